This design comes from an exercise in tuning for small area on the open sky130 flow, not from production work. In this exercise RTL edits were held to simulation tests only and were not proved equivalent to the original. The runs stand in the order in which they began. Some may have run side by side, so a run need not build on the results above it, and the first need not be the original design. Not every run is shown, and edits may drop behaviour that the tests do not exercise. The clock port is modelled as an ideal driver; clocking choices that lean on that would not hold on a real chip. Power is estimated from default activity; no workload was simulated.

--- design/flow/config.mk ---
export PLATFORM = sky130hd
export DESIGN_NAME = twiddle_mul_stage4
export DESIGN_NICKNAME = twiddle_mul_stage4
export VERILOG_FILES = /design/flow/design.v
export SDC_FILE = /design/flow/constraint.sdc
export NUM_CORES = 4
export LEC_CHECK = 0
export CAP_MARGIN = 20
export CORE_MARGIN = 2
export CORE_UTILIZATION = 40
export SLEW_MARGIN = 20
--- design/flow/constraint.sdc ---
create_clock -name core_clock -period 7.0 [get_ports {clk}]
set_input_delay 1.4000 -clock core_clock [delete_from_list [all_inputs] [get_ports {clk}]]
set_output_delay 1.4000 -clock core_clock [all_outputs]
set_load 0.01 [all_outputs]
--- design/flow/design.v ---
module twiddle_mul_stage4 (
    input  logic               clk,
    input  logic               rst,
    input  logic               in_valid,
    input  logic               in_start,
    input  logic signed [15:0] in_r,
    input  logic signed [15:0] in_i,
    output logic [1:0]         rom_4_counter,
    input  logic signed [8:0]  w_r,
    input  logic signed [8:0]  w_i,
    output logic               out_valid,
    output logic               out_last,
    output logic signed [15:0] out_r,
    output logic signed [15:0] out_i
);
    logic [4:0] cnt_q, cnt_d;
    logic [4:0] cnt_eff;
    always_comb begin
        cnt_eff = (in_valid && in_start) ? 5'd0 : cnt_q;
        cnt_d   = in_valid ? (cnt_eff + 5'd1) : cnt_q;
    end
    assign rom_4_counter = cnt_eff[2] ? cnt_eff[1:0] : 2'd0;
    always_ff @(posedge clk) begin
        if (rst) begin
            cnt_q <= 5'd0;
        end else begin
            cnt_q <= cnt_d;
        end
    end
    logic               s1_valid_q, s1_last_q;
    logic signed [15:0] s1_r_q, s1_i_q;
    logic signed [8:0]  s1_wr_q, s1_wi_q;
    always_ff @(posedge clk) begin
        if (rst) begin
            s1_valid_q <= 1'b0;
            s1_last_q  <= 1'b0;
            s1_r_q     <= '0;
            s1_i_q     <= '0;
            s1_wr_q    <= '0;
            s1_wi_q    <= '0;
        end else begin
            s1_valid_q <= in_valid;
            s1_last_q  <= in_valid && (cnt_eff == 5'd31);
            s1_r_q     <= in_r;
            s1_i_q     <= in_i;
            s1_wr_q    <= w_r;
            s1_wi_q    <= w_i;
        end
    end
    logic signed [24:0] rr_d, ii_d, ri_d, ir_d;
    logic signed [24:0] rr_q, ii_q, ri_q, ir_q;
    logic               s2_valid_q, s2_last_q;
    always_comb begin
        rr_d = 25'(s1_r_q) * 25'(s1_wr_q);
        ii_d = 25'(s1_i_q) * 25'(s1_wi_q);
        ri_d = 25'(s1_r_q) * 25'(s1_wi_q);
        ir_d = 25'(s1_i_q) * 25'(s1_wr_q);
    end
    always_ff @(posedge clk) begin
        if (rst) begin
            s2_valid_q <= 1'b0;
            s2_last_q  <= 1'b0;
            rr_q       <= '0;
            ii_q       <= '0;
            ri_q       <= '0;
            ir_q       <= '0;
        end else begin
            s2_valid_q <= s1_valid_q;
            s2_last_q  <= s1_last_q;
            rr_q       <= rr_d;
            ii_q       <= ii_d;
            ri_q       <= ri_d;
            ir_q       <= ir_d;
        end
    end
    logic signed [25:0] re_sum, im_sum;
    logic signed [25:0] re_sh, im_sh;
    logic signed [15:0] re_sat, im_sat;
    always_comb begin
        re_sum = 26'(rr_q) - 26'(ii_q);
        im_sum = 26'(ri_q) + 26'(ir_q);
        re_sh = re_sum >>> 7;
        im_sh = im_sum >>> 7;
        if (re_sh > 26'sd32767) begin
            re_sat = 16'sh7FFF;
        end else if (re_sh < -26'sd32768) begin
            re_sat = 16'sh8000;
        end else begin
            re_sat = re_sh[15:0];
        end
        if (im_sh > 26'sd32767) begin
            im_sat = 16'sh7FFF;
        end else if (im_sh < -26'sd32768) begin
            im_sat = 16'sh8000;
        end else begin
            im_sat = im_sh[15:0];
        end
    end
    logic               out_valid_q, out_last_q;
    logic signed [15:0] out_r_q, out_i_q;
    always_ff @(posedge clk) begin
        if (rst) begin
            out_valid_q <= 1'b0;
            out_last_q  <= 1'b0;
            out_r_q     <= '0;
            out_i_q     <= '0;
        end else begin
            out_valid_q <= s2_valid_q;
            out_last_q  <= s2_last_q;
            if (s2_valid_q) begin
                out_r_q <= re_sat;
                out_i_q <= im_sat;
            end
        end
    end
    assign out_valid = out_valid_q;
    assign out_last  = out_last_q;
    assign out_r     = out_r_q;
    assign out_i     = out_i_q;
endmodule
--- design/flow/run.sh ---
#!/bin/bash
# synth_recipe.tcl (not shown) runs the flow's synth.tcl, then flattens the netlist and writes it again
# the make line also repeats each setting of config.mk as NAME=value (left out here)
make -C /OpenROAD-flow-scripts/flow DESIGN_CONFIG=/design/flow/config.mk WORK_HOME=/design/flow/orfs CLKGATE_MAP_FILE= SYNTH_SCRIPT=/design/flow/synth_recipe.tcl finish
==> impl_metrics.ini, run 1 <==
[status]
outcome = complete, no violations

[grt]
grt_pass1_wl_um = 104000
track_usage_pct = 18.9
gr-total-overflow = 0
antenna_found_initial = 1
grt_pass1_vias = 19574
grt_start_max_net_pins = 75

[flow_run]
drv_cap = 0

[detailed_routing]
m1WireLength_um = 29700
wl_met3_um = 3570
drtAntennaViolNets = 0
first_iter_violations = 1229
routedWlPerCell_um = 16.0
avgViaCountPerCell = 5.04
first_pass_iters = 5
routed_wl_um = 62000
wl_met2_um = 27700
top_layer = met5
drc_errors = 0
num_vias = 19510

[layout]
fillCellCount = 6588
seq_area_sq_mm = 0.00386
antennaDiodeCount = 0
layout-drive-gt1-share_pct = 3.97
nNetsFinal = 3770
fin_cells = 3868
final_util_pct = 44.1
multi_input_area_sq_mm = 0.0210
design_area_sq_mm = 0.0296
area_growth_syn_to_layout_pct = 9.00

[critical_path]
rrSetupSlack_ns = 0.91
crit_slowest_cell = dfxtp_1
worstReg2RegEnd = rr_q[21]$_SDFF_PP0_
r2r_start = s1_wr_q[5]$_SDFF_PP0_
crit_top_cell = a21oi_1
worst_ep_arrival_time_ns = 6.50
crit_path_cell_trace = buf_4 -> and2_1 -> fa_1 -> ha_1 -> inv_1 -> fa_1 -> inv_1 -> fa_1 -> ha_1 -> ha_1 -> a21o_1 -> a21oi_1 -> o21bai_1 -> a21oi_1 -> o21bai_1 -> a21oi_1 -> o21ai_0 -> a221oi_1 -> a21oi_1 -> mux2_2
crit_type = flop to flop
worstPathRequired_ns = 7.40
start_kind = flop
worst_setup_path_end_kind = flop
cp_max_fo = 19
cpPeakStageDelay_ns = 0.89
reg2reg_depth = 20

[synth]
syn_area_sq_mm = 0.0271
async_reset_ff_share_pct = 0
ys_seq_elements = 193
ys_warn_count = 1
synth_top_area_cell = fa_1
synth_edf_count = 0
seq_area_frac_synth_pct = 14.2
synth_ff_type = dfxtp_1
synth_top_area_share_pct = 35.1
synth_cell_type_count = 81
netlist_instances = 2957
syn_avg_cell_area_sq_um = 9.18
synth.top_cells.by_area = fa_1 35%, dfxtp_1 14%, ha_1 12%, inv_1 6.4%, and2_1 5.8%

[timing]
period_share_pct = 87.0
finalSetupTns_ns = 0
rsz0062_at_grt = no
period_needed_ns = 6.09
max_clock_freq_ghz = 0.164
finalMaxSlewViolations = 0
setup_viol = 0
worst_pin_slew_ns = 1.02
worst_slack_ns = 0.908
clock_skew_ns = 0.0241
hold_viol = 0
slew_headroom_pct = 31.7
holdWs_ns = 0.447

[clock_tree]
ctsResizeCount = 0
numCtsBuffers = 17
clkSlewWorstSetupHoldPaths_ns = 0.10
clockBufferDepth = 2
hold_buffers = 0
cts_setup_buffers = 0
root_buffer = clkbuf_16
cts_htree_levels = 4
clock_latency_ns = 0.52
clkSinkCount = 193
cts_tree = done

[power]
ir_drop_uv = 169
pwr-share-comb_pct = 59.0
seqPwrFrac_pct = 23.8
power_frac_clock_pct = 17.2
p_switching_mw = 2.76
intPower_mw = 3.22
power_mw = 5.99
power_density_mw_per_mm2 = 202
leakagePower_nw = 14.8
swShare_pct = 46.1

[floorplan]
fp.coreArea_sq_mm = 0.0672
chipHeight_um = 265
start_util_pct = 40.4
die_w_um = 265
die-area_sq_mm = 0.0700
rows = 95
ios = 90

[hold_path]
hold_depth = 1
hold_class = flop to flop
min-delay-start = s1_last_q$_SDFF_PP0_
min_to = s2_last_q$_SDFF_PP0_

[place]
placed_cells = 3836
port_buffers = 89
place_hpwl_um = 49900
dpl_cell_area_sq_mm = 0.0290
place_ws_ns = 0.933
gp_congestion = 0.835
## layout make-up
type	instances	area share, %
Multi-Input combinational cell	2160	70.9
Sequential cell	193	13.1
Inverter	468	5.94
Timing Repair Buffer	142	4.40
Tap cell	873	3.69
Clock buffer	18	1.48
Clock inverter	14	0.478
## placed cells by master (no fill, tap or decap), drive strengths merged, types with 26 or more instances in the layout
master,synthesis,layout
a21o,37,37
a21oi,89,89
and2,251,251
buf,11,54
clkdlybuf4s50,0,88
dfxtp,193,193
fa,476,476
ha,258,258
inv,466,473
nand2,306,306
nor2,184,184
nor2b,89,89
nor3,42,42
o21ai,52,52
o21bai,27,27
xnor2,76,76
xor2,26,26
## routing by layer
| layer | vias up | track usage (%) |
|---|---|---|
| met5 | - | 0 |
| met4 | 2 | 4.84 |
| met3 | 51 | 3.53 |
| met2 | 446 | 29.0 |
| met1 | 9701 | 27.3 |
| li1 | 9310 | - |
## Yosys cell counts, drive strengths merged (37+ instances only)
cell      n
nor3     42
dfxtp   193
nor2b    89
clkbuf  125
xnor2    76
fa      476
and2    251
o21ai    52
a21o     37
inv     466
nor2    184
nand2   306
a21oi    89
ha      258
## cells by family (layout without fill, tap and decap cells)
family / count (synthesis) / in the layout / share of synthesized area (%)
AND/OR/NAND/NOR: 960 / 960 / 17.5
AO/OA/AOI/OAI: 356 / 356 / 9.21
flip-flops: 193 / 193 / 14.2
XOR/XNOR: 102 / 102 / 3.29
multiplexers: 8 / 8 / 0.318
buffers and inverters: 604 / 642 / 8.43
adder cells (fa/ha/maj): 734 / 734 / 47.0
## worst max-delay path by stage
stage | start | to | slack [ns] | cells after the start
finish | s1_wr_q[5]$_SDFF_PP0_ | rr_q[21]$_SDFF_PP0_ | 0.91 | 20
CTS | s1_r_q[4]$_SDFF_PP0_ | rr_q[21]$_SDFF_PP0_ | 0.89 | 21
detailed placement | s1_r_q[4]$_SDFF_PP0_ | rr_q[21]$_SDFF_PP0_ | 0.93 | 21
global placement | s1_r_q[4]$_SDFF_PP0_ | rr_q[23]$_SDFF_PP0_ | 1.00 | 21
floorplan | s1_r_q[5]$_SDFF_PP0_ | rr_q[21]$_SDFF_PP0_ | 1.39 | 23
global route | s1_r_q[4]$_SDFF_PP0_ | rr_q[21]$_SDFF_PP0_ | 0.47 | 21
## critical path, delay by kind of cell (launching register included)
family          cells  cell delay (ns)
simple gates        1             0.16
buf+inv             3             0.43
flops               1             0.89
mux                 1             0.29
fa+ha+maj           6             2.22
compound gates      9             1.97
## registers in the layout, indices dropped and copies added (netlist names), 16 cells and up
register,count
ri_q,25
ii_q,25
out_i_q,16
ir_q,25
rr_q,25
s1_r_q,16
s1_i_q,16
out_r_q,16
## power groups by stage
| stage | clock (mW) | sequential, mW | combinational, mW |
|---|---|---|---|
| 6_report | 1.03 | 1.43 | 3.53 |
| 5_1_grt | 1.11 | 1.45 | 4.00 |
| 4_1_cts | 1.07 | 1.43 | 3.54 |
| 3_5_place_dp | 0 | 1.45 | 3.51 |
| 3_3_place_gp | 0 | 1.45 | 3.50 |
| 2_1_floorplan | 0 | 1.37 | 2.75 |
==> run 2, diff against run 1 <==
==> design/flow/design.v (replaced) <==
module twiddle_mul_stage4 (
    input  logic               clk,
    input  logic               rst,
    input  logic               in_valid,
    input  logic               in_start,
    input  logic signed [15:0] in_r,
    input  logic signed [15:0] in_i,
    output logic [1:0]         rom_4_counter,
    input  logic signed [8:0]  w_r,
    input  logic signed [8:0]  w_i,
    output logic               out_valid,
    output logic               out_last,
    output logic signed [15:0] out_r,
    output logic signed [15:0] out_i
);
    logic [4:0] cnt_q;
    wire  [4:0] cnt_eff = (in_valid && in_start) ? 5'd0 : cnt_q;
    assign rom_4_counter = cnt_eff[2] ? cnt_eff[1:0] : 2'd0;
    always_ff @(posedge clk) begin
        if (rst)
            cnt_q <= 5'd0;
        else if (in_valid)
            cnt_q <= cnt_eff + 5'd1;
    end
    logic v1_q, v2_q, l1_q, l2_q, out_valid_q, out_last_q;
    always_ff @(posedge clk) begin
        if (rst) begin
            v1_q        <= 1'b0;
            v2_q        <= 1'b0;
            out_valid_q <= 1'b0;
            out_last_q  <= 1'b0;
        end else begin
            v1_q        <= in_valid;
            v2_q        <= v1_q;
            out_valid_q <= v2_q;
            out_last_q  <= v2_q & l2_q;
        end
    end
    always_ff @(posedge clk) begin
        l1_q <= (cnt_eff == 5'd31);
        l2_q <= l1_q;
    end
    logic [15:0] ma, mb;
    logic [8:0]  mc, md;
    always_ff @(posedge clk) begin
        ma <= in_r;
        mb <= in_i;
        mc <= w_r;
        md <= w_i;
    end
    wire ecw0 = mc[1] & ~mc[0];
    wire eco1 = mc[2] ^ mc[1];
    wire ecw2 = (mc[3] & ~mc[2] & ~mc[1]) | (~mc[3] & mc[2] & mc[1]);
    wire eco3 = mc[4] ^ mc[3];
    wire ecw4 = (mc[5] & ~mc[4] & ~mc[3]) | (~mc[5] & mc[4] & mc[3]);
    wire eco5 = mc[6] ^ mc[5];
    wire ecw6 = (mc[7] & ~mc[6] & ~mc[5]) | (~mc[7] & mc[6] & mc[5]);
    wire eco7 = mc[8] ^ mc[7];
    wire edw8 = md[1] & ~md[0];
    wire edo9 = md[2] ^ md[1];
    wire edw10 = (md[3] & ~md[2] & ~md[1]) | (~md[3] & md[2] & md[1]);
    wire edo11 = md[4] ^ md[3];
    wire edw12 = (md[5] & ~md[4] & ~md[3]) | (~md[5] & md[4] & md[3]);
    wire edo13 = md[6] ^ md[5];
    wire edw14 = (md[7] & ~md[6] & ~md[5]) | (~md[7] & md[6] & md[5]);
    wire edo15 = md[8] ^ md[7];
    wire [16:0] rw16;
    tw_row2 u_rw16 (.x(ma), .s1(mc[0]), .s2(ecw0), .n(mc[1]), .p(rw16));
    wire [16:0] rw17;
    tw_row2 u_rw17 (.x(ma), .s1(eco1), .s2(ecw2), .n(mc[3]), .p(rw17));
    wire [16:0] rw18;
    tw_row2 u_rw18 (.x(ma), .s1(eco3), .s2(ecw4), .n(mc[5]), .p(rw18));
    wire [16:0] rw19;
    tw_row2 u_rw19 (.x(ma), .s1(eco5), .s2(ecw6), .n(mc[7]), .p(rw19));
    wire [15:0] rw20;
    tw_row1 u_rw20 (.x(ma), .s(eco7), .n(mc[8]), .p(rw20));
    wire nn21 = ~md[1];
    wire [16:0] rw22;
    tw_row2 u_rw22 (.x(mb), .s1(md[0]), .s2(edw8), .n(nn21), .p(rw22));
    wire nn23 = ~md[3];
    wire [16:0] rw24;
    tw_row2 u_rw24 (.x(mb), .s1(edo9), .s2(edw10), .n(nn23), .p(rw24));
    wire nn25 = ~md[5];
    wire [16:0] rw26;
    tw_row2 u_rw26 (.x(mb), .s1(edo11), .s2(edw12), .n(nn25), .p(rw26));
    wire nn27 = ~md[7];
    wire [16:0] rw28;
    tw_row2 u_rw28 (.x(mb), .s1(edo13), .s2(edw14), .n(nn27), .p(rw28));
    wire nn29 = ~md[8];
    wire [15:0] rw30;
    tw_row1 u_rw30 (.x(mb), .s(edo15), .n(nn29), .p(rw30));
    wire ci31 = ~rw17[15];
    wire ci32 = ~rw17[16];
    wire ci33 = ~rw18[16];
    wire ci34 = ~rw19[16];
    wire h35, h36;
    tw_ha u_h35 (.a(rw16[6]), .b(rw17[4]), .s(h35), .co(h36));
    wire f37, f38;
    tw_fa u_f37 (.a(rw16[8]), .b(rw17[6]), .c(rw18[4]), .s(f37), .co(f38));
    wire h39, h40;
    tw_ha u_h39 (.a(rw19[2]), .b(rw20[0]), .s(h39), .co(h40));
    wire f41, f42;
    tw_fa u_f41 (.a(rw16[9]), .b(rw17[7]), .c(rw18[5]), .s(f41), .co(f42));
    wire h43, h44;
    tw_ha u_h43 (.a(rw19[3]), .b(rw20[1]), .s(h43), .co(h44));
    wire f45, f46;
    tw_fa u_f45 (.a(rw16[10]), .b(rw17[8]), .c(rw18[6]), .s(f45), .co(f46));
    wire h47, h48;
    tw_ha u_h47 (.a(rw19[4]), .b(rw20[2]), .s(h47), .co(h48));
    wire f49, f50;
    tw_fa u_f49 (.a(rw16[11]), .b(rw17[9]), .c(rw18[7]), .s(f49), .co(f50));
    wire h51, h52;
    tw_ha u_h51 (.a(rw19[5]), .b(rw20[3]), .s(h51), .co(h52));
    wire f53, f54;
    tw_fa u_f53 (.a(rw16[12]), .b(rw17[10]), .c(rw18[8]), .s(f53), .co(f54));
    wire h55, h56;
    tw_ha u_h55 (.a(rw19[6]), .b(rw20[4]), .s(h55), .co(h56));
    wire f57, f58;
    tw_fa u_f57 (.a(rw16[13]), .b(rw17[11]), .c(rw18[9]), .s(f57), .co(f58));
    wire h59, h60;
    tw_ha u_h59 (.a(rw19[7]), .b(rw20[5]), .s(h59), .co(h60));
    wire f61, f62;
    tw_fa u_f61 (.a(rw16[14]), .b(rw17[12]), .c(rw18[10]), .s(f61), .co(f62));
    wire h63, h64;
    tw_ha u_h63 (.a(rw19[8]), .b(rw20[6]), .s(h63), .co(h64));
    wire f65, f66;
    tw_fa u_f65 (.a(rw16[15]), .b(rw17[13]), .c(rw18[11]), .s(f65), .co(f66));
    wire h67, h68;
    tw_ha u_h67 (.a(rw19[9]), .b(rw20[7]), .s(h67), .co(h68));
    wire f69, f70;
    tw_fa u_f69 (.a(rw16[16]), .b(rw17[14]), .c(rw18[12]), .s(f69), .co(f70));
    wire h71, h72;
    tw_ha u_h71 (.a(rw19[10]), .b(rw20[8]), .s(h71), .co(h72));
    wire h73, h74;
    tw_ha u_h73 (.a(rw18[13]), .b(rw19[11]), .s(h73), .co(h74));
    wire h75, h76;
    tw_ha u_h75 (.a(rw18[14]), .b(rw19[12]), .s(h75), .co(h76));
    wire f77, f78;
    tw_fa u_f77 (.a(rw16[4]), .b(rw17[2]), .c(rw18[0]), .s(f77), .co(f78));
    wire h79, h80;
    tw_ha u_h79 (.a(rw16[5]), .b(rw17[3]), .s(h79), .co(h80));
    wire f81, f82;
    tw_fa u_f81 (.a(h35), .b(rw18[2]), .c(rw19[0]), .s(f81), .co(f82));
    wire f83, f84;
    tw_fa u_f83 (.a(mc[7]), .b(rw22[6]), .c(rw24[4]), .s(f83), .co(f84));
    wire f85, f86;
    tw_fa u_f85 (.a(h36), .b(rw16[7]), .c(rw17[5]), .s(f85), .co(f86));
    wire f87, f88;
    tw_fa u_f87 (.a(rw18[3]), .b(rw19[1]), .c(rw22[7]), .s(f87), .co(f88));
    wire h89, h90;
    tw_ha u_h89 (.a(rw24[5]), .b(rw26[3]), .s(h89), .co(h90));
    wire f91, f92;
    tw_fa u_f91 (.a(f37), .b(h39), .c(mc[8]), .s(f91), .co(f92));
    wire f93, f94;
    tw_fa u_f93 (.a(rw22[8]), .b(rw24[6]), .c(rw26[4]), .s(f93), .co(f94));
    wire f95, f96;
    tw_fa u_f95 (.a(rw28[2]), .b(rw30[0]), .c(nn29), .s(f95), .co(f96));
    wire f97, f98;
    tw_fa u_f97 (.a(f38), .b(h40), .c(f41), .s(f97), .co(f98));
    wire f99, f100;
    tw_fa u_f99 (.a(h43), .b(rw22[9]), .c(rw24[7]), .s(f99), .co(f100));
    wire f101, f102;
    tw_fa u_f101 (.a(rw26[5]), .b(rw28[3]), .c(rw30[1]), .s(f101), .co(f102));
    wire f103, f104;
    tw_fa u_f103 (.a(f42), .b(h44), .c(f45), .s(f103), .co(f104));
    wire f105, f106;
    tw_fa u_f105 (.a(h47), .b(rw22[10]), .c(rw24[8]), .s(f105), .co(f106));
    wire f107, f108;
    tw_fa u_f107 (.a(rw26[6]), .b(rw28[4]), .c(rw30[2]), .s(f107), .co(f108));
    wire f109, f110;
    tw_fa u_f109 (.a(f46), .b(h48), .c(f49), .s(f109), .co(f110));
    wire f111, f112;
    tw_fa u_f111 (.a(h51), .b(rw22[11]), .c(rw24[9]), .s(f111), .co(f112));
    wire f113, f114;
    tw_fa u_f113 (.a(rw26[7]), .b(rw28[5]), .c(rw30[3]), .s(f113), .co(f114));
    wire f115, f116;
    tw_fa u_f115 (.a(f50), .b(h52), .c(f53), .s(f115), .co(f116));
    wire f117, f118;
    tw_fa u_f117 (.a(h55), .b(rw22[12]), .c(rw24[10]), .s(f117), .co(f118));
    wire f119, f120;
    tw_fa u_f119 (.a(rw26[8]), .b(rw28[6]), .c(rw30[4]), .s(f119), .co(f120));
    wire f121, f122;
    tw_fa u_f121 (.a(f54), .b(h56), .c(f57), .s(f121), .co(f122));
    wire f123, f124;
    tw_fa u_f123 (.a(h59), .b(rw22[13]), .c(rw24[11]), .s(f123), .co(f124));
    wire f125, f126;
    tw_fa u_f125 (.a(rw26[9]), .b(rw28[7]), .c(rw30[5]), .s(f125), .co(f126));
    wire f127, f128;
    tw_fa u_f127 (.a(f58), .b(h60), .c(f61), .s(f127), .co(f128));
    wire f129, f130;
    tw_fa u_f129 (.a(h63), .b(rw22[14]), .c(rw24[12]), .s(f129), .co(f130));
    wire f131, f132;
    tw_fa u_f131 (.a(rw26[10]), .b(rw28[8]), .c(rw30[6]), .s(f131), .co(f132));
    wire f133, f134;
    tw_fa u_f133 (.a(f62), .b(h64), .c(f65), .s(f133), .co(f134));
    wire f135, f136;
    tw_fa u_f135 (.a(h67), .b(rw22[15]), .c(rw24[13]), .s(f135), .co(f136));
    wire f137, f138;
    tw_fa u_f137 (.a(rw26[11]), .b(rw28[9]), .c(rw30[7]), .s(f137), .co(f138));
    wire f139, f140;
    tw_fa u_f139 (.a(f66), .b(h68), .c(f69), .s(f139), .co(f140));
    wire f141, f142;
    tw_fa u_f141 (.a(h71), .b(rw22[16]), .c(rw24[14]), .s(f141), .co(f142));
    wire f143, f144;
    tw_fa u_f143 (.a(rw26[12]), .b(rw28[10]), .c(rw30[8]), .s(f143), .co(f144));
    wire f145, f146;
    tw_fa u_f145 (.a(f70), .b(h72), .c(h73), .s(f145), .co(f146));
    wire f147, f148;
    tw_fa u_f147 (.a(rw20[9]), .b(rw24[15]), .c(rw26[13]), .s(f147), .co(f148));
    wire f149, f150;
    tw_fa u_f149 (.a(rw28[11]), .b(rw30[9]), .c(ci31), .s(f149), .co(f150));
    wire f151, f152;
    tw_fa u_f151 (.a(h74), .b(h75), .c(rw20[10]), .s(f151), .co(f152));
    wire f153, f154;
    tw_fa u_f153 (.a(rw24[16]), .b(rw26[14]), .c(rw28[12]), .s(f153), .co(f154));
    wire f155, f156;
    tw_fa u_f155 (.a(rw30[10]), .b(rw17[15]), .c(ci32), .s(f155), .co(f156));
    wire f157, f158;
    tw_fa u_f157 (.a(h76), .b(rw18[15]), .c(rw19[13]), .s(f157), .co(f158));
    wire f159, f160;
    tw_fa u_f159 (.a(rw20[11]), .b(rw26[15]), .c(rw28[13]), .s(f159), .co(f160));
    wire h161, h162;
    tw_ha u_h161 (.a(rw30[11]), .b(rw17[16]), .s(h161), .co(h162));
    wire f163, f164;
    tw_fa u_f163 (.a(rw19[14]), .b(rw20[12]), .c(rw26[16]), .s(f163), .co(f164));
    wire h165, h166;
    tw_ha u_h165 (.a(rw28[14]), .b(rw30[12]), .s(h165), .co(h166));
    wire h167, h168;
    tw_ha u_h167 (.a(rw19[15]), .b(rw20[13]), .s(h167), .co(h168));
    wire f169, f170;
    tw_fa u_f169 (.a(rw16[2]), .b(rw17[0]), .c(mc[3]), .s(f169), .co(f170));
    wire h171, h172;
    tw_ha u_h171 (.a(rw16[3]), .b(rw17[1]), .s(h171), .co(h172));
    wire f173, f174;
    tw_fa u_f173 (.a(f77), .b(mc[5]), .c(rw22[4]), .s(f173), .co(f174));
    wire h175, h176;
    tw_ha u_h175 (.a(rw24[2]), .b(rw26[0]), .s(h175), .co(h176));
    wire f177, f178;
    tw_fa u_f177 (.a(f78), .b(h79), .c(rw18[1]), .s(f177), .co(f178));
    wire f179, f180;
    tw_fa u_f179 (.a(rw22[5]), .b(rw24[3]), .c(rw26[1]), .s(f179), .co(f180));
    wire f181, f182;
    tw_fa u_f181 (.a(h80), .b(f81), .c(f83), .s(f181), .co(f182));
    wire f183, f184;
    tw_fa u_f183 (.a(rw26[2]), .b(rw28[0]), .c(nn27), .s(f183), .co(f184));
    wire f185, f186;
    tw_fa u_f185 (.a(f82), .b(f84), .c(f85), .s(f185), .co(f186));
    wire f187, f188;
    tw_fa u_f187 (.a(f87), .b(h89), .c(rw28[1]), .s(f187), .co(f188));
    wire f189, f190;
    tw_fa u_f189 (.a(f86), .b(f88), .c(h90), .s(f189), .co(f190));
    wire f191, f192;
    tw_fa u_f191 (.a(f91), .b(f93), .c(f95), .s(f191), .co(f192));
    wire f193, f194;
    tw_fa u_f193 (.a(f92), .b(f94), .c(f96), .s(f193), .co(f194));
    wire f195, f196;
    tw_fa u_f195 (.a(f97), .b(f99), .c(f101), .s(f195), .co(f196));
    wire f197, f198;
    tw_fa u_f197 (.a(f98), .b(f100), .c(f102), .s(f197), .co(f198));
    wire f199, f200;
    tw_fa u_f199 (.a(f103), .b(f105), .c(f107), .s(f199), .co(f200));
    wire f201, f202;
    tw_fa u_f201 (.a(f104), .b(f106), .c(f108), .s(f201), .co(f202));
    wire f203, f204;
    tw_fa u_f203 (.a(f109), .b(f111), .c(f113), .s(f203), .co(f204));
    wire f205, f206;
    tw_fa u_f205 (.a(f110), .b(f112), .c(f114), .s(f205), .co(f206));
    wire f207, f208;
    tw_fa u_f207 (.a(f115), .b(f117), .c(f119), .s(f207), .co(f208));
    wire f209, f210;
    tw_fa u_f209 (.a(f116), .b(f118), .c(f120), .s(f209), .co(f210));
    wire f211, f212;
    tw_fa u_f211 (.a(f121), .b(f123), .c(f125), .s(f211), .co(f212));
    wire f213, f214;
    tw_fa u_f213 (.a(f122), .b(f124), .c(f126), .s(f213), .co(f214));
    wire f215, f216;
    tw_fa u_f215 (.a(f127), .b(f129), .c(f131), .s(f215), .co(f216));
    wire f217, f218;
    tw_fa u_f217 (.a(f128), .b(f130), .c(f132), .s(f217), .co(f218));
    wire f219, f220;
    tw_fa u_f219 (.a(f133), .b(f135), .c(f137), .s(f219), .co(f220));
    wire f221, f222;
    tw_fa u_f221 (.a(f134), .b(f136), .c(f138), .s(f221), .co(f222));
    wire f223, f224;
    tw_fa u_f223 (.a(f139), .b(f141), .c(f143), .s(f223), .co(f224));
    wire f225, f226;
    tw_fa u_f225 (.a(f140), .b(f142), .c(f144), .s(f225), .co(f226));
    wire f227, f228;
    tw_fa u_f227 (.a(f145), .b(f147), .c(f149), .s(f227), .co(f228));
    wire f229, f230;
    tw_fa u_f229 (.a(f146), .b(f148), .c(f150), .s(f229), .co(f230));
    wire f231, f232;
    tw_fa u_f231 (.a(f151), .b(f153), .c(f155), .s(f231), .co(f232));
    wire f233, f234;
    tw_fa u_f233 (.a(f152), .b(f154), .c(f156), .s(f233), .co(f234));
    wire f235, f236;
    tw_fa u_f235 (.a(f157), .b(f159), .c(h161), .s(f235), .co(f236));
    wire f237, f238;
    tw_fa u_f237 (.a(f158), .b(f160), .c(h162), .s(f237), .co(f238));
    wire f239, f240;
    tw_fa u_f239 (.a(f163), .b(h165), .c(ci33), .s(f239), .co(f240));
    wire f241, f242;
    tw_fa u_f241 (.a(f164), .b(h166), .c(h167), .s(f241), .co(f242));
    wire f243, f244;
    tw_fa u_f243 (.a(rw28[15]), .b(rw30[13]), .c(rw18[16]), .s(f243), .co(f244));
    wire f245, f246;
    tw_fa u_f245 (.a(h168), .b(rw20[14]), .c(rw28[16]), .s(f245), .co(f246));
    wire h247, h248;
    tw_ha u_h247 (.a(rw30[14]), .b(ci34), .s(h247), .co(h248));
    wire h249, h250;
    tw_ha u_h249 (.a(rw20[15]), .b(rw30[15]), .s(h249), .co(h250));
    wire h251, h252;
    tw_ha u_h251 (.a(rw16[0]), .b(mc[1]), .s(h251), .co(h252));
    wire h253, h254;
    tw_ha u_h253 (.a(f169), .b(rw22[2]), .s(h253), .co(h254));
    wire f255, f256;
    tw_fa u_f255 (.a(f170), .b(h171), .c(rw22[3]), .s(f255), .co(f256));
    wire f257, f258;
    tw_fa u_f257 (.a(h172), .b(f173), .c(h175), .s(f257), .co(f258));
    wire f259, f260;
    tw_fa u_f259 (.a(f174), .b(h176), .c(f177), .s(f259), .co(f260));
    wire f261, f262;
    tw_fa u_f261 (.a(f178), .b(f180), .c(f181), .s(f261), .co(f262));
    wire f263, f264;
    tw_fa u_f263 (.a(f182), .b(f184), .c(f185), .s(f263), .co(f264));
    wire f265, f266;
    tw_fa u_f265 (.a(f186), .b(f188), .c(f189), .s(f265), .co(f266));
    wire f267, f268;
    tw_fa u_f267 (.a(f190), .b(f192), .c(f193), .s(f267), .co(f268));
    wire f269, f270;
    tw_fa u_f269 (.a(f194), .b(f196), .c(f197), .s(f269), .co(f270));
    wire f271, f272;
    tw_fa u_f271 (.a(f198), .b(f200), .c(f201), .s(f271), .co(f272));
    wire f273, f274;
    tw_fa u_f273 (.a(f202), .b(f204), .c(f205), .s(f273), .co(f274));
    wire f275, f276;
    tw_fa u_f275 (.a(f206), .b(f208), .c(f209), .s(f275), .co(f276));
    wire f277, f278;
    tw_fa u_f277 (.a(f210), .b(f212), .c(f213), .s(f277), .co(f278));
    wire f279, f280;
    tw_fa u_f279 (.a(f214), .b(f216), .c(f217), .s(f279), .co(f280));
    wire f281, f282;
    tw_fa u_f281 (.a(f218), .b(f220), .c(f221), .s(f281), .co(f282));
    wire f283, f284;
    tw_fa u_f283 (.a(f222), .b(f224), .c(f225), .s(f283), .co(f284));
    wire f285, f286;
    tw_fa u_f285 (.a(f226), .b(f228), .c(f229), .s(f285), .co(f286));
    wire f287, f288;
    tw_fa u_f287 (.a(f230), .b(f232), .c(f233), .s(f287), .co(f288));
    wire f289, f290;
    tw_fa u_f289 (.a(f234), .b(f236), .c(f237), .s(f289), .co(f290));
    wire f291, f292;
    tw_fa u_f291 (.a(f238), .b(f240), .c(f241), .s(f291), .co(f292));
    wire f293, f294;
    tw_fa u_f293 (.a(f242), .b(f244), .c(f245), .s(f293), .co(f294));
    wire f295, f296;
    tw_fa u_f295 (.a(f246), .b(h248), .c(h249), .s(f295), .co(f296));
    wire h297, h298;
    tw_ha u_h297 (.a(h251), .b(rw22[0]), .s(h297), .co(h298));
    wire f299, f300;
    tw_fa u_f299 (.a(h252), .b(rw16[1]), .c(rw22[1]), .s(f299), .co(f300));
    wire f301, f302;
    tw_fa u_f301 (.a(h253), .b(rw24[0]), .c(nn23), .s(f301), .co(f302));
    wire f303, f304;
    tw_fa u_f303 (.a(h254), .b(f255), .c(rw24[1]), .s(f303), .co(f304));
    wire f305, f306;
    tw_fa u_f305 (.a(f256), .b(f257), .c(nn25), .s(f305), .co(f306));
    wire f307, f308;
    tw_fa u_f307 (.a(f258), .b(f259), .c(f179), .s(f307), .co(f308));
    wire f309, f310;
    tw_fa u_f309 (.a(f260), .b(f261), .c(f183), .s(f309), .co(f310));
    wire f311, f312;
    tw_fa u_f311 (.a(f262), .b(f263), .c(f187), .s(f311), .co(f312));
    wire f313, f314;
    tw_fa u_f313 (.a(f264), .b(f265), .c(f191), .s(f313), .co(f314));
    wire f315, f316;
    tw_fa u_f315 (.a(f266), .b(f267), .c(f195), .s(f315), .co(f316));
    wire f317, f318;
    tw_fa u_f317 (.a(f268), .b(f269), .c(f199), .s(f317), .co(f318));
    wire f319, f320;
    tw_fa u_f319 (.a(f270), .b(f271), .c(f203), .s(f319), .co(f320));
    wire f321, f322;
    tw_fa u_f321 (.a(f272), .b(f273), .c(f207), .s(f321), .co(f322));
    wire f323, f324;
    tw_fa u_f323 (.a(f274), .b(f275), .c(f211), .s(f323), .co(f324));
    wire f325, f326;
    tw_fa u_f325 (.a(f276), .b(f277), .c(f215), .s(f325), .co(f326));
    wire f327, f328;
    tw_fa u_f327 (.a(f278), .b(f279), .c(f219), .s(f327), .co(f328));
    wire f329, f330;
    tw_fa u_f329 (.a(f280), .b(f281), .c(f223), .s(f329), .co(f330));
    wire f331, f332;
    tw_fa u_f331 (.a(f282), .b(f283), .c(f227), .s(f331), .co(f332));
    wire f333, f334;
    tw_fa u_f333 (.a(f284), .b(f285), .c(f231), .s(f333), .co(f334));
    wire f335, f336;
    tw_fa u_f335 (.a(f286), .b(f287), .c(f235), .s(f335), .co(f336));
    wire f337, f338;
    tw_fa u_f337 (.a(f288), .b(f289), .c(f239), .s(f337), .co(f338));
    wire f339, f340;
    tw_fa u_f339 (.a(f290), .b(f291), .c(f243), .s(f339), .co(f340));
    wire f341, f342;
    tw_fa u_f341 (.a(f292), .b(f293), .c(h247), .s(f341), .co(f342));
    wire f343, f344;
    tw_fa u_f343 (.a(f294), .b(f295), .c(rw19[16]), .s(f343), .co(f344));
    wire h345, h346;
    tw_ha u_h345 (.a(f296), .b(h250), .s(h345), .co(h346));
    wire [25:0] rsa = {h346, f344, f342, f340, f338, f336, f334, f332, f330, f328, f326, f324, f322, f320, f318, f316, f314, f312, f310, f308, f306, f304, f302, f300, h298, h297};
    wire [25:0] rsb = {1'b1, h345, f343, f341, f339, f337, f335, f333, f331, f329, f327, f325, f323, f321, f319, f317, f315, f313, f311, f309, f307, f305, f303, f301, f299, nn21};
    wire [25:0] re_sum = rsa + rsb;
    wire [16:0] rw347;
    tw_row2 u_rw347 (.x(ma), .s1(md[0]), .s2(edw8), .n(md[1]), .p(rw347));
    wire [16:0] rw348;
    tw_row2 u_rw348 (.x(ma), .s1(edo9), .s2(edw10), .n(md[3]), .p(rw348));
    wire [16:0] rw349;
    tw_row2 u_rw349 (.x(ma), .s1(edo11), .s2(edw12), .n(md[5]), .p(rw349));
    wire [16:0] rw350;
    tw_row2 u_rw350 (.x(ma), .s1(edo13), .s2(edw14), .n(md[7]), .p(rw350));
    wire [15:0] rw351;
    tw_row1 u_rw351 (.x(ma), .s(edo15), .n(md[8]), .p(rw351));
    wire [16:0] rw352;
    tw_row2 u_rw352 (.x(mb), .s1(mc[0]), .s2(ecw0), .n(mc[1]), .p(rw352));
    wire [16:0] rw353;
    tw_row2 u_rw353 (.x(mb), .s1(eco1), .s2(ecw2), .n(mc[3]), .p(rw353));
    wire [16:0] rw354;
    tw_row2 u_rw354 (.x(mb), .s1(eco3), .s2(ecw4), .n(mc[5]), .p(rw354));
    wire [16:0] rw355;
    tw_row2 u_rw355 (.x(mb), .s1(eco5), .s2(ecw6), .n(mc[7]), .p(rw355));
    wire [15:0] rw356;
    tw_row1 u_rw356 (.x(mb), .s(eco7), .n(mc[8]), .p(rw356));
    wire ci357 = ~rw348[15];
    wire ci358 = ~rw348[16];
    wire ci359 = ~rw349[16];
    wire ci360 = ~rw350[16];
    wire h361, h362;
    tw_ha u_h361 (.a(rw347[6]), .b(rw348[4]), .s(h361), .co(h362));
    wire f363, f364;
    tw_fa u_f363 (.a(rw347[8]), .b(rw348[6]), .c(rw349[4]), .s(f363), .co(f364));
    wire h365, h366;
    tw_ha u_h365 (.a(rw350[2]), .b(rw351[0]), .s(h365), .co(h366));
    wire f367, f368;
    tw_fa u_f367 (.a(rw347[9]), .b(rw348[7]), .c(rw349[5]), .s(f367), .co(f368));
    wire h369, h370;
    tw_ha u_h369 (.a(rw350[3]), .b(rw351[1]), .s(h369), .co(h370));
    wire f371, f372;
    tw_fa u_f371 (.a(rw347[10]), .b(rw348[8]), .c(rw349[6]), .s(f371), .co(f372));
    wire h373, h374;
    tw_ha u_h373 (.a(rw350[4]), .b(rw351[2]), .s(h373), .co(h374));
    wire f375, f376;
    tw_fa u_f375 (.a(rw347[11]), .b(rw348[9]), .c(rw349[7]), .s(f375), .co(f376));
    wire h377, h378;
    tw_ha u_h377 (.a(rw350[5]), .b(rw351[3]), .s(h377), .co(h378));
    wire f379, f380;
    tw_fa u_f379 (.a(rw347[12]), .b(rw348[10]), .c(rw349[8]), .s(f379), .co(f380));
    wire h381, h382;
    tw_ha u_h381 (.a(rw350[6]), .b(rw351[4]), .s(h381), .co(h382));
    wire f383, f384;
    tw_fa u_f383 (.a(rw347[13]), .b(rw348[11]), .c(rw349[9]), .s(f383), .co(f384));
    wire h385, h386;
    tw_ha u_h385 (.a(rw350[7]), .b(rw351[5]), .s(h385), .co(h386));
    wire f387, f388;
    tw_fa u_f387 (.a(rw347[14]), .b(rw348[12]), .c(rw349[10]), .s(f387), .co(f388));
    wire h389, h390;
    tw_ha u_h389 (.a(rw350[8]), .b(rw351[6]), .s(h389), .co(h390));
    wire f391, f392;
    tw_fa u_f391 (.a(rw347[15]), .b(rw348[13]), .c(rw349[11]), .s(f391), .co(f392));
    wire h393, h394;
    tw_ha u_h393 (.a(rw350[9]), .b(rw351[7]), .s(h393), .co(h394));
    wire f395, f396;
    tw_fa u_f395 (.a(rw347[16]), .b(rw348[14]), .c(rw349[12]), .s(f395), .co(f396));
    wire h397, h398;
    tw_ha u_h397 (.a(rw350[10]), .b(rw351[8]), .s(h397), .co(h398));
    wire h399, h400;
    tw_ha u_h399 (.a(rw349[13]), .b(rw350[11]), .s(h399), .co(h400));
    wire h401, h402;
    tw_ha u_h401 (.a(rw349[14]), .b(rw350[12]), .s(h401), .co(h402));
    wire f403, f404;
    tw_fa u_f403 (.a(rw347[4]), .b(rw348[2]), .c(rw349[0]), .s(f403), .co(f404));
    wire h405, h406;
    tw_ha u_h405 (.a(rw347[5]), .b(rw348[3]), .s(h405), .co(h406));
    wire f407, f408;
    tw_fa u_f407 (.a(h361), .b(rw349[2]), .c(rw350[0]), .s(f407), .co(f408));
    wire f409, f410;
    tw_fa u_f409 (.a(md[7]), .b(rw352[6]), .c(rw353[4]), .s(f409), .co(f410));
    wire f411, f412;
    tw_fa u_f411 (.a(h362), .b(rw347[7]), .c(rw348[5]), .s(f411), .co(f412));
    wire f413, f414;
    tw_fa u_f413 (.a(rw349[3]), .b(rw350[1]), .c(rw352[7]), .s(f413), .co(f414));
    wire h415, h416;
    tw_ha u_h415 (.a(rw353[5]), .b(rw354[3]), .s(h415), .co(h416));
    wire f417, f418;
    tw_fa u_f417 (.a(f363), .b(h365), .c(md[8]), .s(f417), .co(f418));
    wire f419, f420;
    tw_fa u_f419 (.a(rw352[8]), .b(rw353[6]), .c(rw354[4]), .s(f419), .co(f420));
    wire f421, f422;
    tw_fa u_f421 (.a(rw355[2]), .b(rw356[0]), .c(mc[8]), .s(f421), .co(f422));
    wire f423, f424;
    tw_fa u_f423 (.a(f364), .b(h366), .c(f367), .s(f423), .co(f424));
    wire f425, f426;
    tw_fa u_f425 (.a(h369), .b(rw352[9]), .c(rw353[7]), .s(f425), .co(f426));
    wire f427, f428;
    tw_fa u_f427 (.a(rw354[5]), .b(rw355[3]), .c(rw356[1]), .s(f427), .co(f428));
    wire f429, f430;
    tw_fa u_f429 (.a(f368), .b(h370), .c(f371), .s(f429), .co(f430));
    wire f431, f432;
    tw_fa u_f431 (.a(h373), .b(rw352[10]), .c(rw353[8]), .s(f431), .co(f432));
    wire f433, f434;
    tw_fa u_f433 (.a(rw354[6]), .b(rw355[4]), .c(rw356[2]), .s(f433), .co(f434));
    wire f435, f436;
    tw_fa u_f435 (.a(f372), .b(h374), .c(f375), .s(f435), .co(f436));
    wire f437, f438;
    tw_fa u_f437 (.a(h377), .b(rw352[11]), .c(rw353[9]), .s(f437), .co(f438));
    wire f439, f440;
    tw_fa u_f439 (.a(rw354[7]), .b(rw355[5]), .c(rw356[3]), .s(f439), .co(f440));
    wire f441, f442;
    tw_fa u_f441 (.a(f376), .b(h378), .c(f379), .s(f441), .co(f442));
    wire f443, f444;
    tw_fa u_f443 (.a(h381), .b(rw352[12]), .c(rw353[10]), .s(f443), .co(f444));
    wire f445, f446;
    tw_fa u_f445 (.a(rw354[8]), .b(rw355[6]), .c(rw356[4]), .s(f445), .co(f446));
    wire f447, f448;
    tw_fa u_f447 (.a(f380), .b(h382), .c(f383), .s(f447), .co(f448));
    wire f449, f450;
    tw_fa u_f449 (.a(h385), .b(rw352[13]), .c(rw353[11]), .s(f449), .co(f450));
    wire f451, f452;
    tw_fa u_f451 (.a(rw354[9]), .b(rw355[7]), .c(rw356[5]), .s(f451), .co(f452));
    wire f453, f454;
    tw_fa u_f453 (.a(f384), .b(h386), .c(f387), .s(f453), .co(f454));
    wire f455, f456;
    tw_fa u_f455 (.a(h389), .b(rw352[14]), .c(rw353[12]), .s(f455), .co(f456));
    wire f457, f458;
    tw_fa u_f457 (.a(rw354[10]), .b(rw355[8]), .c(rw356[6]), .s(f457), .co(f458));
    wire f459, f460;
    tw_fa u_f459 (.a(f388), .b(h390), .c(f391), .s(f459), .co(f460));
    wire f461, f462;
    tw_fa u_f461 (.a(h393), .b(rw352[15]), .c(rw353[13]), .s(f461), .co(f462));
    wire f463, f464;
    tw_fa u_f463 (.a(rw354[11]), .b(rw355[9]), .c(rw356[7]), .s(f463), .co(f464));
    wire f465, f466;
    tw_fa u_f465 (.a(f392), .b(h394), .c(f395), .s(f465), .co(f466));
    wire f467, f468;
    tw_fa u_f467 (.a(h397), .b(rw352[16]), .c(rw353[14]), .s(f467), .co(f468));
    wire f469, f470;
    tw_fa u_f469 (.a(rw354[12]), .b(rw355[10]), .c(rw356[8]), .s(f469), .co(f470));
    wire f471, f472;
    tw_fa u_f471 (.a(f396), .b(h398), .c(h399), .s(f471), .co(f472));
    wire f473, f474;
    tw_fa u_f473 (.a(rw351[9]), .b(rw353[15]), .c(rw354[13]), .s(f473), .co(f474));
    wire f475, f476;
    tw_fa u_f475 (.a(rw355[11]), .b(rw356[9]), .c(ci357), .s(f475), .co(f476));
    wire f477, f478;
    tw_fa u_f477 (.a(h400), .b(h401), .c(rw351[10]), .s(f477), .co(f478));
    wire f479, f480;
    tw_fa u_f479 (.a(rw353[16]), .b(rw354[14]), .c(rw355[12]), .s(f479), .co(f480));
    wire f481, f482;
    tw_fa u_f481 (.a(rw356[10]), .b(rw348[15]), .c(ci358), .s(f481), .co(f482));
    wire f483, f484;
    tw_fa u_f483 (.a(h402), .b(rw349[15]), .c(rw350[13]), .s(f483), .co(f484));
    wire f485, f486;
    tw_fa u_f485 (.a(rw351[11]), .b(rw354[15]), .c(rw355[13]), .s(f485), .co(f486));
    wire h487, h488;
    tw_ha u_h487 (.a(rw356[11]), .b(rw348[16]), .s(h487), .co(h488));
    wire f489, f490;
    tw_fa u_f489 (.a(rw350[14]), .b(rw351[12]), .c(rw354[16]), .s(f489), .co(f490));
    wire h491, h492;
    tw_ha u_h491 (.a(rw355[14]), .b(rw356[12]), .s(h491), .co(h492));
    wire h493, h494;
    tw_ha u_h493 (.a(rw350[15]), .b(rw351[13]), .s(h493), .co(h494));
    wire f495, f496;
    tw_fa u_f495 (.a(rw347[2]), .b(rw348[0]), .c(md[3]), .s(f495), .co(f496));
    wire h497, h498;
    tw_ha u_h497 (.a(rw347[3]), .b(rw348[1]), .s(h497), .co(h498));
    wire f499, f500;
    tw_fa u_f499 (.a(f403), .b(md[5]), .c(rw352[4]), .s(f499), .co(f500));
    wire h501, h502;
    tw_ha u_h501 (.a(rw353[2]), .b(rw354[0]), .s(h501), .co(h502));
    wire f503, f504;
    tw_fa u_f503 (.a(f404), .b(h405), .c(rw349[1]), .s(f503), .co(f504));
    wire f505, f506;
    tw_fa u_f505 (.a(rw352[5]), .b(rw353[3]), .c(rw354[1]), .s(f505), .co(f506));
    wire f507, f508;
    tw_fa u_f507 (.a(h406), .b(f407), .c(f409), .s(f507), .co(f508));
    wire f509, f510;
    tw_fa u_f509 (.a(rw354[2]), .b(rw355[0]), .c(mc[7]), .s(f509), .co(f510));
    wire f511, f512;
    tw_fa u_f511 (.a(f408), .b(f410), .c(f411), .s(f511), .co(f512));
    wire f513, f514;
    tw_fa u_f513 (.a(f413), .b(h415), .c(rw355[1]), .s(f513), .co(f514));
    wire f515, f516;
    tw_fa u_f515 (.a(f412), .b(f414), .c(h416), .s(f515), .co(f516));
    wire f517, f518;
    tw_fa u_f517 (.a(f417), .b(f419), .c(f421), .s(f517), .co(f518));
    wire f519, f520;
    tw_fa u_f519 (.a(f418), .b(f420), .c(f422), .s(f519), .co(f520));
    wire f521, f522;
    tw_fa u_f521 (.a(f423), .b(f425), .c(f427), .s(f521), .co(f522));
    wire f523, f524;
    tw_fa u_f523 (.a(f424), .b(f426), .c(f428), .s(f523), .co(f524));
    wire f525, f526;
    tw_fa u_f525 (.a(f429), .b(f431), .c(f433), .s(f525), .co(f526));
    wire f527, f528;
    tw_fa u_f527 (.a(f430), .b(f432), .c(f434), .s(f527), .co(f528));
    wire f529, f530;
    tw_fa u_f529 (.a(f435), .b(f437), .c(f439), .s(f529), .co(f530));
    wire f531, f532;
    tw_fa u_f531 (.a(f436), .b(f438), .c(f440), .s(f531), .co(f532));
    wire f533, f534;
    tw_fa u_f533 (.a(f441), .b(f443), .c(f445), .s(f533), .co(f534));
    wire f535, f536;
    tw_fa u_f535 (.a(f442), .b(f444), .c(f446), .s(f535), .co(f536));
    wire f537, f538;
    tw_fa u_f537 (.a(f447), .b(f449), .c(f451), .s(f537), .co(f538));
    wire f539, f540;
    tw_fa u_f539 (.a(f448), .b(f450), .c(f452), .s(f539), .co(f540));
    wire f541, f542;
    tw_fa u_f541 (.a(f453), .b(f455), .c(f457), .s(f541), .co(f542));
    wire f543, f544;
    tw_fa u_f543 (.a(f454), .b(f456), .c(f458), .s(f543), .co(f544));
    wire f545, f546;
    tw_fa u_f545 (.a(f459), .b(f461), .c(f463), .s(f545), .co(f546));
    wire f547, f548;
    tw_fa u_f547 (.a(f460), .b(f462), .c(f464), .s(f547), .co(f548));
    wire f549, f550;
    tw_fa u_f549 (.a(f465), .b(f467), .c(f469), .s(f549), .co(f550));
    wire f551, f552;
    tw_fa u_f551 (.a(f466), .b(f468), .c(f470), .s(f551), .co(f552));
    wire f553, f554;
    tw_fa u_f553 (.a(f471), .b(f473), .c(f475), .s(f553), .co(f554));
    wire f555, f556;
    tw_fa u_f555 (.a(f472), .b(f474), .c(f476), .s(f555), .co(f556));
    wire f557, f558;
    tw_fa u_f557 (.a(f477), .b(f479), .c(f481), .s(f557), .co(f558));
    wire f559, f560;
    tw_fa u_f559 (.a(f478), .b(f480), .c(f482), .s(f559), .co(f560));
    wire f561, f562;
    tw_fa u_f561 (.a(f483), .b(f485), .c(h487), .s(f561), .co(f562));
    wire f563, f564;
    tw_fa u_f563 (.a(f484), .b(f486), .c(h488), .s(f563), .co(f564));
    wire f565, f566;
    tw_fa u_f565 (.a(f489), .b(h491), .c(ci359), .s(f565), .co(f566));
    wire f567, f568;
    tw_fa u_f567 (.a(f490), .b(h492), .c(h493), .s(f567), .co(f568));
    wire f569, f570;
    tw_fa u_f569 (.a(rw355[15]), .b(rw356[13]), .c(rw349[16]), .s(f569), .co(f570));
    wire f571, f572;
    tw_fa u_f571 (.a(h494), .b(rw351[14]), .c(rw355[16]), .s(f571), .co(f572));
    wire h573, h574;
    tw_ha u_h573 (.a(rw356[14]), .b(ci360), .s(h573), .co(h574));
    wire h575, h576;
    tw_ha u_h575 (.a(rw351[15]), .b(rw356[15]), .s(h575), .co(h576));
    wire h577, h578;
    tw_ha u_h577 (.a(rw347[0]), .b(md[1]), .s(h577), .co(h578));
    wire h579, h580;
    tw_ha u_h579 (.a(f495), .b(rw352[2]), .s(h579), .co(h580));
    wire f581, f582;
    tw_fa u_f581 (.a(f496), .b(h497), .c(rw352[3]), .s(f581), .co(f582));
    wire f583, f584;
    tw_fa u_f583 (.a(h498), .b(f499), .c(h501), .s(f583), .co(f584));
    wire f585, f586;
    tw_fa u_f585 (.a(f500), .b(h502), .c(f503), .s(f585), .co(f586));
    wire f587, f588;
    tw_fa u_f587 (.a(f504), .b(f506), .c(f507), .s(f587), .co(f588));
    wire f589, f590;
    tw_fa u_f589 (.a(f508), .b(f510), .c(f511), .s(f589), .co(f590));
    wire f591, f592;
    tw_fa u_f591 (.a(f512), .b(f514), .c(f515), .s(f591), .co(f592));
    wire f593, f594;
    tw_fa u_f593 (.a(f516), .b(f518), .c(f519), .s(f593), .co(f594));
    wire f595, f596;
    tw_fa u_f595 (.a(f520), .b(f522), .c(f523), .s(f595), .co(f596));
    wire f597, f598;
    tw_fa u_f597 (.a(f524), .b(f526), .c(f527), .s(f597), .co(f598));
    wire f599, f600;
    tw_fa u_f599 (.a(f528), .b(f530), .c(f531), .s(f599), .co(f600));
    wire f601, f602;
    tw_fa u_f601 (.a(f532), .b(f534), .c(f535), .s(f601), .co(f602));
    wire f603, f604;
    tw_fa u_f603 (.a(f536), .b(f538), .c(f539), .s(f603), .co(f604));
    wire f605, f606;
    tw_fa u_f605 (.a(f540), .b(f542), .c(f543), .s(f605), .co(f606));
    wire f607, f608;
    tw_fa u_f607 (.a(f544), .b(f546), .c(f547), .s(f607), .co(f608));
    wire f609, f610;
    tw_fa u_f609 (.a(f548), .b(f550), .c(f551), .s(f609), .co(f610));
    wire f611, f612;
    tw_fa u_f611 (.a(f552), .b(f554), .c(f555), .s(f611), .co(f612));
    wire f613, f614;
    tw_fa u_f613 (.a(f556), .b(f558), .c(f559), .s(f613), .co(f614));
    wire f615, f616;
    tw_fa u_f615 (.a(f560), .b(f562), .c(f563), .s(f615), .co(f616));
    wire f617, f618;
    tw_fa u_f617 (.a(f564), .b(f566), .c(f567), .s(f617), .co(f618));
    wire f619, f620;
    tw_fa u_f619 (.a(f568), .b(f570), .c(f571), .s(f619), .co(f620));
    wire f621, f622;
    tw_fa u_f621 (.a(f572), .b(h574), .c(h575), .s(f621), .co(f622));
    wire h623, h624;
    tw_ha u_h623 (.a(h577), .b(rw352[0]), .s(h623), .co(h624));
    wire f625, f626;
    tw_fa u_f625 (.a(h578), .b(rw347[1]), .c(rw352[1]), .s(f625), .co(f626));
    wire f627, f628;
    tw_fa u_f627 (.a(h579), .b(rw353[0]), .c(mc[3]), .s(f627), .co(f628));
    wire f629, f630;
    tw_fa u_f629 (.a(h580), .b(f581), .c(rw353[1]), .s(f629), .co(f630));
    wire f631, f632;
    tw_fa u_f631 (.a(f582), .b(f583), .c(mc[5]), .s(f631), .co(f632));
    wire f633, f634;
    tw_fa u_f633 (.a(f584), .b(f585), .c(f505), .s(f633), .co(f634));
    wire f635, f636;
    tw_fa u_f635 (.a(f586), .b(f587), .c(f509), .s(f635), .co(f636));
    wire f637, f638;
    tw_fa u_f637 (.a(f588), .b(f589), .c(f513), .s(f637), .co(f638));
    wire f639, f640;
    tw_fa u_f639 (.a(f590), .b(f591), .c(f517), .s(f639), .co(f640));
    wire f641, f642;
    tw_fa u_f641 (.a(f592), .b(f593), .c(f521), .s(f641), .co(f642));
    wire f643, f644;
    tw_fa u_f643 (.a(f594), .b(f595), .c(f525), .s(f643), .co(f644));
    wire f645, f646;
    tw_fa u_f645 (.a(f596), .b(f597), .c(f529), .s(f645), .co(f646));
    wire f647, f648;
    tw_fa u_f647 (.a(f598), .b(f599), .c(f533), .s(f647), .co(f648));
    wire f649, f650;
    tw_fa u_f649 (.a(f600), .b(f601), .c(f537), .s(f649), .co(f650));
    wire f651, f652;
    tw_fa u_f651 (.a(f602), .b(f603), .c(f541), .s(f651), .co(f652));
    wire f653, f654;
    tw_fa u_f653 (.a(f604), .b(f605), .c(f545), .s(f653), .co(f654));
    wire f655, f656;
    tw_fa u_f655 (.a(f606), .b(f607), .c(f549), .s(f655), .co(f656));
    wire f657, f658;
    tw_fa u_f657 (.a(f608), .b(f609), .c(f553), .s(f657), .co(f658));
    wire f659, f660;
    tw_fa u_f659 (.a(f610), .b(f611), .c(f557), .s(f659), .co(f660));
    wire f661, f662;
    tw_fa u_f661 (.a(f612), .b(f613), .c(f561), .s(f661), .co(f662));
    wire f663, f664;
    tw_fa u_f663 (.a(f614), .b(f615), .c(f565), .s(f663), .co(f664));
    wire f665, f666;
    tw_fa u_f665 (.a(f616), .b(f617), .c(f569), .s(f665), .co(f666));
    wire f667, f668;
    tw_fa u_f667 (.a(f618), .b(f619), .c(h573), .s(f667), .co(f668));
    wire f669, f670;
    tw_fa u_f669 (.a(f620), .b(f621), .c(rw350[16]), .s(f669), .co(f670));
    wire h671, h672;
    tw_ha u_h671 (.a(f622), .b(h576), .s(h671), .co(h672));
    wire [25:0] isa = {h672, f670, f668, f666, f664, f662, f660, f658, f656, f654, f652, f650, f648, f646, f644, f642, f640, f638, f636, f634, f632, f630, f628, f626, h624, h623};
    wire [25:0] isb = {1'b1, h671, f669, f667, f665, f663, f661, f659, f657, f655, f653, f651, f649, f647, f645, f643, f641, f639, f637, f635, f633, f631, f629, f627, f625, mc[1]};
    wire [25:0] im_sum = isa + isb;
    wire re_sat_ovf = ~(&re_sum[25:22] | ~|re_sum[25:22]);
    wire [15:0] re_sat = re_sat_ovf ? {re_sum[25], {15{~re_sum[25]}}} : re_sum[22:7];
    wire im_sat_ovf = ~(&im_sum[25:22] | ~|im_sum[25:22]);
    wire [15:0] im_sat = im_sat_ovf ? {im_sum[25], {15{~im_sum[25]}}} : im_sum[22:7];
    logic [15:0] r2_q, i2_q;
    always_ff @(posedge clk) begin
        r2_q <= re_sat;
        i2_q <= im_sat;
    end
    logic [15:0] out_r_q, out_i_q;
    always_ff @(posedge clk) begin
        if (rst) begin
            out_r_q <= 16'd0;
            out_i_q <= 16'd0;
        end else if (v2_q) begin
            out_r_q <= r2_q;
            out_i_q <= i2_q;
        end
    end
    assign out_valid = out_valid_q;
    assign out_last  = out_last_q;
    assign out_r     = out_r_q;
    assign out_i     = out_i_q;
endmodule
module tw_row2 (input logic [15:0] x, input logic s1, s2, n, output logic [16:0] p);
    wire [16:0] t = (({x[15], x} & {17{s1}}) | ({x, 1'b0} & {17{s2}})) ^ {17{n}};
    assign p = {~t[16], t[15:0]};
endmodule
module tw_row1 (input logic [15:0] x, input logic s, n, output logic [15:0] p);
    wire [15:0] t = (x & {16{s}}) ^ {16{n}};
    assign p = {~t[15], t[14:0]};
endmodule
module tw_fa (input logic a, b, c, output logic s, co);
    assign s  = a ^ b ^ c;
    assign co = (a & b) | (a & c) | (b & c);
endmodule
module tw_ha (input logic a, b, output logic s, co);
    assign s  = a ^ b;
    assign co = a & b;
endmodule
--- a/design/flow/config.mk
+++ b/design/flow/config.mk
@@ -9,3 +9,4 @@
 export CORE_MARGIN = 2
 export CORE_UTILIZATION = 40
 export SLEW_MARGIN = 20
+export SYNTH_HIERARCHICAL = 1
==> impl_metrics.ini, run 2 <==
[grt]
gr-total-overflow = 0
track_usage_pct = 22.1
antenna_found_initial = 0
grt_pass1_vias = 14716
grt_pass1_wl_um = 83800
grt_start_max_net_pins = 41

[synth]
yosys-top-cells-count = 337 x xnor2_1, 262 x fa_1, 176 x a22oi_2, 125 x dfxtp_1, 100 x ha_1
synth_edf_count = 0
syn_area_sq_mm = 0.0190
ys_warn_count = 7
ys_seq_elements = 125
yosysMostFrequentCell = xnor2_1
seq_area_frac_synth_pct = 13.2
synth_ff_type = dfxtp_1
synth.top_cells.by_area = fa_1 28%, xnor2_1 16%, dfxtp_1 13%, a22oi_2 12%, ha_1 6.6%
synth_cell_type_count = 64
syn_avg_cell_area_sq_um = 11.2
synth_top_area_cell = fa_1
netlist_instances = 1692
synth_top_area_share_pct = 27.6
async_reset_ff_share_pct = 0

[layout]
area_growth_syn_to_layout_pct = 11.4
final_cell_mix = 337 x xnor2_1, 262 x fa_1, 176 x a22oi_2
nNetsFinal = 2215
layout_commonest_cell = xnor2_1
layout-drive-gt1-share_pct = 21.5
design_area_sq_mm = 0.0212
antennaDiodeCount = 0

[clock_tree]
cts_htree_levels = 4
numCtsBuffers = 17
clkSlewWorstSetupHoldPaths_ns = 0.07
clockBufferDepth = 2
cts_tree = done
clkSinkCount = 125
clock_latency_ns = 0.50
root_buffer = clkbuf_16

[critical_path]
r2r_start = md[5]$_DFF_P_
worst-path-buf-inv = 4
crit_slowest_cell = fa_1
cpPeakStageDelay_ns = 0.53
cp_top_family = adder cells
crit_type = flop to flop
crit_top_cell = fa_1
worstPathRequired_ns = 7.37
rrSetupSlack_ns = 0.36
crit_cells = 23
worst_ep_arrival_time_ns = 7.02
cp_max_fo = 15
crit_path_cell_trace = buf_4 -> inv_1 -> nand3_1 -> o21ai_4 -> buf_12 -> a22oi_2 -> xnor2_1 -> fa_1 -> fa_1 -> fa_1 -> fa_1 -> fa_1 -> ha_1 -> a21oi_1 -> o21ai_1 -> a221oi_1 -> o41ai_1 -> a41oi_2 -> xor2_2 -> o31ai_1 -> a211oi_4 -> buf_12 -> o41ai_1
worst_setup_path_end_kind = flop
start_kind = flop
startpoint = md[5]$_DFF_P_
reg2reg_depth = 23
worstReg2RegEnd = i2_q[13]$_DFF_P_

[floorplan]
fp.coreArea_sq_mm = 0.0468
ios = 90
die-area_sq_mm = 0.0493
chipHeight_um = 222
start_util_pct = 40.6
rows = 79
die_w_um = 222

[place]
port_buffers = 89
place_hpwl_um = 40700
gp_congestion = 0.956
dpl_cell_area_sq_mm = 0.0203

[timing]
rsz0062_at_grt = no
finalMaxSlewViolations = 0
finalSetupTns_ns = 0
worst_pin_slew_ns = 1.02
clock_skew_ns = 0.0239
hold_viol = 0
setup_viol = 0
period_share_pct = 94.9
max_clock_freq_ghz = 0.151
slew_headroom_pct = 31.7
period_needed_ns = 6.64

[detailed_routing]
first_pass_iters = 7
routedWlPerCell_um = 21.9
drc_errors = 0
avgViaCountPerCell = 5.52
first_iter_violations = 677
drtAntennaViolNets = 0
num_vias = 13364
routed_wl_um = 52900

[hold_path]
hold_depth = 0
min-delay-start = l1_q$_DFF_P_
min_to = l2_q$_DFF_P_
hold_class = flop to flop

[status]
outcome = complete, no violations

[flow_run]
drv_cap = 0
[run 2: worst max-delay path by stage]
stage | endpoint | slack, ns
final | i2_q[13]$_DFF_P_ | 0.36
after global routing | i2_q[13]$_DFF_P_ | 0.002
after CTS | i2_q[13]$_DFF_P_ | 0.15
after detailed placement | i2_q[13]$_DFF_P_ | 0.16
after global placement | i2_q[13]$_DFF_P_ | 0.32
after floorplan | i2_q[4]$_DFF_P_ | 0.32
[run 2: per-stage QoR]
step	cells	hold WS, ns	utilization, %	setup WS (ns)
6_report	2419	0.332	45.3	0.358
5_1_grt	2419	0.340	45.3	0.00218
4_1_cts	2398	0.337	44.7	0.146
3_5_place_dp	2366	0.320	43.5	0.162
3_3_place_gp	2366	0.311	43.5	0.320
2_1_floorplan	1692	0.310	-	0.324
[run 2: logic make-up (layout without fill, tap and decap cells)]
family                     after synthesis  in the layout  synth area share, %
xor gates and xnor gates               380            380                 17.6
DFF                                    125            125                 13.2
muxes                                   37             37                 1.96
and+or+nand+nor                        228            228                 5.62
buffers and inverters                  142            262                 7.18
adders and majority gates              362            362                 34.2
AOI/OAI and AO/OA                      418            418                 20.3
[run 2: final cells by class]
cell class,instances,area (sq um)
Inverter,23,86.3
Multi-Input combinational cell,1425,15400
Tap cell,607,759
Sequential cell,125,2510
Clock inverter,15,150
Fill cell,4325,25600
Clock buffer,17,425
Timing Repair Buffer,207,1880
[run 2: layer usage]
| metal | vias up | share of wire (%) | track usage, % |
|---|---|---|---|
| met1 | 6788 | 42 | 26.9 |
| met3 | 103 | 5.5 | 4.20 |
| met5 | - | 0 | 0 |
| met2 | 400 | 49 | 37.7 |
| li1 | 6073 | - | - |
| met4 | 0 | 3.8 | 10.4 |
[run 2: repair_timing]
item,in CTS,in global routing
setup endpoints to repair,0,30
setup buffers,0,21
resized for setup,0,4
hold buffers,0,0
[run 2: per-module statistics from Yosys (local to each module, per instance)]
module              flops+latches  area [sq um]  copies in the design
tw_row2                         0           383                    16
twiddle_mul_stage4            125          5930                     1
tw_ha                           0          12.5                    50
tw_row1                         0           270                     4
tw_fa                           0          20.0                   262
Power of run 2 is not shown: default switching activity piles up to over one toggle a cycle in this logic, so the estimate is an artifact.
==> run 3, diff against run 2 <==
==> design/flow/flow/run.sh (new file) <==
#!/bin/bash
# Standard synthesis, then every cell swapped to the smallest drive strength
# of its family (flow/downsize.tcl), then the standard layout steps, whose
# timing repair sizes cells back up where the clock period needs it.
set -euo pipefail
R=orfs/results/$FLOW_PLATFORM/twiddle_mul_stage4/base
bash standard.sh synth > synth.log 2>&1
cp $R/1_synth.odb 1_synth_standard.odb
LIB=$(ls $FLOW_HOME/platforms/$FLOW_PLATFORM/lib/sky130_fd_sc_hd__tt_025C_1v80.lib) \
PLATFORM_DIR=$FLOW_HOME/platforms/$FLOW_PLATFORM \
IN_ODB=1_synth_standard.odb IN_SDC=$R/1_synth.sdc OUT_ODB=$R/1_synth.odb REMOVE_BUFS=1 \
  openroad -exit -no_init flow/downsize.tcl > downsize.log 2>&1
touch $R/1_synth.sdc
rm -f 1_synth_standard.odb
bash standard.sh > layout.log 2>&1
==> design/flow/flow/downsize.tcl (new file) <==
# Swap every standard cell to the smallest-area cell of the same function
# family (same name up to the drive-strength suffix), after removing the
# buffers synthesis inserted. Timing repair in the later flow steps sizes
# cells back up where the clock period needs it.
read_liberty $::env(LIB)
read_db $::env(IN_ODB)
read_sdc $::env(IN_SDC)
source $::env(PLATFORM_DIR)/setRC.tcl
set db [ord::get_db]
set block [ord::get_db_block]
set before 0.0
foreach inst [$block getInsts] {
  set m [$inst getMaster]
  set before [expr {$before + double([$m getWidth]) * [$m getHeight]}]
}
if {[info exists ::env(REMOVE_BUFS)] && $::env(REMOVE_BUFS)} {
  remove_buffers
}
array set best {}
foreach lib [$db getLibs] {
  foreach m [$lib getMasters] {
    set n [$m getName]
    if {![regexp {^(sky130_fd_sc_hd__[a-z0-9]+)_([0-9]+)$} $n -> base sz]} continue
    if {[string match *lpflow* $n] || [string match *probe* $n]} continue
    if {[get_lib_cells -quiet */$n] eq ""} continue
    set a [expr {double([$m getWidth]) * [$m getHeight]}]
    if {![info exists best($base)] || $a < [lindex $best($base) 1]} {
      set best($base) [list $m $a]
    }
  }
}
set swapped 0
foreach inst [$block getInsts] {
  set n [[$inst getMaster] getName]
  if {![regexp {^(sky130_fd_sc_hd__[a-z0-9]+)_([0-9]+)$} $n -> base sz]} continue
  if {![info exists best($base)]} continue
  set nm [lindex $best($base) 0]
  if {[$nm getName] ne $n} {
    $inst swapMaster $nm
    incr swapped
  }
}
set after 0.0
foreach inst [$block getInsts] {
  set m [$inst getMaster]
  set after [expr {$after + double([$m getWidth]) * [$m getHeight]}]
}
set dbu [$block getDbUnitsPerMicron]
puts "downsize: swapped $swapped cells, area [expr {$before/$dbu/$dbu}] -> [expr {$after/$dbu/$dbu}]"
write_db $::env(OUT_ODB)
==> design/flow/standard.sh (new file) <==
#!/bin/bash
# synth_recipe.tcl (not shown) runs the flow's synth.tcl, then flattens the netlist and writes it again
# the make line also repeats each setting of config.mk as NAME=value (left out here)
make -C /OpenROAD-flow-scripts/flow DESIGN_CONFIG=/design/flow/config.mk WORK_HOME=/design/flow/orfs CLKGATE_MAP_FILE= SYNTH_SCRIPT=/design/flow/synth_recipe.tcl "${@:-finish}"
removed: design/flow/run.sh
==> impl_metrics.ini, run 3 <==
[status]
outcome = complete, no violations

[floorplan]
ios = 90
die_w_um = 208
start_util_pct = 40.6
fp.coreArea_sq_mm = 0.0410
rows = 74
die-area_sq_mm = 0.0433
chipHeight_um = 208

[place]
dpl_cell_area_sq_mm = 0.0191
gp_congestion = 0.917
port_buffers = 89
place_hpwl_um = 37700

[critical_path]
cp_top_family = adder cells
worst_setup_path_end_kind = flop
crit_slowest_cell = fa_1
worstPathRequired_ns = 7.36
crit_type = flop to flop
crit_top_cell = fa_1
cp_max_fo = 15
cpPeakStageDelay_ns = 0.58
worst-path-buf-inv = 2
worst_ep_arrival_time_ns = 6.96
crit_path_cell_trace = inv_1 -> nor2_4 -> o21ai_0 -> xor2_1 -> fa_1 -> fa_1 -> fa_1 -> fa_1 -> fa_1 -> ha_1 -> a21oi_1 -> o21ai_0 -> a221oi_1 -> o41ai_1 -> a41oi_1 -> xor2_1 -> o31ai_1 -> a211oi_2 -> buf_4 -> o41ai_1
start_kind = flop

[synth]
syn_avg_cell_area_sq_um = 10.6
ys_warn_count = 7
syn_area_sq_mm = 0.0167
netlist_instances = 1573

[hold_path]
hold_class = flop to flop

[grt]
grt_start_max_net_pins = 41
grt_pass1_vias = 14384
track_usage_pct = 23.4
gr-total-overflow = 0
grt_pass1_wl_um = 79700
antenna_found_initial = 0

[timing]
clock_skew_ns = 0.0210
worst_pin_slew_ns = 0.860
holdWs_ns = 0.327
hold_viol = 0
period_needed_ns = 6.59
period_share_pct = 94.2
setup_viol = 0
finalMaxSlewViolations = 0
slew_headroom_pct = 42.7
max_clock_freq_ghz = 0.152
rsz0062_at_grt = no
finalSetupTns_ns = 0

[clock_tree]
cts_htree_levels = 4
numCtsBuffers = 17
cts_tree = done
hold_buffers = 0
clock_latency_ns = 0.47
clockBufferDepth = 2
clkSlewWorstSetupHoldPaths_ns = 0.06
clkSinkCount = 125
root_buffer = clkbuf_16

[layout]
layout-drive-gt1-share_pct = 8.56
final_cell_mix = 337 x xnor2_1, 262 x fa_1, 240 x a22oi_1
layout_commonest_cell = xnor2_1
nNetsFinal = 2190
area_growth_syn_to_layout_pct = 18.4
antennaDiodeCount = 0
design_area_sq_mm = 0.0197

[detailed_routing]
drc_errors = 0
routed_wl_um = 48900
first_iter_violations = 1155
routedWlPerCell_um = 21.1
drtAntennaViolNets = 0
avgViaCountPerCell = 5.72
first_pass_iters = 7
num_vias = 13261

[flow_run]
drv_cap = 0
## run 3: path summary, 6_finish.rpt
| kind | startpoint | end | slack [ns] | depth (start not counted) |
|---|---|---|---|---|
| worst min register to register | l1_q$_DFF_P_ | l2_q$_DFF_P_ | 0.33 | 0 |
| worst min-delay path | l1_q$_DFF_P_ | l2_q$_DFF_P_ | 0.33 | 0 |
| worst max-delay path | md[1]$_DFF_P_ | i2_q[13]$_DFF_P_ | 0.41 | 20 |
| worst max register to register | md[1]$_DFF_P_ | i2_q[13]$_DFF_P_ | 0.41 | 20 |
## run 3: through the flow
step | std cells | utilization, % | worst slack (ns)
finish | 2319 | 48.1 | 0.406
global route | 2319 | 48.1 | 0.0385
CTS | 2318 | 48.0 | 0.0180
detailed placement | 2286 | 46.5 | 0.0583
global placement | 2286 | 46.5 | 0.140
floorplan | 1573 | - | 0.129
## run 3: timing repair
action / 4_1_cts / 5_1_grt
pin swaps: 0 / 1
endpoints found under the setup margin: 2 / 30
cloned: 0 / 0
resized for setup: 1 / 7
setup buffers: 0 / 1
## run 3: cell type report
class                           instances  area (sq um)
Tap cell                              532           666
Sequential cell                       125          2520
Clock inverter                         12           159
Fill cell                            3823         21300
Timing Repair Buffer                  182          1600
Clock buffer                           20           447
Inverter                               23          86.3
Multi-Input combinational cell       1425         14200
## run 3: routing by layer
| metal | vias to the layer above | wire length [um] | global-route usage (%) | share of wire, % |
|---|---|---|---|---|
| met5 | - | 0 | 0 | 0 |
| met4 | 0 | 979 | 8.21 | 2.0 |
| met3 | 74 | 2630 | 4.02 | 5.4 |
| met2 | 433 | 24000 | 39.3 | 49 |
| met1 | 6734 | 21300 | 30.4 | 44 |
| li1 | 6020 | - | - | - |
Power of run 3 is left out for the same reason.
==> run 4, diff against run 3 <==
==> design/flow/flow/run.sh (replaced) <==
#!/bin/bash
# Standard synthesis, then every cell swapped to the smallest drive strength
# of its family (flow/downsize.tcl), then the standard layout steps, whose
# timing repair sizes cells back up where the clock period needs it. After
# CTS, flow/post_cts.tcl shrinks cells that have slack to spare.
set -euo pipefail
R=orfs/results/$FLOW_PLATFORM/twiddle_mul_stage4/base
export FLOW_FLOW_DIR=$PWD/flow
bash standard.sh synth > synth.log 2>&1
cp $R/1_synth.odb 1_synth_standard.odb
LIB=$(ls $FLOW_HOME/platforms/$FLOW_PLATFORM/lib/sky130_fd_sc_hd__tt_025C_1v80.lib) \
PLATFORM_DIR=$FLOW_HOME/platforms/$FLOW_PLATFORM \
IN_ODB=1_synth_standard.odb IN_SDC=$R/1_synth.sdc OUT_ODB=$R/1_synth.odb REMOVE_BUFS=1 \
  openroad -exit -no_init flow/downsize.tcl > downsize.log 2>&1
touch $R/1_synth.sdc
rm -f 1_synth_standard.odb
bash standard.sh POST_CTS_TCL=$PWD/flow/post_cts.tcl finish > layout.log 2>&1
==> design/flow/flow/post_cts.tcl (new file) <==
# Hooked in after CTS (POST_CTS_TCL): give back drive strength the timing
# repair did not need.
source $::env(FLOW_FLOW_DIR)/shrink.tcl
shrink_cells 0.05
==> design/flow/flow/shrink.tcl (new file) <==
# Greedy area recovery: try each cell at the smallest drive strength of its
# family that keeps setup slack >= margin and adds no slew/cap violation.
proc shrink_cells {margin} {
  set db [ord::get_db]
  set block [ord::get_db_block]
  array set fam {}
  foreach lib [$db getLibs] {
    foreach m [$lib getMasters] {
      set n [$m getName]
      if {![regexp {^(sky130_fd_sc_hd__[a-z0-9]+)_([0-9]+)$} $n -> base sz]} continue
      if {[string match *lpflow* $n] || [string match *probe* $n]} continue
      if {[get_lib_cells -quiet */$n] eq ""} continue
      lappend fam($base) [list [expr {double([$m getWidth]) * [$m getHeight]}] $n]
    }
  }
  foreach b [array names fam] { set fam($b) [lsort -real -index 0 $fam($b)] }
  set cands {}
  foreach inst [$block getInsts] {
    set n [[$inst getMaster] getName]
    if {![regexp {^(sky130_fd_sc_hd__[a-z0-9]+)_([0-9]+)$} $n -> base sz]} continue
    if {[string match *clkbuf* $n] || [string match *clkinv* $n] || [string match *dlygate* $n] || [string match *clkdlybuf* $n]} continue
    if {![info exists fam($base)]} continue
    set m [$inst getMaster]
    set a [expr {double([$m getWidth]) * [$m getHeight]}]
    if {$a <= [lindex $fam($base) 0 0]} continue
    lappend cands [list $a [$inst getName] $base $n]
  }
  set cands [lsort -real -decreasing -index 0 $cands]
  set ws0 [sta::worst_slack_cmd max]
  set thr [expr {min($ws0, $margin * 1e-9)}]
  set vs0 [sta::max_slew_violation_count]
  set vc0 [sta::max_capacitance_violation_count]
  set saved 0.0
  set nsw 0
  foreach c $cands {
    lassign $c a iname base orig
    set inst [get_cells $iname]
    foreach alt $fam($base) {
      lassign $alt aa an
      if {$aa >= $a} break
      replace_cell $inst [get_lib_cells */$an]
      estimate_parasitics -placement
      if {[sta::worst_slack_cmd max] >= $thr && [sta::max_slew_violation_count] <= $vs0 && [sta::max_capacitance_violation_count] <= $vc0} {
        set saved [expr {$saved + $a - $aa}]
        incr nsw
        break
      }
      replace_cell $inst [get_lib_cells */$orig]
      estimate_parasitics -placement
    }
  }
  puts "shrink: resized $nsw cells, saved [format %.1f [expr {$saved / 1e6}]] um2"
}
--- a/design/flow/config.mk
+++ b/design/flow/config.mk
@@ -5,8 +5,9 @@
 export SDC_FILE = /design/flow/constraint.sdc
 export NUM_CORES = 4
 export LEC_CHECK = 0
-export CAP_MARGIN = 20
+export CAP_MARGIN = 0
 export CORE_MARGIN = 2
 export CORE_UTILIZATION = 40
-export SLEW_MARGIN = 20
+export CTS_BUF_LIST = sky130_fd_sc_hd__clkbuf_8
+export SLEW_MARGIN = 0
 export SYNTH_HIERARCHICAL = 1
==> impl_metrics.ini, run 4 <==
[status]
outcome = complete, no violations

[detailed_routing]
avgViaCountPerCell = 5.73
drtAntennaViolNets = 0
first_iter_violations = 994
routed_wl_um = 48900
routedWlPerCell_um = 21.1
num_vias = 13305
drc_errors = 0
first_pass_iters = 5

[synth]
netlist_instances = 1573
syn_avg_cell_area_sq_um = 10.6
syn_area_sq_mm = 0.0167
ys_warn_count = 7

[timing]
clock_skew_ns = 0.0257
rsz0062_at_grt = no
holdWs_ns = 0.331
period_needed_ns = 6.62
max_clock_freq_ghz = 0.151
worst_pin_slew_ns = 1.40
finalSetupTns_ns = 0
setup_viol = 0
period_share_pct = 94.5
finalMaxSlewViolations = 0
slew_headroom_pct = 6.54
hold_viol = 0

[grt]
track_usage_pct = 23.4
gr-total-overflow = 0
grt_pass1_wl_um = 79800
antenna_found_initial = 0
grt_start_max_net_pins = 41
grt_pass1_vias = 14369

[clock_tree]
cts_tree = done
clkSlewWorstSetupHoldPaths_ns = 0.08
clkSinkCount = 125
clock_latency_ns = 0.52

[layout]
nNetsFinal = 2193
multi_input_area_sq_mm = 0.0142
layout-drive-gt1-share_pct = 5.20
antennaDiodeCount = 0
area_growth_syn_to_layout_pct = 15.5
seq_area_sq_mm = 0.00251
layout_commonest_cell = xnor2_1
final_cell_mix = 337 x xnor2_1, 262 x fa_1, 240 x a22oi_1
fillCellCount = 3920

[floorplan]
ios = 90
rows = 74
die_w_um = 208
die-area_sq_mm = 0.0433
fp.coreArea_sq_mm = 0.0410
start_util_pct = 40.6
chipHeight_um = 208

[critical_path]
worstPathRequired_ns = 7.39
worst_ep_arrival_time_ns = 7.01
worst_setup_path_end_kind = flop
crit_type = flop to flop
start_kind = flop
cp_max_fo = 15

[place]
gp_congestion = 0.917
port_buffers = 89
place_hpwl_um = 37700

[hold_path]
hold_class = flop to flop

[flow_run]
drv_cap = 0
[run 4: metal layers]
metal	part of all wire, %	GRT usage (%)	vias to the layer above
met4	2.3	7.49	0
li1	-	-	6028
met3	5.9	4.42	70
met5	0	0	-
met1	43	30.2	6731
met2	49	39.5	476
[run 4: per-stage QoR]
| step | std cells | setup slack [ns] | instance area (sq um) | utilization, % |
|---|---|---|---|---|
| after floorplan | 1573 | 0.129 | 16800 | - |
| after global placement | 2286 | 0.140 | 19100 | 46.5 |
| after detailed placement | 2286 | 0.0583 | 19100 | 46.5 |
| after global routing | 2322 | 0.00194 | 19300 | 46.9 |
| final | 2322 | 0.382 | 19300 | 46.9 |
[run 4: path summary, 6_finish.rpt]
path                                     from          endpoint  slack, ns  cells after the start
worst max-delay path            ma[7]$_DFF_P_  i2_q[13]$_DFF_P_       0.38                     19
worst min-delay path             l1_q$_DFF_P_      l2_q$_DFF_P_       0.33                      0
worst max register to register  ma[7]$_DFF_P_  i2_q[13]$_DFF_P_       0.38                     19
worst min register to register   l1_q$_DFF_P_      l2_q$_DFF_P_       0.33                      0
[run 4: critical path, stage by stage (launching register included)]
cell	delay, ns
dfxtp_1	0.57
buf_1	0.49
a22oi_1	0.19
xnor2_1	0.28
fa_1	0.50
fa_1	0.49
fa_1	0.46
fa_1	0.55
fa_1	0.45
ha_1	0.38
a211oi_1	0.27
o211ai_1	0.15
a21oi_1	0.14
o21ai_1	0.17
a31o_1	0.33
a21oi_1	0.29
mux2_1	0.19
a211oi_1	0.04
buf_4	0.19
o41ai_1	0.35
[run 4: final cells by class]
type	instances	share of cell area, %
Sequential cell	125	13.1
Clock buffer	18	1.29
Clock inverter	14	0.604
Tap cell	532	3.46
Multi-Input combinational cell	1425	74.0
Inverter	23	0.448
Timing Repair Buffer	185	7.18
Power of run 4 is left out for the same reason.
==> run 5, diff against run 4 <==
--- a/design/flow/flow/run.sh
+++ b/design/flow/flow/run.sh
@@ -14,4 +14,4 @@
   openroad -exit -no_init flow/downsize.tcl > downsize.log 2>&1
 touch $R/1_synth.sdc
 rm -f 1_synth_standard.odb
-bash standard.sh POST_CTS_TCL=$PWD/flow/post_cts.tcl finish > layout.log 2>&1
+bash standard.sh POST_CTS_TCL=$PWD/flow/post_cts.tcl "BUFFER_PORTS_ARGS=-buffer_cell sky130_fd_sc_hd__buf_1" finish > layout.log 2>&1
==> impl_metrics.ini, run 5 <==
[status]
outcome = complete, no violations

[floorplan]
fp.coreArea_sq_mm = 0.0410
chipHeight_um = 208
die-area_sq_mm = 0.0433
ios = 90
die_w_um = 208
start_util_pct = 40.6
rows = 74

[timing]
period_needed_ns = 6.62
worst_pin_slew_ns = 1.40
slew_headroom_pct = 6.99
max_clock_freq_ghz = 0.151
worst_slack_ns = 0.384
hold_viol = 0
clock_skew_ns = 0.0204
finalMaxSlewViolations = 0
period_share_pct = 94.5
setup_viol = 0

[layout]
area_growth_syn_to_layout_pct = 12.4
nNetsFinal = 2194
layout-drive-gt1-share_pct = 5.42
layout_commonest_cell = xnor2_1
final_util_pct = 45.7
antennaDiodeCount = 0
final_cell_mix = 337 x xnor2_1, 262 x fa_1, 240 x a22oi_1

[critical_path]
start_kind = flop
worst_ep_arrival_time_ns = 7.04
crit_type = flop to flop
cp_max_fo = 15
worstPathRequired_ns = 7.42
worst_setup_path_end_kind = flop

[flow_run]
drv_cap = 0

[clock_tree]
clkSinkCount = 125
clkSlewWorstSetupHoldPaths_ns = 0.08
clock_latency_ns = 0.53
cts_tree = done

[synth]
syn_area_sq_mm = 0.0167
ys_warn_count = 7
netlist_instances = 1573
syn_avg_cell_area_sq_um = 10.6

[detailed_routing]
drtAntennaViolNets = 0
drc_errors = 0
routedWlPerCell_um = 20.8
first_iter_violations = 967
num_vias = 13221
avgViaCountPerCell = 5.69
routed_wl_um = 48200
first_pass_iters = 8

[place]
place_ws_ns = 0.0258
place_hpwl_um = 37400
gp_congestion = 0.900
port_buffers = 89

[grt]
gr-total-overflow = 0
track_usage_pct = 23.2
grt_start_max_net_pins = 41
grt_pass1_vias = 14276
grt_pass1_wl_um = 78800
antenna_found_initial = 0

[hold_path]
hold_class = flop to flop
run 5: metal layers:
layer	global-route usage, %	wire (um)
met5	0	0
met2	38.9	23300
met1	29.7	20500
met4	9.53	1460
met3	4.14	2920
run 5: worst paths after layout:
check                                   start               to  slack [ns]  cells after the start
worst min register to register   l1_q$_DFF_P_     l2_q$_DFF_P_        0.33                      0
worst min-delay path             l1_q$_DFF_P_     l2_q$_DFF_P_        0.33                      0
worst max-delay path            mc[1]$_DFF_P_  r2_q[5]$_DFF_P_        0.38                     20
worst max register to register  mc[1]$_DFF_P_  r2_q[5]$_DFF_P_        0.38                     20
run 5: through the flow:
stage | instances | setup TNS [ns] | hold WS (ns) | instance area [sq um]
3_3_place_gp | 2289 | 0 | 0.314 | 18500
3_5_place_dp | 2289 | 0 | 0.312 | 18500
5_1_grt | 2323 | -0.000826 | 0.346 | 18700
6_report | 2323 | 0 | 0.331 | 18700
2_1_floorplan | 1573 | 0 | 0.310 | 16800
run 5: cell type report:
class | count | area (sq um)
clock buffers | 20 | 275
inverters | 23 | 86.3
clock inverters | 12 | 120
well taps | 532 | 666
repair buffers | 186 | 806
multi-input cells | 1425 | 14300
fillers | 3994 | 22300
flip-flops and latches | 125 | 2520
run 5: worst max-delay path, cell delays in order, from the launching register on:
cell	delay [ns]
dfxtp_2	0.47
xor2_4	0.48
buf_1	0.31
a22oi_1	0.16
xnor2_1	0.17
ha_1	0.34
fa_1	0.47
fa_1	0.60
fa_1	0.45
fa_1	0.46
ha_1	0.40
a21oi_1	0.18
o21ai_0	0.10
a21oi_1	0.28
o21ai_0	0.19
a21oi_1	0.36
o31a_1	0.22
xor2_1	0.27
a31oi_1	0.12
clkbuf_2	0.25
a21o_1	0.21
Power of run 5 is left out for the same reason.
==> run 6, diff against run 5 <==
--- a/design/flow/flow/run.sh
+++ b/design/flow/flow/run.sh
@@ -14,4 +14,4 @@
   openroad -exit -no_init flow/downsize.tcl > downsize.log 2>&1
 touch $R/1_synth.sdc
 rm -f 1_synth_standard.odb
-bash standard.sh POST_CTS_TCL=$PWD/flow/post_cts.tcl "BUFFER_PORTS_ARGS=-buffer_cell sky130_fd_sc_hd__buf_1" finish > layout.log 2>&1
+bash standard.sh POST_CTS_TCL=$PWD/flow/post_cts.tcl "BUFFER_PORTS_ARGS=-buffer_cell sky130_fd_sc_hd__buf_1" "CTS_ARGS=-sink_clustering_enable -repair_clock_nets -dont_use_dummy_load -sink_clustering_size 30 -sink_clustering_max_diameter 200 -buf_list sky130_fd_sc_hd__clkbuf_8" finish > layout.log 2>&1
==> impl_metrics.ini, run 6 <==
[status]
outcome = complete, no violations

[detailed_routing]
routedWlPerCell_um = 20.9
routed_wl_um = 48300
first_pass_iters = 6
num_vias = 13211
avgViaCountPerCell = 5.72
first_iter_violations = 997
drtAntennaViolNets = 0
top_layer = met4
wl_met3_um = 2990
wl_met2_um = 23200
m1WireLength_um = 20600
drc_errors = 0

[timing]
clock_skew_ns = 0.0290
hold_viol = 0
period_needed_ns = 6.63
period_share_pct = 94.8
worst_pin_slew_ns = 1.42
finalMaxSlewViolations = 0
slew_headroom_pct = 5.42
setup_viol = 0
max_clock_freq_ghz = 0.151

[critical_path]
r2r_start = mc[1]$_DFF_P_
worst_setup_path_end_kind = flop
worstReg2RegEnd = r2_q[3]$_DFF_P_
cp_max_fo = 15
reg2reg_depth = 20
worst_ep_arrival_time_ns = 7.03
rrSetupSlack_ns = 0.37
worstPathRequired_ns = 7.40
startpoint = mc[1]$_DFF_P_
crit_type = flop to flop
start_kind = flop

[clock_tree]
clkSinkCount = 125
clock_latency_ns = 0.53
clkSlewWorstSetupHoldPaths_ns = 0.07
cts_tree = done

[layout]
layout-drive-gt1-share_pct = 4.79
multi_input_area_sq_mm = 0.0143
antennaDiodeCount = 0
layout_commonest_cell = xnor2_1
seq_area_sq_mm = 0.00252
nNetsFinal = 2194
final_cell_mix = 337 x xnor2_1, 262 x fa_1, 240 x a22oi_1
area_growth_syn_to_layout_pct = 11.4
fin_cells = 2308
fillCellCount = 4003

[floorplan]
die-area_sq_mm = 0.0433
fp.coreArea_sq_mm = 0.0410
chipHeight_um = 208
die_w_um = 208
rows = 74
ios = 90
start_util_pct = 40.6

[grt]
track_usage_pct = 23.2
antenna_found_initial = 0
grt_start_max_net_pins = 41
grt_pass1_wl_um = 78700
gr-total-overflow = 0
grt_pass1_vias = 14255

[hold_path]
hold_depth = 0
hold_class = flop to flop
min-delay-start = l1_q$_DFF_P_
min_to = l2_q$_DFF_P_

[synth]
ys_warn_count = 7
syn_area_sq_mm = 0.0167
syn_avg_cell_area_sq_um = 10.6
netlist_instances = 1573

[place]
port_buffers = 89
gp_congestion = 0.900
place_hpwl_um = 37400
placed_cells = 2289

[flow_run]
drv_cap = 0
==> run 6: how the worst max path moves through the flow <==
stage / cells after the start / endpoint / slack (ns)
3_3_place_gp: 18 / r2_q[7]$_DFF_P_ / 0.19
6_report: 20 / r2_q[3]$_DFF_P_ / 0.37
5_1_grt: 18 / i2_q[13]$_DFF_P_ / -0.004
3_5_place_dp: 19 / i2_q[10]$_DFF_P_ / 0.03
2_1_floorplan: 19 / i2_q[0]$_DFF_P_ / 0.13
==> run 6: layer usage <==
metal | track usage [%] | vias to the layer above
met3 | 4.09 | 94
met1 | 29.7 | 6653
met5 | 0 | -
met2 | 39.1 | 448
li1 | - | 6016
met4 | 9.33 | 0
==> run 6: worst max-delay path: stages (launching register included) <==
cell and delay (ns):
dfxtp_2 0.47, xor2_4 0.48, buf_1 0.32, a22oi_1 0.16, xnor2_1 0.17, ha_1 0.34
fa_1 0.47, fa_1 0.60, fa_1 0.45, fa_1 0.46, ha_1 0.40, a21oi_1 0.18
o21ai_0 0.10, a21oi_1 0.29, o21ai_0 0.19, a21oi_1 0.36, o31a_1 0.22, xor2_1 0.27
a31oi_1 0.12, clkbuf_2 0.24, a21o_1 0.20
==> run 6: metrics by stage <==
step	hold WS [ns]	setup slack (ns)	utilization [%]	TNS, ns	cell area, sq um
after global routing	0.345	-0.00444	45.3	-0.00444	18600
after floorplan	0.310	0.129	-	0	16800
final	0.329	0.366	45.3	0	18600
after detailed placement	0.312	0.0258	45.2	0	18500
after global placement	0.314	0.192	45.2	0	18500
==> run 6: cell type report <==
class                   count  share of cell area (%)
repair buffers            186                    4.34
flip-flops and latches    125                    13.6
well taps                 532                    3.58
inverters                  23                   0.465
clock buffers              17                    1.26
multi-input cells        1425                    76.8
Power of run 6 is left out for the same reason.
==> run 7, diff against run 6 <==
--- a/design/flow/config.mk
+++ b/design/flow/config.mk
@@ -7,7 +7,8 @@
 export LEC_CHECK = 0
 export CAP_MARGIN = 0
 export CORE_MARGIN = 2
-export CORE_UTILIZATION = 40
+export CORE_UTILIZATION = 60
 export CTS_BUF_LIST = sky130_fd_sc_hd__clkbuf_8
+export PLACE_DENSITY = 0.75
 export SLEW_MARGIN = 0
 export SYNTH_HIERARCHICAL = 1
==> impl_metrics.ini, run 7 <==
[status]
outcome = complete, no violations

[detailed_routing]
first_iter_violations = 1453
wl_met3_um = 5010
routed_wl_um = 49000
wl_met2_um = 23300
top_layer = met4
num_vias = 13790
avgViaCountPerCell = 6.41
drtAntennaViolNets = 0
first_pass_iters = 7
m1WireLength_um = 18900
drc_errors = 0
routedWlPerCell_um = 22.8

[grt]
antenna_found_initial = 0
track_usage_pct = 34.7
gr-total-overflow = 0
grt_pass1_vias = 14392
grt_pass1_wl_um = 77000
grt_start_max_net_pins = 41

[place]
place_hpwl_um = 37200
gp_congestion = 0.983
placed_cells = 2131
port_buffers = 89
place_ws_ns = 0.0550

[clock_tree]
cts_tree = done
clock_latency_ns = 0.46
clkSinkCount = 125
clkSlewWorstSetupHoldPaths_ns = 0.08

[layout]
layout_commonest_cell = xnor2_1
area_growth_syn_to_layout_pct = 10.4
final_cell_mix = 337 x xnor2_1, 262 x fa_1, 240 x a22oi_1
layout-drive-gt1-share_pct = 4.63
nNetsFinal = 2190
fillCellCount = 2217
antennaDiodeCount = 0
fin_cells = 2150

[critical_path]
crit_slowest_cell = dfxtp_1
worst_setup_path_end_kind = flop
worst-path-buf-inv = 2
cp_top_family = adder cells
crit_type = flop to flop
worstPathRequired_ns = 7.32
crit_top_cell = fa_1
crit_path_cell_trace = buf_1 -> a22oi_1 -> xnor2_1 -> fa_1 -> fa_1 -> fa_1 -> fa_1 -> fa_1 -> ha_1 -> a211oi_1 -> o211ai_1 -> a21oi_1 -> o21ai_1 -> a31o_1 -> a21oi_1 -> mux2_1 -> a211oi_1 -> buf_2 -> o41ai_2
crit_cells = 19
start_kind = flop
worst_ep_arrival_time_ns = 7.16
cp_max_fo = 15
reg2reg_depth = 19
cpPeakStageDelay_ns = 0.72

[timing]
finalMaxSlewViolations = 0
slew_headroom_pct = 10.4
clock_skew_ns = 0.0206
period_needed_ns = 6.84
max_clock_freq_ghz = 0.146
holdWs_ns = 0.330
setup_viol = 0
worst_slack_ns = 0.164
period_share_pct = 97.7
worst_pin_slew_ns = 1.34
hold_viol = 0

[synth]
ys_warn_count = 7
syn_avg_cell_area_sq_um = 10.6
syn_area_sq_mm = 0.0167
netlist_instances = 1573

[hold_path]
hold_class = flop to flop
hold_depth = 0

[floorplan]
fp.coreArea_sq_mm = 0.0276
die-area_sq_mm = 0.0291
rows = 61
ios = 90
start_util_pct = 60.5
chipHeight_um = 171
die_w_um = 171

[flow_run]
drv_cap = 0
-- run 7: per-layer routing --
metal / vias up / global-route usage (%)
met5: - / 0
met4: 0 / 14.6
met3: 143 / 8.17
met2: 758 / 57.6
met1: 6879 / 43.5
li1: 6010 / -
-- run 7: through the flow --
step / area, sq um / util (%) / setup TNS (ns)
2_1_floorplan: 16800 / - / 0
3_3_place_gp: 18300 / 66.4 / 0
3_5_place_dp: 18300 / 66.4 / 0
5_1_grt: 18400 / 66.8 / -0.00604
6_report: 18400 / 66.8 / 0
-- run 7: final timing paths --
check	from	endpoint	slack, ns
max	ma[4]$_DFF_P_	i2_q[13]$_DFF_P_	0.16
min reg2reg	l1_q$_DFF_P_	l2_q$_DFF_P_	0.33
max reg2reg	ma[4]$_DFF_P_	i2_q[13]$_DFF_P_	0.16
min	l1_q$_DFF_P_	l2_q$_DFF_P_	0.33
-- run 7: area by class of cell --
class / count / area [sq um] / share of cell area, %
Tap cell: 378 / 473 / 2.57
Clock buffer: 17 / 234 / 1.27
Sequential cell: 125 / 2520 / 13.7
Timing Repair Buffer: 182 / 801 / 4.35
Multi-Input combinational cell: 1425 / 14300 / 77.7
Inverter: 23 / 86.3 / 0.469
Power of run 7 is left out for the same reason.
==> run 8, diff against run 7 <==
==> design/flow/design.v (replaced) <==
module twiddle_mul_stage4 (
    input  logic               clk,
    input  logic               rst,
    input  logic               in_valid,
    input  logic               in_start,
    input  logic signed [15:0] in_r,
    input  logic signed [15:0] in_i,
    output logic [1:0]         rom_4_counter,
    input  logic signed [8:0]  w_r,
    input  logic signed [8:0]  w_i,
    output logic               out_valid,
    output logic               out_last,
    output logic signed [15:0] out_r,
    output logic signed [15:0] out_i
);
    logic [4:0] cnt_q;
    wire  [4:0] cnt_eff = (in_valid && in_start) ? 5'd0 : cnt_q;
    assign rom_4_counter = cnt_eff[2] ? cnt_eff[1:0] : 2'd0;
    always_ff @(posedge clk) begin
        if (rst)
            cnt_q <= 5'd0;
        else if (in_valid)
            cnt_q <= cnt_eff + 5'd1;
    end
    logic v1_q, v2_q, l1_q, l2_q, out_valid_q, out_last_q;
    always_ff @(posedge clk) begin
        if (rst) begin
            v1_q        <= 1'b0;
            v2_q        <= 1'b0;
            out_valid_q <= 1'b0;
            out_last_q  <= 1'b0;
        end else begin
            v1_q        <= in_valid;
            v2_q        <= v1_q;
            out_valid_q <= v2_q;
            out_last_q  <= v2_q & l2_q;
        end
    end
    always_ff @(posedge clk) begin
        l1_q <= (cnt_eff == 5'd31);
        l2_q <= l1_q;
    end
    logic [15:0] ma, mb;
    logic [8:0]  mc, md;
    always_ff @(posedge clk) begin
        ma <= in_r;
        mb <= in_i;
        mc <= w_r;
        md <= w_i;
    end
    wire ecw0 = mc[1] & ~mc[0];
    wire eco1 = mc[2] ^ mc[1];
    wire ecw2 = (mc[3] & ~mc[2] & ~mc[1]) | (~mc[3] & mc[2] & mc[1]);
    wire eco3 = mc[4] ^ mc[3];
    wire ecw4 = (mc[5] & ~mc[4] & ~mc[3]) | (~mc[5] & mc[4] & mc[3]);
    wire eco5 = mc[6] ^ mc[5];
    wire ecw6 = (mc[7] & ~mc[6] & ~mc[5]) | (~mc[7] & mc[6] & mc[5]);
    wire eco7 = mc[8] ^ mc[7];
    wire edw8 = md[1] & ~md[0];
    wire edo9 = md[2] ^ md[1];
    wire edw10 = (md[3] & ~md[2] & ~md[1]) | (~md[3] & md[2] & md[1]);
    wire edo11 = md[4] ^ md[3];
    wire edw12 = (md[5] & ~md[4] & ~md[3]) | (~md[5] & md[4] & md[3]);
    wire edo13 = md[6] ^ md[5];
    wire edw14 = (md[7] & ~md[6] & ~md[5]) | (~md[7] & md[6] & md[5]);
    wire edo15 = md[8] ^ md[7];
    wire [16:0] rw16;
    tw_row2 u_rw16 (.x(ma), .s1(mc[0]), .s2(ecw0), .n(mc[1]), .p(rw16));
    wire [16:0] rw17;
    tw_row2 u_rw17 (.x(ma), .s1(eco1), .s2(ecw2), .n(mc[3]), .p(rw17));
    wire [16:0] rw18;
    tw_row2 u_rw18 (.x(ma), .s1(eco3), .s2(ecw4), .n(mc[5]), .p(rw18));
    wire [16:0] rw19;
    tw_row2 u_rw19 (.x(ma), .s1(eco5), .s2(ecw6), .n(mc[7]), .p(rw19));
    wire [15:0] rw20;
    tw_row1 u_rw20 (.x(ma), .s(eco7), .n(mc[8]), .p(rw20));
    wire nn21 = ~md[1];
    wire [16:0] rw22;
    tw_row2 u_rw22 (.x(mb), .s1(md[0]), .s2(edw8), .n(nn21), .p(rw22));
    wire nn23 = ~md[3];
    wire [16:0] rw24;
    tw_row2 u_rw24 (.x(mb), .s1(edo9), .s2(edw10), .n(nn23), .p(rw24));
    wire nn25 = ~md[5];
    wire [16:0] rw26;
    tw_row2 u_rw26 (.x(mb), .s1(edo11), .s2(edw12), .n(nn25), .p(rw26));
    wire nn27 = ~md[7];
    wire [16:0] rw28;
    tw_row2 u_rw28 (.x(mb), .s1(edo13), .s2(edw14), .n(nn27), .p(rw28));
    wire nn29 = ~md[8];
    wire [15:0] rw30;
    tw_row1 u_rw30 (.x(mb), .s(edo15), .n(nn29), .p(rw30));
    wire ci31 = ~rw17[15];
    wire ci32 = ~rw17[16];
    wire ci33 = ~rw18[16];
    wire ci34 = ~rw19[16];
    wire f35, f36;
    tw_fa u_f35 (.a(rw16[0]), .b(mc[1]), .c(rw22[0]), .s(f35), .co(f36));
    wire f37, f38;
    tw_fa u_f37 (.a(rw16[2]), .b(rw17[0]), .c(mc[3]), .s(f37), .co(f38));
    wire f39, f40;
    tw_fa u_f39 (.a(rw22[2]), .b(rw24[0]), .c(nn23), .s(f39), .co(f40));
    wire f41, f42;
    tw_fa u_f41 (.a(rw16[3]), .b(rw17[1]), .c(rw22[3]), .s(f41), .co(f42));
    wire f43, f44;
    tw_fa u_f43 (.a(rw16[4]), .b(rw17[2]), .c(rw18[0]), .s(f43), .co(f44));
    wire f45, f46;
    tw_fa u_f45 (.a(mc[5]), .b(rw22[4]), .c(rw24[2]), .s(f45), .co(f46));
    wire h47, h48;
    tw_ha u_h47 (.a(rw26[0]), .b(nn25), .s(h47), .co(h48));
    wire f49, f50;
    tw_fa u_f49 (.a(rw16[5]), .b(rw17[3]), .c(rw18[1]), .s(f49), .co(f50));
    wire f51, f52;
    tw_fa u_f51 (.a(rw22[5]), .b(rw24[3]), .c(rw26[1]), .s(f51), .co(f52));
    wire f53, f54;
    tw_fa u_f53 (.a(rw16[6]), .b(rw17[4]), .c(rw18[2]), .s(f53), .co(f54));
    wire f55, f56;
    tw_fa u_f55 (.a(rw19[0]), .b(mc[7]), .c(rw22[6]), .s(f55), .co(f56));
    wire f57, f58;
    tw_fa u_f57 (.a(rw24[4]), .b(rw26[2]), .c(rw28[0]), .s(f57), .co(f58));
    wire f59, f60;
    tw_fa u_f59 (.a(rw16[7]), .b(rw17[5]), .c(rw18[3]), .s(f59), .co(f60));
    wire f61, f62;
    tw_fa u_f61 (.a(rw19[1]), .b(rw22[7]), .c(rw24[5]), .s(f61), .co(f62));
    wire h63, h64;
    tw_ha u_h63 (.a(rw26[3]), .b(rw28[1]), .s(h63), .co(h64));
    wire f65, f66;
    tw_fa u_f65 (.a(rw16[8]), .b(rw17[6]), .c(rw18[4]), .s(f65), .co(f66));
    wire f67, f68;
    tw_fa u_f67 (.a(rw19[2]), .b(rw20[0]), .c(mc[8]), .s(f67), .co(f68));
    wire f69, f70;
    tw_fa u_f69 (.a(rw22[8]), .b(rw24[6]), .c(rw26[4]), .s(f69), .co(f70));
    wire f71, f72;
    tw_fa u_f71 (.a(rw28[2]), .b(rw30[0]), .c(nn29), .s(f71), .co(f72));
    wire f73, f74;
    tw_fa u_f73 (.a(rw16[9]), .b(rw17[7]), .c(rw18[5]), .s(f73), .co(f74));
    wire f75, f76;
    tw_fa u_f75 (.a(rw19[3]), .b(rw20[1]), .c(rw22[9]), .s(f75), .co(f76));
    wire f77, f78;
    tw_fa u_f77 (.a(rw24[7]), .b(rw26[5]), .c(rw28[3]), .s(f77), .co(f78));
    wire f79, f80;
    tw_fa u_f79 (.a(rw16[10]), .b(rw17[8]), .c(rw18[6]), .s(f79), .co(f80));
    wire f81, f82;
    tw_fa u_f81 (.a(rw19[4]), .b(rw20[2]), .c(rw22[10]), .s(f81), .co(f82));
    wire f83, f84;
    tw_fa u_f83 (.a(rw24[8]), .b(rw26[6]), .c(rw28[4]), .s(f83), .co(f84));
    wire f85, f86;
    tw_fa u_f85 (.a(rw16[11]), .b(rw17[9]), .c(rw18[7]), .s(f85), .co(f86));
    wire f87, f88;
    tw_fa u_f87 (.a(rw19[5]), .b(rw20[3]), .c(rw22[11]), .s(f87), .co(f88));
    wire f89, f90;
    tw_fa u_f89 (.a(rw24[9]), .b(rw26[7]), .c(rw28[5]), .s(f89), .co(f90));
    wire f91, f92;
    tw_fa u_f91 (.a(rw16[12]), .b(rw17[10]), .c(rw18[8]), .s(f91), .co(f92));
    wire f93, f94;
    tw_fa u_f93 (.a(rw19[6]), .b(rw20[4]), .c(rw22[12]), .s(f93), .co(f94));
    wire f95, f96;
    tw_fa u_f95 (.a(rw24[10]), .b(rw26[8]), .c(rw28[6]), .s(f95), .co(f96));
    wire f97, f98;
    tw_fa u_f97 (.a(rw16[13]), .b(rw17[11]), .c(rw18[9]), .s(f97), .co(f98));
    wire f99, f100;
    tw_fa u_f99 (.a(rw19[7]), .b(rw20[5]), .c(rw22[13]), .s(f99), .co(f100));
    wire f101, f102;
    tw_fa u_f101 (.a(rw24[11]), .b(rw26[9]), .c(rw28[7]), .s(f101), .co(f102));
    wire f103, f104;
    tw_fa u_f103 (.a(rw16[14]), .b(rw17[12]), .c(rw18[10]), .s(f103), .co(f104));
    wire f105, f106;
    tw_fa u_f105 (.a(rw19[8]), .b(rw20[6]), .c(rw22[14]), .s(f105), .co(f106));
    wire f107, f108;
    tw_fa u_f107 (.a(rw24[12]), .b(rw26[10]), .c(rw28[8]), .s(f107), .co(f108));
    wire f109, f110;
    tw_fa u_f109 (.a(rw16[15]), .b(rw17[13]), .c(rw18[11]), .s(f109), .co(f110));
    wire f111, f112;
    tw_fa u_f111 (.a(rw19[9]), .b(rw20[7]), .c(rw22[15]), .s(f111), .co(f112));
    wire f113, f114;
    tw_fa u_f113 (.a(rw24[13]), .b(rw26[11]), .c(rw28[9]), .s(f113), .co(f114));
    wire f115, f116;
    tw_fa u_f115 (.a(rw16[16]), .b(rw17[14]), .c(rw18[12]), .s(f115), .co(f116));
    wire f117, f118;
    tw_fa u_f117 (.a(rw19[10]), .b(rw20[8]), .c(rw22[16]), .s(f117), .co(f118));
    wire h119, h120;
    tw_ha u_h119 (.a(rw24[14]), .b(rw26[12]), .s(h119), .co(h120));
    wire f121, f122;
    tw_fa u_f121 (.a(rw18[13]), .b(rw19[11]), .c(rw20[9]), .s(f121), .co(f122));
    wire f123, f124;
    tw_fa u_f123 (.a(rw24[15]), .b(rw26[13]), .c(rw28[11]), .s(f123), .co(f124));
    wire h125, h126;
    tw_ha u_h125 (.a(rw30[9]), .b(ci31), .s(h125), .co(h126));
    wire f127, f128;
    tw_fa u_f127 (.a(rw18[14]), .b(rw19[12]), .c(rw20[10]), .s(f127), .co(f128));
    wire f129, f130;
    tw_fa u_f129 (.a(rw24[16]), .b(rw26[14]), .c(rw28[12]), .s(f129), .co(f130));
    wire f131, f132;
    tw_fa u_f131 (.a(rw30[10]), .b(rw17[15]), .c(ci32), .s(f131), .co(f132));
    wire h133, h134;
    tw_ha u_h133 (.a(rw18[15]), .b(rw19[13]), .s(h133), .co(h134));
    wire f135, f136;
    tw_fa u_f135 (.a(rw19[14]), .b(rw20[12]), .c(rw26[16]), .s(f135), .co(f136));
    wire f137, f138;
    tw_fa u_f137 (.a(rw28[14]), .b(rw30[12]), .c(ci33), .s(f137), .co(f138));
    wire f139, f140;
    tw_fa u_f139 (.a(rw19[15]), .b(rw20[13]), .c(rw28[15]), .s(f139), .co(f140));
    wire h141, h142;
    tw_ha u_h141 (.a(rw30[13]), .b(rw18[16]), .s(h141), .co(h142));
    wire f143, f144;
    tw_fa u_f143 (.a(rw20[15]), .b(rw30[15]), .c(rw19[16]), .s(f143), .co(f144));
    wire f145, f146;
    tw_fa u_f145 (.a(rw16[1]), .b(rw22[1]), .c(f36), .s(f145), .co(f146));
    wire f147, f148;
    tw_fa u_f147 (.a(rw24[1]), .b(f38), .c(f40), .s(f147), .co(f148));
    wire f149, f150;
    tw_fa u_f149 (.a(f42), .b(f43), .c(f45), .s(f149), .co(f150));
    wire f151, f152;
    tw_fa u_f151 (.a(f44), .b(f46), .c(h48), .s(f151), .co(f152));
    wire f153, f154;
    tw_fa u_f153 (.a(nn27), .b(f50), .c(f52), .s(f153), .co(f154));
    wire f155, f156;
    tw_fa u_f155 (.a(f53), .b(f55), .c(f57), .s(f155), .co(f156));
    wire f157, f158;
    tw_fa u_f157 (.a(f54), .b(f56), .c(f58), .s(f157), .co(f158));
    wire f159, f160;
    tw_fa u_f159 (.a(f59), .b(f61), .c(h63), .s(f159), .co(f160));
    wire f161, f162;
    tw_fa u_f161 (.a(f60), .b(f62), .c(h64), .s(f161), .co(f162));
    wire f163, f164;
    tw_fa u_f163 (.a(f65), .b(f67), .c(f69), .s(f163), .co(f164));
    wire f165, f166;
    tw_fa u_f165 (.a(rw30[1]), .b(f66), .c(f68), .s(f165), .co(f166));
    wire f167, f168;
    tw_fa u_f167 (.a(f70), .b(f72), .c(f73), .s(f167), .co(f168));
    wire f169, f170;
    tw_fa u_f169 (.a(rw30[2]), .b(f74), .c(f76), .s(f169), .co(f170));
    wire h171, h172;
    tw_ha u_h171 (.a(f78), .b(f79), .s(h171), .co(h172));
    wire f173, f174;
    tw_fa u_f173 (.a(rw30[3]), .b(f80), .c(f82), .s(f173), .co(f174));
    wire f175, f176;
    tw_fa u_f175 (.a(f84), .b(f85), .c(f87), .s(f175), .co(f176));
    wire f177, f178;
    tw_fa u_f177 (.a(rw30[4]), .b(f86), .c(f88), .s(f177), .co(f178));
    wire f179, f180;
    tw_fa u_f179 (.a(f90), .b(f91), .c(f93), .s(f179), .co(f180));
    wire f181, f182;
    tw_fa u_f181 (.a(rw30[5]), .b(f92), .c(f94), .s(f181), .co(f182));
    wire f183, f184;
    tw_fa u_f183 (.a(f96), .b(f97), .c(f99), .s(f183), .co(f184));
    wire f185, f186;
    tw_fa u_f185 (.a(rw30[6]), .b(f98), .c(f100), .s(f185), .co(f186));
    wire h187, h188;
    tw_ha u_h187 (.a(f102), .b(f103), .s(h187), .co(h188));
    wire f189, f190;
    tw_fa u_f189 (.a(rw30[7]), .b(f104), .c(f106), .s(f189), .co(f190));
    wire h191, h192;
    tw_ha u_h191 (.a(f108), .b(f109), .s(h191), .co(h192));
    wire f193, f194;
    tw_fa u_f193 (.a(rw28[10]), .b(rw30[8]), .c(f110), .s(f193), .co(f194));
    wire f195, f196;
    tw_fa u_f195 (.a(f112), .b(f114), .c(f115), .s(f195), .co(f196));
    wire f197, f198;
    tw_fa u_f197 (.a(f116), .b(f118), .c(h120), .s(f197), .co(f198));
    wire f199, f200;
    tw_fa u_f199 (.a(f121), .b(f123), .c(h125), .s(f199), .co(f200));
    wire f201, f202;
    tw_fa u_f201 (.a(f122), .b(f124), .c(h126), .s(f201), .co(f202));
    wire f203, f204;
    tw_fa u_f203 (.a(f127), .b(f129), .c(f131), .s(f203), .co(f204));
    wire f205, f206;
    tw_fa u_f205 (.a(rw20[11]), .b(rw26[15]), .c(rw28[13]), .s(f205), .co(f206));
    wire f207, f208;
    tw_fa u_f207 (.a(rw30[11]), .b(rw17[16]), .c(f128), .s(f207), .co(f208));
    wire f209, f210;
    tw_fa u_f209 (.a(f130), .b(f132), .c(h133), .s(f209), .co(f210));
    wire f211, f212;
    tw_fa u_f211 (.a(h134), .b(f135), .c(f137), .s(f211), .co(f212));
    wire f213, f214;
    tw_fa u_f213 (.a(f136), .b(f138), .c(f139), .s(f213), .co(f214));
    wire f215, f216;
    tw_fa u_f215 (.a(rw20[14]), .b(rw28[16]), .c(rw30[14]), .s(f215), .co(f216));
    wire f217, f218;
    tw_fa u_f217 (.a(ci34), .b(f140), .c(h142), .s(f217), .co(f218));
    wire f219, f220;
    tw_fa u_f219 (.a(f37), .b(f39), .c(f146), .s(f219), .co(f220));
    wire f221, f222;
    tw_fa u_f221 (.a(h47), .b(f148), .c(f149), .s(f221), .co(f222));
    wire f223, f224;
    tw_fa u_f223 (.a(f49), .b(f51), .c(f150), .s(f223), .co(f224));
    wire f225, f226;
    tw_fa u_f225 (.a(f152), .b(f153), .c(f155), .s(f225), .co(f226));
    wire f227, f228;
    tw_fa u_f227 (.a(f154), .b(f156), .c(f157), .s(f227), .co(f228));
    wire f229, f230;
    tw_fa u_f229 (.a(f71), .b(f158), .c(f160), .s(f229), .co(f230));
    wire f231, f232;
    tw_fa u_f231 (.a(f75), .b(f77), .c(f162), .s(f231), .co(f232));
    wire f233, f234;
    tw_fa u_f233 (.a(f164), .b(f165), .c(f167), .s(f233), .co(f234));
    wire f235, f236;
    tw_fa u_f235 (.a(f81), .b(f83), .c(f166), .s(f235), .co(f236));
    wire f237, f238;
    tw_fa u_f237 (.a(f168), .b(f169), .c(h171), .s(f237), .co(f238));
    wire f239, f240;
    tw_fa u_f239 (.a(f89), .b(f170), .c(h172), .s(f239), .co(f240));
    wire h241, h242;
    tw_ha u_h241 (.a(f173), .b(f175), .s(h241), .co(h242));
    wire f243, f244;
    tw_fa u_f243 (.a(f95), .b(f174), .c(f176), .s(f243), .co(f244));
    wire h245, h246;
    tw_ha u_h245 (.a(f177), .b(f179), .s(h245), .co(h246));
    wire f247, f248;
    tw_fa u_f247 (.a(f101), .b(f178), .c(f180), .s(f247), .co(f248));
    wire h249, h250;
    tw_ha u_h249 (.a(f181), .b(f183), .s(h249), .co(h250));
    wire f251, f252;
    tw_fa u_f251 (.a(f105), .b(f107), .c(f182), .s(f251), .co(f252));
    wire f253, f254;
    tw_fa u_f253 (.a(f184), .b(f185), .c(h187), .s(f253), .co(f254));
    wire f255, f256;
    tw_fa u_f255 (.a(f111), .b(f113), .c(f186), .s(f255), .co(f256));
    wire f257, f258;
    tw_fa u_f257 (.a(h188), .b(f189), .c(h191), .s(f257), .co(f258));
    wire f259, f260;
    tw_fa u_f259 (.a(f117), .b(h119), .c(f190), .s(f259), .co(f260));
    wire f261, f262;
    tw_fa u_f261 (.a(h192), .b(f193), .c(f195), .s(f261), .co(f262));
    wire f263, f264;
    tw_fa u_f263 (.a(f194), .b(f196), .c(f197), .s(f263), .co(f264));
    wire f265, f266;
    tw_fa u_f265 (.a(f198), .b(f200), .c(f201), .s(f265), .co(f266));
    wire f267, f268;
    tw_fa u_f267 (.a(f202), .b(f204), .c(f205), .s(f267), .co(f268));
    wire f269, f270;
    tw_fa u_f269 (.a(f206), .b(f208), .c(f210), .s(f269), .co(f270));
    wire f271, f272;
    tw_fa u_f271 (.a(h141), .b(f212), .c(f213), .s(f271), .co(f272));
    wire h273, h274;
    tw_ha u_h273 (.a(f214), .b(f215), .s(h273), .co(h274));
    wire f275, f276;
    tw_fa u_f275 (.a(f143), .b(f216), .c(f218), .s(f275), .co(f276));
    wire f277, f278;
    tw_fa u_f277 (.a(f41), .b(f147), .c(f220), .s(f277), .co(f278));
    wire f279, f280;
    tw_fa u_f279 (.a(f151), .b(f222), .c(f223), .s(f279), .co(f280));
    wire f281, f282;
    tw_fa u_f281 (.a(f159), .b(f226), .c(f227), .s(f281), .co(f282));
    wire f283, f284;
    tw_fa u_f283 (.a(f161), .b(f163), .c(f228), .s(f283), .co(f284));
    wire f285, f286;
    tw_fa u_f285 (.a(f230), .b(f231), .c(f233), .s(f285), .co(f286));
    wire f287, f288;
    tw_fa u_f287 (.a(f232), .b(f234), .c(f235), .s(f287), .co(f288));
    wire f289, f290;
    tw_fa u_f289 (.a(f236), .b(f238), .c(f239), .s(f289), .co(f290));
    wire f291, f292;
    tw_fa u_f291 (.a(f240), .b(h242), .c(f243), .s(f291), .co(f292));
    wire f293, f294;
    tw_fa u_f293 (.a(f244), .b(h246), .c(f247), .s(f293), .co(f294));
    wire f295, f296;
    tw_fa u_f295 (.a(f248), .b(h250), .c(f251), .s(f295), .co(f296));
    wire f297, f298;
    tw_fa u_f297 (.a(f252), .b(f254), .c(f255), .s(f297), .co(f298));
    wire f299, f300;
    tw_fa u_f299 (.a(f256), .b(f258), .c(f259), .s(f299), .co(f300));
    wire f301, f302;
    tw_fa u_f301 (.a(f199), .b(f260), .c(f262), .s(f301), .co(f302));
    wire f303, f304;
    tw_fa u_f303 (.a(f203), .b(f264), .c(f265), .s(f303), .co(f304));
    wire f305, f306;
    tw_fa u_f305 (.a(f207), .b(f209), .c(f266), .s(f305), .co(f306));
    wire f307, f308;
    tw_fa u_f307 (.a(f211), .b(f268), .c(f269), .s(f307), .co(f308));
    wire f309, f310;
    tw_fa u_f309 (.a(f217), .b(f272), .c(h273), .s(f309), .co(f310));
    wire h311, h312;
    tw_ha u_h311 (.a(f144), .b(f276), .s(h311), .co(h312));
    wire f313, f314;
    tw_fa u_f313 (.a(f224), .b(f225), .c(f280), .s(f313), .co(f314));
    wire f315, f316;
    tw_fa u_f315 (.a(f229), .b(f282), .c(f283), .s(f315), .co(f316));
    wire h317, h318;
    tw_ha u_h317 (.a(f284), .b(f285), .s(h317), .co(h318));
    wire f319, f320;
    tw_fa u_f319 (.a(f237), .b(f286), .c(f287), .s(f319), .co(f320));
    wire f321, f322;
    tw_fa u_f321 (.a(h241), .b(f288), .c(f289), .s(f321), .co(f322));
    wire f323, f324;
    tw_fa u_f323 (.a(h245), .b(f290), .c(f291), .s(f323), .co(f324));
    wire f325, f326;
    tw_fa u_f325 (.a(h249), .b(f292), .c(f293), .s(f325), .co(f326));
    wire f327, f328;
    tw_fa u_f327 (.a(f253), .b(f294), .c(f295), .s(f327), .co(f328));
    wire f329, f330;
    tw_fa u_f329 (.a(f257), .b(f296), .c(f297), .s(f329), .co(f330));
    wire f331, f332;
    tw_fa u_f331 (.a(f261), .b(f298), .c(f299), .s(f331), .co(f332));
    wire f333, f334;
    tw_fa u_f333 (.a(f263), .b(f300), .c(f301), .s(f333), .co(f334));
    wire h335, h336;
    tw_ha u_h335 (.a(f302), .b(f303), .s(h335), .co(h336));
    wire f337, f338;
    tw_fa u_f337 (.a(f267), .b(f304), .c(f305), .s(f337), .co(f338));
    wire h339, h340;
    tw_ha u_h339 (.a(f306), .b(f307), .s(h339), .co(h340));
    wire f341, f342;
    tw_fa u_f341 (.a(f270), .b(f271), .c(f308), .s(f341), .co(f342));
    wire f343, f344;
    tw_fa u_f343 (.a(h274), .b(f275), .c(f310), .s(f343), .co(f344));
    wire h345, h346;
    tw_ha u_h345 (.a(1'b1), .b(h312), .s(h345), .co(h346));
    wire rsk347 = nn21 & f35;
    wire rsk348 = f145 & rsk347;
    wire rsk349 = f219 & rsk348;
    wire rsk350 = f277 & rsk349;
    wire rsk351;
    tw_maj u_rsk351 (.a(f221), .b(f278), .c(rsk350), .y(rsk351));
    wire rsk352 = f279 & rsk351;
    wire rsk353 = f313 & rsk352;
    wire rsg354, rsg355;
    tw_ha u_rsg354 (.a(f281), .b(f314), .s(rsg354), .co(rsg355));
    wire rsg356, rsg357;
    tw_ha u_rsg356 (.a(f316), .b(h317), .s(rsg356), .co(rsg357));
    wire rsg358, rsg359;
    tw_ha u_rsg358 (.a(h318), .b(f319), .s(rsg358), .co(rsg359));
    wire rsg360, rsg361;
    tw_ha u_rsg360 (.a(f320), .b(f321), .s(rsg360), .co(rsg361));
    wire rsg362, rsg363;
    tw_ha u_rsg362 (.a(f322), .b(f323), .s(rsg362), .co(rsg363));
    wire rsg364, rsg365;
    tw_ha u_rsg364 (.a(f324), .b(f325), .s(rsg364), .co(rsg365));
    wire rsg366, rsg367;
    tw_ha u_rsg366 (.a(f326), .b(f327), .s(rsg366), .co(rsg367));
    wire rsg368, rsg369;
    tw_ha u_rsg368 (.a(f328), .b(f329), .s(rsg368), .co(rsg369));
    wire rsg370, rsg371;
    tw_ha u_rsg370 (.a(f330), .b(f331), .s(rsg370), .co(rsg371));
    wire rsg372, rsg373;
    tw_ha u_rsg372 (.a(f332), .b(f333), .s(rsg372), .co(rsg373));
    wire rsg374, rsg375;
    tw_ha u_rsg374 (.a(f334), .b(h335), .s(rsg374), .co(rsg375));
    wire rsg376, rsg377;
    tw_ha u_rsg376 (.a(h336), .b(f337), .s(rsg376), .co(rsg377));
    wire rsg378, rsg379;
    tw_ha u_rsg378 (.a(f338), .b(h339), .s(rsg378), .co(rsg379));
    wire rsg380, rsg381;
    tw_ha u_rsg380 (.a(h340), .b(f341), .s(rsg380), .co(rsg381));
    wire rsg382, rsg383;
    tw_ha u_rsg382 (.a(f309), .b(f342), .s(rsg382), .co(rsg383));
    wire rsg384, rsg385;
    tw_ha u_rsg384 (.a(h311), .b(f344), .s(rsg384), .co(rsg385));
    wire rsx386;
    tw_aoi u_rsx386 (.a(rsg354), .b(rsk353), .c(rsg355), .y(rsx386));
    wire rsy387;
    tw_nand u_rsy387 (.a(rsg356), .b(f315), .y(rsy387));
    wire rsx388;
    tw_aoi u_rsx388 (.a(rsg360), .b(rsg359), .c(rsg361), .y(rsx388));
    wire rsy389;
    tw_nand u_rsy389 (.a(rsg360), .b(rsg358), .y(rsy389));
    wire rsx390;
    tw_aoi u_rsx390 (.a(rsg364), .b(rsg363), .c(rsg365), .y(rsx390));
    wire rsy391;
    tw_nand u_rsy391 (.a(rsg364), .b(rsg362), .y(rsy391));
    wire rsx392;
    tw_aoi u_rsx392 (.a(rsg368), .b(rsg367), .c(rsg369), .y(rsx392));
    wire rsy393;
    tw_nand u_rsy393 (.a(rsg368), .b(rsg366), .y(rsy393));
    wire rsx394;
    tw_aoi u_rsx394 (.a(rsg372), .b(rsg371), .c(rsg373), .y(rsx394));
    wire rsy395;
    tw_nand u_rsy395 (.a(rsg372), .b(rsg370), .y(rsy395));
    wire rsx396;
    tw_aoi u_rsx396 (.a(rsg376), .b(rsg375), .c(rsg377), .y(rsx396));
    wire rsy397;
    tw_nand u_rsy397 (.a(rsg376), .b(rsg374), .y(rsy397));
    wire rsx398;
    tw_aoi u_rsx398 (.a(rsg380), .b(rsg379), .c(rsg381), .y(rsx398));
    wire rsy399;
    tw_nand u_rsy399 (.a(rsg380), .b(rsg378), .y(rsy399));
    wire rsx400;
    tw_nand u_rsx400 (.a(f343), .b(rsg383), .y(rsx400));
    wire rsy401;
    tw_nand u_rsy401 (.a(f343), .b(rsg382), .y(rsy401));
    wire rsx402;
    tw_nand u_rsx402 (.a(h345), .b(rsg385), .y(rsx402));
    wire rsy403;
    tw_nand u_rsy403 (.a(h345), .b(rsg384), .y(rsy403));
    wire rsi404;
    tw_inv u_rsi404 (.a(rsy387), .y(rsi404));
    wire rsi405;
    tw_inv u_rsi405 (.a(rsx386), .y(rsi405));
    wire rsx406;
    tw_aoi u_rsx406 (.a(rsi404), .b(rsi405), .c(rsg357), .y(rsx406));
    wire rsx407;
    tw_oai u_rsx407 (.a(rsy391), .b(rsx388), .c(rsx390), .y(rsx407));
    wire rsy408;
    tw_nor u_rsy408 (.a(rsy391), .b(rsy389), .y(rsy408));
    wire rsx409;
    tw_oai u_rsx409 (.a(rsy395), .b(rsx392), .c(rsx394), .y(rsx409));
    wire rsy410;
    tw_nor u_rsy410 (.a(rsy395), .b(rsy393), .y(rsy410));
    wire rsx411;
    tw_oai u_rsx411 (.a(rsy399), .b(rsx396), .c(rsx398), .y(rsx411));
    wire rsy412;
    tw_nor u_rsy412 (.a(rsy399), .b(rsy397), .y(rsy412));
    wire rsx413;
    tw_oai u_rsx413 (.a(rsy403), .b(rsx400), .c(rsx402), .y(rsx413));
    wire rsy414;
    tw_nor u_rsy414 (.a(rsy403), .b(rsy401), .y(rsy414));
    wire rsi415;
    tw_inv u_rsi415 (.a(rsx406), .y(rsi415));
    wire rsx416;
    tw_aoi u_rsx416 (.a(rsy408), .b(rsi415), .c(rsx407), .y(rsx416));
    wire rsx417;
    tw_aoi u_rsx417 (.a(rsy412), .b(rsx409), .c(rsx411), .y(rsx417));
    wire rsy418;
    tw_nand u_rsy418 (.a(rsy412), .b(rsy410), .y(rsy418));
    wire rsx419;
    tw_oai u_rsx419 (.a(rsy418), .b(rsx416), .c(rsx417), .y(rsx419));
    wire rsi420;
    tw_inv u_rsi420 (.a(rsx416), .y(rsi420));
    wire rsx421;
    tw_aoi u_rsx421 (.a(rsy410), .b(rsi420), .c(rsx409), .y(rsx421));
    wire rsx422;
    tw_aoi u_rsx422 (.a(rsy414), .b(rsx419), .c(rsx413), .y(rsx422));
    wire rsx423;
    tw_oai u_rsx423 (.a(rsy389), .b(rsx406), .c(rsx388), .y(rsx423));
    wire rsx424;
    tw_oai u_rsx424 (.a(rsy393), .b(rsx416), .c(rsx392), .y(rsx424));
    wire rsx425;
    tw_oai u_rsx425 (.a(rsy397), .b(rsx421), .c(rsx396), .y(rsx425));
    wire rsi426;
    tw_inv u_rsi426 (.a(rsx419), .y(rsi426));
    wire rsx427;
    tw_oai u_rsx427 (.a(rsy401), .b(rsi426), .c(rsx400), .y(rsx427));
    wire rsi428;
    tw_inv u_rsi428 (.a(rsx386), .y(rsi428));
    wire rsx429;
    tw_nand u_rsx429 (.a(f315), .b(rsi428), .y(rsx429));
    wire rsi430;
    tw_inv u_rsi430 (.a(rsx406), .y(rsi430));
    wire rsx431;
    tw_aoi u_rsx431 (.a(rsg358), .b(rsi430), .c(rsg359), .y(rsx431));
    wire rsx432;
    tw_aoi u_rsx432 (.a(rsg362), .b(rsx423), .c(rsg363), .y(rsx432));
    wire rsi433;
    tw_inv u_rsi433 (.a(rsx416), .y(rsi433));
    wire rsx434;
    tw_aoi u_rsx434 (.a(rsg366), .b(rsi433), .c(rsg367), .y(rsx434));
    wire rsx435;
    tw_aoi u_rsx435 (.a(rsg370), .b(rsx424), .c(rsg371), .y(rsx435));
    wire rsi436;
    tw_inv u_rsi436 (.a(rsx421), .y(rsi436));
    wire rsx437;
    tw_aoi u_rsx437 (.a(rsg374), .b(rsi436), .c(rsg375), .y(rsx437));
    wire rsx438;
    tw_aoi u_rsx438 (.a(rsg378), .b(rsx425), .c(rsg379), .y(rsx438));
    wire rsx439;
    tw_aoi u_rsx439 (.a(rsg382), .b(rsx419), .c(rsg383), .y(rsx439));
    wire rsx440;
    tw_aoi u_rsx440 (.a(rsg384), .b(rsx427), .c(rsg385), .y(rsx440));
    wire rsq441;
    tw_xor u_rsq441 (.a(rsg354), .b(rsk353), .y(rsq441));
    wire rsq442;
    tw_xnor u_rsq442 (.a(f315), .b(rsx386), .y(rsq442));
    wire rsq443;
    tw_xnor u_rsq443 (.a(rsg356), .b(rsx429), .y(rsq443));
    wire rsq444;
    tw_xnor u_rsq444 (.a(rsg358), .b(rsx406), .y(rsq444));
    wire rsq445;
    tw_xnor u_rsq445 (.a(rsg360), .b(rsx431), .y(rsq445));
    wire rsq446;
    tw_xor u_rsq446 (.a(rsg362), .b(rsx423), .y(rsq446));
    wire rsq447;
    tw_xnor u_rsq447 (.a(rsg364), .b(rsx432), .y(rsq447));
    wire rsq448;
    tw_xnor u_rsq448 (.a(rsg366), .b(rsx416), .y(rsq448));
    wire rsq449;
    tw_xnor u_rsq449 (.a(rsg368), .b(rsx434), .y(rsq449));
    wire rsq450;
    tw_xor u_rsq450 (.a(rsg370), .b(rsx424), .y(rsq450));
    wire rsq451;
    tw_xnor u_rsq451 (.a(rsg372), .b(rsx435), .y(rsq451));
    wire rsq452;
    tw_xnor u_rsq452 (.a(rsg374), .b(rsx421), .y(rsq452));
    wire rsq453;
    tw_xnor u_rsq453 (.a(rsg376), .b(rsx437), .y(rsq453));
    wire rsq454;
    tw_xor u_rsq454 (.a(rsg378), .b(rsx425), .y(rsq454));
    wire rsq455;
    tw_xnor u_rsq455 (.a(rsg380), .b(rsx438), .y(rsq455));
    wire rsq456;
    tw_xor u_rsq456 (.a(rsg382), .b(rsx419), .y(rsq456));
    wire rsq457;
    tw_xnor u_rsq457 (.a(f343), .b(rsx439), .y(rsq457));
    wire rsq458;
    tw_xor u_rsq458 (.a(rsg384), .b(rsx427), .y(rsq458));
    wire rsq459;
    tw_xnor u_rsq459 (.a(h345), .b(rsx440), .y(rsq459));
    wire [25:0] re_sum = {rsq459, rsq458, rsq457, rsq456, rsq455, rsq454, rsq453, rsq452, rsq451, rsq450, rsq449, rsq448, rsq447, rsq446, rsq445, rsq444, rsq443, rsq442, rsq441, 1'b0, 1'b0, 1'b0, 1'b0, 1'b0, 1'b0, 1'b0};
    wire [16:0] rw460;
    tw_row2 u_rw460 (.x(ma), .s1(md[0]), .s2(edw8), .n(md[1]), .p(rw460));
    wire [16:0] rw461;
    tw_row2 u_rw461 (.x(ma), .s1(edo9), .s2(edw10), .n(md[3]), .p(rw461));
    wire [16:0] rw462;
    tw_row2 u_rw462 (.x(ma), .s1(edo11), .s2(edw12), .n(md[5]), .p(rw462));
    wire [16:0] rw463;
    tw_row2 u_rw463 (.x(ma), .s1(edo13), .s2(edw14), .n(md[7]), .p(rw463));
    wire [15:0] rw464;
    tw_row1 u_rw464 (.x(ma), .s(edo15), .n(md[8]), .p(rw464));
    wire [16:0] rw465;
    tw_row2 u_rw465 (.x(mb), .s1(mc[0]), .s2(ecw0), .n(mc[1]), .p(rw465));
    wire [16:0] rw466;
    tw_row2 u_rw466 (.x(mb), .s1(eco1), .s2(ecw2), .n(mc[3]), .p(rw466));
    wire [16:0] rw467;
    tw_row2 u_rw467 (.x(mb), .s1(eco3), .s2(ecw4), .n(mc[5]), .p(rw467));
    wire [16:0] rw468;
    tw_row2 u_rw468 (.x(mb), .s1(eco5), .s2(ecw6), .n(mc[7]), .p(rw468));
    wire [15:0] rw469;
    tw_row1 u_rw469 (.x(mb), .s(eco7), .n(mc[8]), .p(rw469));
    wire ci470 = ~rw461[15];
    wire ci471 = ~rw461[16];
    wire ci472 = ~rw462[16];
    wire ci473 = ~rw463[16];
    wire f474, f475;
    tw_fa u_f474 (.a(rw460[0]), .b(md[1]), .c(rw465[0]), .s(f474), .co(f475));
    wire f476, f477;
    tw_fa u_f476 (.a(rw460[2]), .b(rw461[0]), .c(md[3]), .s(f476), .co(f477));
    wire f478, f479;
    tw_fa u_f478 (.a(rw465[2]), .b(rw466[0]), .c(mc[3]), .s(f478), .co(f479));
    wire f480, f481;
    tw_fa u_f480 (.a(rw460[3]), .b(rw461[1]), .c(rw465[3]), .s(f480), .co(f481));
    wire f482, f483;
    tw_fa u_f482 (.a(rw460[4]), .b(rw461[2]), .c(rw462[0]), .s(f482), .co(f483));
    wire f484, f485;
    tw_fa u_f484 (.a(md[5]), .b(rw465[4]), .c(rw466[2]), .s(f484), .co(f485));
    wire h486, h487;
    tw_ha u_h486 (.a(rw467[0]), .b(mc[5]), .s(h486), .co(h487));
    wire f488, f489;
    tw_fa u_f488 (.a(rw460[5]), .b(rw461[3]), .c(rw462[1]), .s(f488), .co(f489));
    wire f490, f491;
    tw_fa u_f490 (.a(rw465[5]), .b(rw466[3]), .c(rw467[1]), .s(f490), .co(f491));
    wire f492, f493;
    tw_fa u_f492 (.a(rw460[6]), .b(rw461[4]), .c(rw462[2]), .s(f492), .co(f493));
    wire f494, f495;
    tw_fa u_f494 (.a(rw463[0]), .b(md[7]), .c(rw465[6]), .s(f494), .co(f495));
    wire f496, f497;
    tw_fa u_f496 (.a(rw466[4]), .b(rw467[2]), .c(rw468[0]), .s(f496), .co(f497));
    wire f498, f499;
    tw_fa u_f498 (.a(rw460[7]), .b(rw461[5]), .c(rw462[3]), .s(f498), .co(f499));
    wire f500, f501;
    tw_fa u_f500 (.a(rw463[1]), .b(rw465[7]), .c(rw466[5]), .s(f500), .co(f501));
    wire h502, h503;
    tw_ha u_h502 (.a(rw467[3]), .b(rw468[1]), .s(h502), .co(h503));
    wire f504, f505;
    tw_fa u_f504 (.a(rw460[8]), .b(rw461[6]), .c(rw462[4]), .s(f504), .co(f505));
    wire f506, f507;
    tw_fa u_f506 (.a(rw463[2]), .b(rw464[0]), .c(md[8]), .s(f506), .co(f507));
    wire f508, f509;
    tw_fa u_f508 (.a(rw465[8]), .b(rw466[6]), .c(rw467[4]), .s(f508), .co(f509));
    wire f510, f511;
    tw_fa u_f510 (.a(rw468[2]), .b(rw469[0]), .c(mc[8]), .s(f510), .co(f511));
    wire f512, f513;
    tw_fa u_f512 (.a(rw460[9]), .b(rw461[7]), .c(rw462[5]), .s(f512), .co(f513));
    wire f514, f515;
    tw_fa u_f514 (.a(rw463[3]), .b(rw464[1]), .c(rw465[9]), .s(f514), .co(f515));
    wire f516, f517;
    tw_fa u_f516 (.a(rw466[7]), .b(rw467[5]), .c(rw468[3]), .s(f516), .co(f517));
    wire f518, f519;
    tw_fa u_f518 (.a(rw460[10]), .b(rw461[8]), .c(rw462[6]), .s(f518), .co(f519));
    wire f520, f521;
    tw_fa u_f520 (.a(rw463[4]), .b(rw464[2]), .c(rw465[10]), .s(f520), .co(f521));
    wire f522, f523;
    tw_fa u_f522 (.a(rw466[8]), .b(rw467[6]), .c(rw468[4]), .s(f522), .co(f523));
    wire f524, f525;
    tw_fa u_f524 (.a(rw460[11]), .b(rw461[9]), .c(rw462[7]), .s(f524), .co(f525));
    wire f526, f527;
    tw_fa u_f526 (.a(rw463[5]), .b(rw464[3]), .c(rw465[11]), .s(f526), .co(f527));
    wire f528, f529;
    tw_fa u_f528 (.a(rw466[9]), .b(rw467[7]), .c(rw468[5]), .s(f528), .co(f529));
    wire f530, f531;
    tw_fa u_f530 (.a(rw460[12]), .b(rw461[10]), .c(rw462[8]), .s(f530), .co(f531));
    wire f532, f533;
    tw_fa u_f532 (.a(rw463[6]), .b(rw464[4]), .c(rw465[12]), .s(f532), .co(f533));
    wire f534, f535;
    tw_fa u_f534 (.a(rw466[10]), .b(rw467[8]), .c(rw468[6]), .s(f534), .co(f535));
    wire f536, f537;
    tw_fa u_f536 (.a(rw460[13]), .b(rw461[11]), .c(rw462[9]), .s(f536), .co(f537));
    wire f538, f539;
    tw_fa u_f538 (.a(rw463[7]), .b(rw464[5]), .c(rw465[13]), .s(f538), .co(f539));
    wire f540, f541;
    tw_fa u_f540 (.a(rw466[11]), .b(rw467[9]), .c(rw468[7]), .s(f540), .co(f541));
    wire f542, f543;
    tw_fa u_f542 (.a(rw460[14]), .b(rw461[12]), .c(rw462[10]), .s(f542), .co(f543));
    wire f544, f545;
    tw_fa u_f544 (.a(rw463[8]), .b(rw464[6]), .c(rw465[14]), .s(f544), .co(f545));
    wire f546, f547;
    tw_fa u_f546 (.a(rw466[12]), .b(rw467[10]), .c(rw468[8]), .s(f546), .co(f547));
    wire f548, f549;
    tw_fa u_f548 (.a(rw460[15]), .b(rw461[13]), .c(rw462[11]), .s(f548), .co(f549));
    wire f550, f551;
    tw_fa u_f550 (.a(rw463[9]), .b(rw464[7]), .c(rw465[15]), .s(f550), .co(f551));
    wire f552, f553;
    tw_fa u_f552 (.a(rw466[13]), .b(rw467[11]), .c(rw468[9]), .s(f552), .co(f553));
    wire f554, f555;
    tw_fa u_f554 (.a(rw460[16]), .b(rw461[14]), .c(rw462[12]), .s(f554), .co(f555));
    wire f556, f557;
    tw_fa u_f556 (.a(rw463[10]), .b(rw464[8]), .c(rw465[16]), .s(f556), .co(f557));
    wire h558, h559;
    tw_ha u_h558 (.a(rw466[14]), .b(rw467[12]), .s(h558), .co(h559));
    wire f560, f561;
    tw_fa u_f560 (.a(rw462[13]), .b(rw463[11]), .c(rw464[9]), .s(f560), .co(f561));
    wire f562, f563;
    tw_fa u_f562 (.a(rw466[15]), .b(rw467[13]), .c(rw468[11]), .s(f562), .co(f563));
    wire h564, h565;
    tw_ha u_h564 (.a(rw469[9]), .b(ci470), .s(h564), .co(h565));
    wire f566, f567;
    tw_fa u_f566 (.a(rw462[14]), .b(rw463[12]), .c(rw464[10]), .s(f566), .co(f567));
    wire f568, f569;
    tw_fa u_f568 (.a(rw466[16]), .b(rw467[14]), .c(rw468[12]), .s(f568), .co(f569));
    wire f570, f571;
    tw_fa u_f570 (.a(rw469[10]), .b(rw461[15]), .c(ci471), .s(f570), .co(f571));
    wire h572, h573;
    tw_ha u_h572 (.a(rw462[15]), .b(rw463[13]), .s(h572), .co(h573));
    wire f574, f575;
    tw_fa u_f574 (.a(rw463[14]), .b(rw464[12]), .c(rw467[16]), .s(f574), .co(f575));
    wire f576, f577;
    tw_fa u_f576 (.a(rw468[14]), .b(rw469[12]), .c(ci472), .s(f576), .co(f577));
    wire f578, f579;
    tw_fa u_f578 (.a(rw463[15]), .b(rw464[13]), .c(rw468[15]), .s(f578), .co(f579));
    wire h580, h581;
    tw_ha u_h580 (.a(rw469[13]), .b(rw462[16]), .s(h580), .co(h581));
    wire f582, f583;
    tw_fa u_f582 (.a(rw464[15]), .b(rw469[15]), .c(rw463[16]), .s(f582), .co(f583));
    wire f584, f585;
    tw_fa u_f584 (.a(rw460[1]), .b(rw465[1]), .c(f475), .s(f584), .co(f585));
    wire f586, f587;
    tw_fa u_f586 (.a(rw466[1]), .b(f477), .c(f479), .s(f586), .co(f587));
    wire f588, f589;
    tw_fa u_f588 (.a(f481), .b(f482), .c(f484), .s(f588), .co(f589));
    wire f590, f591;
    tw_fa u_f590 (.a(f483), .b(f485), .c(h487), .s(f590), .co(f591));
    wire f592, f593;
    tw_fa u_f592 (.a(mc[7]), .b(f489), .c(f491), .s(f592), .co(f593));
    wire f594, f595;
    tw_fa u_f594 (.a(f492), .b(f494), .c(f496), .s(f594), .co(f595));
    wire f596, f597;
    tw_fa u_f596 (.a(f493), .b(f495), .c(f497), .s(f596), .co(f597));
    wire f598, f599;
    tw_fa u_f598 (.a(f498), .b(f500), .c(h502), .s(f598), .co(f599));
    wire f600, f601;
    tw_fa u_f600 (.a(f499), .b(f501), .c(h503), .s(f600), .co(f601));
    wire f602, f603;
    tw_fa u_f602 (.a(f504), .b(f506), .c(f508), .s(f602), .co(f603));
    wire f604, f605;
    tw_fa u_f604 (.a(rw469[1]), .b(f505), .c(f507), .s(f604), .co(f605));
    wire f606, f607;
    tw_fa u_f606 (.a(f509), .b(f511), .c(f512), .s(f606), .co(f607));
    wire f608, f609;
    tw_fa u_f608 (.a(rw469[2]), .b(f513), .c(f515), .s(f608), .co(f609));
    wire h610, h611;
    tw_ha u_h610 (.a(f517), .b(f518), .s(h610), .co(h611));
    wire f612, f613;
    tw_fa u_f612 (.a(rw469[3]), .b(f519), .c(f521), .s(f612), .co(f613));
    wire f614, f615;
    tw_fa u_f614 (.a(f523), .b(f524), .c(f526), .s(f614), .co(f615));
    wire f616, f617;
    tw_fa u_f616 (.a(rw469[4]), .b(f525), .c(f527), .s(f616), .co(f617));
    wire f618, f619;
    tw_fa u_f618 (.a(f529), .b(f530), .c(f532), .s(f618), .co(f619));
    wire f620, f621;
    tw_fa u_f620 (.a(rw469[5]), .b(f531), .c(f533), .s(f620), .co(f621));
    wire f622, f623;
    tw_fa u_f622 (.a(f535), .b(f536), .c(f538), .s(f622), .co(f623));
    wire f624, f625;
    tw_fa u_f624 (.a(rw469[6]), .b(f537), .c(f539), .s(f624), .co(f625));
    wire h626, h627;
    tw_ha u_h626 (.a(f541), .b(f542), .s(h626), .co(h627));
    wire f628, f629;
    tw_fa u_f628 (.a(rw469[7]), .b(f543), .c(f545), .s(f628), .co(f629));
    wire h630, h631;
    tw_ha u_h630 (.a(f547), .b(f548), .s(h630), .co(h631));
    wire f632, f633;
    tw_fa u_f632 (.a(rw468[10]), .b(rw469[8]), .c(f549), .s(f632), .co(f633));
    wire f634, f635;
    tw_fa u_f634 (.a(f551), .b(f553), .c(f554), .s(f634), .co(f635));
    wire f636, f637;
    tw_fa u_f636 (.a(f555), .b(f557), .c(h559), .s(f636), .co(f637));
    wire f638, f639;
    tw_fa u_f638 (.a(f560), .b(f562), .c(h564), .s(f638), .co(f639));
    wire f640, f641;
    tw_fa u_f640 (.a(f561), .b(f563), .c(h565), .s(f640), .co(f641));
    wire f642, f643;
    tw_fa u_f642 (.a(f566), .b(f568), .c(f570), .s(f642), .co(f643));
    wire f644, f645;
    tw_fa u_f644 (.a(rw464[11]), .b(rw467[15]), .c(rw468[13]), .s(f644), .co(f645));
    wire f646, f647;
    tw_fa u_f646 (.a(rw469[11]), .b(rw461[16]), .c(f567), .s(f646), .co(f647));
    wire f648, f649;
    tw_fa u_f648 (.a(f569), .b(f571), .c(h572), .s(f648), .co(f649));
    wire f650, f651;
    tw_fa u_f650 (.a(h573), .b(f574), .c(f576), .s(f650), .co(f651));
    wire f652, f653;
    tw_fa u_f652 (.a(f575), .b(f577), .c(f578), .s(f652), .co(f653));
    wire f654, f655;
    tw_fa u_f654 (.a(rw464[14]), .b(rw468[16]), .c(rw469[14]), .s(f654), .co(f655));
    wire f656, f657;
    tw_fa u_f656 (.a(ci473), .b(f579), .c(h581), .s(f656), .co(f657));
    wire f658, f659;
    tw_fa u_f658 (.a(f476), .b(f478), .c(f585), .s(f658), .co(f659));
    wire f660, f661;
    tw_fa u_f660 (.a(h486), .b(f587), .c(f588), .s(f660), .co(f661));
    wire f662, f663;
    tw_fa u_f662 (.a(f488), .b(f490), .c(f589), .s(f662), .co(f663));
    wire f664, f665;
    tw_fa u_f664 (.a(f591), .b(f592), .c(f594), .s(f664), .co(f665));
    wire f666, f667;
    tw_fa u_f666 (.a(f593), .b(f595), .c(f596), .s(f666), .co(f667));
    wire f668, f669;
    tw_fa u_f668 (.a(f510), .b(f597), .c(f599), .s(f668), .co(f669));
    wire f670, f671;
    tw_fa u_f670 (.a(f514), .b(f516), .c(f601), .s(f670), .co(f671));
    wire f672, f673;
    tw_fa u_f672 (.a(f603), .b(f604), .c(f606), .s(f672), .co(f673));
    wire f674, f675;
    tw_fa u_f674 (.a(f520), .b(f522), .c(f605), .s(f674), .co(f675));
    wire f676, f677;
    tw_fa u_f676 (.a(f607), .b(f608), .c(h610), .s(f676), .co(f677));
    wire f678, f679;
    tw_fa u_f678 (.a(f528), .b(f609), .c(h611), .s(f678), .co(f679));
    wire h680, h681;
    tw_ha u_h680 (.a(f612), .b(f614), .s(h680), .co(h681));
    wire f682, f683;
    tw_fa u_f682 (.a(f534), .b(f613), .c(f615), .s(f682), .co(f683));
    wire h684, h685;
    tw_ha u_h684 (.a(f616), .b(f618), .s(h684), .co(h685));
    wire f686, f687;
    tw_fa u_f686 (.a(f540), .b(f617), .c(f619), .s(f686), .co(f687));
    wire h688, h689;
    tw_ha u_h688 (.a(f620), .b(f622), .s(h688), .co(h689));
    wire f690, f691;
    tw_fa u_f690 (.a(f544), .b(f546), .c(f621), .s(f690), .co(f691));
    wire f692, f693;
    tw_fa u_f692 (.a(f623), .b(f624), .c(h626), .s(f692), .co(f693));
    wire f694, f695;
    tw_fa u_f694 (.a(f550), .b(f552), .c(f625), .s(f694), .co(f695));
    wire f696, f697;
    tw_fa u_f696 (.a(h627), .b(f628), .c(h630), .s(f696), .co(f697));
    wire f698, f699;
    tw_fa u_f698 (.a(f556), .b(h558), .c(f629), .s(f698), .co(f699));
    wire f700, f701;
    tw_fa u_f700 (.a(h631), .b(f632), .c(f634), .s(f700), .co(f701));
    wire f702, f703;
    tw_fa u_f702 (.a(f633), .b(f635), .c(f636), .s(f702), .co(f703));
    wire f704, f705;
    tw_fa u_f704 (.a(f637), .b(f639), .c(f640), .s(f704), .co(f705));
    wire f706, f707;
    tw_fa u_f706 (.a(f641), .b(f643), .c(f644), .s(f706), .co(f707));
    wire f708, f709;
    tw_fa u_f708 (.a(f645), .b(f647), .c(f649), .s(f708), .co(f709));
    wire f710, f711;
    tw_fa u_f710 (.a(h580), .b(f651), .c(f652), .s(f710), .co(f711));
    wire h712, h713;
    tw_ha u_h712 (.a(f653), .b(f654), .s(h712), .co(h713));
    wire f714, f715;
    tw_fa u_f714 (.a(f582), .b(f655), .c(f657), .s(f714), .co(f715));
    wire f716, f717;
    tw_fa u_f716 (.a(f480), .b(f586), .c(f659), .s(f716), .co(f717));
    wire f718, f719;
    tw_fa u_f718 (.a(f590), .b(f661), .c(f662), .s(f718), .co(f719));
    wire f720, f721;
    tw_fa u_f720 (.a(f598), .b(f665), .c(f666), .s(f720), .co(f721));
    wire f722, f723;
    tw_fa u_f722 (.a(f600), .b(f602), .c(f667), .s(f722), .co(f723));
    wire f724, f725;
    tw_fa u_f724 (.a(f669), .b(f670), .c(f672), .s(f724), .co(f725));
    wire f726, f727;
    tw_fa u_f726 (.a(f671), .b(f673), .c(f674), .s(f726), .co(f727));
    wire f728, f729;
    tw_fa u_f728 (.a(f675), .b(f677), .c(f678), .s(f728), .co(f729));
    wire f730, f731;
    tw_fa u_f730 (.a(f679), .b(h681), .c(f682), .s(f730), .co(f731));
    wire f732, f733;
    tw_fa u_f732 (.a(f683), .b(h685), .c(f686), .s(f732), .co(f733));
    wire f734, f735;
    tw_fa u_f734 (.a(f687), .b(h689), .c(f690), .s(f734), .co(f735));
    wire f736, f737;
    tw_fa u_f736 (.a(f691), .b(f693), .c(f694), .s(f736), .co(f737));
    wire f738, f739;
    tw_fa u_f738 (.a(f695), .b(f697), .c(f698), .s(f738), .co(f739));
    wire f740, f741;
    tw_fa u_f740 (.a(f638), .b(f699), .c(f701), .s(f740), .co(f741));
    wire f742, f743;
    tw_fa u_f742 (.a(f642), .b(f703), .c(f704), .s(f742), .co(f743));
    wire f744, f745;
    tw_fa u_f744 (.a(f646), .b(f648), .c(f705), .s(f744), .co(f745));
    wire f746, f747;
    tw_fa u_f746 (.a(f650), .b(f707), .c(f708), .s(f746), .co(f747));
    wire f748, f749;
    tw_fa u_f748 (.a(f656), .b(f711), .c(h712), .s(f748), .co(f749));
    wire h750, h751;
    tw_ha u_h750 (.a(f583), .b(f715), .s(h750), .co(h751));
    wire f752, f753;
    tw_fa u_f752 (.a(f663), .b(f664), .c(f719), .s(f752), .co(f753));
    wire f754, f755;
    tw_fa u_f754 (.a(f668), .b(f721), .c(f722), .s(f754), .co(f755));
    wire h756, h757;
    tw_ha u_h756 (.a(f723), .b(f724), .s(h756), .co(h757));
    wire f758, f759;
    tw_fa u_f758 (.a(f676), .b(f725), .c(f726), .s(f758), .co(f759));
    wire f760, f761;
    tw_fa u_f760 (.a(h680), .b(f727), .c(f728), .s(f760), .co(f761));
    wire f762, f763;
    tw_fa u_f762 (.a(h684), .b(f729), .c(f730), .s(f762), .co(f763));
    wire f764, f765;
    tw_fa u_f764 (.a(h688), .b(f731), .c(f732), .s(f764), .co(f765));
    wire f766, f767;
    tw_fa u_f766 (.a(f692), .b(f733), .c(f734), .s(f766), .co(f767));
    wire f768, f769;
    tw_fa u_f768 (.a(f696), .b(f735), .c(f736), .s(f768), .co(f769));
    wire f770, f771;
    tw_fa u_f770 (.a(f700), .b(f737), .c(f738), .s(f770), .co(f771));
    wire f772, f773;
    tw_fa u_f772 (.a(f702), .b(f739), .c(f740), .s(f772), .co(f773));
    wire h774, h775;
    tw_ha u_h774 (.a(f741), .b(f742), .s(h774), .co(h775));
    wire f776, f777;
    tw_fa u_f776 (.a(f706), .b(f743), .c(f744), .s(f776), .co(f777));
    wire h778, h779;
    tw_ha u_h778 (.a(f745), .b(f746), .s(h778), .co(h779));
    wire f780, f781;
    tw_fa u_f780 (.a(f709), .b(f710), .c(f747), .s(f780), .co(f781));
    wire f782, f783;
    tw_fa u_f782 (.a(h713), .b(f714), .c(f749), .s(f782), .co(f783));
    wire h784, h785;
    tw_ha u_h784 (.a(1'b1), .b(h751), .s(h784), .co(h785));
    wire isk786 = mc[1] & f474;
    wire isk787 = f584 & isk786;
    wire isk788 = f658 & isk787;
    wire isk789 = f716 & isk788;
    wire isk790;
    tw_maj u_isk790 (.a(f660), .b(f717), .c(isk789), .y(isk790));
    wire isk791 = f718 & isk790;
    wire isk792 = f752 & isk791;
    wire isg793, isg794;
    tw_ha u_isg793 (.a(f720), .b(f753), .s(isg793), .co(isg794));
    wire isg795, isg796;
    tw_ha u_isg795 (.a(f755), .b(h756), .s(isg795), .co(isg796));
    wire isg797, isg798;
    tw_ha u_isg797 (.a(h757), .b(f758), .s(isg797), .co(isg798));
    wire isg799, isg800;
    tw_ha u_isg799 (.a(f759), .b(f760), .s(isg799), .co(isg800));
    wire isg801, isg802;
    tw_ha u_isg801 (.a(f761), .b(f762), .s(isg801), .co(isg802));
    wire isg803, isg804;
    tw_ha u_isg803 (.a(f763), .b(f764), .s(isg803), .co(isg804));
    wire isg805, isg806;
    tw_ha u_isg805 (.a(f765), .b(f766), .s(isg805), .co(isg806));
    wire isg807, isg808;
    tw_ha u_isg807 (.a(f767), .b(f768), .s(isg807), .co(isg808));
    wire isg809, isg810;
    tw_ha u_isg809 (.a(f769), .b(f770), .s(isg809), .co(isg810));
    wire isg811, isg812;
    tw_ha u_isg811 (.a(f771), .b(f772), .s(isg811), .co(isg812));
    wire isg813, isg814;
    tw_ha u_isg813 (.a(f773), .b(h774), .s(isg813), .co(isg814));
    wire isg815, isg816;
    tw_ha u_isg815 (.a(h775), .b(f776), .s(isg815), .co(isg816));
    wire isg817, isg818;
    tw_ha u_isg817 (.a(f777), .b(h778), .s(isg817), .co(isg818));
    wire isg819, isg820;
    tw_ha u_isg819 (.a(h779), .b(f780), .s(isg819), .co(isg820));
    wire isg821, isg822;
    tw_ha u_isg821 (.a(f748), .b(f781), .s(isg821), .co(isg822));
    wire isg823, isg824;
    tw_ha u_isg823 (.a(h750), .b(f783), .s(isg823), .co(isg824));
    wire isx825;
    tw_aoi u_isx825 (.a(isg793), .b(isk792), .c(isg794), .y(isx825));
    wire isy826;
    tw_nand u_isy826 (.a(isg795), .b(f754), .y(isy826));
    wire isx827;
    tw_aoi u_isx827 (.a(isg799), .b(isg798), .c(isg800), .y(isx827));
    wire isy828;
    tw_nand u_isy828 (.a(isg799), .b(isg797), .y(isy828));
    wire isx829;
    tw_aoi u_isx829 (.a(isg803), .b(isg802), .c(isg804), .y(isx829));
    wire isy830;
    tw_nand u_isy830 (.a(isg803), .b(isg801), .y(isy830));
    wire isx831;
    tw_aoi u_isx831 (.a(isg807), .b(isg806), .c(isg808), .y(isx831));
    wire isy832;
    tw_nand u_isy832 (.a(isg807), .b(isg805), .y(isy832));
    wire isx833;
    tw_aoi u_isx833 (.a(isg811), .b(isg810), .c(isg812), .y(isx833));
    wire isy834;
    tw_nand u_isy834 (.a(isg811), .b(isg809), .y(isy834));
    wire isx835;
    tw_aoi u_isx835 (.a(isg815), .b(isg814), .c(isg816), .y(isx835));
    wire isy836;
    tw_nand u_isy836 (.a(isg815), .b(isg813), .y(isy836));
    wire isx837;
    tw_aoi u_isx837 (.a(isg819), .b(isg818), .c(isg820), .y(isx837));
    wire isy838;
    tw_nand u_isy838 (.a(isg819), .b(isg817), .y(isy838));
    wire isx839;
    tw_nand u_isx839 (.a(f782), .b(isg822), .y(isx839));
    wire isy840;
    tw_nand u_isy840 (.a(f782), .b(isg821), .y(isy840));
    wire isx841;
    tw_nand u_isx841 (.a(h784), .b(isg824), .y(isx841));
    wire isy842;
    tw_nand u_isy842 (.a(h784), .b(isg823), .y(isy842));
    wire isi843;
    tw_inv u_isi843 (.a(isy826), .y(isi843));
    wire isi844;
    tw_inv u_isi844 (.a(isx825), .y(isi844));
    wire isx845;
    tw_aoi u_isx845 (.a(isi843), .b(isi844), .c(isg796), .y(isx845));
    wire isx846;
    tw_oai u_isx846 (.a(isy830), .b(isx827), .c(isx829), .y(isx846));
    wire isy847;
    tw_nor u_isy847 (.a(isy830), .b(isy828), .y(isy847));
    wire isx848;
    tw_oai u_isx848 (.a(isy834), .b(isx831), .c(isx833), .y(isx848));
    wire isy849;
    tw_nor u_isy849 (.a(isy834), .b(isy832), .y(isy849));
    wire isx850;
    tw_oai u_isx850 (.a(isy838), .b(isx835), .c(isx837), .y(isx850));
    wire isy851;
    tw_nor u_isy851 (.a(isy838), .b(isy836), .y(isy851));
    wire isx852;
    tw_oai u_isx852 (.a(isy842), .b(isx839), .c(isx841), .y(isx852));
    wire isy853;
    tw_nor u_isy853 (.a(isy842), .b(isy840), .y(isy853));
    wire isi854;
    tw_inv u_isi854 (.a(isx845), .y(isi854));
    wire isx855;
    tw_aoi u_isx855 (.a(isy847), .b(isi854), .c(isx846), .y(isx855));
    wire isx856;
    tw_aoi u_isx856 (.a(isy851), .b(isx848), .c(isx850), .y(isx856));
    wire isy857;
    tw_nand u_isy857 (.a(isy851), .b(isy849), .y(isy857));
    wire isx858;
    tw_oai u_isx858 (.a(isy857), .b(isx855), .c(isx856), .y(isx858));
    wire isi859;
    tw_inv u_isi859 (.a(isx855), .y(isi859));
    wire isx860;
    tw_aoi u_isx860 (.a(isy849), .b(isi859), .c(isx848), .y(isx860));
    wire isx861;
    tw_aoi u_isx861 (.a(isy853), .b(isx858), .c(isx852), .y(isx861));
    wire isx862;
    tw_oai u_isx862 (.a(isy828), .b(isx845), .c(isx827), .y(isx862));
    wire isx863;
    tw_oai u_isx863 (.a(isy832), .b(isx855), .c(isx831), .y(isx863));
    wire isx864;
    tw_oai u_isx864 (.a(isy836), .b(isx860), .c(isx835), .y(isx864));
    wire isi865;
    tw_inv u_isi865 (.a(isx858), .y(isi865));
    wire isx866;
    tw_oai u_isx866 (.a(isy840), .b(isi865), .c(isx839), .y(isx866));
    wire isi867;
    tw_inv u_isi867 (.a(isx825), .y(isi867));
    wire isx868;
    tw_nand u_isx868 (.a(f754), .b(isi867), .y(isx868));
    wire isi869;
    tw_inv u_isi869 (.a(isx845), .y(isi869));
    wire isx870;
    tw_aoi u_isx870 (.a(isg797), .b(isi869), .c(isg798), .y(isx870));
    wire isx871;
    tw_aoi u_isx871 (.a(isg801), .b(isx862), .c(isg802), .y(isx871));
    wire isi872;
    tw_inv u_isi872 (.a(isx855), .y(isi872));
    wire isx873;
    tw_aoi u_isx873 (.a(isg805), .b(isi872), .c(isg806), .y(isx873));
    wire isx874;
    tw_aoi u_isx874 (.a(isg809), .b(isx863), .c(isg810), .y(isx874));
    wire isi875;
    tw_inv u_isi875 (.a(isx860), .y(isi875));
    wire isx876;
    tw_aoi u_isx876 (.a(isg813), .b(isi875), .c(isg814), .y(isx876));
    wire isx877;
    tw_aoi u_isx877 (.a(isg817), .b(isx864), .c(isg818), .y(isx877));
    wire isx878;
    tw_aoi u_isx878 (.a(isg821), .b(isx858), .c(isg822), .y(isx878));
    wire isx879;
    tw_aoi u_isx879 (.a(isg823), .b(isx866), .c(isg824), .y(isx879));
    wire isq880;
    tw_xor u_isq880 (.a(isg793), .b(isk792), .y(isq880));
    wire isq881;
    tw_xnor u_isq881 (.a(f754), .b(isx825), .y(isq881));
    wire isq882;
    tw_xnor u_isq882 (.a(isg795), .b(isx868), .y(isq882));
    wire isq883;
    tw_xnor u_isq883 (.a(isg797), .b(isx845), .y(isq883));
    wire isq884;
    tw_xnor u_isq884 (.a(isg799), .b(isx870), .y(isq884));
    wire isq885;
    tw_xor u_isq885 (.a(isg801), .b(isx862), .y(isq885));
    wire isq886;
    tw_xnor u_isq886 (.a(isg803), .b(isx871), .y(isq886));
    wire isq887;
    tw_xnor u_isq887 (.a(isg805), .b(isx855), .y(isq887));
    wire isq888;
    tw_xnor u_isq888 (.a(isg807), .b(isx873), .y(isq888));
    wire isq889;
    tw_xor u_isq889 (.a(isg809), .b(isx863), .y(isq889));
    wire isq890;
    tw_xnor u_isq890 (.a(isg811), .b(isx874), .y(isq890));
    wire isq891;
    tw_xnor u_isq891 (.a(isg813), .b(isx860), .y(isq891));
    wire isq892;
    tw_xnor u_isq892 (.a(isg815), .b(isx876), .y(isq892));
    wire isq893;
    tw_xor u_isq893 (.a(isg817), .b(isx864), .y(isq893));
    wire isq894;
    tw_xnor u_isq894 (.a(isg819), .b(isx877), .y(isq894));
    wire isq895;
    tw_xor u_isq895 (.a(isg821), .b(isx858), .y(isq895));
    wire isq896;
    tw_xnor u_isq896 (.a(f782), .b(isx878), .y(isq896));
    wire isq897;
    tw_xor u_isq897 (.a(isg823), .b(isx866), .y(isq897));
    wire isq898;
    tw_xnor u_isq898 (.a(h784), .b(isx879), .y(isq898));
    wire [25:0] im_sum = {isq898, isq897, isq896, isq895, isq894, isq893, isq892, isq891, isq890, isq889, isq888, isq887, isq886, isq885, isq884, isq883, isq882, isq881, isq880, 1'b0, 1'b0, 1'b0, 1'b0, 1'b0, 1'b0, 1'b0};
    wire re_sat_ovf = ~(&re_sum[25:22] | ~|re_sum[25:22]);
    wire [15:0] re_sat = re_sat_ovf ? {re_sum[25], {15{~re_sum[25]}}} : re_sum[22:7];
    wire im_sat_ovf = ~(&im_sum[25:22] | ~|im_sum[25:22]);
    wire [15:0] im_sat = im_sat_ovf ? {im_sum[25], {15{~im_sum[25]}}} : im_sum[22:7];
    logic [15:0] r2_q, i2_q;
    always_ff @(posedge clk) begin
        r2_q <= re_sat;
        i2_q <= im_sat;
    end
    logic [15:0] out_r_q, out_i_q;
    always_ff @(posedge clk) begin
        if (rst) begin
            out_r_q <= 16'd0;
            out_i_q <= 16'd0;
        end else if (v2_q) begin
            out_r_q <= r2_q;
            out_i_q <= i2_q;
        end
    end
    assign out_valid = out_valid_q;
    assign out_last  = out_last_q;
    assign out_r     = out_r_q;
    assign out_i     = out_i_q;
endmodule
module tw_row2 (input logic [15:0] x, input logic s1, s2, n, output logic [16:0] p);
    wire [16:0] t = (({x[15], x} & {17{s1}}) | ({x, 1'b0} & {17{s2}})) ^ {17{n}};
    assign p = {~t[16], t[15:0]};
endmodule
module tw_row1 (input logic [15:0] x, input logic s, n, output logic [15:0] p);
    wire [15:0] t = (x & {16{s}}) ^ {16{n}};
    assign p = {~t[15], t[14:0]};
endmodule
module tw_fa (input logic a, b, c, output logic s, co);
    assign s  = a ^ b ^ c;
    assign co = (a & b) | (a & c) | (b & c);
endmodule
module tw_ha (input logic a, b, output logic s, co);
    assign s  = a ^ b;
    assign co = a & b;
endmodule
module tw_maj (input logic a, b, c, output logic y);
    assign y = (a & b) | (a & c) | (b & c);
endmodule
module tw_ao (input logic a, b, c, output logic y);
    assign y = (a & b) | c;
endmodule
module tw_and (input logic a, b, output logic y);
    assign y = a & b;
endmodule
module tw_xor (input logic a, b, output logic y);
    assign y = a ^ b;
endmodule
module tw_aoi (input logic a, b, c, output logic y);
    assign y = ~((a & b) | c);
endmodule
module tw_oai (input logic a, b, c, output logic y);
    assign y = ~((a | b) & c);
endmodule
module tw_nand (input logic a, b, output logic y);
    assign y = ~(a & b);
endmodule
module tw_nor (input logic a, b, output logic y);
    assign y = ~(a | b);
endmodule
module tw_inv (input logic a, output logic y);
    assign y = ~a;
endmodule
module tw_xnor (input logic a, b, output logic y);
    assign y = ~(a ^ b);
endmodule
--- a/design/flow/flow/run.sh
+++ b/design/flow/flow/run.sh
@@ -14,4 +14,4 @@
   openroad -exit -no_init flow/downsize.tcl > downsize.log 2>&1
 touch $R/1_synth.sdc
 rm -f 1_synth_standard.odb
-bash standard.sh POST_CTS_TCL=$PWD/flow/post_cts.tcl "BUFFER_PORTS_ARGS=-buffer_cell sky130_fd_sc_hd__buf_1" "CTS_ARGS=-sink_clustering_enable -repair_clock_nets -dont_use_dummy_load -sink_clustering_size 30 -sink_clustering_max_diameter 200 -buf_list sky130_fd_sc_hd__clkbuf_8" finish > layout.log 2>&1
+bash standard.sh POST_CTS_TCL=$PWD/flow/post_cts.tcl "BUFFER_PORTS_ARGS=-buffer_cell sky130_fd_sc_hd__buf_1" "CTS_ARGS=-sink_clustering_enable -repair_clock_nets -dont_use_dummy_load -sink_clustering_size 30 -sink_clustering_max_diameter 200 -buf_list sky130_fd_sc_hd__clkbuf_4" finish > layout.log 2>&1
==> design/flow/flow/clkfix.tcl (new file) <==
# Upsize the clock buffers that drive flip-flop clock pins with a slew above
# the limit (in ns), one step at a time.
proc fix_clock_slew {limit} {
  for {set it 0} {$it < 4} {incr it} {
    set bad {}
    foreach pin [all_registers -clock_pins] {
      if {[get_property $pin slew_max] > $limit} {
        set net [get_nets -of_objects $pin]
        foreach d [get_pins -of_objects $net -filter "direction==output"] {
          set inst [get_cells -of_objects $d]
          dict set bad [get_full_name $inst] 1
        }
      }
    }
    if {[dict size $bad] == 0} break
    foreach iname [dict keys $bad] {
      set inst [get_cells $iname]
      set m [get_property $inst ref_name]
      set up ""
      if {$m eq "sky130_fd_sc_hd__clkbuf_2"} {set up sky130_fd_sc_hd__clkbuf_4}
      if {$m eq "sky130_fd_sc_hd__clkbuf_4"} {set up sky130_fd_sc_hd__clkbuf_8}
      if {$m eq "sky130_fd_sc_hd__clkbuf_8"} {set up sky130_fd_sc_hd__clkbuf_16}
      if {$up ne ""} { replace_cell $inst [get_lib_cells */$up] }
    }
    estimate_parasitics -placement
    puts "fix_clock_slew: pass $it upsized [dict size $bad] clock buffers"
  }
}
==> design/flow/flow/post_cts.tcl (replaced) <==
# Hooked in after CTS (POST_CTS_TCL). The tree is built from clkbuf_4;
# buffers whose flip-flops see too slow a clock edge are sized up, then
# cells with slack to spare are sized down, and placement is legalised.
source $::env(FLOW_FLOW_DIR)/clkfix.tcl
source $::env(FLOW_FLOW_DIR)/shrink.tcl
set_propagated_clock [all_clocks]
estimate_parasitics -placement
fix_clock_slew 0.115
shrink_cells 0.05
detailed_placement
estimate_parasitics -placement
report_worst_slack -max
--- a/design/flow/config.mk
+++ b/design/flow/config.mk
@@ -7,8 +7,7 @@
 export LEC_CHECK = 0
 export CAP_MARGIN = 0
 export CORE_MARGIN = 2
-export CORE_UTILIZATION = 60
-export CTS_BUF_LIST = sky130_fd_sc_hd__clkbuf_8
-export PLACE_DENSITY = 0.75
+export CORE_UTILIZATION = 40
+export CTS_BUF_LIST = sky130_fd_sc_hd__clkbuf_4
 export SLEW_MARGIN = 0
 export SYNTH_HIERARCHICAL = 1
==> impl_metrics.ini, run 8 <==
[status]
outcome = complete, no violations

[detailed_routing]
first_pass_iters = 6
drtAntennaViolNets = 0
drc_errors = 0
first_iter_violations = 1134
routedWlPerCell_um = 20.7
num_vias = 12325
routed_wl_um = 45700
avgViaCountPerCell = 5.59

[critical_path]
worst_ep_arrival_time_ns = 7.11
rrSetupSlack_ns = 0.47
crit_top_cell = fa_1
start_kind = flop
cp_top_family = adder cells
reg2reg_depth = 21
crit_slowest_cell = fa_1
worstReg2RegEnd = r2_q[14]$_DFF_P_
startpoint = mc[7]$_DFF_P_
crit_path_cell_trace = buf_2 -> buf_4 -> xnor2_1 -> fa_1 -> fa_1 -> fa_1 -> fa_1 -> fa_1 -> ha_1 -> a21oi_1 -> o21ai_0 -> a21oi_1 -> o21ai_1 -> inv_1 -> o21ai_0 -> a21oi_1 -> xnor2_1 -> nor4_2 -> clkbuf_4 -> o21ai_0 -> nand2_1
cp_max_fo = 24
worst-path-buf-inv = 4
cpPeakStageDelay_ns = 0.55
r2r_start = mc[7]$_DFF_P_
crit_cells = 21
worst_setup_path_end_kind = flop
worstPathRequired_ns = 7.57
crit_type = flop to flop
cp-endpoint = r2_q[14]$_DFF_P_

[floorplan]
ios = 90
die-area_sq_mm = 0.0416
die_w_um = 204
chipHeight_um = 204
start_util_pct = 40.4
fp.coreArea_sq_mm = 0.0396
rows = 73

[timing]
clock_skew_ns = 0.0363
period_needed_ns = 6.53
setup_viol = 0
max_clock_freq_ghz = 0.153
slew_headroom_pct = 15.6
finalMaxSlewViolations = 0
worst_pin_slew_ns = 1.27
holdWs_ns = 0.333
rsz0062_at_grt = no
hold_viol = 0
period_share_pct = 93.3

[hold_path]
hold_depth = 0
hold_class = flop to flop

[layout]
final_cell_mix = 342 x xnor2_1, 276 x fa_1, 240 x a22oi_1
area_growth_syn_to_layout_pct = 10.7
layout-drive-gt1-share_pct = 4.89
nNetsFinal = 2080
fillCellCount = 3912
layout_commonest_cell = xnor2_1

[clock_tree]
cts_tree = done
clkSlewWorstSetupHoldPaths_ns = 0.08
clkSinkCount = 125
clock_latency_ns = 0.66

[grt]
grt_start_max_net_pins = 41
antenna_found_initial = 1
track_usage_pct = 22.8
grt_pass1_vias = 13007
gr-total-overflow = 0
grt_pass1_wl_um = 73400

[place]
place_hpwl_um = 33400
port_buffers = 89
gp_congestion = 0.863

[flow_run]
drv_cap = 0

[synth]
syn_area_sq_mm = 0.0160
netlist_instances = 1491
ys_warn_count = 7
syn_avg_cell_area_sq_um = 10.7
-- run 8: layer usage --
| metal | share of wire, % | GRT usage (%) | wire length [um] |
|---|---|---|---|
| met2 | 48 | 37.8 | 22100 |
| met1 | 44 | 31.2 | 19900 |
| met4 | 1.3 | 5.69 | 615 |
| met5 | 0 | 0 | 0 |
| met3 | 6.6 | 3.70 | 3040 |
-- run 8: layout make-up --
type	instances	area (sq um)	share of cell area [%]
tap	525	657	3.71
sequential	125	2510	14.2
antenna	1	2.50	0.0141
multi-input combinational	1336	13500	76.2
clock buffer	17	153	0.862
inverter	32	128	0.720
timing repair buffer	168	773	4.36
-- run 8: how the worst min path moves through the flow --
stage	from	endpoint	slack (ns)
after global placement	l1_q$_DFF_P_	l2_q$_DFF_P_	0.31
after floorplan	l1_q$_DFF_P_	l2_q$_DFF_P_	0.31
after detailed placement	l1_q$_DFF_P_	l2_q$_DFF_P_	0.31
final	l1_q$_DFF_P_	l2_q$_DFF_P_	0.33
after global routing	l1_q$_DFF_P_	l2_q$_DFF_P_	0.34
-- run 8: through the flow --
step | cells | utilization [%] | setup TNS, ns | setup WS (ns) | area, sq um
after detailed placement | 2190 | 45.2 | -0.0613 | -0.0164 | 17900
final | 2204 | 44.7 | 0 | 0.467 | 17700
after floorplan | 1492 | - | 0 | 0.0104 | 16200
after global placement | 2190 | 45.2 | 0 | 0.166 | 17900
after global routing | 2204 | 44.7 | 0 | 0.00754 | 17700
Power of run 8 is left out for the same reason.
==> run 9, diff against run 8 <==
--- a/design/flow/flow/run.sh
+++ b/design/flow/flow/run.sh
@@ -14,4 +14,4 @@
   openroad -exit -no_init flow/downsize.tcl > downsize.log 2>&1
 touch $R/1_synth.sdc
 rm -f 1_synth_standard.odb
-bash standard.sh POST_CTS_TCL=$PWD/flow/post_cts.tcl "BUFFER_PORTS_ARGS=-buffer_cell sky130_fd_sc_hd__buf_1" "CTS_ARGS=-sink_clustering_enable -repair_clock_nets -dont_use_dummy_load -sink_clustering_size 30 -sink_clustering_max_diameter 200 -buf_list sky130_fd_sc_hd__clkbuf_4" finish > layout.log 2>&1
+bash standard.sh POST_CTS_TCL=$PWD/flow/post_cts.tcl "BUFFER_PORTS_ARGS=-buffer_cell sky130_fd_sc_hd__buf_1" "CTS_ARGS=-sink_clustering_enable -repair_clock_nets -dont_use_dummy_load -sink_clustering_size 30 -sink_clustering_max_diameter 200 -buf_list sky130_fd_sc_hd__clkbuf_8" finish > layout.log 2>&1
==> design/flow/flow/post_cts.tcl (replaced) <==
# Hooked in after CTS (POST_CTS_TCL): give back drive strength the timing
# repair did not need.
source $::env(FLOW_FLOW_DIR)/shrink.tcl
shrink_cells 0.05
--- a/design/flow/config.mk
+++ b/design/flow/config.mk
@@ -8,6 +8,6 @@
 export CAP_MARGIN = 0
 export CORE_MARGIN = 2
 export CORE_UTILIZATION = 40
-export CTS_BUF_LIST = sky130_fd_sc_hd__clkbuf_4
+export CTS_BUF_LIST = sky130_fd_sc_hd__clkbuf_8
 export SLEW_MARGIN = 0
 export SYNTH_HIERARCHICAL = 1
removed: design/flow/flow/clkfix.tcl
==> impl_metrics.ini, run 9 <==
[layout]
area_growth_syn_to_layout_pct = 11.2
seq_area_sq_mm = 0.00251
multi_input_area_sq_mm = 0.0135
fillCellCount = 3907
fin_cells = 2204
antennaDiodeCount = 0
design_area_sq_mm = 0.0178
nNetsFinal = 2081
layout_commonest_cell = xnor2_1
layout-drive-gt1-share_pct = 4.94
final_cell_mix = 342 x xnor2_1, 276 x fa_1, 240 x a22oi_1

[grt]
track_usage_pct = 22.8
gr-total-overflow = 0
grt_start_max_net_pins = 41
grt_pass1_vias = 13046
grt_pass1_wl_um = 73400
antenna_found_initial = 1

[timing]
setup_viol = 0
period_needed_ns = 6.50
hold_viol = 0
slew_headroom_pct = 25.7
clock_skew_ns = 0.0355
worst_pin_slew_ns = 1.11
period_share_pct = 92.9
finalMaxSlewViolations = 0
rsz0062_at_grt = no
max_clock_freq_ghz = 0.154

[status]
outcome = complete, no violations

[critical_path]
worstPathRequired_ns = 7.42
cp_max_fo = 21
worst_setup_path_end_kind = flop
crit_type = flop to flop
worst_ep_arrival_time_ns = 6.93
start_kind = flop

[floorplan]
chipHeight_um = 204
ios = 90
die-area_sq_mm = 0.0416
die_w_um = 204
fp.coreArea_sq_mm = 0.0396
rows = 73
start_util_pct = 40.4

[detailed_routing]
drtAntennaViolNets = 0
avgViaCountPerCell = 5.56
drc_errors = 0
first_iter_violations = 1170
routed_wl_um = 45300
first_pass_iters = 6
routedWlPerCell_um = 20.6
num_vias = 12251

[hold_path]
hold_class = flop to flop

[synth]
syn_area_sq_mm = 0.0160
ys_warn_count = 7
syn_avg_cell_area_sq_um = 10.7
netlist_instances = 1491

[place]
port_buffers = 89
dpl_cell_area_sq_mm = 0.0179
place_hpwl_um = 33400
placed_cells = 2190
gp_congestion = 0.863

[clock_tree]
clkSlewWorstSetupHoldPaths_ns = 0.08
clkSinkCount = 125
clock_latency_ns = 0.52
cts_tree = done

[flow_run]
drv_cap = 0
[run 9: changes by cell type in the layout (fill, tap and decap cells not counted), sizes merged]
cell	change
buf	-2
o21ai	-1
diode	-1
clkdlybuf4s15	+2
clkbuf	+2
[run 9: metal layers]
layer  share of wire (%)  global-route usage, %  vias up
met4                 1.3                   5.98        2
met2                  48                   37.7      463
met5               0.018                      0        -
met1                  44                   31.0     6191
met3                 6.8                   3.91       48
li1                    -                      -     5547
[run 9: worst max-delay path, stage by stage (launching register included)]
cell	delay [ns]
dfxtp_1	0.33
nand2b_1	0.17
o21ai_4	0.61
buf_4	0.32
a22oi_1	0.10
xnor2_1	0.18
fa_1	0.44
fa_1	0.49
fa_1	0.47
fa_1	0.54
fa_1	0.42
ha_1	0.34
a21oi_1	0.09
o21ai_0	0.22
a21oi_1	0.09
o21ai_1	0.17
inv_1	0.06
o21ai_0	0.26
a21oi_1	0.12
xnor2_1	0.18
nor4_1	0.33
buf_2	0.29
o21ai_0	0.11
nand2_1	0.08
[run 9: final cells by class]
class	instances	area share, %
Sequential cell	125	14.1
Multi-Input combinational cell	1335	75.7
Inverter	32	0.717
Timing Repair Buffer	170	4.48
Clock buffer	17	1.31
Tap cell	525	3.69
[run 9: worst paths after layout]
check	start	end	slack [ns]	depth (start not counted)
min reg2reg	l1_q$_DFF_P_	l2_q$_DFF_P_	0.33	0
max	md[4]$_DFF_P_	r2_q[14]$_DFF_P_	0.50	23
max reg2reg	md[4]$_DFF_P_	r2_q[14]$_DFF_P_	0.50	23
min	l1_q$_DFF_P_	l2_q$_DFF_P_	0.33	0
[run 9: per-stage QoR]
stage          TNS, ns  util (%)  setup slack [ns]  hold slack (ns)
6_report             0      44.9             0.497            0.333
2_1_floorplan        0         -            0.0104            0.310
3_5_place_dp   -0.0613      45.2           -0.0164            0.313
3_3_place_gp         0      45.2             0.166            0.313
5_1_grt              0      44.9           0.00617            0.342
Power of run 9 is left out for the same reason.
==> run 10, diff against run 9 <==
--- a/design/flow/flow/run.sh
+++ b/design/flow/flow/run.sh
@@ -14,4 +14,4 @@
   openroad -exit -no_init flow/downsize.tcl > downsize.log 2>&1
 touch $R/1_synth.sdc
 rm -f 1_synth_standard.odb
-bash standard.sh POST_CTS_TCL=$PWD/flow/post_cts.tcl "BUFFER_PORTS_ARGS=-buffer_cell sky130_fd_sc_hd__buf_1" "CTS_ARGS=-sink_clustering_enable -repair_clock_nets -dont_use_dummy_load -sink_clustering_size 30 -sink_clustering_max_diameter 200 -buf_list sky130_fd_sc_hd__clkbuf_8" finish > layout.log 2>&1
+bash standard.sh POST_CTS_TCL=$PWD/flow/post_cts.tcl POST_GLOBAL_ROUTE_TCL=$PWD/flow/post_grt.tcl "BUFFER_PORTS_ARGS=-buffer_cell sky130_fd_sc_hd__buf_1" "CTS_ARGS=-sink_clustering_enable -repair_clock_nets -dont_use_dummy_load -sink_clustering_size 30 -sink_clustering_max_diameter 200 -buf_list sky130_fd_sc_hd__clkbuf_4" finish > layout.log 2>&1
==> design/flow/flow/clkfix.tcl (new file) <==
# Upsize the clock buffers that drive flip-flop clock pins with a slew above
# the limit (in ns), one step at a time.
proc fix_clock_slew {limit} {
  for {set it 0} {$it < 4} {incr it} {
    set bad {}
    foreach pin [all_registers -clock_pins] {
      if {[get_property $pin slew_max] > $limit} {
        set net [get_nets -of_objects $pin]
        foreach d [get_pins -of_objects $net -filter "direction==output"] {
          set inst [get_cells -of_objects $d]
          dict set bad [get_full_name $inst] 1
        }
      }
    }
    if {[dict size $bad] == 0} break
    foreach iname [dict keys $bad] {
      set inst [get_cells $iname]
      set m [get_property $inst ref_name]
      set up ""
      if {$m eq "sky130_fd_sc_hd__clkbuf_2"} {set up sky130_fd_sc_hd__clkbuf_4}
      if {$m eq "sky130_fd_sc_hd__clkbuf_4"} {set up sky130_fd_sc_hd__clkbuf_8}
      if {$m eq "sky130_fd_sc_hd__clkbuf_8"} {set up sky130_fd_sc_hd__clkbuf_16}
      if {$up ne ""} { replace_cell $inst [get_lib_cells */$up] }
    }
    estimate_parasitics -placement
    puts "fix_clock_slew: pass $it upsized [dict size $bad] clock buffers"
  }
}
==> design/flow/flow/post_cts.tcl (replaced) <==
# Hooked in after CTS (POST_CTS_TCL). The tree is built from clkbuf_4;
# buffers whose flip-flops see too slow a clock edge are sized up, then
# cells with slack to spare are sized down, and placement is legalised.
source $::env(FLOW_FLOW_DIR)/clkfix.tcl
source $::env(FLOW_FLOW_DIR)/shrink.tcl
set_propagated_clock [all_clocks]
estimate_parasitics -placement
fix_clock_slew 0.115
shrink_cells 0.05
detailed_placement
estimate_parasitics -placement
report_worst_slack -max
==> design/flow/flow/post_grt.tcl (new file) <==
# Hooked in after global routing and its timing repair (POST_GLOBAL_ROUTE_TCL):
# size down the cells that still have slack to spare with global-route
# parasitics, legalise, reroute the touched nets and rewrite the guides.
source $::env(FLOW_FLOW_DIR)/shrink.tcl
global_route -start_incremental
estimate_parasitics -global_routing
shrink_cells 0.10 -global_routing
detailed_placement
global_route -end_incremental
estimate_parasitics -global_routing
report_worst_slack -max
write_guides $::env(RESULTS_DIR)/route.guide
--- a/design/flow/flow/shrink.tcl
+++ b/design/flow/flow/shrink.tcl
@@ -1,6 +1,6 @@
 # Greedy area recovery: try each cell at the smallest drive strength of its
 # family that keeps setup slack >= margin and adds no slew/cap violation.
-proc shrink_cells {margin} {
+proc shrink_cells {margin {para -placement}} {
   set db [ord::get_db]
   set block [ord::get_db_block]
   array set fam {}
@@ -39,14 +39,14 @@
       lassign $alt aa an
       if {$aa >= $a} break
       replace_cell $inst [get_lib_cells */$an]
-      estimate_parasitics -placement
+      estimate_parasitics $para
       if {[sta::worst_slack_cmd max] >= $thr && [sta::max_slew_violation_count] <= $vs0 && [sta::max_capacitance_violation_count] <= $vc0} {
         set saved [expr {$saved + $a - $aa}]
         incr nsw
         break
       }
       replace_cell $inst [get_lib_cells */$orig]
-      estimate_parasitics -placement
+      estimate_parasitics $para
     }
   }
   puts "shrink: resized $nsw cells, saved [format %.1f [expr {$saved / 1e6}]] um2"
--- a/design/flow/config.mk
+++ b/design/flow/config.mk
@@ -8,6 +8,6 @@
 export CAP_MARGIN = 0
 export CORE_MARGIN = 2
 export CORE_UTILIZATION = 40
-export CTS_BUF_LIST = sky130_fd_sc_hd__clkbuf_8
+export CTS_BUF_LIST = sky130_fd_sc_hd__clkbuf_4
 export SLEW_MARGIN = 0
 export SYNTH_HIERARCHICAL = 1
==> impl_metrics.ini, run 10 <==
[synth]
syn_area_sq_mm = 0.0160
netlist_instances = 1491
ys_warn_count = 7
syn_avg_cell_area_sq_um = 10.7

[layout]
design_area_sq_mm = 0.0177
area_growth_syn_to_layout_pct = 10.5
final_cell_mix = 342 x xnor2_1, 276 x fa_1, 240 x a22oi_1
nNetsFinal = 2080
fillCellCount = 3916
seq_area_sq_mm = 0.00251
final_util_pct = 44.6
multi_input_area_sq_mm = 0.0135
layout-drive-gt1-share_pct = 4.83
layout_commonest_cell = xnor2_1

[grt]
track_usage_pct = 22.8
antenna_found_initial = 1
grt_pass1_vias = 13007
grt_pass1_wl_um = 73400
gr-total-overflow = 0
grt_start_max_net_pins = 41

[critical_path]
cp_top_family = adder cells
worst-path-buf-inv = 3
crit_top_cell = fa_1
crit_type = flop to flop
start_kind = flop
cp_max_fo = 24
worst_setup_path_end_kind = flop
worstPathRequired_ns = 7.51
crit_path_cell_trace = buf_2 -> buf_4 -> xnor2_1 -> fa_1 -> fa_1 -> fa_1 -> fa_1 -> fa_1 -> ha_1 -> a21oi_1 -> o21ai_0 -> a21oi_1 -> o21ai_1 -> inv_1 -> o21ai_0 -> a21oi_1 -> xnor2_1 -> nor4_2 -> or2_2 -> nand2_1
crit_slowest_cell = fa_1
worst_ep_arrival_time_ns = 7.05
cpPeakStageDelay_ns = 0.55

[detailed_routing]
drtAntennaViolNets = 0
m1WireLength_um = 19900
first_pass_iters = 6
num_vias = 12285
first_iter_violations = 1087
wl_met2_um = 22100
top_layer = met4
routedWlPerCell_um = 20.7
drc_errors = 0
avgViaCountPerCell = 5.57
wl_met3_um = 3130
routed_wl_um = 45600

[floorplan]
fp.coreArea_sq_mm = 0.0396
rows = 73
die-area_sq_mm = 0.0416
ios = 90
die_w_um = 204
chipHeight_um = 204
start_util_pct = 40.4

[timing]
period_needed_ns = 6.54
slew_headroom_pct = 15.9
hold_viol = 0
worst_pin_slew_ns = 1.26
setup_viol = 0
max_clock_freq_ghz = 0.153
period_share_pct = 93.4
finalMaxSlewViolations = 0
holdWs_ns = 0.333
clock_skew_ns = 0.0363

[place]
gp_congestion = 0.863
place_hpwl_um = 33400
dpl_cell_area_sq_mm = 0.0179
port_buffers = 89

[clock_tree]
clkSinkCount = 125
cts_tree = done
clkSlewWorstSetupHoldPaths_ns = 0.08
clock_latency_ns = 0.66

[status]
outcome = complete, no violations

[hold_path]
hold_class = flop to flop

[flow_run]
drv_cap = 0
## run 10: layout make-up
| cell class | instances | area share, % |
|---|---|---|
| multi-input cells | 1336 | 76.2 |
| flip-flops and latches | 125 | 14.2 |
| clock buffers | 17 | 0.863 |
| well taps | 525 | 3.71 |
| inverters | 32 | 0.721 |
| repair buffers | 168 | 4.27 |
| diodes | 1 | 0.0141 |
## run 10: layer usage
metal	GRT usage, %	up-vias
li1	-	5550
met1	31.2	6208
met2	37.8	491
met3	3.70	36
met4	5.69	0
met5	0	-
## run 10: path summary, 6_finish.rpt
check / startpoint / slack [ns] / endpoint / cells past startpoint
max: mc[7]$_DFF_P_ / 0.46 / r2_q[10]$_DFF_P_ / 20
min: l1_q$_DFF_P_ / 0.33 / l2_q$_DFF_P_ / 0
max reg2reg: mc[7]$_DFF_P_ / 0.46 / r2_q[10]$_DFF_P_ / 20
min reg2reg: l1_q$_DFF_P_ / 0.33 / l2_q$_DFF_P_ / 0
## run 10: through the flow
stage | setup TNS, ns | setup WS [ns] | cells
after global placement | 0 | 0.166 | 2190
after floorplan | 0 | 0.0104 | 1492
after detailed placement | -0.0613 | -0.0164 | 2190
final | 0 | 0.463 | 2204
Power of run 10 is left out for the same reason.
==> run 11, diff against run 10 <==
--- a/design/flow/flow/post_cts.tcl
+++ b/design/flow/flow/post_cts.tcl
@@ -6,7 +6,7 @@
 set_propagated_clock [all_clocks]
 estimate_parasitics -placement
 fix_clock_slew 0.115
-shrink_cells 0.05
+shrink_cells 0.0
 detailed_placement
 estimate_parasitics -placement
 report_worst_slack -max
--- a/design/flow/flow/post_grt.tcl
+++ b/design/flow/flow/post_grt.tcl
@@ -4,7 +4,7 @@
 source $::env(FLOW_FLOW_DIR)/shrink.tcl
 global_route -start_incremental
 estimate_parasitics -global_routing
-shrink_cells 0.10 -global_routing
+shrink_cells -0.3 -global_routing
 detailed_placement
 global_route -end_incremental
 estimate_parasitics -global_routing
--- a/design/flow/config.mk
+++ b/design/flow/config.mk
@@ -9,5 +9,7 @@
 export CORE_MARGIN = 2
 export CORE_UTILIZATION = 40
 export CTS_BUF_LIST = sky130_fd_sc_hd__clkbuf_4
+export GPL_TIMING_DRIVEN = 0
+export SETUP_SLACK_MARGIN = -0.1
 export SLEW_MARGIN = 0
 export SYNTH_HIERARCHICAL = 1
==> impl_metrics.ini, run 11 <==
[place]
dpl_cell_area_sq_mm = 0.0176
place_hpwl_um = 31100
port_buffers = 89
gp_congestion = 0.793
placed_cells = 2116

[critical_path]
cp_max_fo = 36
crit_cells = 22
rrSetupSlack_ns = 0.14
crit_slowest_cell = dfxtp_2
startpoint = mc[0]$_DFF_P_
crit_top_cell = fa_1
worstPathRequired_ns = 7.52
cp-endpoint = r2_q[14]$_DFF_P_
worst-path-buf-inv = 3
r2r_start = mc[0]$_DFF_P_
worstReg2RegEnd = r2_q[14]$_DFF_P_
crit_path_cell_trace = nor2b_2 -> buf_1 -> a22oi_1 -> xnor2_1 -> fa_1 -> fa_1 -> fa_1 -> fa_1 -> fa_1 -> ha_1 -> a21oi_1 -> o21ai_0 -> a21oi_2 -> o21ai_1 -> inv_1 -> o21ai_0 -> a21oi_1 -> xnor2_1 -> nor4_1 -> buf_2 -> o21ai_0 -> nand2_1
start_kind = flop
worst_setup_path_end_kind = flop
cp_top_family = adder cells
reg2reg_depth = 22
crit_type = flop to flop
cpPeakStageDelay_ns = 0.61
worst_ep_arrival_time_ns = 7.38

[synth]
ys_warn_count = 7
syn_area_sq_mm = 0.0160
netlist_instances = 1491
syn_avg_cell_area_sq_um = 10.7

[floorplan]
ios = 90
chipHeight_um = 204
fp.coreArea_sq_mm = 0.0396
start_util_pct = 40.4
rows = 73
die-area_sq_mm = 0.0416
die_w_um = 204

[clock_tree]
clkSlewWorstSetupHoldPaths_ns = 0.10
cts_tree = done
clock_latency_ns = 0.66
clkSinkCount = 125

[grt]
grt_start_max_net_pins = 41
track_usage_pct = 24.1
gr-total-overflow = 0
antenna_found_initial = 2
grt_pass1_wl_um = 77100
grt_pass1_vias = 13483

[layout]
area_growth_syn_to_layout_pct = 10.7
layout_commonest_cell = xnor2_1
fin_cells = 2203
design_area_sq_mm = 0.0177
final_util_pct = 44.7
nNetsFinal = 2078
final_cell_mix = 341 x xnor2_1, 276 x fa_1, 240 x a22oi_1
layout-drive-gt1-share_pct = 5.37

[timing]
max_clock_freq_ghz = 0.146
clock_skew_ns = 0.0363
period_share_pct = 98.0
setup_viol = 0
slew_headroom_pct = 6.99
period_needed_ns = 6.86
finalMaxSlewViolations = 0
hold_viol = 0
worst_pin_slew_ns = 1.40

[detailed_routing]
routedWlPerCell_um = 22.3
first_pass_iters = 5
drc_errors = 0
routed_wl_um = 49100
first_iter_violations = 857
drtAntennaViolNets = 0
num_vias = 12552
avgViaCountPerCell = 5.70

[status]
outcome = complete, no violations

[flow_run]
drv_cap = 0

[hold_path]
hold_class = flop to flop
[run 11: changes by cell type in the layout (fill, tap and decap cells not counted), sizes merged]
| cell | previous run | this run |
|---|---|---|
| clkinvlp | 2 | 4 |
| xor2 | 40 | 42 |
| nor2 | 47 | 48 |
| o21ai | 71 | 73 |
| diode | 1 | 2 |
| inv | 30 | 28 |
| nor2b | 3 | 4 |
| buf | 159 | 151 |
[run 11: worst min-delay path by stage]
stage                      start            to  cells after the start
floorplan           l1_q$_DFF_P_  l2_q$_DFF_P_                      0
finish              l1_q$_DFF_P_  l2_q$_DFF_P_                      0
detailed placement  l1_q$_DFF_P_  l2_q$_DFF_P_                      0
global placement    l1_q$_DFF_P_  l2_q$_DFF_P_                      0
[run 11: routing by layer]
metal / wire length (um) / vias to the layer above / track usage (%)
met1: 20500 / 6359 / 30.9
met2: 23900 / 532 / 40.1
met5: 0 / - / 0
li1: - / 5553 / -
met4: 1660 / 0 / 10.2
met3: 3120 / 108 / 4.53
[run 11: metrics by stage]
stage | setup slack [ns] | hold slack, ns | TNS [ns]
2_1_floorplan | -0.0469 | 0.310 | -0.703
3_3_place_gp | -1.87 | 0.316 | -54.91
3_5_place_dp | -1.85 | 0.316 | -54.73
6_report | 0.138 | 0.333 | 0
[run 11: worst reg2reg max path, delay by kind of cell, from the launching register on]
family                     cells  cell delay [ns]
adders and majority gates      6             2.77
AOI/OAI and AO/OA              8             1.42
and+or+nand+nor                3             0.72
buffers and inverters          3             0.65
DFF                            1             0.61
xor gates and xnor gates       2             0.56
[run 11: cell type report]
class	instances	area, sq um
fillers	3847	21900
multi-input cells	1342	13600
flip-flops and latches	125	2530
repair buffers	160	677
well taps	525	657
clock buffers	17	146
inverters	32	135
diodes	2	5.00
Power of run 11 is left out for the same reason.
==> run 12, diff against run 11 <==
--- a/design/flow/config.mk
+++ b/design/flow/config.mk
@@ -9,7 +9,6 @@
 export CORE_MARGIN = 2
 export CORE_UTILIZATION = 40
 export CTS_BUF_LIST = sky130_fd_sc_hd__clkbuf_4
-export GPL_TIMING_DRIVEN = 0
-export SETUP_SLACK_MARGIN = -0.1
+export SETUP_SLACK_MARGIN = -0.2
 export SLEW_MARGIN = 0
 export SYNTH_HIERARCHICAL = 1
==> impl_metrics.ini, run 12 <==
[layout]
nNetsFinal = 2088
layout-drive-gt1-share_pct = 4.15
fin_cells = 2212
final_cell_mix = 341 x xnor2_1, 276 x fa_1, 240 x a22oi_1
layout_commonest_cell = xnor2_1
area_growth_syn_to_layout_pct = 10.1

[grt]
antenna_found_initial = 1
grt_pass1_vias = 12777
track_usage_pct = 22.6
grt_pass1_wl_um = 72800
grt_start_max_net_pins = 41
gr-total-overflow = 0

[synth]
netlist_instances = 1491
syn_area_sq_mm = 0.0160
ys_warn_count = 7
syn_avg_cell_area_sq_um = 10.7

[critical_path]
worstReg2RegEnd = i2_q[0]$_DFF_P_
cp_max_fo = 16
worstPathRequired_ns = 7.53
cp-endpoint = i2_q[0]$_DFF_P_
worst_ep_arrival_time_ns = 7.30
rrSetupSlack_ns = 0.24
worst_setup_path_end_kind = flop
r2r_start = mc[1]$_DFF_P_
reg2reg_depth = 24
crit_type = flop to flop
startpoint = mc[1]$_DFF_P_
start_kind = flop

[detailed_routing]
drc_errors = 0
first_iter_violations = 940
num_vias = 12296
avgViaCountPerCell = 5.56
routed_wl_um = 44900
routedWlPerCell_um = 20.3
drtAntennaViolNets = 0
first_pass_iters = 6

[place]
port_buffers = 89
placed_cells = 2195
gp_congestion = 0.855
place_hpwl_um = 34000

[clock_tree]
clkSlewWorstSetupHoldPaths_ns = 0.09
clkSinkCount = 125
clock_latency_ns = 0.62
cts_tree = done

[timing]
max_clock_freq_ghz = 0.148
period_needed_ns = 6.76
hold_viol = 0
period_share_pct = 96.6
setup_viol = 0
clock_skew_ns = 0.0331
worst_pin_slew_ns = 1.25
finalMaxSlewViolations = 0
slew_headroom_pct = 16.5

[floorplan]
die_w_um = 204
chipHeight_um = 204
die-area_sq_mm = 0.0416
start_util_pct = 40.4
rows = 73
fp.coreArea_sq_mm = 0.0396
ios = 90

[flow_run]
drv_cap = 0

[status]
outcome = complete, no violations

[hold_path]
hold_class = flop to flop
==> run 12: layout make-up <==
class,instances,area (sq um)
fill,3955,22000
multi-input combinational,1335,13400
sequential,125,2500
timing repair buffer,177,751
tap,525,657
clock buffer,17,159
inverter,32,124
antenna,1,2.50
==> run 12: worst max-delay path: stages, from the launching register on <==
cell and delay [ns]:
dfxtp_1 0.40, xor2_1 0.41, buf_2 0.39, a22oi_1 0.17, xnor2_1 0.24, fa_1 0.46
fa_1 0.45, fa_1 0.41, fa_1 0.43, fa_1 0.42, ha_1 0.32, a21oi_1 0.27
inv_1 0.07, a21oi_1 0.28, inv_1 0.08, a21oi_1 0.27, o21ai_0 0.23, inv_1 0.08
o21ai_0 0.13, a21oi_1 0.18, xnor2_1 0.13, nor4_1 0.36, buf_2 0.31, o21ai_0 0.12
nand2_1 0.09
==> run 12: per-stage QoR <==
step | worst slack, ns | utilization [%] | cell area, sq um | hold WS, ns | TNS, ns
2_1_floorplan | -0.125 | - | 16200 | 0.310 | -3.48
3_3_place_gp | 0.421 | 45.1 | 17900 | 0.318 | 0
3_5_place_dp | 0.318 | 45.1 | 17900 | 0.324 | 0
6_report | 0.236 | 44.5 | 17600 | 0.329 | 0
==> run 12: per-layer routing <==
layer / track usage (%) / wire [um] / vias up
li1: - / - / 5576
met1: 30.5 / 19400 / 6176
met2: 37.5 / 22000 / 484
met3: 3.92 / 2840 / 60
met4: 5.80 / 612 / 0
met5: 0 / 0 / -
==> run 12: worst min-delay path by stage <==
stage | startpoint | to | depth (start not counted)
detailed placement | l1_q$_DFF_P_ | l2_q$_DFF_P_ | 0
floorplan | l1_q$_DFF_P_ | l2_q$_DFF_P_ | 0
finish | l1_q$_DFF_P_ | l2_q$_DFF_P_ | 0
global placement | l1_q$_DFF_P_ | l2_q$_DFF_P_ | 0
Power of run 12 is left out for the same reason.
==> run 13, diff against run 12 <==
--- a/design/flow/flow/post_cts.tcl
+++ b/design/flow/flow/post_cts.tcl
@@ -3,9 +3,12 @@
 # cells with slack to spare are sized down, and placement is legalised.
 source $::env(FLOW_FLOW_DIR)/clkfix.tcl
 source $::env(FLOW_FLOW_DIR)/shrink.tcl
+source $::env(FLOW_FLOW_DIR)/unbuffer.tcl
 set_propagated_clock [all_clocks]
 estimate_parasitics -placement
 fix_clock_slew 0.115
+unbuffer_signals
+estimate_parasitics -placement
 shrink_cells 0.0
 detailed_placement
 estimate_parasitics -placement
==> design/flow/flow/unbuffer.tcl (new file) <==
# Remove the signal buffers that placement-time repair inserted (not the
# port buffers and not the clock tree); the repair after global routing puts
# back the ones slew, capacitance or timing still need.
proc unbuffer_signals {} {
  set list {}
  foreach inst [get_cells *] {
    set m [get_property $inst ref_name]
    if {![regexp {__(buf|clkbuf)_[0-9]+$} $m]} continue
    set name [get_full_name $inst]
    if {[string match input* $name] || [string match output* $name]} continue
    set out [get_pins -of_objects $inst -filter "direction==output"]
    set in [get_pins -of_objects $inst -filter "direction==input"]
    set onet [get_nets -of_objects $out]
    set inet [get_nets -of_objects $in]
    if {[get_ports -quiet [get_full_name $onet]] ne "" || [get_ports -quiet [get_full_name $inet]] ne ""} continue
    set clk 0
    foreach p [get_pins -of_objects $onet -filter "direction==input"] {
      set c [get_cells -of_objects $p]
      set r [get_property $c ref_name]
      if {[string match *clkbuf* $r] || [string match *dfxtp* $r] && [get_property $p name] eq "CLK"} { set clk 1 }
    }
    if {[sta::is_clock_src $inet] || $clk} continue
    lappend list $inst
  }
  puts "unbuffer_signals: removing [llength $list] buffers"
  if {[llength $list]} { remove_buffers $list }
}
==> impl_metrics.ini, run 13 <==
[floorplan]
ios = 90
chipHeight_um = 204
rows = 73
die_w_um = 204
start_util_pct = 40.4

[status]
outcome = stopped before the end
firstError = Error: cts.tcl, 90 TypeError in method 'is_clock_src', argument 1 of type 'Pin const *'
lastStage = clock tree synthesis

[place]
place_ws_ns = 0.318
placed_cells = 2195
gp_congestion = 0.855
port_buffers = 89
place_hpwl_um = 34000

[synth]
syn_area_sq_mm = 0.0160
syn_avg_cell_area_sq_um = 10.7
ys_warn_count = 7
netlist_instances = 1491
==> run 13: how the worst max path moves through the flow <==
stage | from | to | slack, ns | cells after the start
floorplan | mc[5]$_DFF_P_ | r2_q[0]$_DFF_P_ | -0.13 | 22
global placement | mc[1]$_DFF_P_ | i2_q[2]$_DFF_P_ | 0.42 | 23
detailed placement | md[6]$_DFF_P_ | r2_q[0]$_DFF_P_ | 0.32 | 22
==> run 13: through the flow <==
stage | setup TNS [ns] | cell area [sq um]
floorplan | -3.48 | 16200
detailed placement | 0 | 17900
global placement | 0 | 17900
==> run 14, diff against run 13 <==
--- a/design/flow/design.v
+++ b/design/flow/design.v
@@ -1120,23 +1120,65 @@
     tw_xnor u_isq898 (.a(h784), .b(isx879), .y(isq898));
     wire [25:0] im_sum = {isq898, isq897, isq896, isq895, isq894, isq893, isq892, isq891, isq890, isq889, isq888, isq887, isq886, isq885, isq884, isq883, isq882, isq881, isq880, 1'b0, 1'b0, 1'b0, 1'b0, 1'b0, 1'b0, 1'b0};
     wire re_sat_ovf = ~(&re_sum[25:22] | ~|re_sum[25:22]);
-    wire [15:0] re_sat = re_sat_ovf ? {re_sum[25], {15{~re_sum[25]}}} : re_sum[22:7];
+    wire re_sat_ka = ~re_sat_ovf;
+    wire re_sat_kb = re_sat_ovf & ~re_sum[25];
+    wire re_sat_kc = re_sat_ovf & re_sum[25];
+    wire [15:0] re_sat;
+    tw_ao u_re_sat0 (.a(re_sum[7]), .b(re_sat_ka), .c(re_sat_kb), .y(re_sat[0]));
+    tw_ao u_re_sat1 (.a(re_sum[8]), .b(re_sat_ka), .c(re_sat_kb), .y(re_sat[1]));
+    tw_ao u_re_sat2 (.a(re_sum[9]), .b(re_sat_ka), .c(re_sat_kb), .y(re_sat[2]));
+    tw_ao u_re_sat3 (.a(re_sum[10]), .b(re_sat_ka), .c(re_sat_kb), .y(re_sat[3]));
+    tw_ao u_re_sat4 (.a(re_sum[11]), .b(re_sat_ka), .c(re_sat_kb), .y(re_sat[4]));
+    tw_ao u_re_sat5 (.a(re_sum[12]), .b(re_sat_ka), .c(re_sat_kb), .y(re_sat[5]));
+    tw_ao u_re_sat6 (.a(re_sum[13]), .b(re_sat_ka), .c(re_sat_kb), .y(re_sat[6]));
+    tw_ao u_re_sat7 (.a(re_sum[14]), .b(re_sat_ka), .c(re_sat_kb), .y(re_sat[7]));
+    tw_ao u_re_sat8 (.a(re_sum[15]), .b(re_sat_ka), .c(re_sat_kb), .y(re_sat[8]));
+    tw_ao u_re_sat9 (.a(re_sum[16]), .b(re_sat_ka), .c(re_sat_kb), .y(re_sat[9]));
+    tw_ao u_re_sat10 (.a(re_sum[17]), .b(re_sat_ka), .c(re_sat_kb), .y(re_sat[10]));
+    tw_ao u_re_sat11 (.a(re_sum[18]), .b(re_sat_ka), .c(re_sat_kb), .y(re_sat[11]));
+    tw_ao u_re_sat12 (.a(re_sum[19]), .b(re_sat_ka), .c(re_sat_kb), .y(re_sat[12]));
+    tw_ao u_re_sat13 (.a(re_sum[20]), .b(re_sat_ka), .c(re_sat_kb), .y(re_sat[13]));
+    tw_ao u_re_sat14 (.a(re_sum[21]), .b(re_sat_ka), .c(re_sat_kb), .y(re_sat[14]));
+    tw_ao u_re_sat15 (.a(re_sum[22]), .b(re_sat_ka), .c(re_sat_kc), .y(re_sat[15]));
     wire im_sat_ovf = ~(&im_sum[25:22] | ~|im_sum[25:22]);
-    wire [15:0] im_sat = im_sat_ovf ? {im_sum[25], {15{~im_sum[25]}}} : im_sum[22:7];
+    wire im_sat_ka = ~im_sat_ovf;
+    wire im_sat_kb = im_sat_ovf & ~im_sum[25];
+    wire im_sat_kc = im_sat_ovf & im_sum[25];
+    wire [15:0] im_sat;
+    tw_ao u_im_sat0 (.a(im_sum[7]), .b(im_sat_ka), .c(im_sat_kb), .y(im_sat[0]));
+    tw_ao u_im_sat1 (.a(im_sum[8]), .b(im_sat_ka), .c(im_sat_kb), .y(im_sat[1]));
+    tw_ao u_im_sat2 (.a(im_sum[9]), .b(im_sat_ka), .c(im_sat_kb), .y(im_sat[2]));
+    tw_ao u_im_sat3 (.a(im_sum[10]), .b(im_sat_ka), .c(im_sat_kb), .y(im_sat[3]));
+    tw_ao u_im_sat4 (.a(im_sum[11]), .b(im_sat_ka), .c(im_sat_kb), .y(im_sat[4]));
+    tw_ao u_im_sat5 (.a(im_sum[12]), .b(im_sat_ka), .c(im_sat_kb), .y(im_sat[5]));
+    tw_ao u_im_sat6 (.a(im_sum[13]), .b(im_sat_ka), .c(im_sat_kb), .y(im_sat[6]));
+    tw_ao u_im_sat7 (.a(im_sum[14]), .b(im_sat_ka), .c(im_sat_kb), .y(im_sat[7]));
+    tw_ao u_im_sat8 (.a(im_sum[15]), .b(im_sat_ka), .c(im_sat_kb), .y(im_sat[8]));
+    tw_ao u_im_sat9 (.a(im_sum[16]), .b(im_sat_ka), .c(im_sat_kb), .y(im_sat[9]));
+    tw_ao u_im_sat10 (.a(im_sum[17]), .b(im_sat_ka), .c(im_sat_kb), .y(im_sat[10]));
+    tw_ao u_im_sat11 (.a(im_sum[18]), .b(im_sat_ka), .c(im_sat_kb), .y(im_sat[11]));
+    tw_ao u_im_sat12 (.a(im_sum[19]), .b(im_sat_ka), .c(im_sat_kb), .y(im_sat[12]));
+    tw_ao u_im_sat13 (.a(im_sum[20]), .b(im_sat_ka), .c(im_sat_kb), .y(im_sat[13]));
+    tw_ao u_im_sat14 (.a(im_sum[21]), .b(im_sat_ka), .c(im_sat_kb), .y(im_sat[14]));
+    tw_ao u_im_sat15 (.a(im_sum[22]), .b(im_sat_ka), .c(im_sat_kc), .y(im_sat[15]));
     logic [15:0] r2_q, i2_q;
     always_ff @(posedge clk) begin
         r2_q <= re_sat;
         i2_q <= im_sat;
     end
     logic [15:0] out_r_q, out_i_q;
+    wire        v2n = ~v2_q;
+    wire [15:0] or_t, oi_t, or_d, oi_d;
+    genvar gj;
+    for (gj = 0; gj < 16; gj++) begin : g_out
+        tw_aoi22 u_rt (.a(v2_q), .b(r2_q[gj]), .c(v2n), .d(out_r_q[gj]), .y(or_t[gj]));
+        tw_aoi22 u_it (.a(v2_q), .b(i2_q[gj]), .c(v2n), .d(out_i_q[gj]), .y(oi_t[gj]));
+        tw_nor   u_rd (.a(rst), .b(or_t[gj]), .y(or_d[gj]));
+        tw_nor   u_id (.a(rst), .b(oi_t[gj]), .y(oi_d[gj]));
+    end
     always_ff @(posedge clk) begin
-        if (rst) begin
-            out_r_q <= 16'd0;
-            out_i_q <= 16'd0;
-        end else if (v2_q) begin
-            out_r_q <= r2_q;
-            out_i_q <= i2_q;
-        end
+        out_r_q <= or_d;
+        out_i_q <= oi_d;
     end
     assign out_valid = out_valid_q;
     assign out_last  = out_last_q;
@@ -1189,3 +1231,6 @@
 module tw_xnor (input logic a, b, output logic y);
     assign y = ~(a ^ b);
 endmodule
+module tw_aoi22 (input logic a, b, c, d, output logic y);
+    assign y = ~((a & b) | (c & d));
+endmodule
==> design/flow/flow/post_cts.tcl (replaced) <==
# Hooked in after CTS (POST_CTS_TCL). The tree is built from clkbuf_4;
# buffers whose flip-flops see too slow a clock edge are sized up, then
# cells with slack to spare are sized down, and placement is legalised.
source $::env(FLOW_FLOW_DIR)/clkfix.tcl
source $::env(FLOW_FLOW_DIR)/shrink.tcl
set_propagated_clock [all_clocks]
estimate_parasitics -placement
fix_clock_slew 0.115
shrink_cells 0.0
detailed_placement
estimate_parasitics -placement
report_worst_slack -max
removed: design/flow/flow/unbuffer.tcl
==> impl_metrics.ini, run 14 <==
[layout]
layout-drive-gt1-share_pct = 4.18
nNetsFinal = 2077
final_cell_mix = 342 x xnor2_1, 276 x fa_1, 272 x a22oi_1
layout_commonest_cell = xnor2_1
area_growth_syn_to_layout_pct = 10.7

[grt]
gr-total-overflow = 0
track_usage_pct = 22.8
grt_start_max_net_pins = 41
grt_pass1_vias = 13275
antenna_found_initial = 1
grt_pass1_wl_um = 73400

[place]
gp_congestion = 0.822
place_hpwl_um = 32100
port_buffers = 89

[timing]
slew_headroom_pct = 22.0
holdWs_ns = 0.364
period_needed_ns = 6.80
max_clock_freq_ghz = 0.147
setup_viol = 0
finalMaxSlewViolations = 0
clock_skew_ns = 0.0482
hold_viol = 0
worst_pin_slew_ns = 1.17
period_share_pct = 97.2
finalSetupTns_ns = 0

[clock_tree]
clkSlewWorstSetupHoldPaths_ns = 0.10
clkSinkCount = 125
cts_tree = done
clock_latency_ns = 0.67

[floorplan]
chipHeight_um = 204
die_w_um = 204
ios = 90
start_util_pct = 40.3
fp.coreArea_sq_mm = 0.0395
die-area_sq_mm = 0.0414
rows = 73

[synth]
netlist_instances = 1468
ys_warn_count = 7
syn_avg_cell_area_sq_um = 10.8
syn_area_sq_mm = 0.0159

[critical_path]
crit_type = flop to flop
worst_setup_path_end_kind = flop
worstPathRequired_ns = 7.58
cp_max_fo = 32
worst_ep_arrival_time_ns = 7.38
start_kind = flop

[detailed_routing]
drc_errors = 0
num_vias = 12227
avgViaCountPerCell = 5.56
first_pass_iters = 7
routedWlPerCell_um = 20.4
drtAntennaViolNets = 0
first_iter_violations = 915
routed_wl_um = 45000

[hold_path]
hold_class = flop to flop

[status]
outcome = complete, no violations

[flow_run]
drv_cap = 0
-- run 14: area by class of cell --
type	instances	area [sq um]
Antenna cell	1	2.50
Clock buffer	17	159
Fill cell	3858	21900
Inverter	33	135
Multi-Input combinational cell	1312	13300
Sequential cell	125	2500
Tap cell	525	657
Timing Repair Buffer	188	821
-- run 14: final timing paths --
path / startpoint / to / slack, ns / cells after the start
worst max-delay path: md[5]$_DFF_P_ / i2_q[4]$_DFF_P_ / 0.20 / 23
worst min-delay path: l1_q$_DFF_P_ / l2_q$_DFF_P_ / 0.36 / 0
worst max register to register: md[5]$_DFF_P_ / i2_q[4]$_DFF_P_ / 0.20 / 23
worst min register to register: l1_q$_DFF_P_ / l2_q$_DFF_P_ / 0.36 / 0
-- run 14: critical path: stages, from the launching register on --
cell and delay [ns]:
dfxtp_1 0.55, nand2b_1 0.10, o21ai_0 0.17, buf_4 0.42, a22oi_1 0.15, xnor2_1 0.28, fa_1 0.55, fa_1 0.45
fa_1 0.46, fa_1 0.52, fa_1 0.42, ha_1 0.34, nand2_1 0.08, o21ai_0 0.15, a21oi_1 0.10, o21ai_0 0.29
inv_1 0.06, o21ai_0 0.27, a21oi_1 0.13, xnor2_1 0.19, or4_1 0.49, nand2_1 0.11, buf_2 0.29, a21o_1 0.15
-- run 14: routing by layer --
| layer | track usage, % | vias up | wire length [um] |
|---|---|---|---|
| met1 | 30.7 | 6209 | 19900 |
| li1 | - | 5560 | - |
| met2 | 37.2 | 402 | 21600 |
| met3 | 4.27 | 56 | 2570 |
| met4 | 7.14 | 0 | 870 |
| met5 | 0 | - | 0 |
-- run 14: per-stage QoR --
| stage | utilization [%] | std cells | setup WS [ns] | area (sq um) |
|---|---|---|---|---|
| finish | 44.6 | 2201 | 0.199 | 17600 |
| detailed placement | 45.4 | 2180 | -0.0762 | 17900 |
| global placement | 45.4 | 2180 | 0.0225 | 17900 |
| floorplan | - | 1469 | -0.155 | 16100 |
Power of run 14 is left out for the same reason.
==> run 15, diff against run 14 <==
--- a/design/flow/flow/run.sh
+++ b/design/flow/flow/run.sh
@@ -1,8 +1,15 @@
 #!/bin/bash
 # Standard synthesis, then every cell swapped to the smallest drive strength
 # of its family (flow/downsize.tcl), then the standard layout steps, whose
-# timing repair sizes cells back up where the clock period needs it. After
-# CTS, flow/post_cts.tcl shrinks cells that have slack to spare.
+# timing repair sizes cells back up where the clock period needs it.
+# Changes to the standard layout steps:
+#  - ports get sky130_fd_sc_hd__buf_1 buffers (BUFFER_PORTS_ARGS);
+#  - the clock tree is built from clkbuf_4 without dummy loads (CTS_ARGS);
+#  - after CTS, flow/post_cts.tcl sizes up the clock buffers whose flip-flops
+#    see a slow clock edge and sizes down cells with slack to spare;
+#  - after global routing, flow/post_grt.tcl sizes down cells again.
+# Each tool's output goes to synth.log, downsize.log and layout.log here, and
+# ORFS keeps its per-step logs under orfs/logs.
 set -euo pipefail
 R=orfs/results/$FLOW_PLATFORM/twiddle_mul_stage4/base
 export FLOW_FLOW_DIR=$PWD/flow
==> design/flow/flow/post_grt.tcl (replaced) <==
source $::env(FLOW_FLOW_DIR)/shrink.tcl
global_route -start_incremental
estimate_parasitics -global_routing
shrink_cells -0.3 -global_routing
detailed_placement
global_route -end_incremental
estimate_parasitics -global_routing
report_worst_slack -max
write_guides $::env(RESULTS_DIR)/route.guide
==> impl_metrics.ini, run 15 <==
[status]
outcome = complete, no violations

[place]
place_hpwl_um = 32100
gp_congestion = 0.822
port_buffers = 89

[synth]
syn_area_sq_mm = 0.0159
syn_avg_cell_area_sq_um = 10.8
netlist_instances = 1468
ys_warn_count = 7

[timing]
period_share_pct = 97.2
hold_viol = 0
period_needed_ns = 6.80
finalSetupTns_ns = 0
clock_skew_ns = 0.0482
worst_pin_slew_ns = 1.17
finalMaxSlewViolations = 0
slew_headroom_pct = 22.0
setup_viol = 0
max_clock_freq_ghz = 0.147

[detailed_routing]
num_vias = 12227
first_pass_iters = 7
routed_wl_um = 45000
routedWlPerCell_um = 20.4
top_layer = met4
wl_met2_um = 21600
avgViaCountPerCell = 5.56
drtAntennaViolNets = 0
wl_met3_um = 2570
drc_errors = 0
m1WireLength_um = 19900
first_iter_violations = 915

[critical_path]
start_kind = flop
reg2reg_depth = 23
cp_max_fo = 32
worstPathRequired_ns = 7.58
worst_ep_arrival_time_ns = 7.38
crit_top_cell = fa_1
cpPeakStageDelay_ns = 0.55
crit_slowest_cell = dfxtp_1
worst_setup_path_end_kind = flop
crit_path_cell_trace = nand2b_1 -> o21ai_0 -> buf_4 -> a22oi_1 -> xnor2_1 -> fa_1 -> fa_1 -> fa_1 -> fa_1 -> fa_1 -> ha_1 -> nand2_1 -> o21ai_0 -> a21oi_1 -> o21ai_0 -> inv_1 -> o21ai_0 -> a21oi_1 -> xnor2_1 -> or4_1 -> nand2_1 -> buf_2 -> a21o_1
crit_type = flop to flop

[floorplan]
rows = 73
die-area_sq_mm = 0.0414
chipHeight_um = 204
start_util_pct = 40.3
fp.coreArea_sq_mm = 0.0395
ios = 90
die_w_um = 204

[clock_tree]
clock_latency_ns = 0.67
clkSlewWorstSetupHoldPaths_ns = 0.10
cts_tree = done
clkSinkCount = 125

[layout]
nNetsFinal = 2077
fillCellCount = 3858
seq_area_sq_mm = 0.00250
final_util_pct = 44.6
final_cell_mix = 342 x xnor2_1, 276 x fa_1, 272 x a22oi_1
multi_input_area_sq_mm = 0.0133
area_growth_syn_to_layout_pct = 10.7
layout-drive-gt1-share_pct = 4.18
layout_commonest_cell = xnor2_1

[grt]
track_usage_pct = 22.8
grt_pass1_wl_um = 73400
gr-total-overflow = 0
antenna_found_initial = 1
grt_start_max_net_pins = 41
grt_pass1_vias = 13275

[hold_path]
hold_class = flop to flop
hold_depth = 0

[flow_run]
drv_cap = 0
## run 15: cell counts in the layout (fill, tap and decap cells not counted)
Identical to the previous run, type by type.
## run 15: final timing paths
| check | start | end | slack, ns |
|---|---|---|---|
| setup / recovery | md[5]$_DFF_P_ | i2_q[4]$_DFF_P_ | 0.20 |
| hold / removal | l1_q$_DFF_P_ | l2_q$_DFF_P_ | 0.36 |
| setup reg to reg | md[5]$_DFF_P_ | i2_q[4]$_DFF_P_ | 0.20 |
| hold reg to reg | l1_q$_DFF_P_ | l2_q$_DFF_P_ | 0.36 |
## run 15: per-stage QoR
stage	instance area (sq um)	hold WS [ns]	setup slack, ns	std cells
6_report	17600	0.364	0.199	2201
2_1_floorplan	16100	0.310	-0.155	1469
3_3_place_gp	17900	0.312	0.0225	2180
3_5_place_dp	17900	0.312	-0.0762	2180
## run 15: per-layer routing
layer / vias up / GRT usage, %
met1: 6209 / 30.7
li1: 5560 / -
met4: 0 / 7.14
met2: 402 / 37.2
met3: 56 / 4.27
met5: - / 0
## run 15: cell type report
type                            count  area share, %
Inverter                           33          0.767
Tap cell                          525           3.73
Sequential cell                   125           14.2
Clock buffer                       17          0.902
Multi-Input combinational cell   1312           75.7
Antenna cell                        1         0.0142
Timing Repair Buffer              188           4.66
## run 15: critical path: cells and delay by family, from the launching register on
kind	cells	cell delay (ns)
and+or+nand+nor	4	0.78
AOI/OAI and AO/OA	8	1.41
buffers and inverters	3	0.77
DFF	1	0.55
xor gates and xnor gates	2	0.47
adders and majority gates	6	2.74
Power of run 15 is left out for the same reason.
==> run 16, diff against run 15 <==
--- a/design/flow/config.mk
+++ b/design/flow/config.mk
@@ -9,6 +9,7 @@
 export CORE_MARGIN = 2
 export CORE_UTILIZATION = 40
 export CTS_BUF_LIST = sky130_fd_sc_hd__clkbuf_4
+export PLACE_DENSITY = 0.7
 export SETUP_SLACK_MARGIN = -0.2
 export SLEW_MARGIN = 0
 export SYNTH_HIERARCHICAL = 1
==> impl_metrics.ini, run 16 <==
[timing]
period_needed_ns = 6.85
slew_headroom_pct = 14.1
worst_pin_slew_ns = 1.29
setup_viol = 0
finalMaxSlewViolations = 0
worst_slack_ns = 0.150
hold_viol = 0
clock_skew_ns = 0.0328
max_clock_freq_ghz = 0.146
period_share_pct = 97.9
finalSetupTns_ns = 0

[detailed_routing]
avgViaCountPerCell = 5.69
first_pass_iters = 6
num_vias = 12466
first_iter_violations = 1006
routedWlPerCell_um = 20.5
routed_wl_um = 45000
drtAntennaViolNets = 0
drc_errors = 0

[grt]
grt_pass1_vias = 13582
gr-total-overflow = 0
grt_start_max_net_pins = 41
track_usage_pct = 22.8
grt_pass1_wl_um = 74000
antenna_found_initial = 1

[floorplan]
start_util_pct = 40.3
die-area_sq_mm = 0.0414
chipHeight_um = 204
die_w_um = 204
fp.coreArea_sq_mm = 0.0395
ios = 90
rows = 73

[critical_path]
crit_path_cell_trace = xor2_4 -> buf_1 -> a22oi_1 -> xnor2_1 -> fa_1 -> fa_1 -> fa_1 -> fa_1 -> fa_1 -> ha_1 -> nand2_1 -> nor2_1 -> nand2_1 -> o21ai_0 -> inv_1 -> o21ai_0 -> a21oi_1 -> xnor2_1 -> or4_1 -> nand2_1 -> buf_2 -> a21o_1
crit_cells = 22
crit_top_cell = fa_1
worstPathRequired_ns = 7.58
crit_slowest_cell = fa_1
cp_max_fo = 16
crit_type = flop to flop
start_kind = flop
worst_setup_path_end_kind = flop
worst_ep_arrival_time_ns = 7.43
cp_top_family = adder cells
cpPeakStageDelay_ns = 0.50
worst-path-buf-inv = 3
reg2reg_depth = 22

[layout]
layout_commonest_cell = xnor2_1
layout-drive-gt1-share_pct = 3.90
fillCellCount = 3793
nNetsFinal = 2068
area_growth_syn_to_layout_pct = 10.2
final_cell_mix = 342 x xnor2_1, 276 x fa_1, 272 x a22oi_1

[synth]
ys_warn_count = 7
syn_area_sq_mm = 0.0159
netlist_instances = 1468
syn_avg_cell_area_sq_um = 10.8

[clock_tree]
clock_latency_ns = 0.65
clkSlewWorstSetupHoldPaths_ns = 0.10
clkSinkCount = 125
cts_tree = done

[place]
port_buffers = 89
gp_congestion = 0.872
place_ws_ns = 0.325
place_hpwl_um = 32000

[flow_run]
drv_cap = 0

[hold_path]
hold_class = flop to flop
hold_depth = 0

[status]
outcome = complete, no violations
-- run 16: cell type report --
class / instances / area [sq um] / share of cell area, %
repair buffers: 179 / 759 / 4.33
multi-input cells: 1312 / 13300 / 76.0
diodes: 1 / 2.50 / 0.0143
inverters: 33 / 135 / 0.770
well taps: 525 / 657 / 3.74
clock buffers: 17 / 146 / 0.834
flip-flops and latches: 125 / 2500 / 14.3
-- run 16: worst paths after layout --
path | startpoint | to | slack, ns
setup / recovery | mc[6]$_DFF_P_ | r2_q[0]$_DFF_P_ | 0.15
hold / removal | l1_q$_DFF_P_ | l2_q$_DFF_P_ | 0.36
setup reg to reg | mc[6]$_DFF_P_ | r2_q[0]$_DFF_P_ | 0.15
hold reg to reg | l1_q$_DFF_P_ | l2_q$_DFF_P_ | 0.36
-- run 16: through the flow --
| step | cells | utilization (%) | hold slack, ns | instance area, sq um |
|---|---|---|---|---|
| floorplan | 1469 | - | 0.310 | 16100 |
| global placement | 2173 | 45.2 | 0.315 | 17900 |
| finish | 2192 | 44.4 | 0.358 | 17500 |
| detailed placement | 2173 | 45.2 | 0.341 | 17900 |
-- run 16: metal layers --
layer | vias up | part of all wire (%) | track usage [%]
met5 | - | 0 | 0
met4 | 0 | 2.9 | 9.75
met3 | 104 | 8.8 | 5.62
met2 | 636 | 48 | 37.3
met1 | 6181 | 40 | 28.9
li1 | 5545 | - | -
Power of run 16 is left out for the same reason.

==> what the ideal ports hide <==
The flow's constraints put no driver on any port. The routed layouts listed below were extracted and timed again, unchanged, in two steps. Step 1 sets driving cells, clkbuf_16 on the clock port and buf_2 on the other inputs (assumed; they add their load-dependent delay and slew). Step 2 also shifts input and output timing later by t, the mid clock arrival at the registers, as if the neighbouring blocks saw the same clock. Slacks: no drivers / after step 1 / after step 2; pairs: no drivers / after step 1.
run | t (ns) | setup slack, ns | latest minus earliest clock arrival (ns)
run 1 | 0.572 | 0.908 / 0.908 / 0.908 | 0.024 / 0.025
run 2 | 0.539 | 0.358 / 0.358 / 0.358 | 0.024 / 0.024
run 3 | 0.516 | 0.406 / 0.406 / 0.406 | 0.021 / 0.021
run 4 | 0.554 | 0.382 / 0.382 / 0.382 | 0.028 / 0.028
run 5 | 0.571 | 0.384 / 0.384 / 0.384 | 0.021 / 0.020
run 6 | 0.562 | 0.366 / 0.366 / 0.366 | 0.029 / 0.029
run 7 | 0.499 | 0.164 / 0.164 / 0.164 | 0.023 / 0.023
run 8 | 0.690 | 0.467 / 0.467 / 0.467 | 0.036 / 0.036
run 9 | 0.548 | 0.497 / 0.497 / 0.497 | 0.035 / 0.036
run 10 | 0.690 | 0.463 / 0.463 / 0.463 | 0.036 / 0.036
run 11 | 0.695 | 0.138 / 0.138 / 0.138 | 0.037 / 0.036
run 12 | 0.649 | 0.236 / 0.236 / 0.236 | 0.034 / 0.034
run 14 | 0.691 | 0.199 / 0.199 / 0.199 | 0.049 / 0.049
run 15 | 0.691 | 0.199 / 0.199 / 0.199 | 0.049 / 0.049
run 16 | 0.675 | 0.150 / 0.150 / 0.150 | 0.036 / 0.035
After both steps every run listed still meets setup and hold.
